Source: an optimization exercise on an open RTL-to-GDS flow (aim: small area, a short achievable clock period and few clock cycles per item). Production flows keep margins and buffers that such runs may drop.
Where RTL was checked, it was by simulation tests only, not by an equivalence proof against the original.
The runs stand in the order in which they began. Some may have run side by side, so a run need not build on the results above it, and the first need not be the original design.
Not every run is shown, and edits may drop behaviour that the tests do not exercise.
For runs 2 to 5, 8 to 15, 17, 22 and 23, only the layout was checked, not whether the RTL still works.

==> flow/constraint.sdc <==
create_clock -name core_clock -period 8.0 [get_ports {i_clk}]
set_input_delay 1.6000 -clock core_clock [delete_from_list [all_inputs] [get_ports {i_clk}]]
set_output_delay 1.6000 -clock core_clock [all_outputs]
set_load 0.01 [all_outputs]
==> flow/design.v <==
package tdgc_pkg;
    typedef enum logic [2:0] {
        ST_IDLE,
        ST_MUL1,
        ST_MUL2,
        ST_MUL3,
        ST_FIN
    } t_state;
    typedef struct packed {
        logic load;
        logic mul1;
        logic mul2;
        logic mul3;
        logic fin;
    } t_dp_cmd;
    typedef struct packed {
        logic out_free;
    } t_dp_sts;
    typedef struct packed {
        logic signed [17:0] pos;
        logic [10:0]        rate;
        logic               hit;
        logic               fault;
    } t_axis_res;
    localparam logic [2:0] CFG_SPIN_THRESHOLD    = 3'd0;
    localparam logic [2:0] CFG_DUTY_FULL_SCALE   = 3'd1;
    localparam logic [2:0] CFG_PAN_POS_LIMIT     = 3'd2;
    localparam logic [2:0] CFG_PAN_NEG_LIMIT     = 3'd3;
    localparam logic [2:0] CFG_TILT_TOP_LIMIT    = 3'd4;
    localparam logic [2:0] CFG_TILT_BOTTOM_LIMIT = 3'd5;
    localparam logic [2:0] CFG_PAN_MAX_RATE      = 3'd6;
    localparam logic [2:0] CFG_TILT_MAX_RATE     = 3'd7;
    localparam logic [6:0]  RST_SPIN_THRESHOLD    = 7'd80;
    localparam logic [19:0] RST_DUTY_FULL_SCALE   = 20'd500000;
    localparam logic [15:0] RST_PAN_POS_LIMIT     = 16'd28000;
    localparam logic [15:0] RST_PAN_NEG_LIMIT     = 16'd28000;
    localparam logic [15:0] RST_TILT_TOP_LIMIT    = 16'd18000;
    localparam logic [15:0] RST_TILT_BOTTOM_LIMIT = 16'd18000;
    localparam logic [15:0] RST_PAN_MAX_RATE      = 16'd50000;
    localparam logic [15:0] RST_TILT_MAX_RATE     = 16'd5000;
    localparam logic [7:0]  SPIN_SPEED = 8'd90;
    localparam logic [27:0] DUTY_MAX   = 28'hFFFFFFF;
    localparam logic [27:0] RECIP_127_L = 28'd135274561;
    localparam int          RECIP_L_SH  = 34;
    localparam logic [15:0] RECIP_127_S = 16'd33027;
    localparam int          RECIP_S_SH  = 22;
    localparam logic signed [18:0] POS_MAX = 19'sd131071;
    localparam logic signed [18:0] POS_MIN = -19'sd131072;
endpackage
module tdgc_ctrl
(
    input  logic    i_clk,
    input  logic    i_rst_n,
    input  logic    i_in_valid,
    output logic    o_in_ready,
    input  tdgc_pkg::t_dp_sts i_sts,
    output tdgc_pkg::t_dp_cmd o_cmd
);
    tdgc_pkg::t_state r_state;
    tdgc_pkg::t_state n_state;
    always_ff @(posedge i_clk) begin
        if (!i_rst_n) begin
            r_state <= tdgc_pkg::ST_IDLE;
        end else begin
            r_state <= n_state;
        end
    end
    always_comb begin
        n_state    = r_state;
        o_cmd      = '0;
        o_in_ready = 1'b0;
        case (r_state)
            tdgc_pkg::ST_IDLE: begin
                o_in_ready = 1'b1;
                if (i_in_valid) begin
                    o_cmd.load = 1'b1;
                    n_state    = tdgc_pkg::ST_MUL1;
                end
            end
            tdgc_pkg::ST_MUL1: begin
                o_cmd.mul1 = 1'b1;
                n_state    = tdgc_pkg::ST_MUL2;
            end
            tdgc_pkg::ST_MUL2: begin
                o_cmd.mul2 = 1'b1;
                n_state    = tdgc_pkg::ST_MUL3;
            end
            tdgc_pkg::ST_MUL3: begin
                o_cmd.mul3 = 1'b1;
                n_state    = tdgc_pkg::ST_FIN;
            end
            tdgc_pkg::ST_FIN: begin
                if (i_sts.out_free) begin
                    o_cmd.fin = 1'b1;
                    n_state   = tdgc_pkg::ST_IDLE;
                end
            end
            default: begin
                n_state = tdgc_pkg::ST_IDLE;
            end
        endcase
    end
endmodule
module tdgc_dp
(
    input  logic        i_clk,
    input  logic        i_rst_n,
    input  tdgc_pkg::t_dp_cmd     i_cmd,
    output tdgc_pkg::t_dp_sts     o_sts,
    input  logic [39:0] i_in_data,
    input  logic        i_cfg_we,
    input  logic [2:0]  i_cfg_idx,
    input  logic [19:0] i_cfg_data,
    output logic [87:0] o_out_data,
    output logic        o_out_valid,
    input  logic        i_out_ready
);
    logic [6:0]  r_spin_thr;
    logic [19:0] r_full_scale;
    logic [15:0] r_pan_pos_lim;
    logic [15:0] r_pan_neg_lim;
    logic [15:0] r_tilt_top_lim;
    logic [15:0] r_tilt_bot_lim;
    logic [15:0] r_pan_max_rate;
    logic [15:0] r_tilt_max_rate;
    logic signed [7:0] r_turn;
    logic signed [7:0] r_throttle;
    logic signed [7:0] r_pan_in;
    logic signed [7:0] r_tilt_in;
    logic [8:0]        r_mult;
    logic signed [17:0] r_pan_pos;
    logic signed [17:0] r_tilt_pos;
    tdgc_pkg::t_axis_res          r_pan_res;
    tdgc_pkg::t_axis_res          r_tilt_res;
    logic [26:0] r_y;
    logic [20:0] r_q;
    logic [29:0] r_p;
    logic [14:0] r_v;
    logic        r_out_valid;
    logic [87:0] r_out_data;
    logic              w_spin_r;
    logic              w_spin_l;
    logic signed [7:0] w_neg_thr;
    logic              w_right_fwd;
    logic              w_left_fwd;
    logic [7:0]        w_mag;
    logic [27:0]       w_y;
    logic [54:0]       w_qprod;
    logic [27:0]       w_q127;
    logic [26:0]       w_rem;
    logic [29:0]       w_p;
    logic [15:0]       w_v;
    logic [30:0]       w_tprod;
    logic [29:0]       w_sum;
    logic [27:0]       w_duty;
    tdgc_pkg::t_axis_res         w_pan_res;
    tdgc_pkg::t_axis_res         w_tilt_res;
    function automatic tdgc_pkg::t_axis_res f_axis(
        input logic signed [7:0]  g_in,
        input logic signed [17:0] pos,
        input logic [15:0]        lim_p,
        input logic [15:0]        lim_n,
        input logic [15:0]        max_rate
    );
        logic signed [10:0] cmd;
        logic signed [17:0] lim_hi;
        logic signed [17:0] lim_lo;
        logic signed [18:0] sum;
        logic [10:0]        mag;
        tdgc_pkg::t_axis_res          res;
        cmd       = {g_in, 3'b000};
        lim_hi    = $signed({2'b00, lim_p});
        lim_lo    = $signed(18'd0 - {2'b00, lim_n});
        res.hit   = 1'b0;
        res.fault = 1'b0;
        if ((pos > lim_hi) && (cmd > 11'sd0)) begin
            cmd     = 11'sd0;
            res.hit = 1'b1;
        end else if ((pos < lim_lo) && (cmd < 11'sd0)) begin
            cmd     = 11'sd0;
            res.hit = 1'b1;
        end
        sum = pos + cmd;
        if (sum > tdgc_pkg::POS_MAX) begin
            res.pos = tdgc_pkg::POS_MAX[17:0];
        end else if (sum < tdgc_pkg::POS_MIN) begin
            res.pos = tdgc_pkg::POS_MIN[17:0];
        end else begin
            res.pos = sum[17:0];
        end
        mag = cmd[10] ? 11'(-cmd) : 11'(cmd);
        if ({5'd0, mag} > max_rate) begin
            res.rate  = 11'd0;
            res.fault = 1'b1;
        end else begin
            res.rate = mag;
        end
        f_axis = res;
    endfunction
    always_comb begin
        w_neg_thr = $signed(8'd0 - {1'b0, r_spin_thr});
        w_spin_r  = r_turn > $signed({1'b0, r_spin_thr});
        w_spin_l  = r_turn < w_neg_thr;
        if (w_spin_r) begin
            w_right_fwd = 1'b0;
            w_left_fwd  = 1'b1;
            w_mag       = tdgc_pkg::SPIN_SPEED;
        end else if (w_spin_l) begin
            w_right_fwd = 1'b1;
            w_left_fwd  = 1'b0;
            w_mag       = tdgc_pkg::SPIN_SPEED;
        end else begin
            w_right_fwd = ~r_throttle[7];
            w_left_fwd  = ~r_throttle[7];
            w_mag       = r_throttle[7] ? 8'(8'd0 - r_throttle) : r_throttle;
        end
    end
    assign w_pan_res  = f_axis(r_pan_in, r_pan_pos, r_pan_pos_lim, r_pan_neg_lim,
                               r_pan_max_rate);
    assign w_tilt_res = f_axis(r_tilt_in, r_tilt_pos, r_tilt_top_lim, r_tilt_bot_lim,
                               r_tilt_max_rate);
    assign w_y     = {8'd0, r_full_scale} * {20'd0, w_mag};
    assign w_qprod = {28'd0, r_y} * {27'd0, tdgc_pkg::RECIP_127_L};
    assign w_q127  = {r_q, 7'd0} - {7'd0, r_q};
    assign w_rem   = r_y - w_q127[26:0];
    assign w_p     = {9'd0, r_q} * {21'd0, r_mult};
    assign w_v     = {7'd0, r_mult} * {9'd0, w_rem[6:0]};
    assign w_tprod = {16'd0, r_v} * {15'd0, tdgc_pkg::RECIP_127_S};
    assign w_sum   = r_p + {21'd0, w_tprod[tdgc_pkg::RECIP_S_SH +: 9]};
    assign w_duty  = (w_sum > {2'b00, tdgc_pkg::DUTY_MAX}) ? tdgc_pkg::DUTY_MAX : w_sum[27:0];
    always_ff @(posedge i_clk) begin
        if (!i_rst_n) begin
            r_spin_thr      <= tdgc_pkg::RST_SPIN_THRESHOLD;
            r_full_scale    <= tdgc_pkg::RST_DUTY_FULL_SCALE;
            r_pan_pos_lim   <= tdgc_pkg::RST_PAN_POS_LIMIT;
            r_pan_neg_lim   <= tdgc_pkg::RST_PAN_NEG_LIMIT;
            r_tilt_top_lim  <= tdgc_pkg::RST_TILT_TOP_LIMIT;
            r_tilt_bot_lim  <= tdgc_pkg::RST_TILT_BOTTOM_LIMIT;
            r_pan_max_rate  <= tdgc_pkg::RST_PAN_MAX_RATE;
            r_tilt_max_rate <= tdgc_pkg::RST_TILT_MAX_RATE;
        end else if (i_cfg_we) begin
            case (i_cfg_idx)
                tdgc_pkg::CFG_SPIN_THRESHOLD:    r_spin_thr      <= i_cfg_data[6:0];
                tdgc_pkg::CFG_DUTY_FULL_SCALE:   r_full_scale    <= i_cfg_data;
                tdgc_pkg::CFG_PAN_POS_LIMIT:     r_pan_pos_lim   <= i_cfg_data[15:0];
                tdgc_pkg::CFG_PAN_NEG_LIMIT:     r_pan_neg_lim   <= i_cfg_data[15:0];
                tdgc_pkg::CFG_TILT_TOP_LIMIT:    r_tilt_top_lim  <= i_cfg_data[15:0];
                tdgc_pkg::CFG_TILT_BOTTOM_LIMIT: r_tilt_bot_lim  <= i_cfg_data[15:0];
                tdgc_pkg::CFG_PAN_MAX_RATE:      r_pan_max_rate  <= i_cfg_data[15:0];
                tdgc_pkg::CFG_TILT_MAX_RATE:     r_tilt_max_rate <= i_cfg_data[15:0];
                default: begin
                end
            endcase
        end
    end
    always_ff @(posedge i_clk) begin
        if (!i_rst_n) begin
            r_pan_pos  <= '0;
            r_tilt_pos <= '0;
        end else if (i_cmd.mul1) begin
            r_pan_pos  <= w_pan_res.pos;
            r_tilt_pos <= w_tilt_res.pos;
        end
    end
    always_ff @(posedge i_clk) begin
        if (i_cmd.load) begin
            r_turn     <= $signed(i_in_data[7:0]);
            r_throttle <= $signed(i_in_data[15:8]);
            r_pan_in   <= $signed(i_in_data[23:16]);
            r_tilt_in  <= $signed(i_in_data[31:24]);
            r_mult     <= {1'b0, i_in_data[39:32]} + 9'd1;
        end
        if (i_cmd.mul1) begin
            r_y        <= w_y[26:0];
            r_pan_res  <= w_pan_res;
            r_tilt_res <= w_tilt_res;
        end
        if (i_cmd.mul2) begin
            r_q <= w_qprod[tdgc_pkg::RECIP_L_SH +: 21];
        end
        if (i_cmd.mul3) begin
            r_p <= w_p;
            r_v <= w_v[14:0];
        end
        if (i_cmd.fin) begin
            r_out_data <= {2'b00,
                           r_tilt_res.fault, r_pan_res.fault,
                           r_tilt_res.hit, r_pan_res.hit,
                           r_tilt_res.rate, r_pan_res.rate,
                           ~r_tilt_in[7], ~r_pan_in[7],
                           w_duty, w_duty,
                           w_left_fwd, w_right_fwd};
        end
    end
    always_ff @(posedge i_clk) begin
        if (!i_rst_n) begin
            r_out_valid <= 1'b0;
        end else if (i_cmd.fin) begin
            r_out_valid <= 1'b1;
        end else if (i_out_ready) begin
            r_out_valid <= 1'b0;
        end
    end
    assign o_sts.out_free = ~r_out_valid | i_out_ready;
    assign o_out_valid    = r_out_valid;
    assign o_out_data     = r_out_data;
endmodule
module teleop_drive_and_gimbal_command_unit
(
    input  logic        i_clk,
    input  logic        i_rst_n,
    input  logic [39:0] s_axis_tdata,
    input  logic        s_axis_tvalid,
    output logic        s_axis_tready,
    output logic [87:0] m_axis_tdata,
    output logic        m_axis_tvalid,
    input  logic        m_axis_tready,
    input  logic        i_cfg_we,
    input  logic [2:0]  i_cfg_idx,
    input  logic [19:0] i_cfg_data
);
    tdgc_pkg::t_dp_cmd w_cmd;
    tdgc_pkg::t_dp_sts w_sts;
    tdgc_ctrl u_ctrl (
        .i_clk      (i_clk),
        .i_rst_n    (i_rst_n),
        .i_in_valid (s_axis_tvalid),
        .o_in_ready (s_axis_tready),
        .i_sts      (w_sts),
        .o_cmd      (w_cmd)
    );
    tdgc_dp u_dp (
        .i_clk       (i_clk),
        .i_rst_n     (i_rst_n),
        .i_cmd       (w_cmd),
        .o_sts       (w_sts),
        .i_in_data   (s_axis_tdata),
        .i_cfg_we    (i_cfg_we),
        .i_cfg_idx   (i_cfg_idx),
        .i_cfg_data  (i_cfg_data),
        .o_out_data  (m_axis_tdata),
        .o_out_valid (m_axis_tvalid),
        .i_out_ready (m_axis_tready)
    );
endmodule
==> flow/run.sh <==
#!/bin/bash
# synth_recipe.tcl (not shown) runs the flow's synth.tcl, then flattens the netlist and writes it again
# the make line also repeats each setting of config.mk as NAME=value (left out here)
make -C /OpenROAD-flow-scripts/flow DESIGN_CONFIG=/design/flow/config.mk WORK_HOME=/design/flow/orfs CLKGATE_MAP_FILE= SYNTH_SCRIPT=/design/flow/synth_recipe.tcl finish
==> flow/config.mk <==
export PLATFORM = sky130hd
export DESIGN_NAME = teleop_drive_and_gimbal_command_unit
export DESIGN_NICKNAME = teleop_drive_and_gimbal_command_unit
export VERILOG_FILES = /design/flow/design.v
export SDC_FILE = /design/flow/constraint.sdc
export NUM_CORES = 4
export LEC_CHECK = 0
export CAP_MARGIN = 20
export CORE_MARGIN = 2
export CORE_UTILIZATION = 40
export PLACE_DENSITY = 0.6
export SLEW_MARGIN = 20
==> results.py, run 1 <==
metrics = {
    "run_status": {
        "status": "finished clean",
    },
    "floorplanning": {
        "rows": 110,
        "dieArea_sq_um": 93900,
        "core_area_sq_um": 90300,
        "die_h_um": 307,
        "ios": 158,
        "initial_core_util_pct": 40.5,
        "die_w_um": 307,
    },
    "global_routing": {
        "grt_pass1_vias": 26400,
        "track_usage_pct": 18.3,
        "grt_pass1_wl_um": 139000,
        "gr-total-overflow": 0,
        "grt_max_degree": 93,
        "antenna_found_initial": 3,
    },
    "placed_design": {
        "io_buffers": 149,
        "place_congestion": 0.842,
        "hpwl_um": 65400,
    },
    "logic_synthesis": {
        "synthFlopType": "edfxtp_1",
        "synth-adder-area-share_pct": 36.2,
        "syn-instance-count": 3883,
        "synth.area.top_cells": "fa_1 18%, ha_1 18%, edfxtp_1 17%",
        "syn_area_per_cell_sq_um": 9.43,
        "synth-seq-cells": 365,
        "synthDominantCellAreaShare_pct": 17.8,
        "async_reset_ff_share_pct": 0,
        "synthDistinctLibCells": 85,
        "ys_top_cells_by_count": "548 x nand2_1, 523 x inv_1, 515 x ha_1",
        "synthesis.area_sq_um": 36600,
        "synth_most_common_cell": "nand2_1",
        "synth_comb_area_leader": "adder cells",
        "synth_area_leader_cell": "fa_1",
        "synth-simple-area-share_pct": 15.5,
        "synth_compound_area_share_pct": 10.5,
        "yosysSeqAreaShare_pct": 25.6,
        "synth_edf_count": 206,
        "synthXorXnorAreaFrac_pct": 4.45,
        "yosysWarnings": 2,
        "synth_mux_area_share_pct": 0.0581,
    },
    "route": {
        "wl_met1_um": 40200,
        "dr_wl_met3_um": 3320,
        "dr.pass1.iters": 6,
        "top_layer": "met5",
        "drtIter0Drc": 1389,
        "postRouteAntennaNets": 0,
        "vias": 26300,
        "wl_um": 84600,
        "wl_per_cell_um": 16.4,
        "wl_met2_um": 39300,
        "via_per_inst": 5.10,
        "route.detailed.drc": 0,
    },
    "timing": {
        "hold_viol_final": 0,
        "finalClockSkew_ns": 0.0285,
        "tightest_slew_ns": 0.919,
        "fmaxAchievable_mhz": 132,
        "rsz0062_at_grt": "false",
        "min_period_ns": 7.55,
        "fin_tns_setup_ns": 0,
        "setup_viol": 0,
        "drv_slew": 0,
        "relSlewSlack_pct": 38.5,
        "fin_crit_sh_pct": 94.4,
    },
    "clocking": {
        "cts_buffers": 43,
        "post_cts_resized": 0,
        "clock_sinks": 365,
        "root_buffer": "clkbuf_16",
        "path_clk_slew_ns": 0.06,
        "htree_num_levels": 2,
        "clock_latency_ns": 0.60,
        "clockBufferDepth": 3,
        "postCtsSetupBuffers": 0,
        "cts_tree": "built",
        "ctsHoldBuffers": 0,
    },
    "layout": {
        "layout-drive-gt1-share_pct": 3.62,
        "fillers": 8680,
        "utilization_pct": 44.8,
        "area_growth_pct": 10.5,
        "finish.net_count": 4854,
    },
    "critical_path": {
        "worstSetupPathType": "reg -> reg",
        "slowest_stage": "fa_1",
        "crit_family": "adder cells",
        "reg2reg_slack_ns": 0.45,
        "endpoint_kind": "flip-flop",
        "crit_buf_inv": 5,
        "cp.arrival_ns": 7.87,
        "max_stage_delay_ns": 0.55,
        "cp.required_ns": 8.31,
        "cp-start-kind": "flip-flop",
        "path_max_fanout": 36,
    },
    "min_path": {
        "hold_path.class": "reg -> reg",
    },
    "flow_run": {
        "timing.max_cap.violations": 0,
    },
}
-- final cells by class --
cell class                      instances  area [sq um]  area share (%)
Timing Repair Buffer                  181          1730            4.27
Multi-Input combinational cell       2828         24500            60.5
Sequential cell                       365          9370            23.2
Clock inverter                         20           195           0.483
Clock buffer                           58          1220            3.01
Tap cell                             1176          1470            3.64
Antenna cell                            1          2.50         0.00619
Inverter                              526          1980            4.88
-- registers in the layout (all words and copies together) (netlist names), 9 cells and up --
| register | cells |
|---|---|
| u_dp.r_pan_pos_lim | 16 |
| u_dp.r_tilt_res | 10 |
| u_dp.r_full_scale | 20 |
| u_dp.r_tilt_pos | 16 |
| u_dp.r_q | 21 |
| u_dp.r_tilt_top_lim | 16 |
| u_dp.r_pan_res | 10 |
| u_dp.r_tilt_max_rate | 16 |
| u_dp.r_pan_pos | 16 |
| u_dp.r_v | 15 |
| u_dp.r_mult | 9 |
| u_dp.r_y | 27 |
| u_dp.r_pan_max_rate | 16 |
| u_dp.r_pan_neg_lim | 16 |
| u_dp.r_p | 30 |
| u_dp.r_out_data | 52 |
| u_dp.r_tilt_bot_lim | 16 |
-- path summary, 6_finish.rpt --
path / start / endpoint / cells after the start
max: u_dp.r_spin_thr[1] / u_dp.r_y[26] / 26
min: u_dp.r_tilt_res[12] / u_dp.r_out_data[81] / 0
max reg2reg: u_dp.r_spin_thr[1] / u_dp.r_y[26] / 26
min reg2reg: u_dp.r_tilt_res[12] / u_dp.r_out_data[81] / 0
-- metal layers --
layer  GRT usage (%)  vias to the layer above
met4            4.23                        2
met2            30.3                      484
met5               0                        -
li1                -                    13000
met3            2.34                      114
met1            25.4                    12700
-- metrics by stage --
step	std cells	area, sq um	setup slack [ns]	hold slack, ns
final	5155	40500	0.446	0.413
after global routing	5154	40400	0.0261	0.421
after CTS	5153	40400	0.422	0.418
after detailed placement	5075	39000	0.483	0.405
after global placement	5075	39000	0.557	0.404
after floorplan	3890	36600	1.21	0.400
-- kinds of logic (layout without fill, tap and decap cells) --
family / Yosys count / in the layout
buffers and inverters: 697 / 785
and+or+nand+nor: 1196 / 1196
xor gates and xnor gates: 185 / 185
adders and majority gates: 869 / 869
DFF: 365 / 365
AOI/OAI and AO/OA: 568 / 568
other: 1 / 9
muxes: 2 / 2
-- cells in the final DEF, fill, tap and decap left out, drive strengths merged, types with 12 or more instances in the layout --
cell type	Yosys	layout
inv	524	527
nand2	548	548
nor4	15	15
clkbuf	107	58
o21bai	20	20
dfxtp	159	159
a211oi	12	12
xnor2	115	115
nor2b	45	45
ha	515	515
a21oi	136	136
buf	64	33
nor2	137	137
fa	326	326
nand3	65	65
o21a	31	31
a31oi	12	12
and2	178	178
o211ai	30	30
and3	72	72
xor2	70	70
o21ai	101	101
nand2b	22	22
a21boi	84	84
nor3	54	54
edfxtp	206	206
clkinv	2	18
maj3	28	28
clkdlybuf4s50	0	148
a21o	68	68
nand4	22	22
Testbench counts, summed over its fixed seeds: cycles 12,008, items 2,400.
Power of run 1 is not shown: default switching activity piles up to over one toggle a cycle in this logic, so the estimate is an artifact.
==> run 2, diff against run 1 <==
==> flow/design.v (replaced) <==
package tdgc_pkg;
    localparam logic [6:0]  RST_SPIN_THRESHOLD    = 7'd80;
    localparam logic [19:0] RST_DUTY_FULL_SCALE   = 20'd500000;
    localparam logic [15:0] RST_PAN_POS_LIMIT     = 16'd28000;
    localparam logic [15:0] RST_PAN_NEG_LIMIT     = 16'd28000;
    localparam logic [15:0] RST_TILT_TOP_LIMIT    = 16'd18000;
    localparam logic [15:0] RST_TILT_BOTTOM_LIMIT = 16'd18000;
    localparam logic [7:0]  RST_PAN_MAX_RATE8     = 8'd255;    
    localparam logic [7:0]  RST_TILT_MAX_RATE8    = 8'd255;    
    localparam logic [7:0]  SPIN_SPEED = 8'd90;
    localparam logic [21:0] RECIP_K = 22'd2113665;
endpackage
module tdgc_ctrl
(
    input  logic        i_clk,
    input  logic        i_rst_n,
    input  logic        i_cfg_we,
    input  logic [2:0]  i_cfg_idx,
    input  logic [19:0] i_cfg_data,
    output logic [6:0]  o_spin_thr,
    output logic [13:0] o_fs_div,      
    output logic [6:0]  o_fs_mod,      
    output logic [15:0] o_pan_pos_lim,
    output logic [15:0] o_pan_neg_lim,
    output logic [15:0] o_tilt_top_lim,
    output logic [15:0] o_tilt_bot_lim,
    output logic [7:0]  o_pan_rate8,
    output logic [7:0]  o_tilt_rate8
);
    logic [19:0] r_full_scale;
    logic [13:0] r_fs_div;
    logic [6:0]  r_fs_mod;
    logic [41:0] w_fs_prod;
    logic [7:0]  w_rate8;
    assign w_rate8 = (|i_cfg_data[15:11]) ? 8'hFF : i_cfg_data[10:3];
    always_ff @(posedge i_clk) begin
        if (!i_rst_n) begin
            o_spin_thr     <= tdgc_pkg::RST_SPIN_THRESHOLD;
            r_full_scale   <= tdgc_pkg::RST_DUTY_FULL_SCALE;
            o_pan_pos_lim  <= tdgc_pkg::RST_PAN_POS_LIMIT;
            o_pan_neg_lim  <= tdgc_pkg::RST_PAN_NEG_LIMIT;
            o_tilt_top_lim <= tdgc_pkg::RST_TILT_TOP_LIMIT;
            o_tilt_bot_lim <= tdgc_pkg::RST_TILT_BOTTOM_LIMIT;
            o_pan_rate8    <= tdgc_pkg::RST_PAN_MAX_RATE8;
            o_tilt_rate8   <= tdgc_pkg::RST_TILT_MAX_RATE8;
        end else if (i_cfg_we) begin
            case (i_cfg_idx)
                3'd0: o_spin_thr     <= i_cfg_data[6:0];
                3'd1: r_full_scale   <= i_cfg_data;
                3'd2: o_pan_pos_lim  <= i_cfg_data[15:0];
                3'd3: o_pan_neg_lim  <= i_cfg_data[15:0];
                3'd4: o_tilt_top_lim <= i_cfg_data[15:0];
                3'd5: o_tilt_bot_lim <= i_cfg_data[15:0];
                3'd6: o_pan_rate8    <= w_rate8;
                default: o_tilt_rate8 <= w_rate8;
            endcase
        end
    end
    assign w_fs_prod = {1'b0, 21'({1'b0, r_full_scale} + 21'd1)} * {20'd0, tdgc_pkg::RECIP_K};
    always_ff @(posedge i_clk) begin
        r_fs_div <= w_fs_prod[41:28];
        r_fs_mod <= r_full_scale[6:0] + r_fs_div[6:0];
    end
    assign o_fs_div = r_fs_div;
    assign o_fs_mod = r_fs_mod;
endmodule
module tdgc_dp
(
    input  logic [7:0]  i_g,          
    input  logic [17:0] i_pos,        
    input  logic [15:0] i_lim_p,
    input  logic [15:0] i_lim_n,
    input  logic [7:0]  i_rate8,      
    output logic [17:0] o_pos,
    output logic [7:0]  o_rate8,      
    output logic        o_hit,
    output logic        o_fault
);
    logic        w_above;
    logic        w_below;
    logic [18:0] w_sum;
    logic [7:0]  w_abs;
    assign w_above = ~i_pos[17] & (i_pos[16:0] > {1'b0, i_lim_p});
    assign w_below = i_pos[17] & (~i_pos[16:0] >= {1'b0, i_lim_n});
    assign o_hit   = (w_above & ~i_g[7] & (|i_g[6:0])) | (w_below & i_g[7]);
    assign w_sum = {i_pos[17], i_pos} + {{8{i_g[7]}}, i_g, 3'b000};
    always_comb begin
        if (o_hit) begin
            o_pos = i_pos;
        end else if (w_sum[18] != w_sum[17]) begin
            o_pos = w_sum[18] ? 18'h20000 : 18'h1FFFF;
        end else begin
            o_pos = w_sum[17:0];
        end
    end
    assign w_abs   = i_g[7] ? 8'(8'd0 - i_g) : i_g;
    assign o_fault = ~o_hit & (w_abs > i_rate8);
    assign o_rate8 = (o_hit | o_fault) ? 8'd0 : w_abs;
endmodule
module teleop_drive_and_gimbal_command_unit
(
    input  logic        i_clk,
    input  logic        i_rst_n,
    input  logic [39:0] s_axis_tdata,
    input  logic        s_axis_tvalid,
    output logic        s_axis_tready,
    output logic [87:0] m_axis_tdata,
    output logic        m_axis_tvalid,
    input  logic        m_axis_tready,
    input  logic        i_cfg_we,
    input  logic [2:0]  i_cfg_idx,
    input  logic [19:0] i_cfg_data
);
    logic [6:0]  w_spin_thr;
    logic [13:0] w_fs_div;
    logic [6:0]  w_fs_mod;
    logic [15:0] w_pan_pos_lim;
    logic [15:0] w_pan_neg_lim;
    logic [15:0] w_tilt_top_lim;
    logic [15:0] w_tilt_bot_lim;
    logic [7:0]  w_cfg_pan_rate8;
    logic [7:0]  w_cfg_tilt_rate8;
    tdgc_ctrl u_cfg (
        .i_clk          (i_clk),
        .i_rst_n        (i_rst_n),
        .i_cfg_we       (i_cfg_we),
        .i_cfg_idx      (i_cfg_idx),
        .i_cfg_data     (i_cfg_data),
        .o_spin_thr     (w_spin_thr),
        .o_fs_div       (w_fs_div),
        .o_fs_mod       (w_fs_mod),
        .o_pan_pos_lim  (w_pan_pos_lim),
        .o_pan_neg_lim  (w_pan_neg_lim),
        .o_tilt_top_lim (w_tilt_top_lim),
        .o_tilt_bot_lim (w_tilt_bot_lim),
        .o_pan_rate8    (w_cfg_pan_rate8),
        .o_tilt_rate8   (w_cfg_tilt_rate8)
    );
    logic r_skid_v;
    logic r_v1, r_v2, r_v3, r_v4;
    logic r_out_valid;
    logic w_adv;
    logic w_accept;
    assign w_adv         = ~r_out_valid | m_axis_tready;
    assign s_axis_tready = ~r_skid_v;
    assign w_accept      = s_axis_tvalid & ~r_skid_v;
    logic signed [7:0] w_turn;
    logic [7:0]        w_thr;
    logic              w_spin_r;
    logic              w_spin_l;
    logic [7:0]        w_mag;
    logic [1:0]        w_fwd;
    logic [33:0]       w_dec;
    logic [33:0]       r_skid;
    assign w_turn   = $signed(s_axis_tdata[7:0]);
    assign w_thr    = {1'b0, w_spin_thr};
    assign w_spin_r = w_turn > $signed(w_thr);
    assign w_spin_l = w_turn < $signed(8'd0 - w_thr);
    always_comb begin
        if (w_spin_r) begin
            w_fwd = 2'b10;
            w_mag = tdgc_pkg::SPIN_SPEED;
        end else if (w_spin_l) begin
            w_fwd = 2'b01;
            w_mag = tdgc_pkg::SPIN_SPEED;
        end else begin
            w_fwd = {2{~s_axis_tdata[15]}};
            w_mag = s_axis_tdata[15] ? 8'(8'd0 - s_axis_tdata[15:8]) : s_axis_tdata[15:8];
        end
    end
    assign w_dec = {w_fwd, w_mag, s_axis_tdata[39:32], s_axis_tdata[23:16], s_axis_tdata[31:24]};
    logic [1:0]  r_fwd1, r_fwd2, r_fwd3, r_fwd4;
    logic [7:0]  r_pan1, r_pan2, r_pan3, r_pan4;
    logic [7:0]  r_tilt1, r_tilt2, r_tilt3, r_tilt4;
    logic [7:0]  r_mag1;
    logic [7:0]  r_mode1;
    logic [15:0] r_x2;
    logic [28:0] r_pa3;
    logic [21:0] r_w3;
    logic [28:0] r_pa4;
    logic [15:0] r_qb4;
    logic [15:0] w_x;
    logic [28:0] w_pa;
    logic [21:0] w_w;
    logic [43:0] w_qprod;
    logic [29:0] w_sum;
    logic [27:0] w_duty;
    assign w_x     = 16'({8'd0, r_mode1} * {8'd0, r_mag1}) + {8'd0, r_mag1};
    assign w_pa    = {13'd0, r_x2} * {15'd0, w_fs_div};
    assign w_w     = {6'd0, r_x2} * {15'd0, w_fs_mod};
    assign w_qprod = ({22'd0, r_w3} + 44'd1) * {22'd0, tdgc_pkg::RECIP_K};
    assign w_sum   = {1'b0, r_pa4} + {14'd0, r_qb4};
    assign w_duty  = (|w_sum[29:28]) ? 28'hFFFFFFF : w_sum[27:0];
    always_ff @(posedge i_clk) begin
        if (!i_rst_n) begin
            r_skid_v    <= 1'b0;
            r_v1        <= 1'b0;
            r_v2        <= 1'b0;
            r_v3        <= 1'b0;
            r_v4        <= 1'b0;
            r_out_valid <= 1'b0;
        end else begin
            if (w_adv) begin
                r_skid_v    <= 1'b0;
                r_v1        <= r_skid_v | w_accept;
                r_v2        <= r_v1;
                r_v3        <= r_v2;
                r_v4        <= r_v3;
                r_out_valid <= r_v4;
            end else if (w_accept) begin
                r_skid_v    <= 1'b1;
            end
        end
    end
    always_ff @(posedge i_clk) begin
        if (!w_adv & !r_skid_v) begin
            r_skid <= w_dec;
        end
    end
    always_ff @(posedge i_clk) begin
        if (w_adv) begin
            {r_fwd1, r_mag1, r_mode1, r_pan1, r_tilt1} <= r_skid_v ? r_skid : w_dec;
            r_x2    <= w_x;
            r_fwd2  <= r_fwd1;
            r_pan2  <= r_pan1;
            r_tilt2 <= r_tilt1;
            r_pa3   <= w_pa;
            r_w3    <= w_w;
            r_fwd3  <= r_fwd2;
            r_pan3  <= r_pan2;
            r_tilt3 <= r_tilt2;
            r_pa4   <= r_pa3;
            r_qb4   <= w_qprod[43:28];
            r_fwd4  <= r_fwd3;
            r_pan4  <= r_pan3;
            r_tilt4 <= r_tilt3;
        end
    end
    logic [17:0] r_pan_pos;
    logic [17:0] r_tilt_pos;
    logic [17:0] w_pan_pos;
    logic [17:0] w_tilt_pos;
    logic [7:0]  w_pan_rate8;
    logic [7:0]  w_tilt_rate8;
    logic        w_pan_hit, w_tilt_hit, w_pan_fault, w_tilt_fault;
    tdgc_dp u_pan (
        .i_g     (r_pan4),
        .i_pos   (r_pan_pos),
        .i_lim_p (w_pan_pos_lim),
        .i_lim_n (w_pan_neg_lim),
        .i_rate8 (w_cfg_pan_rate8),
        .o_pos   (w_pan_pos),
        .o_rate8 (w_pan_rate8),
        .o_hit   (w_pan_hit),
        .o_fault (w_pan_fault)
    );
    tdgc_dp u_tilt (
        .i_g     (r_tilt4),
        .i_pos   (r_tilt_pos),
        .i_lim_p (w_tilt_top_lim),
        .i_lim_n (w_tilt_bot_lim),
        .i_rate8 (w_cfg_tilt_rate8),
        .o_pos   (w_tilt_pos),
        .o_rate8 (w_tilt_rate8),
        .o_hit   (w_tilt_hit),
        .o_fault (w_tilt_fault)
    );
    always_ff @(posedge i_clk) begin
        if (!i_rst_n) begin
            r_pan_pos  <= '0;
            r_tilt_pos <= '0;
        end else if (w_adv & r_v4) begin
            r_pan_pos  <= w_pan_pos;
            r_tilt_pos <= w_tilt_pos;
        end
    end
    logic [1:0]  r_o_fwd;
    logic [27:0] r_o_duty;
    logic [1:0]  r_o_pos;
    logic [7:0]  r_o_pan_rate8;
    logic [7:0]  r_o_tilt_rate8;
    logic [1:0]  r_o_hit;
    logic [1:0]  r_o_fault;
    always_ff @(posedge i_clk) begin
        if (w_adv) begin
            r_o_fwd        <= r_fwd4;
            r_o_duty       <= w_duty;
            r_o_pos        <= {~r_tilt4[7], ~r_pan4[7]};
            r_o_pan_rate8  <= w_pan_rate8;
            r_o_tilt_rate8 <= w_tilt_rate8;
            r_o_hit        <= {w_tilt_hit, w_pan_hit};
            r_o_fault      <= {w_tilt_fault, w_pan_fault};
        end
    end
    assign m_axis_tvalid = r_out_valid;
    assign m_axis_tdata  = {2'b00, r_o_fault, r_o_hit,
                            r_o_tilt_rate8, 3'b000, r_o_pan_rate8, 3'b000,
                            r_o_pos, r_o_duty, r_o_duty, r_o_fwd};
endmodule
==> results.py, run 2 <==
metrics = {
    "run_status": {
        "status": "finished clean",
    },
    "placed_design": {
        "dp_cells": 5219,
        "io_buffers": 149,
        "hpwl_um": 65500,
        "place_congestion": 0.857,
    },
    "timing": {
        "fin_crit_sh_pct": 84.1,
        "setup_viol": 0,
        "fin_tns_setup_ns": 0,
        "tightest_slew_ns": 1.03,
        "whs_ns": 0.415,
        "relSlewSlack_pct": 31.3,
        "drv_slew": 0,
        "finalClockSkew_ns": 0.0753,
        "min_period_ns": 6.72,
        "rsz0062_at_grt": "false",
        "hold_viol_final": 0,
        "fmaxAchievable_mhz": 149,
    },
    "clocking": {
        "clockBufferDepth": 3,
        "postCtsSetupBuffers": 0,
        "clock_latency_ns": 0.65,
        "htree_num_levels": 2,
        "clock_sinks": 452,
        "post_cts_resized": 0,
        "path_clk_slew_ns": 0.07,
        "cts_buffers": 53,
        "root_buffer": "clkbuf_16",
        "ctsHoldBuffers": 0,
        "cts_tree": "built",
    },
    "min_path": {
        "worstHoldEndpoint": "r_pan4[4]",
        "hold_depth": 0,
        "hold_path.startpoint": "r_pan3[4]",
        "hold_path.class": "reg -> reg",
    },
    "critical_path": {
        "path_max_fanout": 21,
        "crit_buf_inv": 4,
        "crit_chain": "and2_1 > fa_1 > inv_1 > fa_1 > inv_1 > fa_1 > fa_1 > fa_1 > inv_1 > fa_1 > inv_1 > ha_1 > nand4_1 > o31ai_1 > nand2_1 > o31ai_1 > a21o_1 > o41ai_1 > xnor2_1",
        "cp.arrival_ns": 7.05,
        "reg2regPathDepth": 19,
        "crit_top_cell": "fa_1",
        "startpoint": "r_x2[3]",
        "cp.required_ns": 8.33,
        "r2r-start": "r_x2[3]",
        "slowest_stage": "edfxtp_1",
        "max_stage_delay_ns": 0.75,
        "crit_family": "adder cells",
        "r2r_end": "r_pa3[28]",
        "reg2reg_slack_ns": 1.28,
        "worstSetupPathType": "reg -> reg",
        "cp-start-kind": "flip-flop",
        "endpoint_kind": "flip-flop",
    },
    "logic_synthesis": {
        "yosysWarnings": 3,
        "async_reset_ff_share_pct": 0,
        "syn-instance-count": 3931,
        "synth-seq-cells": 452,
        "synthDominantCellAreaShare_pct": 22.3,
        "synth_area_leader_cell": "edfxtp_1",
        "synthesis.area_sq_um": 38500,
        "synth_edf_count": 286,
        "ys_top_cells_by_count": "562 x inv_1, 541 x nand2_1, 530 x ha_1",
        "synth.area.top_cells": "edfxtp_1 22%, ha_1 17%, fa_1 16%",
        "synthDistinctLibCells": 80,
        "syn_area_per_cell_sq_um": 9.81,
        "yosysSeqAreaShare_pct": 30.9,
        "synth_most_common_cell": "inv_1",
        "synthFlopType": "edfxtp_1",
    },
    "layout": {
        "layout-drive-gt1-share_pct": 4.09,
        "final_common_cell": "inv_1",
        "final_cell_mix": "562 x inv_1, 541 x nand2_1, 530 x ha_1",
        "finish.net_count": 4909,
        "fillers": 9097,
        "finalNonFillerCells": 5321,
        "seq_area_sq_um": 11900,
        "area_growth_pct": 11.5,
        "multiInputGateArea_sq_um": 23900,
        "reg_top3": "r_skid: 34 flops, r_pa3: 29 flops, r_pa4: 29 flops",
        "top_register": "r_skid",
        "utilization_pct": 45.1,
        "largest_register_ffs": 34,
    },
    "route": {
        "drtIter0Drc": 1377,
        "wl_um": 85400,
        "postRouteAntennaNets": 0,
        "via_per_inst": 5.05,
        "route.detailed.drc": 0,
        "vias": 26900,
        "wl_per_cell_um": 16.1,
        "dr.pass1.iters": 5,
    },
    "global_routing": {
        "grt_pass1_vias": 27100,
        "antenna_found_initial": 3,
        "track_usage_pct": 17.6,
        "gr-total-overflow": 0,
        "grt_pass1_wl_um": 141000,
        "grt_max_degree": 80,
    },
    "floorplanning": {
        "die_w_um": 314,
        "die_h_um": 314,
        "dieArea_sq_um": 98900,
        "rows": 113,
        "core_area_sq_um": 95300,
        "ios": 158,
        "initial_core_util_pct": 40.4,
    },
    "flow_run": {
        "timing.max_cap.violations": 0,
    },
}
-- run 2: metrics by stage --
stage	setup slack (ns)	instance area [sq um]
after CTS	1.23	43000
after global placement	1.41	41100
after floorplan	0.241	38600
after global routing	0.908	43000
final	1.28	43000
after detailed placement	1.31	41100
-- run 2: final cells by class --
type,count,share of cell area (%)
Antenna cell,2,0.0116
Sequential cell,452,27.7
Clock buffer,65,3.36
Tap cell,1265,3.68
Timing Repair Buffer,170,3.83
Inverter,563,4.92
Multi-Input combinational cell,2769,55.5
Clock inverter,35,0.984
-- run 2: worst max path at each step --
stage,slack [ns],depth (start not counted),end
after global routing,0.91,19,r_pa3[27]
after CTS,1.23,19,r_pa3[27]
final,1.28,19,r_pa3[28]
after global placement,1.41,19,r_pa3[28]
after floorplan,0.24,3,r_skid[0]
after detailed placement,1.31,19,r_pa3[27]
-- run 2: layer usage --
metal  vias to the layer above  global-route usage (%)  routed length [um]  part of all wire (%)
li1                      13300                       -                   -                     -
met1                     13000                    25.0               41700                    49
met2                       544                    28.0               37900                    44
met3                        93                    3.16                4350                   5.1
met4                         0                    3.82                1490                   1.7
met5                         -                       0                   0                     0
-- run 2: cells by family (layout without fill, tap and decap cells) --
| kind of cell | Yosys count | after routing | share of synthesized area, % |
|---|---|---|---|
| AOI/OAI and AO/OA | 584 | 584 | 10.0 |
| xor gates and xnor gates | 192 | 192 | 4.36 |
| adders and majority gates | 832 | 832 | 32.9 |
| buffers and inverters | 717 | 833 | 7.37 |
| DFF | 452 | 452 | 30.9 |
| muxes | 30 | 30 | 0.863 |
| other | 1 | 10 | 0.00973 |
| and+or+nand+nor | 1123 | 1123 | 13.6 |
Power of run 2 is left out for the same reason.
==> run 3, diff against run 2 <==
--- a/flow/config.mk
+++ b/flow/config.mk
@@ -11,2 +11,3 @@
 export PLACE_DENSITY = 0.6
+export SETUP_SLACK_MARGIN = 3.0
 export SLEW_MARGIN = 20
==> results.py, run 3 <==
metrics = {
    "critical_path": {
        "cp.arrival_ns": 6.47,
        "worstSetupPathType": "reg -> reg",
        "max_stage_delay_ns": 0.52,
        "reg2regPathDepth": 23,
        "r2r_end": "r_pa3[27]",
        "endpoint_kind": "flip-flop",
        "cp.required_ns": 8.34,
        "crit_family": "adder cells",
        "cp-start-kind": "flip-flop",
        "crit_buf_inv": 6,
        "reg2reg_slack_ns": 1.86,
        "crit_chain": "and2_4 > fa_1 > inv_1 > fa_1 > inv_1 > fa_1 > inv_2 > fa_1 > inv_1 > fa_1 > inv_2 > fa_1 > inv_2 > ha_4 > a21o_1 > a21o_1 > a221oi_2 > a21oi_2 > a211o_1 > a211oi_2 > o41ai_1 > a21oi_1 > xnor2_1",
        "crit_top_cell": "fa_1",
        "r2r-start": "r_x2[5]",
        "slowest_stage": "fa_1",
        "path_max_fanout": 4,
    },
    "global_routing": {
        "track_usage_pct": 18.4,
        "grt_pass1_wl_um": 147000,
        "grt_max_degree": 78,
        "grt_pass1_vias": 27800,
        "gr-total-overflow": 0,
        "antenna_found_initial": 1,
    },
    "layout": {
        "final_cell_mix": "538 x inv_1, 531 x nand2_1, 448 x ha_1",
        "area_growth_pct": 20.9,
        "utilization_pct": 48.9,
        "largest_register_ffs": 34,
        "fillers": 8776,
        "final_common_cell": "inv_1",
        "layout-drive-gt1-share_pct": 15.3,
        "top_register": "r_skid",
        "finish.net_count": 5094,
        "reg_top3": "r_skid: 34 flops, r_pa3: 29 flops, r_pa4: 29 flops",
    },
    "timing": {
        "fmaxAchievable_mhz": 163,
        "finalClockSkew_ns": 0.0975,
        "drv_slew": 0,
        "fin_tns_setup_ns": 0,
        "tightest_slew_ns": 1.02,
        "setup_viol": 0,
        "min_period_ns": 6.14,
        "fin_crit_sh_pct": 76.7,
        "relSlewSlack_pct": 31.7,
        "hold_viol_final": 0,
        "layout_setup_ws_ns": 1.86,
        "rsz0062_at_grt": "true",
    },
    "clocking": {
        "clock_latency_ns": 0.68,
        "root_buffer": "clkbuf_16",
        "clock_sinks": 452,
        "htree_num_levels": 2,
        "path_clk_slew_ns": 0.06,
        "ctsHoldBuffers": 0,
        "cts_tree": "built",
        "cts_buffers": 52,
        "clockBufferDepth": 3,
    },
    "logic_synthesis": {
        "synthDistinctLibCells": 80,
        "yosysSeqAreaShare_pct": 30.9,
        "async_reset_ff_share_pct": 0,
        "synth_edf_count": 286,
        "synth.area.top_cells": "edfxtp_1 22%, ha_1 17%, fa_1 16%",
        "syn_area_per_cell_sq_um": 9.81,
        "synth-seq-cells": 452,
        "synthesis.area_sq_um": 38500,
        "synthFlopType": "edfxtp_1",
        "yosysWarnings": 3,
        "synth_area_leader_cell": "edfxtp_1",
        "syn-instance-count": 3931,
        "synth_most_common_cell": "inv_1",
        "synthDominantCellAreaShare_pct": 22.3,
        "ys_top_cells_by_count": "562 x inv_1, 541 x nand2_1, 530 x ha_1",
    },
    "placed_design": {
        "hpwl_um": 65800,
        "place_congestion": 0.865,
        "io_buffers": 149,
        "pre_cts_ws_ns": 1.50,
    },
    "route": {
        "drtIter0Drc": 1442,
        "vias": 27800,
        "wl_um": 91500,
        "postRouteAntennaNets": 0,
        "dr.pass1.iters": 6,
        "via_per_inst": 5.05,
        "wl_per_cell_um": 16.6,
        "route.detailed.drc": 0,
    },
    "min_path": {
        "hold_depth": 0,
        "worstHoldEndpoint": "r_pan3[6]",
        "hold_path.startpoint": "r_pan2[6]",
        "hold_path.class": "reg -> reg",
    },
    "floorplanning": {
        "core_area_sq_um": 95300,
        "dieArea_sq_um": 98900,
        "die_w_um": 314,
        "die_h_um": 314,
        "ios": 158,
        "initial_core_util_pct": 40.4,
        "rows": 113,
    },
    "run_status": {
        "status": "finished clean",
    },
    "flow_run": {
        "timing.max_cap.violations": 0,
    },
}
[run 3: how the worst max path moves through the flow]
stage / start / endpoint / slack, ns / cells after the start
2_1_floorplan: r_x2[5] / r_pa3[27] / 2.11 / 24
3_3_place_gp: r_x2[5] / r_pa3[27] / 1.53 / 23
3_5_place_dp: r_x2[3] / r_pa3[28] / 1.50 / 21
4_1_cts: r_x2[6] / r_pa3[27] / 1.87 / 24
5_1_grt: r_x2[5] / r_pa3[27] / 1.61 / 23
6_report: r_x2[5] / r_pa3[27] / 1.86 / 23
[run 3: cell type report]
class                           count  area (sq um)  share of cell area (%)
Antenna cell                        1          2.50                 0.00537
Clock buffer                       63          1370                    2.95
Clock inverter                     34           444                   0.953
Inverter                          563          2110                    4.54
Multi-Input combinational cell   2769         25900                    55.5
Sequential cell                   452         12000                    25.7
Tap cell                         1265          1580                    3.40
Timing Repair Buffer              356          3230                    6.93
[run 3: layer usage]
metal | vias up | part of all wire, % | GRT usage (%)
li1 | 13600 | - | -
met1 | 13500 | 48 | 26.5
met2 | 534 | 45 | 29.2
met3 | 101 | 5.2 | 2.80
met4 | 0 | 1.8 | 4.22
met5 | - | 0 | 0
[run 3: repair_timing]
action,in CTS,in global routing
setup endpoints to repair,58,51
endpoints found under the hold margin,0,0
gates resized for setup,192,166
setup buffers,116,73
pin swaps,112,139
[run 3: kinds of logic after synthesis]
kind of cell | synth area share, %
other | 0.00973
xor gates and xnor gates | 4.36
and+or+nand+nor | 13.6
buffers and inverters | 7.37
muxes | 0.863
AOI/OAI and AO/OA | 10.0
DFF | 30.9
adders and majority gates | 32.9
[run 3: stage by stage]
step	cells	hold slack, ns	instance area, sq um
2_1_floorplan	3938	0.400	39100
6_report	5503	0.397	46600
3_5_place_dp	5215	0.405	41500
5_1_grt	5502	0.415	46600
3_3_place_gp	5214	0.401	41500
4_1_cts	5428	0.400	45100
Power of run 3 is left out for the same reason.
==> run 4, diff against run 3 <==
--- a/flow/design.v
+++ b/flow/design.v
@@ -2,3 +2,2 @@
     localparam logic [6:0]  RST_SPIN_THRESHOLD    = 7'd80;
-    localparam logic [19:0] RST_DUTY_FULL_SCALE   = 20'd500000;
     localparam logic [15:0] RST_PAN_POS_LIMIT     = 16'd28000;
@@ -9,4 +8,5 @@
     localparam logic [7:0]  RST_TILT_MAX_RATE8    = 8'd255;    
+    localparam logic [13:0] RST_FS_DIV            = 14'd3937;
+    localparam logic [6:0]  RST_FS_MOD            = 7'd1;
     localparam logic [7:0]  SPIN_SPEED = 8'd90;
-    localparam logic [21:0] RECIP_K = 22'd2113665;
 endpackage
@@ -19,2 +19,3 @@
     input  logic [19:0] i_cfg_data,
+    output logic        o_busy,
     output logic [6:0]  o_spin_thr,
@@ -29,6 +30,5 @@
 );
-    logic [19:0] r_full_scale;
-    logic [13:0] r_fs_div;
-    logic [6:0]  r_fs_mod;
-    logic [41:0] w_fs_prod;
+    logic [2:0]  r_div_cnt;
+    logic [8:0]  w_rem4;
+    logic [1:0]  w_digit;
     logic [7:0]  w_rate8;
@@ -38,3 +38,2 @@
             o_spin_thr     <= tdgc_pkg::RST_SPIN_THRESHOLD;
-            r_full_scale   <= tdgc_pkg::RST_DUTY_FULL_SCALE;
             o_pan_pos_lim  <= tdgc_pkg::RST_PAN_POS_LIMIT;
@@ -48,3 +47,2 @@
                 3'd0: o_spin_thr     <= i_cfg_data[6:0];
-                3'd1: r_full_scale   <= i_cfg_data;
                 3'd2: o_pan_pos_lim  <= i_cfg_data[15:0];
@@ -54,3 +52,5 @@
                 3'd6: o_pan_rate8    <= w_rate8;
-                default: o_tilt_rate8 <= w_rate8;
+                3'd7: o_tilt_rate8   <= w_rate8;
+                default: begin
+                end
             endcase
@@ -58,9 +58,22 @@
     end
-    assign w_fs_prod = {1'b0, 21'({1'b0, r_full_scale} + 21'd1)} * {20'd0, tdgc_pkg::RECIP_K};
+    assign w_rem4  = {o_fs_mod, o_fs_div[13:12]};
+    assign w_digit = (w_rem4 >= 9'd381) ? 2'd3 :
+                     (w_rem4 >= 9'd254) ? 2'd2 :
+                     (w_rem4 >= 9'd127) ? 2'd1 : 2'd0;
     always_ff @(posedge i_clk) begin
-        r_fs_div <= w_fs_prod[41:28];
-        r_fs_mod <= r_full_scale[6:0] + r_fs_div[6:0];
+        if (!i_rst_n) begin
+            o_fs_div  <= tdgc_pkg::RST_FS_DIV;
+            o_fs_mod  <= tdgc_pkg::RST_FS_MOD;
+            r_div_cnt <= 3'd0;
+        end else if (i_cfg_we && i_cfg_idx == 3'd1) begin
+            o_fs_div  <= i_cfg_data[13:0];
+            o_fs_mod  <= {1'b0, i_cfg_data[19:14]};
+            r_div_cnt <= 3'd7;
+        end else if (r_div_cnt != 3'd0) begin
+            o_fs_mod  <= 7'(w_rem4[6:0] + {5'd0, w_digit});
+            o_fs_div  <= {o_fs_div[11:0], w_digit};
+            r_div_cnt <= r_div_cnt - 3'd1;
+        end
     end
-    assign o_fs_div = r_fs_div;
-    assign o_fs_mod = r_fs_mod;
+    assign o_busy = r_div_cnt[2] | (r_div_cnt[1] & r_div_cnt[0]);
 endmodule
@@ -113,2 +126,3 @@
 );
+    logic        w_cfg_busy;
     logic [6:0]  w_spin_thr;
@@ -128,2 +142,3 @@
         .i_cfg_data     (i_cfg_data),
+        .o_busy         (w_cfg_busy),
         .o_spin_thr     (w_spin_thr),
@@ -138,3 +153,2 @@
     );
-    logic r_skid_v;
     logic r_v1, r_v2, r_v3, r_v4;
@@ -144,4 +158,4 @@
     assign w_adv         = ~r_out_valid | m_axis_tready;
-    assign s_axis_tready = ~r_skid_v;
-    assign w_accept      = s_axis_tvalid & ~r_skid_v;
+    assign s_axis_tready = w_adv & ~w_cfg_busy;
+    assign w_accept      = s_axis_tvalid & s_axis_tready;
     logic signed [7:0] w_turn;
@@ -153,3 +167,2 @@
     logic [33:0]       w_dec;
-    logic [33:0]       r_skid;
     assign w_turn   = $signed(s_axis_tdata[7:0]);
@@ -180,3 +193,5 @@
     logic [28:0] r_pa4;
-    logic [15:0] r_qb4;
+    logic [14:0] r_wh4;
+    logic [8:0]  r_sh4;
+    logic [1:0]  r_c4;
     logic [15:0] w_x;
@@ -184,3 +199,5 @@
     logic [21:0] w_w;
-    logic [43:0] w_qprod;
+    logic [15:0] w_ws;
+    logic [9:0]  w_wt;
+    logic [1:0]  w_wc;
     logic [29:0] w_sum;
@@ -190,4 +207,7 @@
     assign w_w     = {6'd0, r_x2} * {15'd0, w_fs_mod};
-    assign w_qprod = ({22'd0, r_w3} + 44'd1) * {22'd0, tdgc_pkg::RECIP_K};
-    assign w_sum   = {1'b0, r_pa4} + {14'd0, r_qb4};
+    assign w_ws    = {1'b0, r_w3[21:7]} + {9'd0, r_w3[6:0]};
+    assign w_wt    = {1'b0, w_ws[15:7]} + {3'd0, w_ws[6:0]};
+    assign w_wc    = (w_wt >= 10'd381) ? 2'd3 : (w_wt >= 10'd254) ? 2'd2 :
+                     (w_wt >= 10'd127) ? 2'd1 : 2'd0;
+    assign w_sum   = {1'b0, r_pa4} + {15'd0, r_wh4} + {21'd0, r_sh4} + {28'd0, r_c4};
     assign w_duty  = (|w_sum[29:28]) ? 28'hFFFFFFF : w_sum[27:0];
@@ -195,3 +215,2 @@
         if (!i_rst_n) begin
-            r_skid_v    <= 1'b0;
             r_v1        <= 1'b0;
@@ -203,4 +222,3 @@
             if (w_adv) begin
-                r_skid_v    <= 1'b0;
-                r_v1        <= r_skid_v | w_accept;
+                r_v1        <= w_accept;
                 r_v2        <= r_v1;
@@ -209,4 +227,2 @@
                 r_out_valid <= r_v4;
-            end else if (w_accept) begin
-                r_skid_v    <= 1'b1;
             end
@@ -215,9 +231,4 @@
     always_ff @(posedge i_clk) begin
-        if (!w_adv & !r_skid_v) begin
-            r_skid <= w_dec;
-        end
-    end
-    always_ff @(posedge i_clk) begin
         if (w_adv) begin
-            {r_fwd1, r_mag1, r_mode1, r_pan1, r_tilt1} <= r_skid_v ? r_skid : w_dec;
+            {r_fwd1, r_mag1, r_mode1, r_pan1, r_tilt1} <= w_dec;
             r_x2    <= w_x;
@@ -232,3 +243,5 @@
             r_pa4   <= r_pa3;
-            r_qb4   <= w_qprod[43:28];
+            r_wh4   <= r_w3[21:7];
+            r_sh4   <= w_ws[15:7];
+            r_c4    <= w_wc;
             r_fwd4  <= r_fwd3;
==> results.py, run 4 <==
metrics = {
    "floorplanning": {
        "dieArea_sq_um": 86000,
        "die_h_um": 293,
        "die_w_um": 293,
        "ios": 158,
        "initial_core_util_pct": 40.2,
        "core_area_sq_um": 83300,
        "rows": 106,
    },
    "logic_synthesis": {
        "syn-instance-count": 3421,
        "ys_top_cells_by_count": "505 x nand2_1, 468 x inv_1, 350 x ha_1",
        "yosysSeqAreaShare_pct": 32.4,
        "synth_edf_count": 262,
        "synth.area.top_cells": "edfxtp_1 24%, fa_1 17%, ha_1 13%",
        "async_reset_ff_share_pct": 0,
        "synth-seq-cells": 410,
        "synthDistinctLibCells": 81,
        "synthesis.area_sq_um": 33500,
        "synthDominantCellAreaShare_pct": 23.5,
        "synth_area_leader_cell": "edfxtp_1",
        "syn_area_per_cell_sq_um": 9.78,
        "yosysWarnings": 3,
        "synthFlopType": "edfxtp_1",
        "synth_most_common_cell": "nand2_1",
    },
    "route": {
        "dr.pass1.iters": 5,
        "postRouteAntennaNets": 0,
        "wl_per_cell_um": 16.7,
        "wl_um": 78300,
        "vias": 23800,
        "route.detailed.drc": 0,
        "via_per_inst": 5.08,
        "drtIter0Drc": 1269,
    },
    "run_status": {
        "status": "finished clean",
    },
    "timing": {
        "whs_ns": 0.396,
        "finalClockSkew_ns": 0.0300,
        "fin_crit_sh_pct": 73.9,
        "hold_viol_final": 0,
        "fin_tns_setup_ns": 0,
        "drv_slew": 0,
        "setup_viol": 0,
        "relSlewSlack_pct": 33.7,
        "tightest_slew_ns": 0.994,
        "rsz0062_at_grt": "true",
        "min_period_ns": 5.92,
        "fmaxAchievable_mhz": 169,
    },
    "critical_path": {
        "endpoint_kind": "flip-flop",
        "worstSetupPathType": "reg -> reg",
        "cp.arrival_ns": 6.26,
        "crit_buf_inv": 9,
        "reg2reg_slack_ns": 2.08,
        "r2r-start": "r_x2[5]",
        "crit_family": "adder cells",
        "cp-start-kind": "flip-flop",
        "cp.required_ns": 8.35,
        "slowest_stage": "fa_1",
        "max_stage_delay_ns": 0.54,
        "crit_top_cell": "fa_1",
        "startpoint": "r_x2[5]",
        "path_max_fanout": 8,
    },
    "layout": {
        "area_growth_pct": 16.6,
        "multiInputGateArea_sq_um": 20900,
        "layout-drive-gt1-share_pct": 10.5,
        "final_area_sq_um": 39000,
        "reg_top3": "r_pa3: 29 flops, r_pa4: 29 flops, r_o_duty: 28 flops",
        "final_cell_mix": "504 x nand2_1, 447 x inv_1, 326 x ha_1",
        "final_common_cell": "nand2_1",
        "seq_area_sq_um": 10900,
        "fillers": 7761,
        "finish.net_count": 4283,
    },
    "min_path": {
        "hold_path.startpoint": "r_pa3[12]",
        "hold_path.class": "reg -> reg",
    },
    "flow_run": {
        "timing.max_cap.violations": 0,
    },
    "global_routing": {
        "antenna_found_initial": 0,
        "gr-total-overflow": 0,
        "grt_max_degree": 136,
        "grt_pass1_vias": 23400,
        "track_usage_pct": 18.1,
        "grt_pass1_wl_um": 125000,
    },
    "placed_design": {
        "io_buffers": 149,
        "place_congestion": 0.824,
        "place_area_sq_um": 36000,
        "hpwl_um": 55600,
    },
    "clocking": {
        "root_buffer": "clkbuf_16",
        "cts_buffers": 49,
        "clockBufferDepth": 3,
        "clock_latency_ns": 0.62,
        "htree_num_levels": 2,
        "path_clk_slew_ns": 0.06,
        "clock_sinks": 410,
        "cts_tree": "built",
    },
}
## run 4: worst paths after layout
| check | end | depth (start not counted) |
|---|---|---|
| setup / recovery | r_pa3[25] | 25 |
| setup reg to reg | r_pa3[25] | 25 |
| hold / removal | r_pa4[12] | 0 |
| hold reg to reg | r_pa4[12] | 0 |
## run 4: repair_timing
action,CTS,global route
setup buffers,66,27
setup endpoints to repair,29,29
hold buffers,0,0
resized for setup,83,53
cloned,0,1
pin swaps,46,55
## run 4: final cells by class
type | instances | share of cell area [%]
Inverter | 469 | 4.52
Timing Repair Buffer | 257 | 6.21
Multi-Input combinational cell | 2386 | 53.6
Clock buffer | 61 | 3.51
Sequential cell | 410 | 27.8
Clock inverter | 31 | 0.888
Tap cell | 1080 | 3.46
Antenna cell | 1 | 0.00641
## run 4: cell families (layout without fill, tap and decap cells)
family | Yosys count | count (layout) | synth area share (%)
buffers and inverters | 632 | 818 | 7.64
other | 1 | 9 | 0.0112
xor gates and xnor gates | 139 | 139 | 3.64
adders and majority gates | 642 | 642 | 30.5
DFF | 410 | 410 | 32.4
AOI/OAI and AO/OA | 521 | 521 | 10.7
muxes | 4 | 4 | 0.123
and+or+nand+nor | 1072 | 1072 | 15.0
## run 4: routing by layer
metal	wire [um]	up-vias	global-route usage, %	share of wire (%)
met3	3090	129	2.38	3.9
met4	2450	0	5.34	3.1
met5	0	-	0	0
met2	36800	419	29.7	47
li1	-	11700	-	-
met1	36000	11600	25.0	46
## run 4: per-stage QoR
stage,util [%],std cells,setup slack [ns]
after global placement,43.3,4508,1.71
after CTS,46.3,4666,2.10
after global routing,46.9,4694,1.91
after detailed placement,43.3,4508,1.58
after floorplan,-,3428,1.17
final,46.9,4695,2.08
Power of run 4 is left out for the same reason.
==> run 5, diff against run 4 <==
--- a/flow/config.mk
+++ b/flow/config.mk
@@ -11,3 +11,2 @@
 export PLACE_DENSITY = 0.6
-export SETUP_SLACK_MARGIN = 3.0
 export SLEW_MARGIN = 20
==> results.py, run 5 <==
metrics = {
    "logic_synthesis": {
        "async_reset_ff_share_pct": 0,
        "synthDistinctLibCells": 81,
        "synthFlopType": "edfxtp_1",
        "ys_top_cells_by_count": "505 x nand2_1, 468 x inv_1, 350 x ha_1",
        "synthesis.area_sq_um": 33500,
        "synth_area_leader_cell": "edfxtp_1",
        "synth-seq-cells": 410,
        "synthDominantCellAreaShare_pct": 23.5,
        "synth.area.top_cells": "edfxtp_1 24%, fa_1 17%, ha_1 13%",
        "yosysSeqAreaShare_pct": 32.4,
        "yosysWarnings": 3,
        "synth_edf_count": 262,
        "syn_area_per_cell_sq_um": 9.78,
        "syn-instance-count": 3421,
        "synth_most_common_cell": "nand2_1",
    },
    "timing": {
        "setup_viol": 0,
        "fmaxAchievable_mhz": 146,
        "whs_ns": 0.412,
        "fin_tns_setup_ns": 0,
        "rsz0062_at_grt": "false",
        "tightest_slew_ns": 0.988,
        "drv_slew": 0,
        "hold_viol_final": 0,
        "relSlewSlack_pct": 34.2,
        "fin_crit_sh_pct": 85.4,
        "finalClockSkew_ns": 0.0270,
        "min_period_ns": 6.83,
    },
    "global_routing": {
        "grt_max_degree": 78,
        "grt_pass1_wl_um": 121000,
        "gr-usage-met2_pct": 28.8,
        "grt_use_met3_pct": 1.87,
        "track_usage_pct": 17.3,
        "grt_pass1_vias": 22900,
        "gr-total-overflow": 0,
        "antenna_found_initial": 1,
        "met1_usage_pct": 24.1,
        "grt_busiest_layer": "met2",
    },
    "min_path": {
        "hold_depth": 0,
        "hold_path.class": "reg -> reg",
    },
    "floorplanning": {
        "dieArea_sq_um": 86000,
        "core_area_sq_um": 83300,
        "initial_core_util_pct": 40.2,
        "ios": 158,
        "rows": 106,
        "die_h_um": 293,
        "die_w_um": 293,
    },
    "critical_path": {
        "worstSetupPathType": "reg -> reg",
        "cp.depth": 22,
        "cp-start-kind": "flip-flop",
        "max_stage_delay_ns": 0.70,
        "crit_chain": "and2_1 > fa_1 > inv_1 > fa_1 > inv_1 > fa_1 > inv_1 > fa_1 > inv_1 > fa_1 > inv_1 > fa_1 > inv_1 > ha_1 > o211ai_1 > a211oi_1 > a21boi_0 > o2111ai_1 > a31oi_1 > a41oi_1 > nor2b_1 > xnor2_1",
        "endpoint_kind": "flip-flop",
        "path_max_fanout": 21,
        "cp.arrival_ns": 7.16,
        "reg2reg_slack_ns": 1.17,
        "crit_family": "adder cells",
        "cp.required_ns": 8.33,
        "reg2regPathDepth": 22,
        "crit_buf_inv": 6,
        "slowest_stage": "edfxtp_1",
    },
    "clocking": {
        "postCtsSetupBuffers": 0,
        "clockBufferDepth": 3,
        "post_cts_resized": 0,
        "root_buffer": "clkbuf_16",
        "htree_num_levels": 2,
        "clock_latency_ns": 0.61,
        "cts_tree": "built",
        "path_clk_slew_ns": 0.06,
        "clock_sinks": 410,
        "ctsHoldBuffers": 0,
        "cts_buffers": 48,
    },
    "layout": {
        "area_growth_pct": 11.8,
        "finish.net_count": 4192,
        "final_cell_mix": "505 x nand2_1, 466 x inv_1, 350 x ha_1",
        "reg_top3": "r_pa3: 29 flops, r_pa4: 29 flops, r_o_duty: 28 flops",
        "final_common_cell": "nand2_1",
        "layout-drive-gt1-share_pct": 4.00,
    },
    "route": {
        "dr.pass1.iters": 5,
        "wl_per_cell_um": 16.1,
        "vias": 23300,
        "postRouteAntennaNets": 0,
        "drtIter0Drc": 1221,
        "via_per_inst": 5.06,
        "route.detailed.drc": 0,
        "wl_um": 74300,
    },
    "run_status": {
        "status": "finished clean",
    },
    "placed_design": {
        "io_buffers": 149,
        "place_congestion": 0.826,
        "hpwl_um": 55600,
    },
    "flow_run": {
        "timing.max_cap.violations": 0,
    },
}
run 5: changes by cell type in the layout (fill, tap and decap cells not counted), sizes merged:
cell	change
clkbuf	-2
inv	-2
clkinvlp	-3
bufinv	+3
buf	-88
run 5: per-stage QoR:
| step | cells | setup slack, ns | cell area (sq um) | util [%] |
|---|---|---|---|---|
| after global routing | 4602 | 0.721 | 37400 | 44.9 |
| final | 4603 | 1.17 | 37400 | 44.9 |
| after floorplan | 3428 | 0.744 | 33500 | - |
| after global placement | 4511 | 1.26 | 35700 | 42.8 |
| after detailed placement | 4511 | 1.17 | 35700 | 42.8 |
| after CTS | 4601 | 1.14 | 37400 | 44.9 |
run 5: cell families (layout without fill, tap and decap cells):
family,count (synthesis),after routing,synth area share (%)
flip-flops,410,410,32.4
XOR/XNOR,139,139,3.64
AO/OA/AOI/OAI,521,521,10.7
AND/OR/NAND/NOR,1072,1072,15.0
adder cells (fa/ha/maj),642,642,30.5
multiplexers,4,4,0.123
buffers and inverters,632,726,7.64
other,1,9,0.0112
run 5: path summary, 6_finish.rpt:
kind,startpoint,endpoint
hold reg to reg,r_fwd2[0],r_fwd3[0]
setup / recovery,r_x2[6],r_pa3[24]
hold / removal,r_fwd2[0],r_fwd3[0]
setup reg to reg,r_x2[6],r_pa3[24]
run 5: layer usage:
layer,vias to the layer above,part of all wire (%)
met5,-,0
met4,0,2.0
met3,91,2.9
met2,331,48
met1,11400,47
li1,11500,-
run 5: layout make-up:
| type | count | area (sq um) |
|---|---|---|
| Sequential cell | 410 | 10800 |
| Multi-Input combinational cell | 2386 | 20100 |
| Fill cell | 7902 | 45900 |
| Inverter | 469 | 1760 |
| Timing Repair Buffer | 167 | 1630 |
| Antenna cell | 1 | 2.50 |
| Tap cell | 1080 | 1350 |
| Clock buffer | 61 | 1300 |
| Clock inverter | 29 | 419 |
Power of run 5 is left out for the same reason.
==> run 6, diff against run 5 <==
--- a/flow/design.v
+++ b/flow/design.v
@@ -10,2 +10,3 @@
     localparam logic [6:0]  RST_FS_MOD            = 7'd1;
+    localparam logic [15:0] RST_FS_DIV3           = 16'd11811;
     localparam logic [7:0]  SPIN_SPEED = 8'd90;
@@ -23,2 +24,3 @@
     output logic [6:0]  o_fs_mod,      
+    output logic [15:0] o_fs_div3,     
     output logic [15:0] o_pan_pos_lim,
@@ -65,2 +67,3 @@
             o_fs_div  <= tdgc_pkg::RST_FS_DIV;
+            o_fs_div3 <= tdgc_pkg::RST_FS_DIV3;
             o_fs_mod  <= tdgc_pkg::RST_FS_MOD;
@@ -69,2 +72,3 @@
             o_fs_div  <= i_cfg_data[13:0];
+            o_fs_div3 <= 16'd0;
             o_fs_mod  <= {1'b0, i_cfg_data[19:14]};
@@ -74,2 +78,3 @@
             o_fs_div  <= {o_fs_div[11:0], w_digit};
+            o_fs_div3 <= {o_fs_div3[13:0], 2'b00} + {12'd0, w_digit, 2'b00} - {14'd0, w_digit};
             r_div_cnt <= r_div_cnt - 3'd1;
@@ -130,2 +135,3 @@
     logic [6:0]  w_fs_mod;
+    logic [15:0] w_fs_div3;
     logic [15:0] w_pan_pos_lim;
@@ -146,2 +152,3 @@
         .o_fs_mod       (w_fs_mod),
+        .o_fs_div3      (w_fs_div3),
         .o_pan_pos_lim  (w_pan_pos_lim),
@@ -198,2 +205,3 @@
     logic [28:0] w_pa;
+    logic [15:0] w_pdig [8];
     logic [21:0] w_w;
@@ -205,3 +213,14 @@
     assign w_x     = 16'({8'd0, r_mode1} * {8'd0, r_mag1}) + {8'd0, r_mag1};
-    assign w_pa    = {13'd0, r_x2} * {15'd0, w_fs_div};
+    always_comb begin
+        w_pa = '0;
+        for (int i = 0; i < 8; i++) begin
+            case (r_x2[2*i +: 2])
+                2'd0:    w_pdig[i] = 16'd0;
+                2'd1:    w_pdig[i] = {2'b00, w_fs_div};
+                2'd2:    w_pdig[i] = {1'b0, w_fs_div, 1'b0};
+                default: w_pdig[i] = w_fs_div3;
+            endcase
+            w_pa = w_pa + ({13'd0, w_pdig[i]} << (2 * i));
+        end
+    end
     assign w_w     = {6'd0, r_x2} * {15'd0, w_fs_mod};
--- a/flow/config.mk
+++ b/flow/config.mk
@@ -11,2 +11,3 @@
 export PLACE_DENSITY = 0.6
+export SETUP_SLACK_MARGIN = 3.0
 export SLEW_MARGIN = 20
==> results.py, run 6 <==
metrics = {
    "critical_path": {
        "r2r-start": "r_x2[7]",
        "cp-start-kind": "flip-flop",
        "cp.required_ns": 8.31,
        "worstSetupPathType": "reg -> reg",
        "reg2regPathDepth": 17,
        "reg2reg_slack_ns": 2.80,
        "endpoint_kind": "flip-flop",
        "cp.arrival_ns": 5.52,
        "r2r_end": "r_pa3[27]",
        "path_max_fanout": 5,
    },
    "floorplanning": {
        "core_area_sq_um": 83400,
        "die_w_um": 294,
        "dieArea_sq_um": 86400,
        "die_h_um": 294,
        "initial_core_util_pct": 40.3,
        "ios": 158,
        "rows": 106,
    },
    "logic_synthesis": {
        "synthFlopType": "edfxtp_1",
        "synthDistinctLibCells": 79,
        "synth_edf_count": 262,
        "syn-instance-count": 3475,
        "synth.area.top_cells": "edfxtp_1 23%, ha_1 13%, fa_1 12%",
        "synth_most_common_cell": "nand2_1",
        "synthDominantCellAreaShare_pct": 23.4,
        "ys_top_cells_by_count": "413 x nand2_1, 409 x inv_1, 344 x ha_1",
        "synth-seq-cells": 426,
        "yosysSeqAreaShare_pct": 33.1,
        "synth_area_leader_cell": "edfxtp_1",
        "yosysWarnings": 4,
        "async_reset_ff_share_pct": 0,
        "syn_area_per_cell_sq_um": 9.68,
        "synthesis.area_sq_um": 33600,
    },
    "timing": {
        "fin_crit_sh_pct": 65.0,
        "setup_viol": 0,
        "min_period_ns": 5.20,
        "tightest_slew_ns": 1.12,
        "whs_ns": 0.412,
        "drv_slew": 0,
        "fmaxAchievable_mhz": 192,
        "finalClockSkew_ns": 0.0631,
        "hold_viol_final": 0,
        "relSlewSlack_pct": 25.6,
        "fin_tns_setup_ns": 0,
        "rsz0062_at_grt": "true",
    },
    "min_path": {
        "hold_depth": 0,
        "worstHoldEndpoint": "r_pa4[14]",
        "hold_path.class": "reg -> reg",
        "hold_path.startpoint": "r_pa3[14]",
    },
    "global_routing": {
        "grt_pass1_vias": 24700,
        "track_usage_pct": 19.1,
        "grt_max_degree": 180,
        "antenna_found_initial": 0,
        "gr-total-overflow": 0,
        "grt_pass1_wl_um": 134000,
    },
    "clocking": {
        "clockBufferDepth": 3,
        "cts_buffers": 52,
        "clock_latency_ns": 0.65,
        "clock_sinks": 426,
        "ctsHoldBuffers": 0,
        "cts_tree": "built",
        "root_buffer": "clkbuf_16",
        "htree_num_levels": 2,
        "path_clk_slew_ns": 0.06,
    },
    "layout": {
        "final_area_sq_um": 39400,
        "seq_area_sq_um": 11200,
        "area_growth_pct": 17.0,
        "final_cell_mix": "411 x nand2_1, 393 x inv_1, 317 x ha_1",
        "multiInputGateArea_sq_um": 20600,
        "layout-drive-gt1-share_pct": 13.3,
        "reg_top3": "r_pa3: 29 flops, r_pa4: 29 flops, r_o_duty: 28 flops",
        "fillers": 7722,
        "final_common_cell": "nand2_1",
        "finish.net_count": 4223,
    },
    "route": {
        "dr.pass1.iters": 5,
        "postRouteAntennaNets": 0,
        "wl_um": 82900,
        "route.detailed.drc": 0,
        "vias": 25100,
        "wl_per_cell_um": 17.5,
        "via_per_inst": 5.31,
        "drtIter0Drc": 1817,
    },
    "run_status": {
        "status": "finished clean",
    },
    "placed_design": {
        "place_congestion": 0.877,
        "hpwl_um": 58000,
        "io_buffers": 149,
        "place_area_sq_um": 35900,
    },
    "flow_run": {
        "timing.max_cap.violations": 0,
    },
}
[run 6: how the worst max path moves through the flow]
| stage | depth (start not counted) | start | end | slack, ns |
|---|---|---|---|---|
| floorplan | 7 | m_axis_tready | r_pan_pos[10] | 1.23 |
| global placement | 18 | r_x2[7] | r_pa3[21] | 2.06 |
| detailed placement | 18 | r_x2[0] | r_pa3[28] | 2.02 |
| CTS | 18 | r_x2[11] | r_pa3[21] | 2.87 |
| global route | 18 | r_x2[3] | r_pa3[27] | 2.64 |
| finish | 17 | r_x2[7] | r_pa3[27] | 2.80 |
[run 6: final cells by class]
class | instances | share of cell area [%]
Inverter | 410 | 3.92
Clock buffer | 62 | 3.52
Multi-Input combinational cell | 2428 | 52.5
Clock inverter | 35 | 1.06
Sequential cell | 426 | 28.4
Timing Repair Buffer | 292 | 7.26
Tap cell | 1080 | 3.43
Antenna cell | 1 | 0.00636
[run 6: cells by family (layout without fill, tap and decap cells)]
group	after synthesis	count (layout)	share of synthesized area, %
simple gates	947	947	13.3
other cells	1	9	0.0111
flops	426	426	33.1
xor+xnor	130	130	3.38
buf+inv	628	799	7.45
compound gates	669	669	13.7
fa+ha+maj	545	545	24.8
mux	129	129	4.24
[run 6: through the flow]
stage          setup slack (ns)  util [%]  cells
2_1_floorplan              1.23         -   3482
3_3_place_gp               2.06      43.0   4530
3_5_place_dp               2.02      43.0   4530
4_1_cts                    2.87      46.5   4692
5_1_grt                    2.64      47.2   4733
6_report                   2.80      47.2   4734
[run 6: metal layers]
layer	global-route usage, %	share of wire (%)
met5	0	0
met3	3.13	6.2
met1	26.7	46
met4	4.73	2.2
met2	30.8	45
[run 6: worst max-delay path: stages, from the launching register on]
cell      delay [ns]
edfxtp_1        0.52
mux2_2          0.37
a22o_1          0.20
fa_1            0.59
fa_1            0.44
fa_1            0.49
inv_1           0.05
fa_1            0.53
inv_1           0.04
ha_2            0.19
a21o_1          0.19
or3_1           0.32
a31oi_2         0.21
nor3_2          0.08
o31a_1          0.27
o21ai_2         0.17
a21o_1          0.15
o311ai_2        0.09
[run 6: timing repair]
| action | 4_1_cts | 5_1_grt |
|---|---|---|
| hold endpoints to repair | 0 | 0 |
| endpoints found under the setup margin | 26 | 24 |
| cloned | 5 | 1 |
| pin swaps | 48 | 55 |
| gates resized for setup | 96 | 73 |
| setup buffers | 60 | 40 |
Testbench counts for the RTL of run 6, summed over its fixed seeds: cycles 2,440, items 2,400.
Power of run 6 is left out for the same reason.
==> run 7, diff against run 6 <==
--- a/flow/config.mk
+++ b/flow/config.mk
@@ -11,3 +11,3 @@
 export PLACE_DENSITY = 0.6
-export SETUP_SLACK_MARGIN = 3.0
+export SETUP_SLACK_MARGIN = 4.0
 export SLEW_MARGIN = 20
==> results.py, run 7 <==
metrics = {
    "critical_path": {
        "endpoint_kind": "flip-flop",
        "startpoint": "r_x2[7]",
        "cp.required_ns": 8.33,
        "r2r-start": "r_x2[7]",
        "path_max_fanout": 4,
        "worstSetupPathType": "reg -> reg",
        "reg2reg_slack_ns": 2.85,
        "reg2regPathDepth": 19,
        "r2r_end": "r_pa3[21]",
        "cp.arrival_ns": 5.48,
        "cp-start-kind": "flip-flop",
    },
    "placed_design": {
        "io_buffers": 149,
        "place_congestion": 0.866,
        "hpwl_um": 57800,
        "dp_cells": 4526,
    },
    "timing": {
        "hold_viol_final": 0,
        "finalClockSkew_ns": 0.0378,
        "fmaxAchievable_mhz": 194,
        "rsz0062_at_grt": "true",
        "fin_tns_setup_ns": 0,
        "min_period_ns": 5.15,
        "fin_crit_sh_pct": 64.4,
        "setup_viol": 0,
        "tightest_slew_ns": 0.875,
        "relSlewSlack_pct": 41.4,
        "drv_slew": 0,
        "whs_ns": 0.390,
    },
    "flow_run": {
        "timing.max_cap.violations": 0,
    },
    "clocking": {
        "cts_tree": "built",
        "clock_latency_ns": 0.62,
        "root_buffer": "clkbuf_16",
        "ctsHoldBuffers": 0,
        "path_clk_slew_ns": 0.06,
        "htree_num_levels": 2,
        "clock_sinks": 426,
        "cts_buffers": 50,
        "clockBufferDepth": 3,
    },
    "global_routing": {
        "track_usage_pct": 19.4,
        "grt_pass1_wl_um": 135000,
        "gr-total-overflow": 0,
        "antenna_found_initial": 1,
        "grt_pass1_vias": 24900,
        "grt_max_degree": 154,
    },
    "route": {
        "postRouteAntennaNets": 0,
        "vias": 25400,
        "wl_um": 84600,
        "route.detailed.drc": 0,
        "drtIter0Drc": 1568,
        "wl_per_cell_um": 17.6,
        "dr.pass1.iters": 7,
        "via_per_inst": 5.30,
    },
    "logic_synthesis": {
        "syn_area_per_cell_sq_um": 9.68,
        "synth_most_common_cell": "nand2_1",
        "yosysSeqAreaShare_pct": 33.1,
        "synthFlopType": "edfxtp_1",
        "synthDistinctLibCells": 79,
        "synthDominantCellAreaShare_pct": 23.4,
        "synth_edf_count": 262,
        "synth.area.top_cells": "edfxtp_1 23%, ha_1 13%, fa_1 12%",
        "async_reset_ff_share_pct": 0,
        "yosysWarnings": 4,
        "ys_top_cells_by_count": "413 x nand2_1, 409 x inv_1, 344 x ha_1",
        "synthesis.area_sq_um": 33600,
        "syn-instance-count": 3475,
        "synth-seq-cells": 426,
        "synth_area_leader_cell": "edfxtp_1",
    },
    "layout": {
        "antenna_cells": 0,
        "finalNonFillerCells": 4797,
        "layout-drive-gt1-share_pct": 17.9,
        "final_common_cell": "nand2_1",
        "final_cell_mix": "404 x nand2_1, 385 x inv_1, 293 x ha_1",
        "area_growth_pct": 20.6,
        "finish.net_count": 4289,
        "reg_top3": "r_pa3: 29 flops, r_pa4: 29 flops, r_o_duty: 28 flops",
    },
    "min_path": {
        "worstHoldEndpoint": "r_tilt2[7]",
        "hold_path.startpoint": "r_tilt1[7]",
        "hold_depth": 0,
        "hold_path.class": "reg -> reg",
    },
    "floorplanning": {
        "die_h_um": 294,
        "core_area_sq_um": 83400,
        "ios": 158,
        "rows": 106,
        "die_w_um": 294,
        "initial_core_util_pct": 40.3,
        "dieArea_sq_um": 86400,
    },
    "run_status": {
        "status": "finished clean",
    },
}
-- run 7: changes by cell type in the layout (fill, tap and decap cells not counted), moves of 9 or more --
cell     change
fa_1        -11
a21oi_2      +9
nor2b_1      -9
ha_1        -24
ha_4        +21
a21oi_1     -10
buf_4       +62
fa_2        +11
o21ai_0      -9
-- run 7: worst max-delay path: stages, from the launching register on --
cell,delay (ns)
edfxtp_1,0.40
buf_6,0.14
buf_6,0.12
mux2_4,0.29
a22o_1,0.21
fa_1,0.52
fa_1,0.42
fa_1,0.49
inv_1,0.05
fa_1,0.49
inv_2,0.05
ha_4,0.21
a21o_1,0.17
or3_4,0.35
a31oi_4,0.19
nor2_2,0.07
and2_4,0.14
o21a_1,0.20
o41ai_2,0.24
xnor2_1,0.12
-- run 7: layout make-up --
class | count | area, sq um
fillers | 7648 | 42900
repair buffers | 357 | 3320
clock buffers | 61 | 1310
clock inverters | 32 | 350
multi-input cells | 2431 | 21500
inverters | 410 | 1550
well taps | 1080 | 1350
flip-flops and latches | 426 | 11200
-- run 7: metrics by stage --
stage,instance area (sq um),utilization [%],setup slack [ns]
after CTS,39700,47.6,2.86
after global placement,36200,43.4,1.91
after detailed placement,36200,43.4,1.85
after floorplan,34300,-,1.23
final,40600,48.6,2.85
after global routing,40600,48.6,2.70
-- run 7: worst max-delay path by stage --
stage                    endpoint  slack (ns)
floorplan           r_pan_pos[10]        1.23
global placement        r_pa3[21]        1.91
detailed placement      r_pa3[28]        1.85
CTS                     r_pa3[27]        2.86
global route            r_pa3[21]        2.70
finish                  r_pa3[21]        2.85
-- run 7: metal layers --
metal,routed length (um),global-route usage [%],vias to the layer above,part of all wire (%)
li1,-,-,12400,-
met4,2260,5.11,0,2.7
met2,38700,31.9,703,46
met5,0,0,-,0
met3,4570,2.48,165,5.4
met1,39100,26.8,12100,46
-- run 7: timing repair --
item | in CTS | in global routing
pin swaps | 94 | 85
setup buffers | 129 | 42
endpoints found under the setup margin | 191 | 182
cloned | 5 | 2
resized for setup | 174 | 110
-- run 7: cell families after synthesis --
family | share of synthesized area [%]
simple gates | 13.3
compound gates | 13.7
buf+inv | 7.45
fa+ha+maj | 24.8
flops | 33.1
xor+xnor | 3.38
mux | 4.24
other cells | 0.0111
Power of run 7 is left out for the same reason.
==> run 8, diff against run 7 <==
--- a/flow/design.v
+++ b/flow/design.v
@@ -197,6 +197,5 @@
     logic [15:0] r_x2;
-    logic [28:0] r_pa3;
+    logic [15:0] r_x3;
     logic [21:0] r_w3;
-    logic [28:0] r_pa4;
-    logic [14:0] r_wh4;
+    logic [29:0] r_pa4;
     logic [8:0]  r_sh4;
@@ -204,3 +203,3 @@
     logic [15:0] w_x;
-    logic [28:0] w_pa;
+    logic [29:0] w_pa;
     logic [15:0] w_pdig [8];
@@ -214,5 +213,5 @@
     always_comb begin
-        w_pa = '0;
+        w_pa = {15'd0, r_w3[21:7]};
         for (int i = 0; i < 8; i++) begin
-            case (r_x2[2*i +: 2])
+            case (r_x3[2*i +: 2])
                 2'd0:    w_pdig[i] = 16'd0;
@@ -222,3 +221,3 @@
             endcase
-            w_pa = w_pa + ({13'd0, w_pdig[i]} << (2 * i));
+            w_pa = w_pa + ({14'd0, w_pdig[i]} << (2 * i));
         end
@@ -230,3 +229,3 @@
                      (w_wt >= 10'd127) ? 2'd1 : 2'd0;
-    assign w_sum   = {1'b0, r_pa4} + {15'd0, r_wh4} + {21'd0, r_sh4} + {28'd0, r_c4};
+    assign w_sum   = r_pa4 + {21'd0, r_sh4} + {28'd0, r_c4};
     assign w_duty  = (|w_sum[29:28]) ? 28'hFFFFFFF : w_sum[27:0];
@@ -256,3 +255,3 @@
             r_tilt2 <= r_tilt1;
-            r_pa3   <= w_pa;
+            r_x3    <= r_x2;
             r_w3    <= w_w;
@@ -261,4 +260,3 @@
             r_tilt3 <= r_tilt2;
-            r_pa4   <= r_pa3;
-            r_wh4   <= r_w3[21:7];
+            r_pa4   <= w_pa;
             r_sh4   <= w_ws[15:7];
--- a/flow/config.mk
+++ b/flow/config.mk
@@ -11,3 +11,3 @@
 export PLACE_DENSITY = 0.6
-export SETUP_SLACK_MARGIN = 4.0
+export SETUP_SLACK_MARGIN = 3.0
 export SLEW_MARGIN = 20
==> results.py, run 8 <==
metrics = {
    "global_routing": {
        "antenna_found_initial": 0,
        "grt_pass1_wl_um": 128000,
        "gr-total-overflow": 0,
        "grt_max_degree": 155,
        "grt_pass1_vias": 23700,
        "track_usage_pct": 18.8,
    },
    "layout": {
        "largest_register_ffs": 30,
        "reg_top3": "r_pa4: 30 flops, r_o_duty: 28 flops, r_w3: 22 flops",
        "layout-drive-gt1-share_pct": 12.5,
        "final_common_cell": "nand2_1",
        "fillers": 7590,
        "seq_area_sq_um": 10400,
        "finish.net_count": 4115,
        "finalNonFillerCells": 4609,
        "multiInputGateArea_sq_um": 20300,
        "top_register": "r_pa4",
        "antenna_cells": 0,
        "area_growth_pct": 15.8,
        "final_cell_mix": "413 x nand2_1, 398 x inv_1, 317 x ha_1",
    },
    "route": {
        "postRouteAntennaNets": 0,
        "via_per_inst": 5.24,
        "route.detailed.drc": 0,
        "dr.pass1.iters": 5,
        "vias": 24100,
        "drtIter0Drc": 1774,
        "wl_per_cell_um": 17.0,
        "wl_um": 78400,
    },
    "timing": {
        "fin_crit_sh_pct": 65.9,
        "drv_slew": 0,
        "rsz0062_at_grt": "true",
        "tightest_slew_ns": 1.06,
        "fmaxAchievable_mhz": 190,
        "fin_tns_setup_ns": 0,
        "whs_ns": 0.416,
        "finalClockSkew_ns": 0.0344,
        "hold_viol_final": 0,
        "layout_setup_ws_ns": 2.73,
        "relSlewSlack_pct": 29.0,
        "setup_viol": 0,
        "min_period_ns": 5.27,
    },
    "logic_synthesis": {
        "synth_edf_count": 235,
        "yosysWarnings": 4,
        "synth_most_common_cell": "nand2_1",
        "synth.area.top_cells": "edfxtp_1 22%, ha_1 13%, fa_1 13%",
        "async_reset_ff_share_pct": 0,
        "syn-instance-count": 3385,
        "synthDominantCellAreaShare_pct": 21.7,
        "synthFlopType": "edfxtp_1",
        "synthDistinctLibCells": 80,
        "syn_area_per_cell_sq_um": 9.61,
        "ys_top_cells_by_count": "413 x nand2_1, 408 x inv_1, 332 x ha_1",
        "synthesis.area_sq_um": 32500,
        "synth-seq-cells": 399,
        "synth_area_leader_cell": "edfxtp_1",
        "yosysSeqAreaShare_pct": 31.8,
    },
    "placed_design": {
        "dp_cells": 4421,
        "pre_cts_ws_ns": 2.09,
        "hpwl_um": 56500,
        "io_buffers": 149,
        "place_congestion": 0.863,
    },
    "critical_path": {
        "worstSetupPathType": "reg -> reg",
        "cp.required_ns": 8.36,
        "r2r-start": "r_x3[5]",
        "r2r_end": "r_pa4[27]",
        "reg2reg_slack_ns": 2.73,
        "crit_end": "r_pa4[27]",
        "cp-start-kind": "flip-flop",
        "path_max_fanout": 6,
        "endpoint_kind": "flip-flop",
        "startpoint": "r_x3[5]",
        "reg2regPathDepth": 20,
        "cp.arrival_ns": 5.63,
    },
    "floorplanning": {
        "die_h_um": 289,
        "rows": 104,
        "dieArea_sq_um": 83600,
        "core_area_sq_um": 80500,
        "die_w_um": 289,
        "initial_core_util_pct": 40.4,
        "ios": 158,
    },
    "clocking": {
        "htree_num_levels": 2,
        "cts_buffers": 49,
        "root_buffer": "clkbuf_16",
        "clock_sinks": 399,
        "path_clk_slew_ns": 0.06,
        "clockBufferDepth": 3,
        "cts_tree": "built",
        "clock_latency_ns": 0.61,
    },
    "flow_run": {
        "timing.max_cap.violations": 0,
    },
    "run_status": {
        "status": "finished clean",
    },
    "min_path": {
        "hold_path.class": "reg -> reg",
    },
}
-- run 8: cell types whose count changed in the layout (fill, tap and decap cells not counted), moves of 15 or more --
cell and change:
buf_4 -62, edfxtp_1 -27, xnor2_1 +15, ha_4 -31
buf_6 -16, fa_1 +16, xor2_1 +17, a21oi_1 +40
a21o_1 +15, ha_1 +24
-- run 8: how the worst min path moves through the flow --
| stage | startpoint | cells after the start | slack [ns] | endpoint |
|---|---|---|---|---|
| 3_5_place_dp | r_fwd2[1] | 0 | 0.40 | r_fwd3[1] |
| 4_1_cts | r_pan2[3] | 0 | 0.41 | r_pan3[3] |
| 5_1_grt | r_pan2[3] | 0 | 0.42 | r_pan3[3] |
| 2_1_floorplan | r_fwd1[0] | 0 | 0.40 | r_fwd2[0] |
| 3_3_place_gp | r_tilt1[0] | 0 | 0.40 | r_tilt2[0] |
| 6_report | r_pan2[3] | 0 | 0.42 | r_pan3[3] |
-- run 8: what timing repair did --
item | in CTS | in global routing
resized for setup | 70 | 20
pin swaps | 42 | 14
setup buffers | 79 | 17
setup endpoints to repair | 25 | 17
hold buffers | 0 | 0
-- run 8: critical path, stage by stage (launching register included) --
cell and delay [ns]:
edfxtp_1 0.44, buf_12 0.17, buf_6 0.13, mux2_4 0.30
a22oi_2 0.15, fa_1 0.47, inv_2 0.08, fa_1 0.42
fa_1 0.48, inv_1 0.05, fa_1 0.51, inv_2 0.04
ha_4 0.21, a21o_1 0.15, a21o_1 0.18, a221o_1 0.37
a2111oi_4 0.33, o31ai_4 0.12, a22oi_2 0.20, nor2b_4 0.19
xnor2_1 0.06
-- run 8: layer usage --
metal  track usage, %  routed length (um)
met1             26.7               37500
met2             29.8               34700
met3             2.84                4080
met4             5.41                2100
met5                0                   0
-- run 8: area by class of cell --
class / count / share of cell area [%]
inverters: 409 / 4.09
clock buffers: 58 / 3.37
well taps: 1060 / 3.52
clock inverters: 33 / 1.01
repair buffers: 270 / 6.62
multi-input cells: 2380 / 53.8
flip-flops and latches: 399 / 27.6
-- run 8: cells by family (layout without fill, tap and decap cells) --
logic type                 count (synthesis)  count (layout)  share of synthesized area, %
and+or+nand+nor                          904             904                          12.9
AOI/OAI and AO/OA                        654             654                          13.9
buffers and inverters                    613             770                          7.55
adders and majority gates                538             538                          25.5
DFF                                      399             399                          31.8
xor gates and xnor gates                 150             150                          4.04
muxes                                    126             126                          4.30
other                                      1               8                        0.0115
-- run 8: metrics by stage --
| stage | utilization [%] | cell area [sq um] |
|---|---|---|
| floorplan | - | 33000 |
| global placement | 43.4 | 34900 |
| detailed placement | 43.4 | 34900 |
| CTS | 46.5 | 37400 |
| global route | 46.8 | 37700 |
| finish | 46.8 | 37700 |
Power of run 8 is left out for the same reason.
==> run 9, diff against run 8 <==
--- a/flow/config.mk
+++ b/flow/config.mk
@@ -7,2 +7,3 @@
 export LEC_CHECK = 0
+export ABC_CLOCK_PERIOD_IN_PS = 4500
 export CAP_MARGIN = 20
==> results.py, run 9 <==
metrics = {
    "timing": {
        "tightest_slew_ns": 1.06,
        "drv_slew": 0,
        "hold_viol_final": 0,
        "setup_viol": 0,
        "fmaxAchievable_mhz": 190,
        "fin_crit_sh_pct": 65.9,
        "relSlewSlack_pct": 29.0,
        "min_period_ns": 5.27,
        "rsz0062_at_grt": "true",
        "fin_tns_setup_ns": 0,
        "whs_ns": 0.416,
        "finalClockSkew_ns": 0.0344,
    },
    "logic_synthesis": {
        "synth_edf_count": 235,
        "async_reset_ff_share_pct": 0,
        "synth_comb_area_leader": "adder cells",
        "synth-seq-cells": 399,
        "syn-instance-count": 3385,
        "synth_area_leader_cell": "edfxtp_1",
        "synth-adder-area-share_pct": 25.5,
        "synthFlopType": "edfxtp_1",
        "yosysSeqAreaShare_pct": 31.8,
        "yosysWarnings": 4,
        "synth-simple-area-share_pct": 12.9,
        "synth_compound_area_share_pct": 13.9,
        "synthesis.area_sq_um": 32500,
        "synthDistinctLibCells": 80,
        "synthXorXnorAreaFrac_pct": 4.04,
        "synthDominantCellAreaShare_pct": 21.7,
        "synth_most_common_cell": "nand2_1",
        "synth.area.top_cells": "edfxtp_1 22%, ha_1 13%, fa_1 13%",
        "syn_area_per_cell_sq_um": 9.61,
        "synth_mux_area_share_pct": 4.30,
        "ys_top_cells_by_count": "413 x nand2_1, 408 x inv_1, 332 x ha_1",
    },
    "critical_path": {
        "cp.required_ns": 8.36,
        "path_max_fanout": 6,
        "max_stage_delay_ns": 0.51,
        "crit_family": "adder cells",
        "crit_chain": "buf_12 > buf_6 > mux2_4 > a22oi_2 > fa_1 > inv_2 > fa_1 > fa_1 > inv_1 > fa_1 > inv_2 > ha_4 > a21o_1 > a21o_1 > a221o_1 > a2111oi_4 > o31ai_4 > a22oi_2 > nor2b_4 > xnor2_1",
        "crit_buf_inv": 5,
        "worstSetupPathType": "reg -> reg",
        "crit_top_cell": "fa_1",
        "endpoint_kind": "flip-flop",
        "cp.arrival_ns": 5.63,
        "slowest_stage": "fa_1",
        "cp-start-kind": "flip-flop",
    },
    "layout": {
        "antenna_cells": 0,
        "finish.net_count": 4115,
        "area_growth_pct": 15.8,
        "layout-drive-gt1-share_pct": 12.5,
        "largest_register_ffs": 30,
        "fillers": 7590,
        "final_common_cell": "nand2_1",
        "seq_area_sq_um": 10400,
        "multiInputGateArea_sq_um": 20300,
        "top_register": "r_pa4",
        "reg_top3": "r_pa4: 30 flops, r_o_duty: 28 flops, r_w3: 22 flops",
        "final_cell_mix": "413 x nand2_1, 398 x inv_1, 317 x ha_1",
    },
    "clocking": {
        "cts_buffers": 49,
        "clock_latency_ns": 0.61,
        "ctsHoldBuffers": 0,
        "root_buffer": "clkbuf_16",
        "clock_sinks": 399,
        "cts_tree": "built",
        "clockBufferDepth": 3,
        "path_clk_slew_ns": 0.06,
        "htree_num_levels": 2,
    },
    "global_routing": {
        "grt_max_degree": 155,
        "grt_pass1_vias": 23700,
        "grt_pass1_wl_um": 128000,
        "gr-total-overflow": 0,
        "track_usage_pct": 18.8,
        "antenna_found_initial": 0,
    },
    "route": {
        "route.detailed.drc": 0,
        "postRouteAntennaNets": 0,
        "wl_per_cell_um": 17.0,
        "drtIter0Drc": 1774,
        "vias": 24100,
        "wl_um": 78400,
        "via_per_inst": 5.24,
        "dr.pass1.iters": 5,
    },
    "placed_design": {
        "place_congestion": 0.863,
        "io_buffers": 149,
        "hpwl_um": 56500,
    },
    "run_status": {
        "status": "finished clean",
    },
    "min_path": {
        "hold_path.class": "reg -> reg",
    },
    "floorplanning": {
        "initial_core_util_pct": 40.4,
        "die_w_um": 289,
        "rows": 104,
        "core_area_sq_um": 80500,
        "dieArea_sq_um": 83600,
        "die_h_um": 289,
        "ios": 158,
    },
    "flow_run": {
        "timing.max_cap.violations": 0,
    },
}
run 9: cell counts after synthesis:
No cell type changed its count.
run 9: per-layer routing:
metal	share of wire, %	vias to the layer above	global-route usage, %
met5	0	-	0
met3	5.2	128	2.84
met2	44	623	29.8
li1	-	11900	-
met1	48	11500	26.7
met4	2.7	0	5.41
run 9: worst paths after layout:
| path | depth (start not counted) | startpoint | end | slack (ns) |
|---|---|---|---|---|
| worst max-delay path | 20 | r_x3[5] | r_pa4[27] | 2.73 |
| worst min register to register | 0 | r_pan2[3] | r_pan3[3] | 0.42 |
| worst max register to register | 20 | r_x3[5] | r_pa4[27] | 2.73 |
| worst min-delay path | 0 | r_pan2[3] | r_pan3[3] | 0.42 |
run 9: kinds of logic (layout without fill, tap and decap cells):
kind of cell               count (synthesis)  count (layout)
and+or+nand+nor                          904             904
AOI/OAI and AO/OA                        654             654
buffers and inverters                    613             770
adders and majority gates                538             538
DFF                                      399             399
xor gates and xnor gates                 150             150
muxes                                    126             126
other                                      1               8
run 9: timing repair:
action                     in CTS  in global routing
setup buffers                  79                 17
pin swaps                      42                 14
setup endpoints to repair      25                 17
gates resized for setup        70                 20
run 9: layout make-up:
type	count	share of cell area, %
clock buffer	58	3.37
clock inverter	33	1.01
inverter	409	4.09
multi-input combinational	2380	53.8
sequential	399	27.6
tap	1060	3.52
timing repair buffer	270	6.62
run 9: through the flow:
step	instance area, sq um	util, %	instances	setup slack [ns]
after global routing	37700	46.8	4609	2.54
after global placement	34900	43.4	4421	2.16
after floorplan	33000	-	3392	1.65
final	37700	46.8	4609	2.73
after CTS	37400	46.5	4591	2.73
after detailed placement	34900	43.4	4421	2.09
Power of run 9 is left out for the same reason.
==> run 10, diff against run 9 <==
--- a/flow/config.mk
+++ b/flow/config.mk
@@ -7,7 +7,6 @@
 export LEC_CHECK = 0
-export ABC_CLOCK_PERIOD_IN_PS = 4500
 export CAP_MARGIN = 20
 export CORE_MARGIN = 2
-export CORE_UTILIZATION = 40
-export PLACE_DENSITY = 0.6
+export CORE_UTILIZATION = 55
+export PLACE_DENSITY = 0.72
 export SETUP_SLACK_MARGIN = 3.0
==> results.py, run 10 <==
metrics = {
    "layout": {
        "top_register": "r_pa4",
        "layout-drive-gt1-share_pct": 12.3,
        "reg_top3": "r_pa4: 30 flops, r_o_duty: 28 flops, r_w3: 22 flops",
        "finish.net_count": 4093,
        "largest_register_ffs": 30,
        "final_common_cell": "nand2_1",
        "antenna_cells": 0,
        "final_cell_mix": "413 x nand2_1, 398 x inv_1, 320 x ha_1",
        "area_growth_pct": 14.3,
    },
    "timing": {
        "drv_slew": 0,
        "setup_viol": 0,
        "relSlewSlack_pct": 30.8,
        "rsz0062_at_grt": "true",
        "hold_viol_final": 0,
        "fin_crit_sh_pct": 65.9,
        "tightest_slew_ns": 1.04,
        "min_period_ns": 5.27,
        "finalClockSkew_ns": 0.0587,
        "fin_tns_setup_ns": 0,
        "fmaxAchievable_mhz": 190,
    },
    "logic_synthesis": {
        "synth_edf_count": 235,
        "yosysSeqAreaShare_pct": 31.8,
        "ys_top_cells_by_count": "413 x nand2_1, 408 x inv_1, 332 x ha_1",
        "synthesis.area_sq_um": 32500,
        "synth_area_leader_cell": "edfxtp_1",
        "synth_most_common_cell": "nand2_1",
        "yosysWarnings": 4,
        "synth.area.top_cells": "edfxtp_1 22%, ha_1 13%, fa_1 13%",
        "synthDominantCellAreaShare_pct": 21.7,
        "async_reset_ff_share_pct": 0,
        "synthDistinctLibCells": 80,
        "syn_area_per_cell_sq_um": 9.61,
        "synthFlopType": "edfxtp_1",
        "synth-seq-cells": 399,
        "syn-instance-count": 3385,
    },
    "critical_path": {
        "worstSetupPathType": "reg -> reg",
        "cp-start-kind": "flip-flop",
        "crit_buf_inv": 5,
        "cp.arrival_ns": 5.63,
        "crit_top_cell": "fa_1",
        "r2r-start": "r_x3[6]",
        "path_max_fanout": 4,
        "endpoint_kind": "flip-flop",
        "cp.required_ns": 8.36,
        "max_stage_delay_ns": 0.54,
        "crit_chain": "buf_12 > buf_4 > mux2_2 > a22oi_2 > fa_1 > inv_2 > fa_1 > fa_1 > inv_2 > fa_1 > inv_2 > ha_4 > a21o_1 > a21o_1 > a221o_1 > a2111oi_4 > o31ai_4 > a22oi_2 > nor2b_2 > xnor2_1",
        "crit_family": "adder cells",
        "reg2reg_slack_ns": 2.73,
        "slowest_stage": "fa_1",
        "reg2regPathDepth": 20,
        "r2r_end": "r_pa4[27]",
        "cp.depth": 20,
    },
    "global_routing": {
        "grt_max_degree": 172,
        "track_usage_pct": 26.8,
        "grt_pass1_wl_um": 131000,
        "gr-total-overflow": 0,
        "antenna_found_initial": 1,
        "grt_pass1_vias": 25100,
    },
    "floorplanning": {
        "die_w_um": 247,
        "dieArea_sq_um": 61100,
        "rows": 89,
        "core_area_sq_um": 58700,
        "die_h_um": 247,
        "initial_core_util_pct": 55.4,
        "ios": 158,
    },
    "clocking": {
        "cts_buffers": 47,
        "clockBufferDepth": 3,
        "ctsHoldBuffers": 0,
        "cts_tree": "built",
        "htree_num_levels": 2,
        "clock_sinks": 399,
        "clock_latency_ns": 0.61,
        "root_buffer": "clkbuf_16",
        "path_clk_slew_ns": 0.06,
    },
    "route": {
        "postRouteAntennaNets": 0,
        "wl_um": 81300,
        "wl_per_cell_um": 18.9,
        "dr.pass1.iters": 6,
        "drtIter0Drc": 1480,
        "vias": 24700,
        "route.detailed.drc": 0,
        "via_per_inst": 5.76,
    },
    "min_path": {
        "hold_path.class": "reg -> reg",
        "worstHoldEndpoint": "r_tilt4[3]",
        "hold_depth": 0,
        "hold_path.startpoint": "r_tilt3[3]",
    },
    "placed_design": {
        "place_congestion": 0.920,
        "hpwl_um": 59400,
        "io_buffers": 149,
    },
    "run_status": {
        "status": "finished clean",
    },
    "flow_run": {
        "timing.max_cap.violations": 0,
    },
}
[run 10: cell counts after synthesis]
No cell type changed its count.
[run 10: metrics by stage]
stage               util, %  hold slack, ns  instance area (sq um)  worst slack [ns]  instances
global route           63.4           0.421                  37200              2.52       4298
floorplan                 -           0.400                  33000              1.65       3392
finish                 63.4           0.413                  37200              2.73       4298
detailed placement     58.8           0.405                  34500              2.03       4125
global placement       58.8           0.401                  34500              2.12       4125
CTS                    62.9           0.415                  36900              2.69       4276
[run 10: layout make-up]
class	count	area, sq um
fill	4712	21500
tap	773	967
multi-input combinational	2380	20200
inverter	409	1540
sequential	399	10400
clock buffer	51	1200
clock inverter	36	495
timing repair buffer	250	2340
[run 10: repair_timing]
item | CTS | global route
resized for setup | 77 | 20
setup buffers | 63 | 22
cloned | 1 | 0
pin swaps | 57 | 16
setup endpoints to repair | 23 | 20
[run 10: how the worst max path moves through the flow]
| stage | slack [ns] | start | to |
|---|---|---|---|
| 3_3_place_gp | 2.12 | r_x3[8] | r_pa4[27] |
| 4_1_cts | 2.69 | r_x3[6] | r_pa4[27] |
| 6_report | 2.73 | r_x3[6] | r_pa4[27] |
| 2_1_floorplan | 1.65 | m_axis_tready | r_tilt_pos[10] |
| 5_1_grt | 2.52 | r_x3[6] | r_pa4[28] |
| 3_5_place_dp | 2.03 | r_x3[10] | r_pa4[27] |
[run 10: metal layers]
layer | share of wire [%] | GRT usage, % | vias to the layer above
li1 | - | - | 11800
met1 | 45 | 36.6 | 12000
met2 | 47 | 44.2 | 739
met3 | 5.7 | 3.98 | 171
met4 | 2.5 | 7.90 | 2
met5 | 0.016 | 0 | -
[run 10: kinds of logic after synthesis]
kind of cell	Yosys count	share of synthesized area, %
mux	126	4.30
fa+ha+maj	538	25.5
other cells	1	0.0115
simple gates	904	12.9
buf+inv	613	7.55
flops	399	31.8
compound gates	654	13.9
xor+xnor	150	4.04
Power of run 10 is left out for the same reason.
==> run 11, diff against run 10 <==
--- a/flow/design.v
+++ b/flow/design.v
@@ -199,3 +199,4 @@
     logic [21:0] r_w3;
-    logic [29:0] r_pa4;
+    logic [29:0] r_pa4_s;
+    logic [29:0] r_pa4_c;
     logic [8:0]  r_sh4;
@@ -203,4 +204,8 @@
     logic [15:0] w_x;
-    logic [29:0] w_pa;
-    logic [15:0] w_pdig [8];
+    logic [29:0] w_pa_s;
+    logic [29:0] w_pa_c;
+    logic [29:0] w_prow [9];
+    logic [29:0] w_csa1 [6];
+    logic [29:0] w_csa2 [4];
+    logic [29:0] w_csa3 [3];
     logic [21:0] w_w;
@@ -213,12 +218,28 @@
     always_comb begin
-        w_pa = {15'd0, r_w3[21:7]};
         for (int i = 0; i < 8; i++) begin
             case (r_x3[2*i +: 2])
-                2'd0:    w_pdig[i] = 16'd0;
-                2'd1:    w_pdig[i] = {2'b00, w_fs_div};
-                2'd2:    w_pdig[i] = {1'b0, w_fs_div, 1'b0};
-                default: w_pdig[i] = w_fs_div3;
+                2'd0:    w_prow[i] = '0;
+                2'd1:    w_prow[i] = {16'd0, w_fs_div} << (2 * i);
+                2'd2:    w_prow[i] = {15'd0, w_fs_div, 1'b0} << (2 * i);
+                default: w_prow[i] = {14'd0, w_fs_div3} << (2 * i);
             endcase
-            w_pa = w_pa + ({14'd0, w_pdig[i]} << (2 * i));
         end
+        w_prow[8] = {15'd0, r_w3[21:7]};
+        for (int i = 0; i < 3; i++) begin
+            w_csa1[2*i]     = w_prow[3*i] ^ w_prow[3*i+1] ^ w_prow[3*i+2];
+            w_csa1[2*i + 1] = 30'(((w_prow[3*i] & w_prow[3*i+1]) | (w_prow[3*i] & w_prow[3*i+2]) |
+                                   (w_prow[3*i+1] & w_prow[3*i+2])) << 1);
+        end
+        for (int i = 0; i < 2; i++) begin
+            w_csa2[2*i]     = w_csa1[3*i] ^ w_csa1[3*i+1] ^ w_csa1[3*i+2];
+            w_csa2[2*i + 1] = 30'(((w_csa1[3*i] & w_csa1[3*i+1]) | (w_csa1[3*i] & w_csa1[3*i+2]) |
+                                   (w_csa1[3*i+1] & w_csa1[3*i+2])) << 1);
+        end
+        w_csa3[0] = w_csa2[0] ^ w_csa2[1] ^ w_csa2[2];
+        w_csa3[1] = 30'(((w_csa2[0] & w_csa2[1]) | (w_csa2[0] & w_csa2[2]) |
+                         (w_csa2[1] & w_csa2[2])) << 1);
+        w_csa3[2] = w_csa2[3];
+        w_pa_s    = w_csa3[0] ^ w_csa3[1] ^ w_csa3[2];
+        w_pa_c    = 30'(((w_csa3[0] & w_csa3[1]) | (w_csa3[0] & w_csa3[2]) |
+                         (w_csa3[1] & w_csa3[2])) << 1);
     end
@@ -229,3 +250,3 @@
                      (w_wt >= 10'd127) ? 2'd1 : 2'd0;
-    assign w_sum   = r_pa4 + {21'd0, r_sh4} + {28'd0, r_c4};
+    assign w_sum   = r_pa4_s + r_pa4_c + {21'd0, r_sh4} + {28'd0, r_c4};
     assign w_duty  = (|w_sum[29:28]) ? 28'hFFFFFFF : w_sum[27:0];
@@ -260,3 +281,4 @@
             r_tilt3 <= r_tilt2;
-            r_pa4   <= w_pa;
+            r_pa4_s <= w_pa_s;
+            r_pa4_c <= w_pa_c;
             r_sh4   <= w_ws[15:7];
--- a/flow/config.mk
+++ b/flow/config.mk
@@ -9,4 +9,4 @@
 export CORE_MARGIN = 2
-export CORE_UTILIZATION = 55
-export PLACE_DENSITY = 0.72
+export CORE_UTILIZATION = 40
+export PLACE_DENSITY = 0.6
 export SETUP_SLACK_MARGIN = 3.0
==> results.py, run 11 <==
metrics = {
    "timing": {
        "rsz0062_at_grt": "false",
        "hold_viol_final": 0,
        "relSlewSlack_pct": 21.8,
        "finalClockSkew_ns": 0.0471,
        "tightest_slew_ns": 1.17,
        "drv_slew": 0,
        "min_period_ns": 4.87,
        "fmaxAchievable_mhz": 205,
        "fin_crit_sh_pct": 60.8,
        "setup_viol": 0,
        "fin_tns_setup_ns": 0,
    },
    "run_status": {
        "status": "finished clean",
    },
    "route": {
        "dr.pass1.iters": 5,
        "via_per_inst": 5.21,
        "drtIter0Drc": 1393,
        "wl_um": 77200,
        "route.detailed.drc": 0,
        "postRouteAntennaNets": 0,
        "wl_per_cell_um": 16.8,
        "vias": 23900,
    },
    "global_routing": {
        "grt_pass1_wl_um": 126000,
        "gr-total-overflow": 0,
        "antenna_found_initial": 2,
        "grt_max_degree": 92,
        "grt_pass1_vias": 23600,
        "track_usage_pct": 17.9,
    },
    "layout": {
        "final_cell_mix": "413 x inv_1, 380 x nand2_1, 336 x ha_1",
        "reg_top3": "r_pa4_s: 30 flops, r_o_duty: 28 flops, r_pa4_c: 28 flops",
        "area_growth_pct": 13.4,
        "seq_area_sq_um": 11200,
        "largest_register_ffs": 30,
        "antenna_cells": 0,
        "layout-drive-gt1-share_pct": 9.63,
        "multiInputGateArea_sq_um": 20100,
        "fillers": 7883,
        "finish.net_count": 4089,
        "top_register": "r_pa4_s",
        "final_common_cell": "inv_1",
    },
    "critical_path": {
        "max_stage_delay_ns": 0.57,
        "path_max_fanout": 4,
        "slowest_stage": "fa_1",
        "endpoint_kind": "flip-flop",
        "cp.required_ns": 8.36,
        "worstSetupPathType": "reg -> reg",
        "reg2reg_slack_ns": 3.13,
        "crit_top_cell": "fa_1",
        "cp-start-kind": "flip-flop",
        "crit_chain": "and2_4 > fa_1 > inv_2 > fa_1 > inv_1 > fa_1 > fa_1 > ha_4 > o21a_1 > o21ai_2 > nand2b_1 > a41o_1 > a41oi_2 > a31oi_4 > a211o_1 > a21oi_2 > xor2_1",
        "cp.arrival_ns": 5.23,
    },
    "logic_synthesis": {
        "synth.area.top_cells": "edfxtp_1 24%, ha_1 13%, fa_1 13%",
        "synth-seq-cells": 427,
        "synthFlopType": "edfxtp_1",
        "synth_area_leader_cell": "edfxtp_1",
        "yosysWarnings": 7,
        "syn_area_per_cell_sq_um": 9.87,
        "synth_most_common_cell": "inv_1",
        "ys_top_cells_by_count": "416 x inv_1, 380 x nand2_1, 341 x ha_1",
        "async_reset_ff_share_pct": 0,
        "synth_edf_count": 263,
        "syn-instance-count": 3405,
        "yosysSeqAreaShare_pct": 33.3,
        "synthesis.area_sq_um": 33600,
        "synthDominantCellAreaShare_pct": 23.5,
        "synthDistinctLibCells": 79,
    },
    "floorplanning": {
        "rows": 106,
        "dieArea_sq_um": 86300,
        "die_w_um": 294,
        "ios": 158,
        "die_h_um": 294,
        "core_area_sq_um": 83400,
        "initial_core_util_pct": 40.3,
    },
    "min_path": {
        "hold_path.class": "reg -> reg",
    },
    "clocking": {
        "htree_num_levels": 2,
        "ctsHoldBuffers": 0,
        "root_buffer": "clkbuf_16",
        "clock_sinks": 427,
        "clock_latency_ns": 0.63,
        "cts_tree": "built",
        "path_clk_slew_ns": 0.06,
        "clockBufferDepth": 3,
        "cts_buffers": 51,
    },
    "placed_design": {
        "place_congestion": 0.838,
        "hpwl_um": 56800,
        "io_buffers": 149,
    },
    "flow_run": {
        "timing.max_cap.violations": 0,
    },
}
[run 11: changes by cell type after synthesis, sizes merged, moves of 21 or more]
cell	previous run	this run
a21boi	5	59
a21oi	174	96
a31oi	11	32
and2	68	99
edfxtp	235	263
nor2	143	102
[run 11: timing repair]
item / in CTS / in global routing
resized for setup: 22 / 32
setup buffers: 11 / 23
pin swaps: 8 / 26
setup endpoints to repair: 5 / 10
[run 11: stage by stage]
step           hold slack (ns)  worst slack, ns  instances  area, sq um  util, %
6_report                 0.395             3.13       4591        38100     45.7
5_1_grt                  0.399             2.96       4591        38100     45.7
3_3_place_gp             0.401             2.55       4462        35800     42.9
4_1_cts                  0.398             3.02       4568        37800     45.3
2_1_floorplan            0.400             1.58       3412        33700        -
3_5_place_dp             0.405             2.49       4462        35800     42.9
[run 11: kinds of logic after synthesis]
logic type | synth area share, %
AND/OR/NAND/NOR | 12.9
AO/OA/AOI/OAI | 13.7
buffers and inverters | 7.45
adder cells (fa/ha/maj) | 25.3
flip-flops | 33.3
multiplexers | 4.21
XOR/XNOR | 3.19
other | 0.0112
[run 11: critical path: cells and delay by family, from the launching register on]
kind / cells / cell delay [ns]
buf+inv: 2 / 0.10
compound gates: 7 / 1.41
xor+xnor: 1 / 0.07
fa+ha+maj: 5 / 2.31
flops: 1 / 0.44
simple gates: 2 / 0.27
[run 11: layer usage]
layer  GRT usage [%]  share of wire [%]  wire, um  vias to the layer above
met5               0              0.016        12                        -
met4            4.58                1.9      1460                        2
met3            2.80                4.9      3810                      104
met2            28.7                 45     35000                      548
met1            25.1                 48     37000                    11500
li1                -                  -         -                    11800
[run 11: worst paths after layout]
| check | from | to | cells past startpoint |
|---|---|---|---|
| worst max-delay path | r_x2[5] | r_w3[21] | 17 |
| worst min register to register | r_tilt1[2] | r_tilt2[2] | 0 |
| worst min-delay path | r_tilt1[2] | r_tilt2[2] | 0 |
| worst max register to register | r_x2[5] | r_w3[21] | 17 |
[run 11: layout make-up]
cell class,instances,share of cell area [%]
inverters,416,4.11
clock inverters,28,1.14
flip-flops and latches,427,29.4
repair buffers,215,5.21
clock buffers,67,3.78
well taps,1080,3.55
multi-input cells,2358,52.8
Power of run 11 is not shown: the default activity estimate is doubtful for this run.
==> run 12, diff against run 11 <==
--- a/flow/config.mk
+++ b/flow/config.mk
@@ -7,6 +7,7 @@
 export LEC_CHECK = 0
+export ABC_AREA = 1
 export CAP_MARGIN = 20
 export CORE_MARGIN = 2
-export CORE_UTILIZATION = 40
-export PLACE_DENSITY = 0.6
+export CORE_UTILIZATION = 55
+export PLACE_DENSITY = 0.72
 export SETUP_SLACK_MARGIN = 3.0
==> results.py, run 12 <==
metrics = {
    "global_routing": {
        "grt_pass1_wl_um": 131000,
        "track_usage_pct": 26.0,
        "gr-total-overflow": 0,
        "grt_pass1_vias": 24800,
        "antenna_found_initial": 2,
        "grt_max_degree": 161,
    },
    "logic_synthesis": {
        "ys_top_cells_by_count": "706 x inv_1, 595 x nand2_1, 341 x ha_1",
        "synthFlopType": "edfxtp_1",
        "synthDistinctLibCells": 62,
        "synth_most_common_cell": "inv_1",
        "synth.area.top_cells": "edfxtp_1 24%, ha_1 13%, fa_1 13%",
        "yosysSeqAreaShare_pct": 33.8,
        "synthesis.area_sq_um": 33100,
        "syn-instance-count": 3757,
        "syn_area_per_cell_sq_um": 8.80,
        "yosysWarnings": 7,
        "synth-seq-cells": 427,
        "synth_area_leader_cell": "edfxtp_1",
        "synthDominantCellAreaShare_pct": 23.9,
        "synth_edf_count": 263,
        "async_reset_ff_share_pct": 0,
    },
    "timing": {
        "whs_ns": 0.416,
        "tightest_slew_ns": 1.07,
        "fmaxAchievable_mhz": 205,
        "fin_crit_sh_pct": 60.9,
        "fin_tns_setup_ns": 0,
        "drv_slew": 0,
        "min_period_ns": 4.87,
        "rsz0062_at_grt": "true",
        "finalClockSkew_ns": 0.0218,
        "hold_viol_final": 0,
        "relSlewSlack_pct": 28.8,
        "setup_viol": 0,
    },
    "route": {
        "vias": 25700,
        "wl_per_cell_um": 17.6,
        "wl_met2_um": 36400,
        "top_layer": "met5",
        "wl_um": 81600,
        "wl_met1_um": 36300,
        "drtIter0Drc": 2132,
        "postRouteAntennaNets": 0,
        "dr.pass1.iters": 5,
        "route.detailed.drc": 0,
        "dr_wl_met3_um": 6270,
        "via_per_inst": 5.56,
    },
    "min_path": {
        "hold_path.class": "reg -> reg",
        "hold_depth": 0,
    },
    "layout": {
        "reg_top3": "r_pa4_s: 30 flops, r_o_duty: 28 flops, r_pa4_c: 28 flops",
        "antenna_cells": 0,
        "final_cell_mix": "705 x inv_1, 595 x nand2_1, 341 x ha_1",
        "final_common_cell": "inv_1",
        "finish.net_count": 4440,
        "largest_register_ffs": 30,
        "top_register": "r_pa4_s",
        "layout-drive-gt1-share_pct": 4.09,
        "utilization_pct": 61.9,
        "fillers": 5148,
        "final_area_sq_um": 36700,
        "area_growth_pct": 10.9,
    },
    "clocking": {
        "path_clk_slew_ns": 0.05,
        "ctsHoldBuffers": 0,
        "clock_latency_ns": 0.61,
        "cts_tree": "built",
        "root_buffer": "clkbuf_16",
        "cts_buffers": 50,
        "clockBufferDepth": 3,
        "clock_sinks": 427,
        "htree_num_levels": 2,
    },
    "critical_path": {
        "worstSetupPathType": "in -> out",
        "slowest_stage": "clkdlybuf4s50_1",
        "reg2regPathDepth": 18,
        "endpoint_kind": "output port",
        "cp.required_ns": 6.40,
        "max_stage_delay_ns": 0.64,
        "crit_chain": "clkdlybuf4s50_1 > nor2_4 > nor3_1 > clkdlybuf4s50_1",
        "cp-start-kind": "primary input",
        "path_max_fanout": 8,
        "cp.arrival_ns": 3.27,
        "crit_top_cell": "clkdlybuf4s50_1",
    },
    "placed_design": {
        "io_buffers": 149,
        "place_congestion": 1.01,
        "hpwl_um": 61000,
        "place_area_sq_um": 34900,
    },
    "floorplanning": {
        "ios": 158,
        "die_w_um": 249,
        "core_area_sq_um": 59200,
        "die_h_um": 249,
        "initial_core_util_pct": 55.8,
        "rows": 89,
        "dieArea_sq_um": 62100,
    },
    "run_status": {
        "status": "finished clean",
    },
    "flow_run": {
        "timing.max_cap.violations": 0,
    },
}
run 12: per-layer routing:
metal | global-route usage (%) | vias up
met2 | 41.4 | 940
met4 | 8.80 | 4
met1 | 36.3 | 12000
li1 | - | 12600
met3 | 3.99 | 198
met5 | 0 | -
run 12: worst max-delay path: cells and delay by family:
kind / cells / cell delay (ns)
buffers and inverters: 2 / 1.15
AND/OR/NAND/NOR: 2 / 0.52
run 12: cell families after synthesis:
kind of cell,after synthesis,synth area share (%)
other cells,1,0.0113
simple gates,1012,12.9
buf+inv,888,10.6
fa+ha+maj,552,25.7
flops,427,33.8
xor+xnor,112,3.02
compound gates,765,14.0
run 12: worst paths after layout:
check / from / endpoint / slack [ns]
min: r_tilt1[5] / r_tilt2[5] / 0.42
max: m_axis_tready / s_axis_tready / 3.13
min reg2reg: r_tilt1[5] / r_tilt2[5] / 0.42
max reg2reg: u_cfg.o_fs_mod[5] / r_w3[16] / 3.26
run 12: timing repair:
| action | in CTS | in global routing |
|---|---|---|
| resized for setup | 1 | 6 |
| setup endpoints to repair | 1 | 8 |
| setup buffers | 0 | 2 |
run 12: final cells by class:
| cell class | count | area (sq um) | area share (%) |
|---|---|---|---|
| flip-flops and latches | 427 | 11200 | 30.5 |
| multi-input cells | 2449 | 18400 | 50.2 |
| well taps | 773 | 967 | 2.64 |
| clock inverters | 26 | 364 | 0.992 |
| repair buffers | 162 | 1600 | 4.36 |
| clock buffers | 67 | 1410 | 3.84 |
| inverters | 730 | 2740 | 7.48 |
run 12: stage by stage:
stage | setup WS [ns] | std cells
floorplan | 1.87 | 3764
global placement | 3.09 | 4539
detailed placement | 3.00 | 4539
CTS | 3.03 | 4632
global route | 2.97 | 4634
finish | 3.13 | 4634
Power of run 12 is not shown: the default activity estimate is doubtful for this run.
==> run 13, diff against run 12 <==
--- a/flow/config.mk
+++ b/flow/config.mk
@@ -7,3 +7,2 @@
 export LEC_CHECK = 0
-export ABC_AREA = 1
 export CAP_MARGIN = 20
@@ -12,3 +11,3 @@
 export PLACE_DENSITY = 0.72
-export SETUP_SLACK_MARGIN = 3.0
+export SETUP_SLACK_MARGIN = 4.0
 export SLEW_MARGIN = 20
==> results.py, run 13 <==
metrics = {
    "timing": {
        "hold_viol_final": 0,
        "finalClockSkew_ns": 0.0329,
        "tightest_slew_ns": 0.993,
        "fin_crit_sh_pct": 60.6,
        "min_period_ns": 4.85,
        "fmaxAchievable_mhz": 206,
        "rsz0062_at_grt": "true",
        "drv_slew": 0,
        "setup_viol": 0,
        "fin_tns_setup_ns": 0,
        "relSlewSlack_pct": 33.8,
    },
    "min_path": {
        "worstHoldEndpoint": "r_pan3[5]",
        "hold_depth": 0,
        "hold_path.startpoint": "r_pan2[5]",
        "hold_path.class": "reg -> reg",
    },
    "logic_synthesis": {
        "synth.area.top_cells": "edfxtp_1 24%, ha_1 13%, fa_1 13%",
        "yosysSeqAreaShare_pct": 33.3,
        "synthFlopType": "edfxtp_1",
        "syn-instance-count": 3405,
        "yosysWarnings": 7,
        "synthDominantCellAreaShare_pct": 23.5,
        "ys_top_cells_by_count": "416 x inv_1, 380 x nand2_1, 341 x ha_1",
        "synth_edf_count": 263,
        "synth_most_common_cell": "inv_1",
        "synth-seq-cells": 427,
        "synthesis.area_sq_um": 33600,
        "synth_area_leader_cell": "edfxtp_1",
        "async_reset_ff_share_pct": 0,
        "syn_area_per_cell_sq_um": 9.87,
        "synthDistinctLibCells": 79,
    },
    "critical_path": {
        "max_stage_delay_ns": 0.54,
        "cp-start-kind": "flip-flop",
        "crit_top_cell": "fa_1",
        "r2r_end": "r_w3[21]",
        "worstSetupPathType": "reg -> reg",
        "crit_chain": "buf_6 > and2_4 > fa_1 > fa_1 > fa_1 > inv_2 > fa_2 > inv_2 > ha_4 > a2111oi_4 > o21ai_2 > a41o_1 > a41oi_2 > a31oi_4 > a211o_1 > a21oi_2 > xor2_1",
        "r2r-start": "r_x2[5]",
        "crit_family": "adder cells",
        "cp.required_ns": 8.35,
        "reg2reg_slack_ns": 3.15,
        "crit_buf_inv": 3,
        "reg2regPathDepth": 17,
        "cp.arrival_ns": 5.20,
        "endpoint_kind": "flip-flop",
        "path_max_fanout": 4,
        "slowest_stage": "fa_2",
    },
    "clocking": {
        "clock_sinks": 427,
        "clockBufferDepth": 3,
        "clock_latency_ns": 0.61,
        "root_buffer": "clkbuf_16",
        "cts_buffers": 48,
        "cts_tree": "built",
        "ctsHoldBuffers": 0,
        "htree_num_levels": 2,
        "path_clk_slew_ns": 0.06,
    },
    "layout": {
        "top_register": "r_pa4_s",
        "reg_top3": "r_pa4_s: 30 flops, r_o_duty: 28 flops, r_pa4_c: 28 flops",
        "utilization_pct": 65.2,
        "layout-drive-gt1-share_pct": 15.8,
        "final_common_cell": "inv_1",
        "largest_register_ffs": 30,
        "area_growth_pct": 17.2,
        "finish.net_count": 4184,
        "final_cell_mix": "397 x inv_1, 369 x nand2_1, 318 x ha_1",
        "fillers": 4646,
    },
    "placed_design": {
        "hpwl_um": 56800,
        "io_buffers": 149,
        "place_congestion": 0.896,
    },
    "floorplanning": {
        "initial_core_util_pct": 55.7,
        "die_w_um": 251,
        "core_area_sq_um": 60400,
        "rows": 90,
        "die_h_um": 251,
        "dieArea_sq_um": 63100,
        "ios": 158,
    },
    "route": {
        "dr.pass1.iters": 5,
        "via_per_inst": 5.81,
        "postRouteAntennaNets": 0,
        "vias": 25500,
        "dr_wl_met3_um": 4970,
        "top_layer": "met5",
        "route.detailed.drc": 0,
        "wl_um": 81800,
        "drtIter0Drc": 1787,
        "wl_per_cell_um": 18.6,
        "wl_met1_um": 34800,
        "wl_met2_um": 39600,
    },
    "global_routing": {
        "antenna_found_initial": 2,
        "grt_max_degree": 161,
        "track_usage_pct": 25.7,
        "grt_pass1_wl_um": 132000,
        "gr-total-overflow": 0,
        "grt_pass1_vias": 26000,
    },
    "flow_run": {
        "timing.max_cap.violations": 0,
    },
    "run_status": {
        "status": "finished clean",
    },
}
run 13: cell types whose count changed after synthesis, moves of 72 or more:
cell	change
mux2_2	+106
inv_1	-290
nor2b_1	+72
a21oi_1	-237
a22o_1	+83
nand2_1	-215
and2_1	+97
nor2_1	-92
run 13: worst max path at each step:
stage / start / endpoint / slack (ns) / cells past startpoint
2_1_floorplan: m_axis_tready / r_pan_pos[6] / 1.58 / 8
4_1_cts: r_x2[5] / r_w3[21] / 3.14 / 16
3_5_place_dp: u_cfg.o_fs_mod[3] / r_w3[21] / 2.78 / 16
5_1_grt: r_x2[5] / r_w3[21] / 2.99 / 17
3_3_place_gp: u_cfg.o_fs_mod[3] / r_w3[21] / 2.97 / 16
6_report: r_x2[5] / r_w3[21] / 3.15 / 17
run 13: kinds of logic (layout without fill, tap and decap cells):
kind of cell	Yosys count	after routing	share of synthesized area, %
fa+ha+maj	552	552	25.3
simple gates	895	895	12.9
other cells	1	9	0.0112
flops	427	427	33.3
mux	128	128	4.21
compound gates	654	654	13.7
xor+xnor	121	121	3.19
buf+inv	627	818	7.45
run 13: area by class of cell:
cell class | count | area, sq um | share of cell area [%]
Antenna cell | 1 | 2.50 | 0.00635
Clock buffer | 65 | 1360 | 3.46
Clock inverter | 24 | 225 | 0.572
Inverter | 416 | 1570 | 3.97
Multi-Input combinational cell | 2358 | 21100 | 53.5
Sequential cell | 427 | 11200 | 28.5
Tap cell | 782 | 978 | 2.48
Timing Repair Buffer | 313 | 2960 | 7.52
run 13: repair_timing:
item	CTS	global route
gates cloned	2	1
setup buffers	96	44
resized for setup	111	125
pin swaps	75	70
setup endpoints to repair	114	95
run 13: layer usage:
metal | track usage (%) | up-vias
li1 | - | 12000
met1 | 33.4 | 12400
met2 | 44.0 | 873
met3 | 3.63 | 190
met4 | 9.01 | 4
met5 | 0 | -
run 13: stage by stage:
stage | setup slack, ns | cells | hold slack [ns] | cell area (sq um)
2_1_floorplan | 1.58 | 3412 | 0.400 | 34100
3_3_place_gp | 2.97 | 4153 | 0.400 | 35600
3_5_place_dp | 2.78 | 4153 | 0.405 | 35600
4_1_cts | 3.14 | 4340 | 0.418 | 38400
5_1_grt | 2.99 | 4385 | 0.423 | 39400
6_report | 3.15 | 4386 | 0.415 | 39400
Power of run 13 is not shown: the default activity estimate is doubtful for this run.
==> run 14, diff against run 13 <==
--- a/flow/design.v
+++ b/flow/design.v
@@ -98,3 +98,6 @@
     logic        w_below;
-    logic [18:0] w_sum;
+    logic [9:0]  w_lo;
+    logic [6:0]  w_hi_up;
+    logic [6:0]  w_hi_dn;
+    logic [6:0]  w_hi;
     logic [7:0]  w_abs;
@@ -103,3 +106,6 @@
     assign o_hit   = (w_above & ~i_g[7] & (|i_g[6:0])) | (w_below & i_g[7]);
-    assign w_sum = {i_pos[17], i_pos} + {{8{i_g[7]}}, i_g, 3'b000};
+    assign w_lo    = {2'b00, i_pos[10:3]} + {{2{i_g[7]}}, i_g};
+    assign w_hi_up = i_pos[17:11] + 7'd1;
+    assign w_hi_dn = i_pos[17:11] - 7'd1;
+    assign w_hi    = w_lo[9] ? w_hi_dn : (w_lo[8] ? w_hi_up : i_pos[17:11]);
     always_comb begin
@@ -107,6 +113,4 @@
             o_pos = i_pos;
-        end else if (w_sum[18] != w_sum[17]) begin
-            o_pos = w_sum[18] ? 18'h20000 : 18'h1FFFF;
         end else begin
-            o_pos = w_sum[17:0];
+            o_pos = {w_hi, w_lo[7:0], i_pos[2:0]};
         end
@@ -173,3 +177,5 @@
     logic [1:0]        w_fwd;
-    logic [33:0]       w_dec;
+    logic [8:0]        w_m1;
+    logic [10:0]       w_m3;
+    logic [45:0]       w_dec;
     assign w_turn   = $signed(s_axis_tdata[7:0]);
@@ -190,3 +196,5 @@
     end
-    assign w_dec = {w_fwd, w_mag, s_axis_tdata[39:32], s_axis_tdata[23:16], s_axis_tdata[31:24]};
+    assign w_m1  = {1'b0, s_axis_tdata[39:32]} + 9'd1;
+    assign w_m3  = {2'b00, s_axis_tdata[39:32], 1'b0} + {3'b000, s_axis_tdata[39:32]} + 11'd3;
+    assign w_dec = {w_fwd, w_mag, w_m1, w_m3, s_axis_tdata[23:16], s_axis_tdata[31:24]};
     logic [1:0]  r_fwd1, r_fwd2, r_fwd3, r_fwd4;
@@ -195,3 +203,4 @@
     logic [7:0]  r_mag1;
-    logic [7:0]  r_mode1;
+    logic [8:0]  r_m1_1;
+    logic [10:0] r_m3_1;
     logic [15:0] r_x2;
@@ -201,3 +210,2 @@
     logic [29:0] r_pa4_c;
-    logic [8:0]  r_sh4;
     logic [1:0]  r_c4;
@@ -206,9 +214,10 @@
     logic [29:0] w_pa_c;
-    logic [29:0] w_prow [9];
-    logic [29:0] w_csa1 [6];
-    logic [29:0] w_csa2 [4];
-    logic [29:0] w_csa3 [3];
+    logic [29:0] w_prow [11];
+    logic [29:0] w_csa1 [8];
+    logic [29:0] w_csa2 [6];
+    logic [29:0] w_csa3 [4];
+    logic [29:0] w_csa4 [3];
     logic [21:0] w_w;
-    logic [15:0] w_ws;
-    logic [9:0]  w_wt;
+    logic [15:0] w_xrow [4];
+    logic [8:0]  w_wd;
     logic [1:0]  w_wc;
@@ -216,3 +225,17 @@
     logic [27:0] w_duty;
-    assign w_x     = 16'({8'd0, r_mode1} * {8'd0, r_mag1}) + {8'd0, r_mag1};
+    always_comb begin
+        for (int i = 0; i < 4; i++) begin
+            case (r_mag1[2*i +: 2])
+                2'd0:    w_xrow[i] = '0;
+                2'd1:    w_xrow[i] = {7'd0, r_m1_1} << (2 * i);
+                2'd2:    w_xrow[i] = {6'd0, r_m1_1, 1'b0} << (2 * i);
+                default: w_xrow[i] = {5'd0, r_m3_1} << (2 * i);
+            endcase
+        end
+    end
+    assign w_x     = w_xrow[0] + w_xrow[1] + w_xrow[2] + w_xrow[3];
+    function automatic logic [59:0] f_csa(input logic [29:0] a, input logic [29:0] b,
+                                          input logic [29:0] c);
+        f_csa = {a ^ b ^ c, ((a & b) | (a & c) | (b & c)) << 1};
+    endfunction
     always_comb begin
@@ -226,27 +249,26 @@
         end
-        w_prow[8] = {15'd0, r_w3[21:7]};
-        for (int i = 0; i < 3; i++) begin
-            w_csa1[2*i]     = w_prow[3*i] ^ w_prow[3*i+1] ^ w_prow[3*i+2];
-            w_csa1[2*i + 1] = 30'(((w_prow[3*i] & w_prow[3*i+1]) | (w_prow[3*i] & w_prow[3*i+2]) |
-                                   (w_prow[3*i+1] & w_prow[3*i+2])) << 1);
-        end
-        for (int i = 0; i < 2; i++) begin
-            w_csa2[2*i]     = w_csa1[3*i] ^ w_csa1[3*i+1] ^ w_csa1[3*i+2];
-            w_csa2[2*i + 1] = 30'(((w_csa1[3*i] & w_csa1[3*i+1]) | (w_csa1[3*i] & w_csa1[3*i+2]) |
-                                   (w_csa1[3*i+1] & w_csa1[3*i+2])) << 1);
-        end
-        w_csa3[0] = w_csa2[0] ^ w_csa2[1] ^ w_csa2[2];
-        w_csa3[1] = 30'(((w_csa2[0] & w_csa2[1]) | (w_csa2[0] & w_csa2[2]) |
-                         (w_csa2[1] & w_csa2[2])) << 1);
-        w_csa3[2] = w_csa2[3];
-        w_pa_s    = w_csa3[0] ^ w_csa3[1] ^ w_csa3[2];
-        w_pa_c    = 30'(((w_csa3[0] & w_csa3[1]) | (w_csa3[0] & w_csa3[2]) |
-                         (w_csa3[1] & w_csa3[2])) << 1);
+        w_prow[8]  = {15'd0, r_w3[21], r_w3[20:14], r_w3[20:14]};
+        w_prow[9]  = {23'd0, r_w3[13:7]};
+        w_prow[10] = {22'd0, r_w3[21], 6'd0, r_w3[21]};
+        {w_csa1[0], w_csa1[1]} = f_csa(w_prow[0], w_prow[1], w_prow[2]);
+        {w_csa1[2], w_csa1[3]} = f_csa(w_prow[3], w_prow[4], w_prow[5]);
+        {w_csa1[4], w_csa1[5]} = f_csa(w_prow[6], w_prow[7], w_prow[8]);
+        w_csa1[6] = w_prow[9];
+        w_csa1[7] = w_prow[10];
+        {w_csa2[0], w_csa2[1]} = f_csa(w_csa1[0], w_csa1[1], w_csa1[2]);
+        {w_csa2[2], w_csa2[3]} = f_csa(w_csa1[3], w_csa1[4], w_csa1[5]);
+        w_csa2[4] = w_csa1[6];
+        w_csa2[5] = w_csa1[7];
+        {w_csa3[0], w_csa3[1]} = f_csa(w_csa2[0], w_csa2[1], w_csa2[2]);
+        {w_csa3[2], w_csa3[3]} = f_csa(w_csa2[3], w_csa2[4], w_csa2[5]);
+        {w_csa4[0], w_csa4[1]} = f_csa(w_csa3[0], w_csa3[1], w_csa3[2]);
+        w_csa4[2] = w_csa3[3];
+        {w_pa_s, w_pa_c} = f_csa(w_csa4[0], w_csa4[1], w_csa4[2]);
     end
     assign w_w     = {6'd0, r_x2} * {15'd0, w_fs_mod};
-    assign w_ws    = {1'b0, r_w3[21:7]} + {9'd0, r_w3[6:0]};
-    assign w_wt    = {1'b0, w_ws[15:7]} + {3'd0, w_ws[6:0]};
-    assign w_wc    = (w_wt >= 10'd381) ? 2'd3 : (w_wt >= 10'd254) ? 2'd2 :
-                     (w_wt >= 10'd127) ? 2'd1 : 2'd0;
-    assign w_sum   = r_pa4_s + r_pa4_c + {21'd0, r_sh4} + {28'd0, r_c4};
+    assign w_wd    = {2'b00, r_w3[6:0]} + {2'b00, r_w3[13:7]} + {2'b00, r_w3[20:14]} +
+                     {8'd0, r_w3[21]};
+    assign w_wc    = (w_wd >= 9'd381) ? 2'd3 : (w_wd >= 9'd254) ? 2'd2 :
+                     (w_wd >= 9'd127) ? 2'd1 : 2'd0;
+    assign w_sum   = r_pa4_s + r_pa4_c + {28'd0, r_c4};
     assign w_duty  = (|w_sum[29:28]) ? 28'hFFFFFFF : w_sum[27:0];
@@ -271,3 +293,3 @@
         if (w_adv) begin
-            {r_fwd1, r_mag1, r_mode1, r_pan1, r_tilt1} <= w_dec;
+            {r_fwd1, r_mag1, r_m1_1, r_m3_1, r_pan1, r_tilt1} <= w_dec;
             r_x2    <= w_x;
@@ -283,3 +305,2 @@
             r_pa4_c <= w_pa_c;
-            r_sh4   <= w_ws[15:7];
             r_c4    <= w_wc;
--- a/flow/config.mk
+++ b/flow/config.mk
@@ -7,2 +7,3 @@
 export LEC_CHECK = 0
+export ABC_AREA = 1
 export CAP_MARGIN = 20
@@ -11,3 +12,3 @@
 export PLACE_DENSITY = 0.72
-export SETUP_SLACK_MARGIN = 4.0
+export SETUP_SLACK_MARGIN = 3.0
 export SLEW_MARGIN = 20
==> results.py, run 14 <==
metrics = {
    "floorplanning": {
        "rows": 89,
        "ios": 158,
        "initial_core_util_pct": 55.7,
        "die_h_um": 248,
        "dieArea_sq_um": 61700,
        "core_area_sq_um": 59000,
        "die_w_um": 248,
    },
    "timing": {
        "fmaxAchievable_mhz": 210,
        "tightest_slew_ns": 1.05,
        "fin_crit_sh_pct": 59.4,
        "hold_viol_final": 0,
        "relSlewSlack_pct": 29.9,
        "rsz0062_at_grt": "false",
        "finalClockSkew_ns": 0.0137,
        "fin_tns_setup_ns": 0,
        "min_period_ns": 4.76,
        "drv_slew": 0,
        "setup_viol": 0,
    },
    "logic_synthesis": {
        "synth-adder-area-share_pct": 23.8,
        "synthXorXnorAreaFrac_pct": 3.30,
        "synthDistinctLibCells": 53,
        "synth-seq-cells": 426,
        "synth_compound_area_share_pct": 13.4,
        "synthFlopType": "edfxtp_1",
        "synth_comb_area_leader": "adder cells",
        "synthDominantCellAreaShare_pct": 24.1,
        "yosysWarnings": 9,
        "yosysSeqAreaShare_pct": 34.0,
        "synthesis.area_sq_um": 32900,
        "synth_mux_area_share_pct": 0,
        "synth-simple-area-share_pct": 14.4,
        "synth_most_common_cell": "inv_1",
        "syn-instance-count": 3889,
        "synth_edf_count": 264,
        "async_reset_ff_share_pct": 0,
        "syn_area_per_cell_sq_um": 8.45,
        "synth_area_leader_cell": "edfxtp_1",
        "ys_top_cells_by_count": "779 x inv_1, 680 x nand2_1, 326 x ha_1",
        "synth.area.top_cells": "edfxtp_1 24%, ha_1 12%, fa_1 11%",
    },
    "clocking": {
        "cts_tree": "built",
        "cts_buffers": 50,
        "clockBufferDepth": 3,
        "htree_num_levels": 2,
        "root_buffer": "clkbuf_16",
        "clock_sinks": 426,
        "clock_latency_ns": 0.61,
        "path_clk_slew_ns": 0.06,
    },
    "min_path": {
        "hold_depth": 0,
        "worstHoldEndpoint": "r_pan4[3]",
        "hold_path.class": "reg -> reg",
        "hold_path.startpoint": "r_pan3[3]",
    },
    "global_routing": {
        "track_usage_pct": 27.2,
        "grt_pass1_vias": 25700,
        "grt_max_degree": 156,
        "antenna_found_initial": 4,
        "gr-total-overflow": 0,
        "grt_pass1_wl_um": 136000,
    },
    "route": {
        "route.detailed.drc": 0,
        "drtIter0Drc": 2302,
        "postRouteAntennaNets": 0,
        "via_per_inst": 5.56,
        "dr.pass1.iters": 6,
        "wl_per_cell_um": 17.7,
        "vias": 26500,
        "wl_um": 84800,
    },
    "critical_path": {
        "crit_chain": "inv_1 > a21oi_1 > o21ai_0 > fa_1 > fa_1 > inv_1 > fa_1 > inv_1 > fa_1 > inv_1 > ha_1",
        "endpoint_kind": "flip-flop",
        "startpoint": "u_cfg.o_fs_div[13]",
        "cp-start-kind": "flip-flop",
        "slowest_stage": "dfxtp_1",
        "path_max_fanout": 16,
        "r2r-start": "u_cfg.o_fs_div[13]",
        "cp.arrival_ns": 5.11,
        "worstSetupPathType": "reg -> reg",
        "max_stage_delay_ns": 0.94,
        "r2r_end": "r_pa4_s[14]",
        "reg2reg_slack_ns": 3.24,
        "cp.required_ns": 8.36,
        "reg2regPathDepth": 11,
    },
    "placed_design": {
        "place_congestion": 0.980,
        "io_buffers": 149,
        "dp_cells": 4682,
        "hpwl_um": 63100,
    },
    "layout": {
        "area_growth_pct": 10.6,
        "largest_register_ffs": 30,
        "finish.net_count": 4542,
        "antenna_cells": 0,
        "multiInputGateArea_sq_um": 18100,
        "top_register": "r_pa4_s",
        "finalNonFillerCells": 4775,
        "fillers": 5178,
        "reg_top3": "r_pa4_s: 30 flops, r_o_duty: 28 flops, r_pa4_c: 28 flops",
        "layout-drive-gt1-share_pct": 3.35,
        "final_common_cell": "inv_1",
        "seq_area_sq_um": 11200,
        "final_cell_mix": "778 x inv_1, 680 x nand2_1, 326 x ha_1",
    },
    "run_status": {
        "status": "finished clean",
    },
    "flow_run": {
        "timing.max_cap.violations": 0,
    },
}
-- run 14: worst max path at each step --
stage / endpoint / cells past startpoint
2_1_floorplan: r_c4[0] / 2
3_3_place_gp: r_w3[17] / 16
3_5_place_dp: r_w3[17] / 16
4_1_cts: r_w3[17] / 16
5_1_grt: r_w3[21] / 18
6_report: r_pa4_s[14] / 11
-- run 14: cells by family after synthesis --
family	count (synthesis)
flip-flops	426
buffers and inverters	933
other	1
adder cells (fa/ha/maj)	513
XOR/XNOR	124
AND/OR/NAND/NOR	1155
AO/OA/AOI/OAI	737
-- run 14: through the flow --
stage	instance area (sq um)	util, %	hold slack (ns)	worst slack [ns]
5_1_grt	36400	61.6	0.412	3.06
6_report	36400	61.6	0.411	3.24
3_3_place_gp	34700	58.9	0.402	3.21
4_1_cts	36400	61.6	0.413	3.10
3_5_place_dp	34700	58.9	0.405	3.10
2_1_floorplan	32900	-	0.400	1.86
-- run 14: metal layers --
layer | track usage [%] | vias up | wire (um)
li1 | - | 12900 | -
met1 | 35.9 | 12400 | 36200
met2 | 44.9 | 1004 | 39300
met3 | 4.66 | 241 | 6080
met4 | 9.97 | 8 | 3110
met5 | 0 | - | 50
-- run 14: worst max-delay path: cells and delay by family, from the launching register on --
kind | cells | cell delay [ns]
AOI/OAI and AO/OA | 2 | 0.40
adders and majority gates | 5 | 2.49
buffers and inverters | 4 | 0.67
DFF | 1 | 0.94
-- run 14: timing repair --
| item | CTS | global route |
|---|---|---|
| setup buffers | 0 | 0 |
| endpoints found under the setup margin | 0 | 10 |
| resized for setup | 0 | 6 |
| hold endpoints to repair | 0 | 0 |
| hold buffers | 0 | 0 |
-- run 14: area by class of cell --
type | instances | area share [%]
multi-input cells | 2537 | 49.7
flip-flops and latches | 426 | 30.7
inverters | 786 | 8.12
repair buffers | 160 | 4.35
clock buffers | 56 | 3.50
well taps | 773 | 2.66
clock inverters | 37 | 0.973
Power of run 14 is not shown: the default activity estimate is doubtful for this run.
==> run 15, diff against run 14 <==
--- a/flow/design.v
+++ b/flow/design.v
@@ -179,3 +179,4 @@
     logic [10:0]       w_m3;
-    logic [45:0]       w_dec;
+    logic [11:0]       w_m9;
+    logic [57:0]       w_dec;
     assign w_turn   = $signed(s_axis_tdata[7:0]);
@@ -198,3 +199,4 @@
     assign w_m3  = {2'b00, s_axis_tdata[39:32], 1'b0} + {3'b000, s_axis_tdata[39:32]} + 11'd3;
-    assign w_dec = {w_fwd, w_mag, w_m1, w_m3, s_axis_tdata[23:16], s_axis_tdata[31:24]};
+    assign w_m9  = {1'b0, s_axis_tdata[39:32], 3'b000} + {4'd0, s_axis_tdata[39:32]} + 12'd9;
+    assign w_dec = {w_fwd, w_mag, w_m1, w_m3, w_m9, s_axis_tdata[23:16], s_axis_tdata[31:24]};
     logic [1:0]  r_fwd1, r_fwd2, r_fwd3, r_fwd4;
@@ -205,2 +207,4 @@
     logic [10:0] r_m3_1;
+    logic [11:0] r_m9_1;
+    logic [16:0] r_x3_2;
     logic [15:0] r_x2;
@@ -221,2 +225,6 @@
     logic [15:0] w_xrow [4];
+    logic [16:0] w_x3row [4];
+    logic [16:0] w_x3;
+    logic [21:0] w_wrow [4];
+    logic [7:0]  w_mod8;
     logic [8:0]  w_wd;
@@ -236,2 +244,24 @@
     assign w_x     = w_xrow[0] + w_xrow[1] + w_xrow[2] + w_xrow[3];
+    always_comb begin
+        for (int i = 0; i < 4; i++) begin
+            case (r_mag1[2*i +: 2])
+                2'd0:    w_x3row[i] = '0;
+                2'd1:    w_x3row[i] = {6'd0, r_m3_1} << (2 * i);
+                2'd2:    w_x3row[i] = {5'd0, r_m3_1, 1'b0} << (2 * i);
+                default: w_x3row[i] = {5'd0, r_m9_1} << (2 * i);
+            endcase
+        end
+    end
+    assign w_x3    = w_x3row[0] + w_x3row[1] + w_x3row[2] + w_x3row[3];
+    assign w_mod8 = {1'b0, w_fs_mod};
+    always_comb begin
+        for (int i = 0; i < 4; i++) begin
+            case (w_mod8[2*i +: 2])
+                2'd0:    w_wrow[i] = '0;
+                2'd1:    w_wrow[i] = {6'd0, r_x2} << (2 * i);
+                2'd2:    w_wrow[i] = {5'd0, r_x2, 1'b0} << (2 * i);
+                default: w_wrow[i] = {5'd0, r_x3_2} << (2 * i);
+            endcase
+        end
+    end
     function automatic logic [59:0] f_csa(input logic [29:0] a, input logic [29:0] b,
@@ -267,3 +297,3 @@
     end
-    assign w_w     = {6'd0, r_x2} * {15'd0, w_fs_mod};
+    assign w_w     = w_wrow[0] + w_wrow[1] + w_wrow[2] + w_wrow[3];
     assign w_wd    = {2'b00, r_w3[6:0]} + {2'b00, r_w3[13:7]} + {2'b00, r_w3[20:14]} +
@@ -293,4 +323,5 @@
         if (w_adv) begin
-            {r_fwd1, r_mag1, r_m1_1, r_m3_1, r_pan1, r_tilt1} <= w_dec;
+            {r_fwd1, r_mag1, r_m1_1, r_m3_1, r_m9_1, r_pan1, r_tilt1} <= w_dec;
             r_x2    <= w_x;
+            r_x3_2  <= w_x3;
             r_fwd2  <= r_fwd1;
==> results.py, run 15 <==
metrics = {
    "run_status": {
        "status": "finished clean",
    },
    "layout": {
        "top_register": "r_pa4_s",
        "multiInputGateArea_sq_um": 19000,
        "utilization_pct": 61.6,
        "area_growth_pct": 10.5,
        "final_common_cell": "inv_1",
        "antenna_cells": 0,
        "reg_top3": "r_pa4_s: 30 flops, r_o_duty: 28 flops, r_pa4_c: 28 flops",
        "largest_register_ffs": 30,
        "final_cell_mix": "748 x inv_1, 600 x nand2_1, 348 x ha_1",
        "finalNonFillerCells": 4970,
        "seq_area_sq_um": 11900,
        "layout-drive-gt1-share_pct": 3.07,
        "fillers": 5487,
        "finish.net_count": 4672,
    },
    "logic_synthesis": {
        "synth-seq-cells": 451,
        "synth.area.top_cells": "edfxtp_1 25%, ha_1 13%, dfxtp_1 9.4%",
        "syn-instance-count": 4017,
        "synth-adder-area-share_pct": 22.0,
        "synth_comb_area_leader": "adder cells",
        "synthesis.area_sq_um": 34600,
        "async_reset_ff_share_pct": 0,
        "syn_area_per_cell_sq_um": 8.60,
        "synth_mux_area_share_pct": 0,
        "synth_most_common_cell": "inv_1",
        "synthXorXnorAreaFrac_pct": 3.40,
        "synthDominantCellAreaShare_pct": 25.1,
        "synth_area_leader_cell": "edfxtp_1",
        "synth_edf_count": 289,
        "synthDistinctLibCells": 56,
        "ys_top_cells_by_count": "749 x inv_1, 600 x nand2_1, 348 x ha_1",
        "synthFlopType": "edfxtp_1",
        "yosysSeqAreaShare_pct": 34.5,
        "synth_compound_area_share_pct": 16.3,
        "yosysWarnings": 11,
        "synth-simple-area-share_pct": 13.2,
    },
    "floorplanning": {
        "rows": 91,
        "initial_core_util_pct": 55.8,
        "die_h_um": 255,
        "die_w_um": 255,
        "ios": 158,
        "dieArea_sq_um": 64900,
        "core_area_sq_um": 61900,
    },
    "clocking": {
        "clock_sinks": 451,
        "postCtsSetupBuffers": 0,
        "ctsHoldBuffers": 0,
        "clock_latency_ns": 0.65,
        "path_clk_slew_ns": 0.06,
        "post_cts_resized": 0,
        "htree_num_levels": 2,
        "clockBufferDepth": 3,
        "cts_tree": "built",
        "root_buffer": "clkbuf_16",
        "cts_buffers": 50,
    },
    "timing": {
        "fmaxAchievable_mhz": 218,
        "drv_slew": 0,
        "tightest_slew_ns": 1.01,
        "fin_crit_sh_pct": 57.2,
        "finalClockSkew_ns": 0.0541,
        "hold_viol_final": 0,
        "setup_viol": 0,
        "min_period_ns": 4.58,
        "rsz0062_at_grt": "false",
        "relSlewSlack_pct": 33.0,
        "layout_setup_ws_ns": 3.42,
        "fin_tns_setup_ns": 0,
    },
    "route": {
        "route.detailed.drc": 0,
        "dr.pass1.iters": 7,
        "postRouteAntennaNets": 0,
        "drtIter0Drc": 2663,
        "vias": 28600,
        "wl_um": 94300,
        "via_per_inst": 5.75,
        "wl_per_cell_um": 19.0,
    },
    "global_routing": {
        "antenna_found_initial": 0,
        "grt_max_degree": 144,
        "gr-total-overflow": 0,
        "grt_pass1_wl_um": 150000,
        "track_usage_pct": 29.3,
        "grt_pass1_vias": 28100,
    },
    "placed_design": {
        "place_congestion": 1.02,
        "io_buffers": 149,
        "dp_cells": 4879,
        "pre_cts_ws_ns": 3.45,
        "hpwl_um": 71600,
    },
    "critical_path": {
        "cp.arrival_ns": 4.96,
        "path_max_fanout": 13,
        "worstSetupPathType": "reg -> reg",
        "cp.required_ns": 8.38,
        "endpoint_kind": "flip-flop",
        "cp-start-kind": "flip-flop",
    },
    "flow_run": {
        "timing.max_cap.violations": 0,
    },
    "min_path": {
        "hold_path.class": "reg -> reg",
    },
}
[run 15: layout make-up]
class	instances	share of cell area, %
Tap cell	837	2.74
Clock buffer	64	3.52
Multi-Input combinational cell	2652	49.8
Clock inverter	27	0.816
Inverter	776	7.64
Timing Repair Buffer	163	4.21
Sequential cell	451	31.2
[run 15: critical path: stages, from the launching register on]
cell,delay (ns)
edfxtp_1,0.50
nand2_1,0.49
inv_1,0.30
nand2_1,0.13
o221ai_1,0.15
fa_1,0.56
inv_1,0.05
fa_1,0.52
inv_1,0.04
ha_1,0.35
nand2_1,0.06
o21ai_0,0.36
a31oi_1,0.20
o21ai_0,0.30
a21oi_1,0.13
xor2_1,0.17
[run 15: per-stage QoR]
stage	instance area [sq um]	hold slack, ns
final	38200	0.416
after CTS	38200	0.413
after floorplan	34600	0.400
after global placement	36500	0.402
after global routing	38200	0.428
after detailed placement	36500	0.405
[run 15: worst paths after layout]
kind         startpoint    endpoint  slack, ns  depth (start not counted)
max           r_mag1[0]  r_x3_2[14]       3.42                         15
min          r_tilt1[7]  r_tilt2[7]       0.42                          0
max reg2reg   r_mag1[0]  r_x3_2[14]       3.42                         15
min reg2reg  r_tilt1[7]  r_tilt2[7]       0.42                          0
[run 15: per-layer routing]
layer | vias up | track usage [%] | share of wire, %
met4 | 0 | 12.9 | 4.7
met3 | 328 | 4.34 | 7.4
met1 | 13300 | 38.2 | 42
li1 | 13700 | - | -
met5 | - | 0 | 0
met2 | 1214 | 48.5 | 46
[run 15: kinds of logic after synthesis]
group	Yosys count
flops	451
simple gates	1095
other cells	1
xor+xnor	134
buf+inv	921
fa+ha+maj	510
compound gates	905
Power of run 15 is not shown: the default activity estimate is doubtful for this run.
==> run 16, diff against run 15 <==
--- a/flow/design.v
+++ b/flow/design.v
@@ -214,3 +214,4 @@
     logic [29:0] r_pa4_c;
-    logic [1:0]  r_c4;
+    logic [7:0]  r_wl4;
+    logic [2:0]  r_c4;
     logic [15:0] w_x;
@@ -218,7 +219,6 @@
     logic [29:0] w_pa_c;
-    logic [29:0] w_prow [11];
-    logic [29:0] w_csa1 [8];
-    logic [29:0] w_csa2 [6];
-    logic [29:0] w_csa3 [4];
-    logic [29:0] w_csa4 [3];
+    logic [29:0] w_prow [9];
+    logic [29:0] w_csa1 [6];
+    logic [29:0] w_csa2 [4];
+    logic [29:0] w_csa3 [3];
     logic [21:0] w_w;
@@ -230,3 +230,3 @@
     logic [8:0]  w_wd;
-    logic [1:0]  w_wc;
+    logic [2:0]  w_wc;
     logic [29:0] w_sum;
@@ -280,4 +280,2 @@
         w_prow[8]  = {15'd0, r_w3[21], r_w3[20:14], r_w3[20:14]};
-        w_prow[9]  = {23'd0, r_w3[13:7]};
-        w_prow[10] = {22'd0, r_w3[21], 6'd0, r_w3[21]};
         {w_csa1[0], w_csa1[1]} = f_csa(w_prow[0], w_prow[1], w_prow[2]);
@@ -285,13 +283,7 @@
         {w_csa1[4], w_csa1[5]} = f_csa(w_prow[6], w_prow[7], w_prow[8]);
-        w_csa1[6] = w_prow[9];
-        w_csa1[7] = w_prow[10];
         {w_csa2[0], w_csa2[1]} = f_csa(w_csa1[0], w_csa1[1], w_csa1[2]);
         {w_csa2[2], w_csa2[3]} = f_csa(w_csa1[3], w_csa1[4], w_csa1[5]);
-        w_csa2[4] = w_csa1[6];
-        w_csa2[5] = w_csa1[7];
         {w_csa3[0], w_csa3[1]} = f_csa(w_csa2[0], w_csa2[1], w_csa2[2]);
-        {w_csa3[2], w_csa3[3]} = f_csa(w_csa2[3], w_csa2[4], w_csa2[5]);
-        {w_csa4[0], w_csa4[1]} = f_csa(w_csa3[0], w_csa3[1], w_csa3[2]);
-        w_csa4[2] = w_csa3[3];
-        {w_pa_s, w_pa_c} = f_csa(w_csa4[0], w_csa4[1], w_csa4[2]);
+        w_csa3[2] = w_csa2[3];
+        {w_pa_s, w_pa_c} = f_csa(w_csa3[0], w_csa3[1], w_csa3[2]);
     end
@@ -300,5 +292,6 @@
                      {8'd0, r_w3[21]};
-    assign w_wc    = (w_wd >= 9'd381) ? 2'd3 : (w_wd >= 9'd254) ? 2'd2 :
-                     (w_wd >= 9'd127) ? 2'd1 : 2'd0;
-    assign w_sum   = r_pa4_s + r_pa4_c + {28'd0, r_c4};
+    assign w_wc    = {2'b00, r_w3[21]} +
+                     ((w_wd >= 9'd381) ? 3'd3 : (w_wd >= 9'd254) ? 3'd2 :
+                      (w_wd >= 9'd127) ? 3'd1 : 3'd0);
+    assign w_sum   = r_pa4_s + r_pa4_c + {22'd0, r_wl4} + {27'd0, r_c4};
     assign w_duty  = (|w_sum[29:28]) ? 28'hFFFFFFF : w_sum[27:0];
@@ -336,2 +329,3 @@
             r_pa4_c <= w_pa_c;
+            r_wl4   <= {r_w3[21], r_w3[13:7]};
             r_c4    <= w_wc;
==> results.py, run 16 <==
metrics = {
    "global_routing": {
        "antenna_found_initial": 0,
        "gr-total-overflow": 0,
        "met1_usage_pct": 37.8,
        "track_usage_pct": 28.9,
        "grt_max_degree": 75,
        "grt_busiest_layer": "met2",
        "grt_use_met3_pct": 4.59,
        "gr-usage-met2_pct": 47.2,
        "grt_pass1_vias": 27300,
        "grt_pass1_wl_um": 147000,
    },
    "logic_synthesis": {
        "ys_top_cells_by_count": "662 x inv_1, 594 x nand2_1, 372 x ha_1",
        "synthXorXnorAreaFrac_pct": 3.50,
        "synth.area.top_cells": "edfxtp_1 26%, ha_1 13%, fa_1 9.5%",
        "async_reset_ff_share_pct": 0,
        "synth-adder-area-share_pct": 22.9,
        "synth_comb_area_leader": "adder cells",
        "synth_mux_area_share_pct": 0,
        "synthesis.area_sq_um": 34500,
        "yosysWarnings": 10,
        "synth-seq-cells": 460,
        "synth_area_leader_cell": "edfxtp_1",
        "syn-instance-count": 3919,
        "synthFlopType": "edfxtp_1",
        "synth_compound_area_share_pct": 16.0,
        "syn_area_per_cell_sq_um": 8.80,
        "synth_edf_count": 298,
        "synthDominantCellAreaShare_pct": 25.9,
        "yosysSeqAreaShare_pct": 35.3,
        "synth_most_common_cell": "inv_1",
        "synth-simple-area-share_pct": 12.7,
        "synthDistinctLibCells": 51,
    },
    "clocking": {
        "cts_tree": "built",
        "postCtsSetupBuffers": 0,
        "clockBufferDepth": 3,
        "cts_buffers": 51,
        "path_clk_slew_ns": 0.06,
        "clock_latency_ns": 0.64,
        "root_buffer": "clkbuf_16",
        "post_cts_resized": 0,
        "clock_sinks": 460,
        "ctsHoldBuffers": 0,
        "htree_num_levels": 2,
    },
    "layout": {
        "reg_top3": "r_pa4_s: 30 flops, r_o_duty: 28 flops, r_pa4_c: 28 flops",
        "top_register": "r_pa4_s",
        "finish.net_count": 4600,
        "finalNonFillerCells": 4877,
        "layout-drive-gt1-share_pct": 3.19,
        "final_common_cell": "inv_1",
        "largest_register_ffs": 30,
        "final_cell_mix": "661 x inv_1, 594 x nand2_1, 372 x ha_1",
        "area_growth_pct": 10.8,
        "antenna_cells": 0,
    },
    "route": {
        "via_per_inst": 5.82,
        "route.detailed.drc": 0,
        "postRouteAntennaNets": 0,
        "drtIter0Drc": 2715,
        "wl_um": 93500,
        "dr.pass1.iters": 6,
        "vias": 28400,
        "wl_per_cell_um": 19.2,
    },
    "timing": {
        "hold_viol_final": 0,
        "relSlewSlack_pct": 32.4,
        "fin_tns_setup_ns": 0,
        "tightest_slew_ns": 1.01,
        "finalClockSkew_ns": 0.0464,
        "rsz0062_at_grt": "false",
        "fmaxAchievable_mhz": 215,
        "drv_slew": 0,
        "min_period_ns": 4.65,
        "setup_viol": 0,
        "fin_crit_sh_pct": 58.1,
    },
    "placed_design": {
        "dp_cells": 4780,
        "place_congestion": 0.995,
        "hpwl_um": 71000,
        "io_buffers": 149,
    },
    "critical_path": {
        "cp-start-kind": "flip-flop",
        "cp.arrival_ns": 5.01,
        "worstSetupPathType": "reg -> reg",
        "path_max_fanout": 12,
        "cp.required_ns": 8.37,
        "endpoint_kind": "flip-flop",
    },
    "min_path": {
        "hold_path.class": "reg -> reg",
    },
    "floorplanning": {
        "dieArea_sq_um": 64700,
        "ios": 158,
        "rows": 91,
        "die_h_um": 254,
        "die_w_um": 254,
        "core_area_sq_um": 61800,
        "initial_core_util_pct": 55.8,
    },
    "run_status": {
        "status": "finished clean",
    },
    "flow_run": {
        "timing.max_cap.violations": 0,
    },
}
-- run 16: cell types whose count changed after synthesis, sizes merged, moves of 8 or more --
cell    before  now
o21ai      236  227
inv        753  665
nand3b      22    5
xnor2       36   47
edfxtp     289  298
buf         58   50
o21bai      16    8
ha         348  372
-- run 16: worst max-delay path, stage by stage, from the launching register on --
cell and delay, ns:
dfxtp_1 0.53, inv_1 0.18, nor2_1 0.79, a221oi_1 0.22
a21oi_1 0.22, fa_1 0.45, ha_1 0.35, fa_1 0.47
nand3_1 0.10, nand2_1 0.10, nand2_1 0.08, nand3_1 0.13
a21boi_0 0.31, o21ai_0 0.19, nand2_1 0.11, nand2_1 0.05
nand2_1 0.06, nand2_1 0.05
-- run 16: cells by family after synthesis --
logic type	after synthesis
XOR/XNOR	138
AND/OR/NAND/NOR	1070
AO/OA/AOI/OAI	885
other	1
flip-flops	460
adder cells (fa/ha/maj)	535
buffers and inverters	830
-- run 16: routing by layer --
layer	up-vias	wire (um)	part of all wire [%]
met5	-	0	0
met4	0	4710	5.0
met3	297	6940	7.4
met2	1250	42700	46
met1	13300	39100	42
li1	13500	-	-
-- run 16: per-stage QoR --
step                utilization, %  hold slack [ns]  area (sq um)  setup WS (ns)
floorplan                        -            0.400         34500           1.34
global placement              59.0            0.401         36500           3.47
detailed placement            59.0            0.405         36500           3.38
CTS                           61.8            0.419         38200           3.41
global route                  61.8            0.424         38200           3.10
finish                        61.8            0.418         38200           3.35
-- run 16: path summary, 6_finish.rpt --
kind | slack, ns | depth (start not counted) | startpoint | end
max | 3.35 | 17 | u_cfg.o_fs_mod[4] | r_w3[18]
min | 0.42 | 0 | r_tilt3[7] | r_tilt4[7]
max reg2reg | 3.35 | 17 | u_cfg.o_fs_mod[4] | r_w3[18]
min reg2reg | 0.42 | 0 | r_tilt3[7] | r_tilt4[7]
-- run 16: cell type report --
type / count / area (sq um)
inverter: 686 / 2580
fill: 5399 / 23600
multi-input combinational: 2636 / 19100
sequential: 460 / 12200
clock inverter: 39 / 449
clock buffer: 57 / 1300
timing repair buffer: 162 / 1590
tap: 837 / 1050
Testbench counts for the RTL of run 16, summed over its fixed seeds: cycles 2,440, items 2,400.
Power of run 16 is not shown: the default activity estimate is doubtful for this run.
==> run 17, diff against run 16 <==
--- a/flow/design.v
+++ b/flow/design.v
@@ -179,4 +179,3 @@
     logic [10:0]       w_m3;
-    logic [11:0]       w_m9;
-    logic [57:0]       w_dec;
+    logic [45:0]       w_dec;
     assign w_turn   = $signed(s_axis_tdata[7:0]);
@@ -199,4 +198,3 @@
     assign w_m3  = {2'b00, s_axis_tdata[39:32], 1'b0} + {3'b000, s_axis_tdata[39:32]} + 11'd3;
-    assign w_m9  = {1'b0, s_axis_tdata[39:32], 3'b000} + {4'd0, s_axis_tdata[39:32]} + 12'd9;
-    assign w_dec = {w_fwd, w_mag, w_m1, w_m3, w_m9, s_axis_tdata[23:16], s_axis_tdata[31:24]};
+    assign w_dec = {w_fwd, w_mag, w_m1, w_m3, s_axis_tdata[23:16], s_axis_tdata[31:24]};
     logic [1:0]  r_fwd1, r_fwd2, r_fwd3, r_fwd4;
@@ -207,4 +205,2 @@
     logic [10:0] r_m3_1;
-    logic [11:0] r_m9_1;
-    logic [16:0] r_x3_2;
     logic [15:0] r_x2;
@@ -225,6 +221,2 @@
     logic [15:0] w_xrow [4];
-    logic [16:0] w_x3row [4];
-    logic [16:0] w_x3;
-    logic [21:0] w_wrow [4];
-    logic [7:0]  w_mod8;
     logic [8:0]  w_wd;
@@ -244,24 +236,2 @@
     assign w_x     = w_xrow[0] + w_xrow[1] + w_xrow[2] + w_xrow[3];
-    always_comb begin
-        for (int i = 0; i < 4; i++) begin
-            case (r_mag1[2*i +: 2])
-                2'd0:    w_x3row[i] = '0;
-                2'd1:    w_x3row[i] = {6'd0, r_m3_1} << (2 * i);
-                2'd2:    w_x3row[i] = {5'd0, r_m3_1, 1'b0} << (2 * i);
-                default: w_x3row[i] = {5'd0, r_m9_1} << (2 * i);
-            endcase
-        end
-    end
-    assign w_x3    = w_x3row[0] + w_x3row[1] + w_x3row[2] + w_x3row[3];
-    assign w_mod8 = {1'b0, w_fs_mod};
-    always_comb begin
-        for (int i = 0; i < 4; i++) begin
-            case (w_mod8[2*i +: 2])
-                2'd0:    w_wrow[i] = '0;
-                2'd1:    w_wrow[i] = {6'd0, r_x2} << (2 * i);
-                2'd2:    w_wrow[i] = {5'd0, r_x2, 1'b0} << (2 * i);
-                default: w_wrow[i] = {5'd0, r_x3_2} << (2 * i);
-            endcase
-        end
-    end
     function automatic logic [59:0] f_csa(input logic [29:0] a, input logic [29:0] b,
@@ -289,3 +259,3 @@
     end
-    assign w_w     = w_wrow[0] + w_wrow[1] + w_wrow[2] + w_wrow[3];
+    assign w_w     = {6'd0, r_x2} * {15'd0, w_fs_mod};
     assign w_wd    = {2'b00, r_w3[6:0]} + {2'b00, r_w3[13:7]} + {2'b00, r_w3[20:14]} +
@@ -316,5 +286,4 @@
         if (w_adv) begin
-            {r_fwd1, r_mag1, r_m1_1, r_m3_1, r_m9_1, r_pan1, r_tilt1} <= w_dec;
+            {r_fwd1, r_mag1, r_m1_1, r_m3_1, r_pan1, r_tilt1} <= w_dec;
             r_x2    <= w_x;
-            r_x3_2  <= w_x3;
             r_fwd2  <= r_fwd1;
--- a/flow/config.mk
+++ b/flow/config.mk
@@ -12,3 +12,3 @@
 export PLACE_DENSITY = 0.72
-export SETUP_SLACK_MARGIN = 3.0
+export SETUP_SLACK_MARGIN = 4.0
 export SLEW_MARGIN = 20
==> results.py, run 17 <==
metrics = {
    "clocking": {
        "root_buffer": "clkbuf_16",
        "cts_tree": "built",
        "clockBufferDepth": 3,
        "htree_num_levels": 2,
        "cts_buffers": 49,
        "path_clk_slew_ns": 0.06,
        "clock_sinks": 435,
        "clock_latency_ns": 0.61,
    },
    "route": {
        "vias": 27300,
        "wl_um": 89000,
        "dr_wl_met3_um": 6120,
        "drtIter0Drc": 2426,
        "wl_met1_um": 38000,
        "top_layer": "met5",
        "dr.pass1.iters": 6,
        "wl_per_cell_um": 18.4,
        "postRouteAntennaNets": 0,
        "wl_met2_um": 40500,
        "route.detailed.drc": 0,
        "via_per_inst": 5.65,
    },
    "run_status": {
        "status": "finished clean",
    },
    "timing": {
        "drv_slew": 0,
        "fin_tns_setup_ns": 0,
        "finalClockSkew_ns": 0.0275,
        "fmaxAchievable_mhz": 231,
        "relSlewSlack_pct": 33.8,
        "tightest_slew_ns": 0.992,
        "hold_viol_final": 0,
        "whs_ns": 0.414,
        "fin_crit_sh_pct": 54.2,
        "setup_viol": 0,
        "min_period_ns": 4.34,
        "rsz0062_at_grt": "true",
    },
    "critical_path": {
        "crit_chain": "buf_6 > nand2_1 > inv_1 > fa_1 > inv_1 > fa_1 > inv_1 > fa_1 > inv_1 > fa_1 > inv_2 > ha_4 > buf_4 > a21oi_4 > o21ai_0 > a21oi_1 > nand2_1 > xor2_1",
        "crit_buf_inv": 7,
        "reg2regPathDepth": 18,
        "cp.required_ns": 8.35,
        "path_max_fanout": 4,
        "slowest_stage": "fa_1",
        "cp-start-kind": "flip-flop",
        "worstSetupPathType": "reg -> reg",
        "endpoint_kind": "flip-flop",
        "crit_family": "adder cells",
        "cp.arrival_ns": 4.68,
        "max_stage_delay_ns": 0.56,
        "cp.depth": 18,
    },
    "layout": {
        "finish.net_count": 4619,
        "reg_top3": "r_pa4_s: 30 flops, r_o_duty: 28 flops, r_pa4_c: 28 flops",
        "largest_register_ffs": 30,
        "final_common_cell": "inv_1",
        "finalNonFillerCells": 4834,
        "layout-drive-gt1-share_pct": 10.1,
        "top_register": "r_pa4_s",
        "fillers": 5021,
        "antenna_cells": 0,
        "final_area_sq_um": 38600,
        "area_growth_pct": 15.2,
        "final_cell_mix": "648 x inv_1, 637 x nand2_1, 338 x ha_1",
    },
    "placed_design": {
        "hpwl_um": 65400,
        "dp_cells": 4638,
        "io_buffers": 149,
        "place_congestion": 0.989,
        "place_area_sq_um": 35600,
    },
    "logic_synthesis": {
        "synth_compound_area_share_pct": 13.4,
        "synth_most_common_cell": "inv_1",
        "async_reset_ff_share_pct": 0,
        "syn_area_per_cell_sq_um": 8.76,
        "synthDominantCellAreaShare_pct": 24.4,
        "synth_edf_count": 273,
        "syn-instance-count": 3830,
        "synth.area.top_cells": "edfxtp_1 24%, ha_1 13%, fa_1 11%",
        "synth-simple-area-share_pct": 15.0,
        "synth-adder-area-share_pct": 24.3,
        "synthXorXnorAreaFrac_pct": 3.16,
        "yosysWarnings": 8,
        "synth_area_leader_cell": "edfxtp_1",
        "synth_mux_area_share_pct": 0,
        "synthDistinctLibCells": 58,
        "yosysSeqAreaShare_pct": 34.1,
        "synthFlopType": "edfxtp_1",
        "synth-seq-cells": 435,
        "synthesis.area_sq_um": 33500,
        "synth_comb_area_leader": "adder cells",
        "ys_top_cells_by_count": "671 x inv_1, 659 x nand2_1, 351 x ha_1",
    },
    "floorplanning": {
        "core_area_sq_um": 60400,
        "die_h_um": 251,
        "initial_core_util_pct": 55.6,
        "dieArea_sq_um": 63000,
        "ios": 158,
        "rows": 90,
        "die_w_um": 251,
    },
    "global_routing": {
        "grt_pass1_vias": 26300,
        "track_usage_pct": 28.2,
        "grt_pass1_wl_um": 142000,
        "grt_max_degree": 146,
        "antenna_found_initial": 1,
        "gr-total-overflow": 0,
    },
    "min_path": {
        "hold_depth": 0,
        "hold_path.class": "reg -> reg",
    },
    "flow_run": {
        "timing.max_cap.violations": 0,
    },
}
## run 17: cell count changes after synthesis, moves of 12 or more
cell | previous run | this run
o221ai_1 | 117 | 45
nand2_1 | 594 | 659
o21ai_0 | 225 | 173
nand3_1 | 131 | 100
edfxtp_1 | 298 | 273
fa_1 | 163 | 188
ha_1 | 372 | 351
nor2_1 | 266 | 245
nand4_1 | 22 | 39
nand3_2 | 1 | 14
o21ai_1 | 1 | 14
nand3b_2 | 0 | 12
## run 17: through the flow
| step | setup slack, ns | utilization [%] |
|---|---|---|
| 2_1_floorplan | 1.72 | - |
| 3_3_place_gp | 3.47 | 59.0 |
| 3_5_place_dp | 3.40 | 59.0 |
| 4_1_cts | 3.76 | 62.5 |
| 5_1_grt | 3.54 | 64.0 |
| 6_report | 3.66 | 64.0 |
## run 17: final cells by class
class / instances / area (sq um) / area share [%]
Tap cell: 782 / 978 / 2.53
Clock inverter: 31 / 374 / 0.969
Sequential cell: 435 / 11500 / 29.7
Multi-Input combinational cell: 2564 / 19400 / 50.3
Clock buffer: 60 / 1320 / 3.42
Timing Repair Buffer: 266 / 2410 / 6.23
Inverter: 696 / 2640 / 6.85
## run 17: worst paths after layout
path | from | endpoint | slack (ns)
worst max register to register | r_x2[9] | r_w3[18] | 3.66
worst min register to register | r_fwd4[1] | r_o_fwd[1] | 0.41
worst max-delay path | r_x2[9] | r_w3[18] | 3.66
worst min-delay path | r_fwd4[1] | r_o_fwd[1] | 0.41
## run 17: what timing repair did
action | 4_1_cts | 5_1_grt
hold buffers | 0 | 0
pin swaps | 21 | 58
resized for setup | 53 | 87
setup buffers | 33 | 71
endpoints found under the hold margin | 0 | 0
setup endpoints to repair | 31 | 45
## run 17: layer usage
layer	up-vias	track usage [%]
li1	13100	-
met1	12800	38.0
met2	1056	45.7
met3	302	3.72
met4	2	12.3
met5	-	0
## run 17: cell families after synthesis
group,Yosys count
and+or+nand+nor,1154
adders and majority gates,539
DFF,435
other,1
buffers and inverters,838
xor gates and xnor gates,121
AOI/OAI and AO/OA,742
Power of run 17 is not shown: the default activity estimate is doubtful for this run.
==> run 18, diff against run 17 <==
==> flow/design.v: back to that of run 16 <==
==> results.py, run 18 <==
metrics = {
    "run_status": {
        "status": "finished clean",
    },
    "critical_path": {
        "slowest_stage": "fa_1",
        "cp.arrival_ns": 4.32,
        "r2r-start": "u_cfg.o_fs_mod[1]",
        "worstSetupPathType": "reg -> reg",
        "crit_top_cell": "nand2_1",
        "cp-start-kind": "flip-flop",
        "max_stage_delay_ns": 0.57,
        "reg2regPathDepth": 20,
        "reg2reg_slack_ns": 4.05,
        "crit_buf_inv": 3,
        "path_max_fanout": 7,
        "r2r_end": "r_w3[18]",
        "endpoint_kind": "flip-flop",
        "cp.required_ns": 8.36,
        "crit_family": "adder cells",
        "crit_chain": "clkinvlp_4 > nor2_4 > clkinvlp_4 > o22ai_1 > a21oi_1 > fa_1 > inv_1 > ha_1 > ha_1 > fa_1 > nand3_1 > nand2_1 > nand2_1 > nand3_1 > a21boi_2 > o21ai_1 > nand2_1 > nand2_1 > nand2_1 > nand2_1",
        "startpoint": "u_cfg.o_fs_mod[1]",
    },
    "placed_design": {
        "io_buffers": 149,
        "place_congestion": 0.995,
        "hpwl_um": 71000,
        "dp_cells": 4780,
        "pre_cts_ws_ns": 3.38,
    },
    "layout": {
        "final_cell_mix": "644 x inv_1, 581 x nand2_1, 371 x ha_1",
        "largest_register_ffs": 30,
        "layout-drive-gt1-share_pct": 6.97,
        "top_register": "r_pa4_s",
        "antenna_cells": 0,
        "utilization_pct": 63.4,
        "final_common_cell": "inv_1",
        "fillers": 5343,
        "finalNonFillerCells": 4957,
        "finish.net_count": 4680,
        "reg_top3": "r_pa4_s: 30 flops, r_o_duty: 28 flops, r_pa4_c: 28 flops",
        "area_growth_pct": 13.6,
    },
    "logic_synthesis": {
        "synthDistinctLibCells": 51,
        "yosysSeqAreaShare_pct": 35.3,
        "ys_top_cells_by_count": "662 x inv_1, 594 x nand2_1, 372 x ha_1",
        "async_reset_ff_share_pct": 0,
        "syn-instance-count": 3919,
        "synth-seq-cells": 460,
        "synthFlopType": "edfxtp_1",
        "synth_edf_count": 298,
        "synthDominantCellAreaShare_pct": 25.9,
        "synth_most_common_cell": "inv_1",
        "syn_area_per_cell_sq_um": 8.80,
        "synth_area_leader_cell": "edfxtp_1",
        "synthesis.area_sq_um": 34500,
        "synth.area.top_cells": "edfxtp_1 26%, ha_1 13%, fa_1 9.5%",
        "yosysWarnings": 10,
    },
    "floorplanning": {
        "die_h_um": 254,
        "die_w_um": 254,
        "rows": 91,
        "ios": 158,
        "initial_core_util_pct": 55.8,
        "core_area_sq_um": 61800,
        "dieArea_sq_um": 64700,
    },
    "route": {
        "via_per_inst": 5.82,
        "drtIter0Drc": 3083,
        "vias": 28900,
        "wl_um": 95000,
        "wl_per_cell_um": 19.2,
        "route.detailed.drc": 0,
        "dr.pass1.iters": 7,
        "postRouteAntennaNets": 0,
    },
    "clocking": {
        "cts_buffers": 51,
        "clock_sinks": 460,
        "ctsHoldBuffers": 0,
        "root_buffer": "clkbuf_16",
        "htree_num_levels": 2,
        "cts_tree": "built",
        "path_clk_slew_ns": 0.06,
        "clock_latency_ns": 0.64,
        "clockBufferDepth": 3,
    },
    "timing": {
        "drv_slew": 0,
        "layout_setup_ws_ns": 4.05,
        "fmaxAchievable_mhz": 253,
        "fin_tns_setup_ns": 0,
        "hold_viol_final": 0,
        "rsz0062_at_grt": "true",
        "min_period_ns": 3.95,
        "setup_viol": 0,
        "tightest_slew_ns": 1.03,
        "relSlewSlack_pct": 31.3,
        "finalClockSkew_ns": 0.0446,
        "fin_crit_sh_pct": 49.4,
    },
    "min_path": {
        "hold_path.class": "reg -> reg",
        "hold_depth": 0,
        "worstHoldEndpoint": "r_pan4[5]",
        "hold_path.startpoint": "r_pan3[5]",
    },
    "global_routing": {
        "track_usage_pct": 29.0,
        "gr-total-overflow": 0,
        "grt_pass1_wl_um": 148000,
        "antenna_found_initial": 0,
        "grt_use_met3_pct": 4.57,
        "grt_busiest_layer": "met2",
        "gr-usage-met2_pct": 47.4,
        "grt_pass1_vias": 27300,
        "grt_max_degree": 75,
        "met1_usage_pct": 37.8,
    },
    "flow_run": {
        "timing.max_cap.violations": 0,
    },
}
run 18: cells by family after synthesis:
kind of cell / synth area share [%]
buffers and inverters: 9.52
adders and majority gates: 22.9
and+or+nand+nor: 12.7
other: 0.0109
DFF: 35.3
xor gates and xnor gates: 3.50
AOI/OAI and AO/OA: 16.0
run 18: per-stage QoR:
step / area (sq um) / hold WS, ns
finish: 39200 / 0.418
global route: 39200 / 0.424
CTS: 38300 / 0.419
detailed placement: 36500 / 0.405
global placement: 36500 / 0.401
floorplan: 34500 / 0.400
run 18: final cells by class:
| cell class | count | area [sq um] | area share (%) |
|---|---|---|---|
| Clock buffer | 57 | 1300 | 3.32 |
| Clock inverter | 39 | 449 | 1.15 |
| Inverter | 686 | 2650 | 6.76 |
| Multi-Input combinational cell | 2637 | 19300 | 49.3 |
| Sequential cell | 460 | 12200 | 31.2 |
| Tap cell | 837 | 1050 | 2.67 |
| Timing Repair Buffer | 241 | 2210 | 5.65 |
run 18: worst register-to-register path, cell delays in order, from the launching register on:
cell,delay [ns]
dfxtp_4,0.40
clkinvlp_4,0.15
nor2_4,0.20
clkinvlp_4,0.14
o22ai_1,0.13
a21oi_1,0.09
fa_1,0.57
inv_1,0.05
ha_1,0.29
ha_1,0.24
fa_1,0.41
nand3_1,0.10
nand2_1,0.10
nand2_1,0.08
nand3_1,0.15
a21boi_2,0.23
o21ai_1,0.11
nand2_1,0.09
nand2_1,0.05
nand2_1,0.06
nand2_1,0.05
run 18: how the worst max path moves through the flow:
| stage | endpoint | slack, ns | depth (start not counted) |
|---|---|---|---|
| floorplan | r_c4[0] | 1.34 | 2 |
| global placement | s_axis_tready | 3.47 | 4 |
| detailed placement | u_cfg.r_div_cnt[0] | 3.38 | 9 |
| CTS | r_w3[18] | 4.00 | 16 |
| global route | r_w3[18] | 3.90 | 20 |
| finish | r_w3[18] | 4.05 | 20 |
run 18: metal layers:
metal  share of wire (%)  vias to the layer above
met5                   0                        -
met4                 5.2                        0
met3                 7.7                      321
met2                  46                     1386
met1                  41                    13500
li1                    -                    13700
run 18: timing repair:
action                                 4_1_cts  5_1_grt
gates resized for setup                     38       69
endpoints found under the hold margin        0        0
cloned                                       0        1
pin swaps                                    0        9
setup buffers                                6       73
setup endpoints to repair                   28       83
Testbench counts for the RTL of run 18, summed over its fixed seeds: cycles 2,440, items 2,400.
Power of run 18 is not shown: the default activity estimate is doubtful for this run.
==> run 19, diff against run 18 <==
--- a/flow/config.mk
+++ b/flow/config.mk
@@ -12,3 +12,3 @@
 export PLACE_DENSITY = 0.72
-export SETUP_SLACK_MARGIN = 4.0
+export SETUP_SLACK_MARGIN = 4.5
 export SLEW_MARGIN = 20
==> results.py, run 19 <==
metrics = {
    "run_status": {
        "status": "finished clean",
    },
    "critical_path": {
        "crit_end": "r_x2[15]",
        "cp.depth": 17,
        "cp.required_ns": 8.36,
        "r2r_end": "r_x2[15]",
        "max_stage_delay_ns": 0.55,
        "endpoint_kind": "flip-flop",
        "reg2regPathDepth": 17,
        "r2r-start": "r_mag1[3]",
        "crit_buf_inv": 4,
        "startpoint": "r_mag1[3]",
        "worstSetupPathType": "reg -> reg",
        "path_max_fanout": 4,
        "crit_family": "adder cells",
        "slowest_stage": "fa_1",
        "cp.arrival_ns": 4.04,
        "reg2reg_slack_ns": 4.32,
        "cp-start-kind": "flip-flop",
        "crit_chain": "clkinvlp_4 > nand2_4 > buf_4 > o221ai_2 > fa_1 > inv_1 > fa_1 > inv_1 > ha_4 > a21oi_2 > nor2_1 > nor2_1 > nand3_2 > a21oi_2 > nor2_1 > nor2_1 > xor2_1",
        "crit_top_cell": "nor2_1",
    },
    "timing": {
        "tightest_slew_ns": 1.09,
        "rsz0062_at_grt": "true",
        "fin_tns_setup_ns": 0,
        "relSlewSlack_pct": 27.0,
        "hold_viol_final": 0,
        "fin_crit_sh_pct": 46.1,
        "fmaxAchievable_mhz": 271,
        "finalClockSkew_ns": 0.0422,
        "setup_viol": 0,
        "drv_slew": 0,
        "min_period_ns": 3.68,
    },
    "clocking": {
        "clockBufferDepth": 3,
        "htree_num_levels": 2,
        "root_buffer": "clkbuf_16",
        "clock_sinks": 460,
        "cts_tree": "built",
        "cts_buffers": 51,
        "path_clk_slew_ns": 0.07,
        "clock_latency_ns": 0.63,
    },
    "logic_synthesis": {
        "yosysSeqAreaShare_pct": 35.3,
        "synth_mux_area_share_pct": 0,
        "synth_area_leader_cell": "edfxtp_1",
        "synthDominantCellAreaShare_pct": 25.9,
        "synthesis.area_sq_um": 34500,
        "synthFlopType": "edfxtp_1",
        "synth_compound_area_share_pct": 16.0,
        "yosysWarnings": 10,
        "synthXorXnorAreaFrac_pct": 3.50,
        "synth_most_common_cell": "inv_1",
        "syn_area_per_cell_sq_um": 8.80,
        "synth_comb_area_leader": "adder cells",
        "synth_edf_count": 298,
        "synth.area.top_cells": "edfxtp_1 26%, ha_1 13%, fa_1 9.5%",
        "synthDistinctLibCells": 51,
        "async_reset_ff_share_pct": 0,
        "ys_top_cells_by_count": "662 x inv_1, 594 x nand2_1, 372 x ha_1",
        "synth-adder-area-share_pct": 22.9,
        "syn-instance-count": 3919,
        "synth-simple-area-share_pct": 12.7,
        "synth-seq-cells": 460,
    },
    "layout": {
        "finish.net_count": 4916,
        "area_growth_pct": 25.6,
        "antenna_cells": 0,
        "final_cell_mix": "568 x inv_1, 544 x nand2_1, 341 x ha_1",
        "reg_top3": "r_pa4_s: 30 flops, r_o_duty: 28 flops, r_pa4_c: 28 flops",
        "largest_register_ffs": 30,
        "layout-drive-gt1-share_pct": 19.7,
        "top_register": "r_pa4_s",
        "final_common_cell": "inv_1",
    },
    "global_routing": {
        "grt_pass1_wl_um": 157000,
        "antenna_found_initial": 1,
        "track_usage_pct": 31.0,
        "grt_pass1_vias": 29200,
        "grt_max_degree": 114,
        "gr-total-overflow": 0,
    },
    "route": {
        "dr.pass1.iters": 6,
        "postRouteAntennaNets": 0,
        "wl_um": 104000,
        "drtIter0Drc": 3087,
        "via_per_inst": 5.87,
        "route.detailed.drc": 0,
        "vias": 30500,
        "wl_per_cell_um": 20.0,
    },
    "floorplanning": {
        "core_area_sq_um": 61800,
        "initial_core_util_pct": 55.8,
        "ios": 158,
        "rows": 91,
        "dieArea_sq_um": 64700,
        "die_w_um": 254,
        "die_h_um": 254,
    },
    "min_path": {
        "hold_depth": 0,
        "hold_path.class": "reg -> reg",
    },
    "placed_design": {
        "io_buffers": 149,
        "hpwl_um": 70200,
        "place_congestion": 1.01,
    },
    "flow_run": {
        "timing.max_cap.violations": 0,
    },
}
## run 19: cell counts after synthesis
No cell type changed its count.
## run 19: logic make-up after synthesis
group,Yosys count
flip-flops,460
AO/OA/AOI/OAI,885
AND/OR/NAND/NOR,1070
buffers and inverters,830
XOR/XNOR,138
adder cells (fa/ha/maj),535
other,1
## run 19: what timing repair did
| action | in CTS | in global routing |
|---|---|---|
| endpoints found under the setup margin | 134 | 102 |
| setup buffers | 192 | 121 |
| gates resized for setup | 284 | 337 |
| hold buffers | 0 | 0 |
| pin swaps | 54 | 171 |
| cloned | 5 | 1 |
## run 19: final cells by class
class                   count  area [sq um]
repair buffers            472          4260
clock buffers              60          1330
well taps                 837          1050
clock inverters            36           492
repair inverters            3          13.8
inverters                 686          2830
multi-input cells        2639         21100
flip-flops and latches    460         12300
fillers                  4739         18500
## run 19: worst min path at each step
stage / startpoint / end / slack [ns]
after floorplan: r_fwd1[0] / r_fwd2[0] / 0.40
after global placement: r_tilt1[4] / r_tilt2[4] / 0.40
after detailed placement: r_tilt2[3] / r_tilt3[3] / 0.40
after CTS: r_pan3[5] / r_pan4[5] / 0.42
after global routing: r_pan2[2] / r_pan3[2] / 0.43
final: r_pan3[5] / r_pan4[5] / 0.41
## run 19: per-stage QoR
stage | util, % | std cells | setup WS (ns) | instance area [sq um] | hold slack [ns]
after floorplan | - | 3926 | 1.34 | 34600 | 0.400
after global placement | 59.1 | 4778 | 3.47 | 36500 | 0.402
after detailed placement | 59.1 | 4778 | 3.46 | 36500 | 0.405
after CTS | 66.3 | 5071 | 4.34 | 41000 | 0.417
after global routing | 70.1 | 5193 | 4.21 | 43300 | 0.426
final | 70.1 | 5193 | 4.32 | 43300 | 0.415
## run 19: routing by layer
| metal | routed length [um] | track usage, % |
|---|---|---|
| met5 | 13 | 0 |
| met3 | 8840 | 5.77 |
| met1 | 40400 | 38.9 |
| met4 | 6850 | 17.5 |
| met2 | 47500 | 50.5 |
Power of run 19 is not shown: the default activity estimate is doubtful for this run.
==> run 20, diff against run 19 <==
--- a/flow/config.mk
+++ b/flow/config.mk
@@ -11,4 +11,6 @@
 export CORE_UTILIZATION = 55
+export CTS_BUF_LIST = sky130_fd_sc_hd__clkbuf_4 sky130_fd_sc_hd__clkbuf_8
+export CTS_CLUSTER_SIZE = 24
 export PLACE_DENSITY = 0.72
-export SETUP_SLACK_MARGIN = 4.5
+export SETUP_SLACK_MARGIN = 4.0
 export SLEW_MARGIN = 20
==> results.py, run 20 <==
metrics = {
    "run_status": {
        "status": "finished clean",
    },
    "critical_path": {
        "endpoint_kind": "flip-flop",
        "cp-start-kind": "flip-flop",
        "reg2regPathDepth": 8,
        "path_max_fanout": 10,
        "cp.arrival_ns": 4.44,
        "worstSetupPathType": "reg -> reg",
        "cp.required_ns": 8.42,
    },
    "logic_synthesis": {
        "syn_area_per_cell_sq_um": 8.80,
        "synth.area.top_cells": "edfxtp_1 26%, ha_1 13%, fa_1 9.5%",
        "synth-adder-area-share_pct": 22.9,
        "synthDistinctLibCells": 51,
        "synth-seq-cells": 460,
        "synth_mux_area_share_pct": 0,
        "synth-simple-area-share_pct": 12.7,
        "synth_comb_area_leader": "adder cells",
        "synth_edf_count": 298,
        "yosysWarnings": 10,
        "synthDominantCellAreaShare_pct": 25.9,
        "synth_compound_area_share_pct": 16.0,
        "synthXorXnorAreaFrac_pct": 3.50,
        "synthesis.area_sq_um": 34500,
        "yosysSeqAreaShare_pct": 35.3,
        "ys_top_cells_by_count": "662 x inv_1, 594 x nand2_1, 372 x ha_1",
        "synth_area_leader_cell": "edfxtp_1",
        "synthFlopType": "edfxtp_1",
        "async_reset_ff_share_pct": 0,
        "syn-instance-count": 3919,
        "synth_most_common_cell": "inv_1",
    },
    "route": {
        "wl_per_cell_um": 19.0,
        "postRouteAntennaNets": 0,
        "wl_um": 95000,
        "route.detailed.drc": 0,
        "drtIter0Drc": 2852,
        "via_per_inst": 5.79,
        "dr.pass1.iters": 6,
        "vias": 28900,
    },
    "timing": {
        "tightest_slew_ns": 0.991,
        "fin_tns_setup_ns": 0,
        "setup_viol": 0,
        "whs_ns": 0.413,
        "min_period_ns": 4.02,
        "drv_slew": 0,
        "fmaxAchievable_mhz": 249,
        "hold_viol_final": 0,
        "finalClockSkew_ns": 0.0454,
        "rsz0062_at_grt": "true",
        "fin_crit_sh_pct": 50.2,
        "relSlewSlack_pct": 33.7,
        "layout_setup_ws_ns": 3.98,
    },
    "global_routing": {
        "grt_pass1_vias": 27500,
        "antenna_found_initial": 0,
        "track_usage_pct": 29.2,
        "grt_max_degree": 75,
        "grt_pass1_wl_um": 148000,
        "gr-total-overflow": 0,
    },
    "layout": {
        "fillers": 5393,
        "finish.net_count": 4697,
        "top_register": "r_pa4_s",
        "area_growth_pct": 13.2,
        "multiInputGateArea_sq_um": 19300,
        "final_common_cell": "inv_1",
        "layout-drive-gt1-share_pct": 7.72,
        "final_cell_mix": "649 x inv_1, 580 x nand2_1, 370 x ha_1",
        "largest_register_ffs": 30,
        "seq_area_sq_um": 12200,
        "reg_top3": "r_pa4_s: 30 flops, r_o_duty: 28 flops, r_pa4_c: 28 flops",
    },
    "placed_design": {
        "pre_cts_ws_ns": 3.38,
        "place_congestion": 0.995,
        "hpwl_um": 71000,
        "io_buffers": 149,
    },
    "flow_run": {
        "timing.max_cap.violations": 0,
    },
    "clocking": {
        "root_buffer": "clkbuf_8",
        "clock_sinks": 460,
        "ctsHoldBuffers": 0,
        "cts_tree": "built",
        "path_clk_slew_ns": 0.06,
        "cts_buffers": 81,
        "clock_latency_ns": 0.71,
        "clockBufferDepth": 3,
        "htree_num_levels": 3,
    },
    "min_path": {
        "hold_path.class": "reg -> reg",
        "hold_depth": 0,
    },
    "floorplanning": {
        "die_h_um": 254,
        "dieArea_sq_um": 64700,
        "core_area_sq_um": 61800,
        "initial_core_util_pct": 55.8,
        "ios": 158,
        "die_w_um": 254,
        "rows": 91,
    },
}
[run 20: cell counts after synthesis]
Identical to the previous run, type by type.
[run 20: per-layer routing]
metal	global-route usage [%]	share of wire, %	vias up
met2	47.5	46	1353
met1	37.7	41	13500
met4	14.2	4.8	0
li1	-	-	13700
met3	5.07	7.9	304
met5	0	0	-
[run 20: path summary, 6_finish.rpt]
kind | start | to | slack, ns
max | u_cfg.o_fs_div[6] | r_pa4_s[17] | 3.98
min | r_pan3[1] | r_pan4[1] | 0.41
max reg2reg | u_cfg.o_fs_div[6] | r_pa4_s[17] | 3.98
min reg2reg | r_pan3[1] | r_pan4[1] | 0.41
[run 20: per-stage QoR]
| stage | utilization (%) | std cells | area (sq um) |
|---|---|---|---|
| 2_1_floorplan | - | 3926 | 34500 |
| 3_3_place_gp | 59.0 | 4780 | 36500 |
| 3_5_place_dp | 59.0 | 4780 | 36500 |
| 4_1_cts | 62.0 | 4934 | 38300 |
| 5_1_grt | 63.2 | 4997 | 39100 |
| 6_report | 63.2 | 4998 | 39100 |
[run 20: cells by family after synthesis]
kind of cell             after synthesis
AND/OR/NAND/NOR                     1070
AO/OA/AOI/OAI                        885
buffers and inverters                830
adder cells (fa/ha/maj)              535
flip-flops                           460
XOR/XNOR                             138
other                                  1
[run 20: critical path, cell delays in order (launching register included)]
cell	delay, ns
dfxtp_1	0.71
clkinvlp_4	0.48
a221oi_1	0.43
fa_1	0.53
inv_1	0.11
fa_1	0.44
fa_1	0.55
inv_1	0.05
fa_1	0.45
[run 20: layout make-up]
class | count | share of cell area [%]
antenna | 1 | 0.00641
clock buffer | 108 | 3.53
clock inverter | 41 | 0.974
inverter | 686 | 6.75
multi-input combinational | 2637 | 49.4
sequential | 460 | 31.3
tap | 837 | 2.68
timing repair buffer | 227 | 5.39
timing repair inverter | 1 | 0.0192
[run 20: what timing repair did]
action | in CTS | in global routing
gates resized for setup | 40 | 58
endpoints found under the setup margin | 31 | 86
pin swaps | 0 | 5
cloned | 0 | 2
setup buffers | 5 | 60
Power of run 20 is not shown: the default activity estimate is doubtful for this run.
==> run 21, diff against run 20 <==
--- a/flow/design.v
+++ b/flow/design.v
@@ -121,2 +121,411 @@
 endmodule
+module tdgc_tree
+(
+    input  logic [15:0] i_d0,
+    input  logic [15:0] i_d1,
+    input  logic [15:0] i_d2,
+    input  logic [15:0] i_d3,
+    input  logic [15:0] i_d4,
+    input  logic [15:0] i_d5,
+    input  logic [15:0] i_d6,
+    input  logic [15:0] i_d7,
+    input  logic [14:0] i_b,
+    output logic [29:0] o_s,
+    output logic [29:0] o_c
+);
+    logic t1;
+    logic t2;
+    logic t3;
+    logic t4;
+    logic t5;
+    logic t6;
+    logic t7;
+    logic t8;
+    logic t9;
+    logic t10;
+    logic t11;
+    logic t12;
+    logic t13;
+    logic t14;
+    logic t15;
+    logic t16;
+    logic t17;
+    logic t18;
+    logic t19;
+    logic t20;
+    logic t21;
+    logic t22;
+    logic t23;
+    logic t24;
+    logic t25;
+    logic t26;
+    logic t27;
+    logic t28;
+    logic t29;
+    logic t30;
+    logic t31;
+    logic t32;
+    logic t33;
+    logic t34;
+    logic t35;
+    logic t36;
+    logic t37;
+    logic t38;
+    logic t39;
+    logic t40;
+    logic t41;
+    logic t42;
+    logic t43;
+    logic t44;
+    logic t45;
+    logic t46;
+    logic t47;
+    logic t48;
+    logic t49;
+    logic t50;
+    logic t51;
+    logic t52;
+    logic t53;
+    logic t54;
+    logic t55;
+    logic t56;
+    logic t57;
+    logic t58;
+    logic t59;
+    logic t60;
+    logic t61;
+    logic t62;
+    logic t63;
+    logic t64;
+    logic t65;
+    logic t66;
+    logic t67;
+    logic t68;
+    logic t69;
+    logic t70;
+    logic t71;
+    logic t72;
+    logic t73;
+    logic t74;
+    logic t75;
+    logic t76;
+    logic t77;
+    logic t78;
+    logic t79;
+    logic t80;
+    logic t81;
+    logic t82;
+    logic t83;
+    logic t84;
+    logic t85;
+    logic t86;
+    logic t87;
+    logic t88;
+    logic t89;
+    logic t90;
+    logic t91;
+    logic t92;
+    logic t93;
+    logic t94;
+    logic t95;
+    logic t96;
+    logic t97;
+    logic t98;
+    logic t99;
+    logic t100;
+    logic t101;
+    logic t102;
+    logic t103;
+    logic t104;
+    logic t105;
+    logic t106;
+    logic t107;
+    logic t108;
+    logic t109;
+    logic t110;
+    logic t111;
+    logic t112;
+    logic t113;
+    logic t114;
+    logic t115;
+    logic t116;
+    logic t117;
+    logic t118;
+    logic t119;
+    logic t120;
+    logic t121;
+    logic t122;
+    logic t123;
+    logic t124;
+    logic t125;
+    logic t126;
+    logic t127;
+    logic t128;
+    logic t129;
+    logic t130;
+    logic t131;
+    logic t132;
+    logic t133;
+    logic t134;
+    logic t135;
+    logic t136;
+    logic t137;
+    logic t138;
+    logic t139;
+    logic t140;
+    logic t141;
+    logic t142;
+    logic t143;
+    logic t144;
+    logic t145;
+    logic t146;
+    logic t147;
+    logic t148;
+    logic t149;
+    logic t150;
+    logic t151;
+    logic t152;
+    logic t153;
+    logic t154;
+    logic t155;
+    logic t156;
+    logic t157;
+    logic t158;
+    logic t159;
+    logic t160;
+    logic t161;
+    logic t162;
+    logic t163;
+    logic t164;
+    logic t165;
+    logic t166;
+    logic t167;
+    logic t168;
+    logic t169;
+    logic t170;
+    logic t171;
+    logic t172;
+    logic t173;
+    logic t174;
+    logic t175;
+    logic t176;
+    logic t177;
+    logic t178;
+    logic t179;
+    logic t180;
+    logic t181;
+    logic t182;
+    logic t183;
+    logic t184;
+    logic t185;
+    logic t186;
+    logic t187;
+    logic t188;
+    logic t189;
+    logic t190;
+    logic t191;
+    logic t192;
+    logic t193;
+    logic t194;
+    logic t195;
+    logic t196;
+    assign t1 = i_d0[10] ^ i_d1[8];
+    assign t2 = i_d0[10] & i_d1[8];
+    assign t3 = i_d0[11] ^ i_d1[9] ^ i_d2[7];
+    assign t4 = (i_d0[11] & i_d1[9]) | (i_d0[11] & i_d2[7]) | (i_d1[9] & i_d2[7]);
+    assign t5 = i_d0[12] ^ i_d1[10] ^ i_d2[8];
+    assign t6 = (i_d0[12] & i_d1[10]) | (i_d0[12] & i_d2[8]) | (i_d1[10] & i_d2[8]);
+    assign t7 = i_d3[6] ^ i_d4[4];
+    assign t8 = i_d3[6] & i_d4[4];
+    assign t9 = i_d0[13] ^ i_d1[11] ^ i_d2[9];
+    assign t10 = (i_d0[13] & i_d1[11]) | (i_d0[13] & i_d2[9]) | (i_d1[11] & i_d2[9]);
+    assign t11 = i_d3[7] ^ i_d4[5] ^ i_d5[3];
+    assign t12 = (i_d3[7] & i_d4[5]) | (i_d3[7] & i_d5[3]) | (i_d4[5] & i_d5[3]);
+    assign t13 = i_d0[14] ^ i_d1[12] ^ i_d2[10];
+    assign t14 = (i_d0[14] & i_d1[12]) | (i_d0[14] & i_d2[10]) | (i_d1[12] & i_d2[10]);
+    assign t15 = i_d3[8] ^ i_d4[6] ^ i_d5[4];
+    assign t16 = (i_d3[8] & i_d4[6]) | (i_d3[8] & i_d5[4]) | (i_d4[6] & i_d5[4]);
+    assign t17 = i_d6[2] ^ i_d7[0];
+    assign t18 = i_d6[2] & i_d7[0];
+    assign t19 = i_d0[15] ^ i_d1[13] ^ i_d2[11];
+    assign t20 = (i_d0[15] & i_d1[13]) | (i_d0[15] & i_d2[11]) | (i_d1[13] & i_d2[11]);
+    assign t21 = i_d3[9] ^ i_d4[7] ^ i_d5[5];
+    assign t22 = (i_d3[9] & i_d4[7]) | (i_d3[9] & i_d5[5]) | (i_d4[7] & i_d5[5]);
+    assign t23 = i_d6[3] ^ i_d7[1];
+    assign t24 = i_d6[3] & i_d7[1];
+    assign t25 = i_d1[14] ^ i_d2[12] ^ i_d3[10];
+    assign t26 = (i_d1[14] & i_d2[12]) | (i_d1[14] & i_d3[10]) | (i_d2[12] & i_d3[10]);
+    assign t27 = i_d4[8] ^ i_d5[6] ^ i_d6[4];
+    assign t28 = (i_d4[8] & i_d5[6]) | (i_d4[8] & i_d6[4]) | (i_d5[6] & i_d6[4]);
+    assign t29 = i_d1[15] ^ i_d2[13] ^ i_d3[11];
+    assign t30 = (i_d1[15] & i_d2[13]) | (i_d1[15] & i_d3[11]) | (i_d2[13] & i_d3[11]);
+    assign t31 = i_d4[9] ^ i_d5[7];
+    assign t32 = i_d4[9] & i_d5[7];
+    assign t33 = i_d2[14] ^ i_d3[12] ^ i_d4[10];
+    assign t34 = (i_d2[14] & i_d3[12]) | (i_d2[14] & i_d4[10]) | (i_d3[12] & i_d4[10]);
+    assign t35 = i_d2[15] ^ i_d3[13];
+    assign t36 = i_d2[15] & i_d3[13];
+    assign t37 = i_d0[6] ^ i_d1[4];
+    assign t38 = i_d0[6] & i_d1[4];
+    assign t39 = i_d0[7] ^ i_d1[5] ^ i_d2[3];
+    assign t40 = (i_d0[7] & i_d1[5]) | (i_d0[7] & i_d2[3]) | (i_d1[5] & i_d2[3]);
+    assign t41 = i_d0[8] ^ i_d1[6] ^ i_d2[4];
+    assign t42 = (i_d0[8] & i_d1[6]) | (i_d0[8] & i_d2[4]) | (i_d1[6] & i_d2[4]);
+    assign t43 = i_d3[2] ^ i_d4[0];
+    assign t44 = i_d3[2] & i_d4[0];
+    assign t45 = i_d0[9] ^ i_d1[7] ^ i_d2[5];
+    assign t46 = (i_d0[9] & i_d1[7]) | (i_d0[9] & i_d2[5]) | (i_d1[7] & i_d2[5]);
+    assign t47 = i_d3[3] ^ i_d4[1] ^ i_b[9];
+    assign t48 = (i_d3[3] & i_d4[1]) | (i_d3[3] & i_b[9]) | (i_d4[1] & i_b[9]);
+    assign t49 = t1 ^ i_d2[6] ^ i_d3[4];
+    assign t50 = (t1 & i_d2[6]) | (t1 & i_d3[4]) | (i_d2[6] & i_d3[4]);
+    assign t51 = i_d4[2] ^ i_d5[0] ^ i_b[10];
+    assign t52 = (i_d4[2] & i_d5[0]) | (i_d4[2] & i_b[10]) | (i_d5[0] & i_b[10]);
+    assign t53 = t2 ^ t3 ^ i_d3[5];
+    assign t54 = (t2 & t3) | (t2 & i_d3[5]) | (t3 & i_d3[5]);
+    assign t55 = i_d4[3] ^ i_d5[1] ^ i_b[11];
+    assign t56 = (i_d4[3] & i_d5[1]) | (i_d4[3] & i_b[11]) | (i_d5[1] & i_b[11]);
+    assign t57 = t4 ^ t5 ^ t7;
+    assign t58 = (t4 & t5) | (t4 & t7) | (t5 & t7);
+    assign t59 = i_d5[2] ^ i_d6[0] ^ i_b[12];
+    assign t60 = (i_d5[2] & i_d6[0]) | (i_d5[2] & i_b[12]) | (i_d6[0] & i_b[12]);
+    assign t61 = t6 ^ t8 ^ t9;
+    assign t62 = (t6 & t8) | (t6 & t9) | (t8 & t9);
+    assign t63 = t11 ^ i_d6[1] ^ i_b[13];
+    assign t64 = (t11 & i_d6[1]) | (t11 & i_b[13]) | (i_d6[1] & i_b[13]);
+    assign t65 = t10 ^ t12 ^ t13;
+    assign t66 = (t10 & t12) | (t10 & t13) | (t12 & t13);
+    assign t67 = t15 ^ t17 ^ i_b[14];
+    assign t68 = (t15 & t17) | (t15 & i_b[14]) | (t17 & i_b[14]);
+    assign t69 = t14 ^ t16 ^ t18;
+    assign t70 = (t14 & t16) | (t14 & t18) | (t16 & t18);
+    assign t71 = t19 ^ t21 ^ t23;
+    assign t72 = (t19 & t21) | (t19 & t23) | (t21 & t23);
+    assign t73 = t20 ^ t22 ^ t24;
+    assign t74 = (t20 & t22) | (t20 & t24) | (t22 & t24);
+    assign t75 = t25 ^ t27 ^ i_d7[2];
+    assign t76 = (t25 & t27) | (t25 & i_d7[2]) | (t27 & i_d7[2]);
+    assign t77 = t26 ^ t28 ^ t29;
+    assign t78 = (t26 & t28) | (t26 & t29) | (t28 & t29);
+    assign t79 = t31 ^ i_d6[5] ^ i_d7[3];
+    assign t80 = (t31 & i_d6[5]) | (t31 & i_d7[3]) | (i_d6[5] & i_d7[3]);
+    assign t81 = t30 ^ t32 ^ t33;
+    assign t82 = (t30 & t32) | (t30 & t33) | (t32 & t33);
+    assign t83 = i_d5[8] ^ i_d6[6] ^ i_d7[4];
+    assign t84 = (i_d5[8] & i_d6[6]) | (i_d5[8] & i_d7[4]) | (i_d6[6] & i_d7[4]);
+    assign t85 = t34 ^ t35 ^ i_d4[11];
+    assign t86 = (t34 & t35) | (t34 & i_d4[11]) | (t35 & i_d4[11]);
+    assign t87 = i_d5[9] ^ i_d6[7] ^ i_d7[5];
+    assign t88 = (i_d5[9] & i_d6[7]) | (i_d5[9] & i_d7[5]) | (i_d6[7] & i_d7[5]);
+    assign t89 = t36 ^ i_d3[14] ^ i_d4[12];
+    assign t90 = (t36 & i_d3[14]) | (t36 & i_d4[12]) | (i_d3[14] & i_d4[12]);
+    assign t91 = i_d5[10] ^ i_d6[8] ^ i_d7[6];
+    assign t92 = (i_d5[10] & i_d6[8]) | (i_d5[10] & i_d7[6]) | (i_d6[8] & i_d7[6]);
+    assign t93 = i_d3[15] ^ i_d4[13] ^ i_d5[11];
+    assign t94 = (i_d3[15] & i_d4[13]) | (i_d3[15] & i_d5[11]) | (i_d4[13] & i_d5[11]);
+    assign t95 = i_d6[9] ^ i_d7[7];
+    assign t96 = i_d6[9] & i_d7[7];
+    assign t97 = i_d4[14] ^ i_d5[12] ^ i_d6[10];
+    assign t98 = (i_d4[14] & i_d5[12]) | (i_d4[14] & i_d6[10]) | (i_d5[12] & i_d6[10]);
+    assign t99 = i_d4[15] ^ i_d5[13];
+    assign t100 = i_d4[15] & i_d5[13];
+    assign t101 = i_d0[4] ^ i_d1[2];
+    assign t102 = i_d0[4] & i_d1[2];
+    assign t103 = i_d0[5] ^ i_d1[3] ^ i_d2[1];
+    assign t104 = (i_d0[5] & i_d1[3]) | (i_d0[5] & i_d2[1]) | (i_d1[3] & i_d2[1]);
+    assign t105 = t37 ^ i_d2[2] ^ i_d3[0];
+    assign t106 = (t37 & i_d2[2]) | (t37 & i_d3[0]) | (i_d2[2] & i_d3[0]);
+    assign t107 = t38 ^ t39 ^ i_d3[1];
+    assign t108 = (t38 & t39) | (t38 & i_d3[1]) | (t39 & i_d3[1]);
+    assign t109 = t40 ^ t41 ^ t43;
+    assign t110 = (t40 & t41) | (t40 & t43) | (t41 & t43);
+    assign t111 = t42 ^ t44 ^ t45;
+    assign t112 = (t42 & t44) | (t42 & t45) | (t44 & t45);
+    assign t113 = t46 ^ t48 ^ t49;
+    assign t114 = (t46 & t48) | (t46 & t49) | (t48 & t49);
+    assign t115 = t50 ^ t52 ^ t53;
+    assign t116 = (t50 & t52) | (t50 & t53) | (t52 & t53);
+    assign t117 = t54 ^ t56 ^ t57;
+    assign t118 = (t54 & t56) | (t54 & t57) | (t56 & t57);
+    assign t119 = t58 ^ t60 ^ t61;
+    assign t120 = (t58 & t60) | (t58 & t61) | (t60 & t61);
+    assign t121 = t62 ^ t64 ^ t65;
+    assign t122 = (t62 & t64) | (t62 & t65) | (t64 & t65);
+    assign t123 = t66 ^ t68 ^ t69;
+    assign t124 = (t66 & t68) | (t66 & t69) | (t68 & t69);
+    assign t125 = t70 ^ t72 ^ t73;
+    assign t126 = (t70 & t72) | (t70 & t73) | (t72 & t73);
+    assign t127 = t74 ^ t76 ^ t77;
+    assign t128 = (t74 & t76) | (t74 & t77) | (t76 & t77);
+    assign t129 = t78 ^ t80 ^ t81;
+    assign t130 = (t78 & t80) | (t78 & t81) | (t80 & t81);
+    assign t131 = t82 ^ t84 ^ t85;
+    assign t132 = (t82 & t84) | (t82 & t85) | (t84 & t85);
+    assign t133 = t86 ^ t88 ^ t89;
+    assign t134 = (t86 & t88) | (t86 & t89) | (t88 & t89);
+    assign t135 = t90 ^ t92 ^ t93;
+    assign t136 = (t90 & t92) | (t90 & t93) | (t92 & t93);
+    assign t137 = t94 ^ t96 ^ t97;
+    assign t138 = (t94 & t96) | (t94 & t97) | (t96 & t97);
+    assign t139 = t98 ^ t99 ^ i_d6[11];
+    assign t140 = (t98 & t99) | (t98 & i_d6[11]) | (t99 & i_d6[11]);
+    assign t141 = t100 ^ i_d5[14] ^ i_d6[12];
+    assign t142 = (t100 & i_d5[14]) | (t100 & i_d6[12]) | (i_d5[14] & i_d6[12]);
+    assign t143 = i_d5[15] ^ i_d6[13];
+    assign t144 = i_d5[15] & i_d6[13];
+    assign t145 = i_d0[2] ^ i_d1[0];
+    assign t146 = i_d0[2] & i_d1[0];
+    assign t147 = i_d0[3] ^ i_d1[1] ^ i_b[3];
+    assign t148 = (i_d0[3] & i_d1[1]) | (i_d0[3] & i_b[3]) | (i_d1[1] & i_b[3]);
+    assign t149 = t101 ^ i_d2[0] ^ i_b[4];
+    assign t150 = (t101 & i_d2[0]) | (t101 & i_b[4]) | (i_d2[0] & i_b[4]);
+    assign t151 = t102 ^ t103 ^ i_b[5];
+    assign t152 = (t102 & t103) | (t102 & i_b[5]) | (t103 & i_b[5]);
+    assign t153 = t104 ^ t105 ^ i_b[6];
+    assign t154 = (t104 & t105) | (t104 & i_b[6]) | (t105 & i_b[6]);
+    assign t155 = t106 ^ t107 ^ i_b[7];
+    assign t156 = (t106 & t107) | (t106 & i_b[7]) | (t107 & i_b[7]);
+    assign t157 = t108 ^ t109 ^ i_b[8];
+    assign t158 = (t108 & t109) | (t108 & i_b[8]) | (t109 & i_b[8]);
+    assign t159 = t110 ^ t111 ^ t47;
+    assign t160 = (t110 & t111) | (t110 & t47) | (t111 & t47);
+    assign t161 = t112 ^ t113 ^ t51;
+    assign t162 = (t112 & t113) | (t112 & t51) | (t113 & t51);
+    assign t163 = t114 ^ t115 ^ t55;
+    assign t164 = (t114 & t115) | (t114 & t55) | (t115 & t55);
+    assign t165 = t116 ^ t117 ^ t59;
+    assign t166 = (t116 & t117) | (t116 & t59) | (t117 & t59);
+    assign t167 = t118 ^ t119 ^ t63;
+    assign t168 = (t118 & t119) | (t118 & t63) | (t119 & t63);
+    assign t169 = t120 ^ t121 ^ t67;
+    assign t170 = (t120 & t121) | (t120 & t67) | (t121 & t67);
+    assign t171 = t122 ^ t123 ^ t71;
+    assign t172 = (t122 & t123) | (t122 & t71) | (t123 & t71);
+    assign t173 = t124 ^ t125 ^ t75;
+    assign t174 = (t124 & t125) | (t124 & t75) | (t125 & t75);
+    assign t175 = t126 ^ t127 ^ t79;
+    assign t176 = (t126 & t127) | (t126 & t79) | (t127 & t79);
+    assign t177 = t128 ^ t129 ^ t83;
+    assign t178 = (t128 & t129) | (t128 & t83) | (t129 & t83);
+    assign t179 = t130 ^ t131 ^ t87;
+    assign t180 = (t130 & t131) | (t130 & t87) | (t131 & t87);
+    assign t181 = t132 ^ t133 ^ t91;
+    assign t182 = (t132 & t133) | (t132 & t91) | (t133 & t91);
+    assign t183 = t134 ^ t135 ^ t95;
+    assign t184 = (t134 & t135) | (t134 & t95) | (t135 & t95);
+    assign t185 = t136 ^ t137 ^ i_d7[8];
+    assign t186 = (t136 & t137) | (t136 & i_d7[8]) | (t137 & i_d7[8]);
+    assign t187 = t138 ^ t139 ^ i_d7[9];
+    assign t188 = (t138 & t139) | (t138 & i_d7[9]) | (t139 & i_d7[9]);
+    assign t189 = t140 ^ t141 ^ i_d7[10];
+    assign t190 = (t140 & t141) | (t140 & i_d7[10]) | (t141 & i_d7[10]);
+    assign t191 = t142 ^ t143 ^ i_d7[11];
+    assign t192 = (t142 & t143) | (t142 & i_d7[11]) | (t143 & i_d7[11]);
+    assign t193 = t144 ^ i_d6[14] ^ i_d7[12];
+    assign t194 = (t144 & i_d6[14]) | (t144 & i_d7[12]) | (i_d6[14] & i_d7[12]);
+    assign t195 = i_d6[15] ^ i_d7[13];
+    assign t196 = i_d6[15] & i_d7[13];
+    assign o_s = {i_d7[15], t196, t194, t192, t190, t188, t186, t184, t182, t180, t178, t176, t174, t172, t170, t168, t166, t164, t162, t160, t158, t156, t154, t152, t150, t148, t146, t145, i_d0[1], i_d0[0]};
+    assign o_c = {1'b0, i_d7[14], t195, t193, t191, t189, t187, t185, t183, t181, t179, t177, t175, t173, t171, t169, t167, t165, t163, t161, t159, t157, t155, t153, t151, t149, t147, i_b[2], i_b[1], i_b[0]};
+endmodule
 module teleop_drive_and_gimbal_command_unit
@@ -219,6 +628,3 @@
     logic [29:0] w_pa_c;
-    logic [29:0] w_prow [9];
-    logic [29:0] w_csa1 [6];
-    logic [29:0] w_csa2 [4];
-    logic [29:0] w_csa3 [3];
+    logic [15:0] w_pdig [8];
     logic [21:0] w_w;
@@ -266,6 +672,2 @@
     end
-    function automatic logic [59:0] f_csa(input logic [29:0] a, input logic [29:0] b,
-                                          input logic [29:0] c);
-        f_csa = {a ^ b ^ c, ((a & b) | (a & c) | (b & c)) << 1};
-    endfunction
     always_comb begin
@@ -273,18 +675,22 @@
             case (r_x3[2*i +: 2])
-                2'd0:    w_prow[i] = '0;
-                2'd1:    w_prow[i] = {16'd0, w_fs_div} << (2 * i);
-                2'd2:    w_prow[i] = {15'd0, w_fs_div, 1'b0} << (2 * i);
-                default: w_prow[i] = {14'd0, w_fs_div3} << (2 * i);
+                2'd0:    w_pdig[i] = '0;
+                2'd1:    w_pdig[i] = {2'b00, w_fs_div};
+                2'd2:    w_pdig[i] = {1'b0, w_fs_div, 1'b0};
+                default: w_pdig[i] = w_fs_div3;
             endcase
         end
-        w_prow[8]  = {15'd0, r_w3[21], r_w3[20:14], r_w3[20:14]};
-        {w_csa1[0], w_csa1[1]} = f_csa(w_prow[0], w_prow[1], w_prow[2]);
-        {w_csa1[2], w_csa1[3]} = f_csa(w_prow[3], w_prow[4], w_prow[5]);
-        {w_csa1[4], w_csa1[5]} = f_csa(w_prow[6], w_prow[7], w_prow[8]);
-        {w_csa2[0], w_csa2[1]} = f_csa(w_csa1[0], w_csa1[1], w_csa1[2]);
-        {w_csa2[2], w_csa2[3]} = f_csa(w_csa1[3], w_csa1[4], w_csa1[5]);
-        {w_csa3[0], w_csa3[1]} = f_csa(w_csa2[0], w_csa2[1], w_csa2[2]);
-        w_csa3[2] = w_csa2[3];
-        {w_pa_s, w_pa_c} = f_csa(w_csa3[0], w_csa3[1], w_csa3[2]);
     end
+    tdgc_tree u_tree (
+        .i_d0 (w_pdig[0]),
+        .i_d1 (w_pdig[1]),
+        .i_d2 (w_pdig[2]),
+        .i_d3 (w_pdig[3]),
+        .i_d4 (w_pdig[4]),
+        .i_d5 (w_pdig[5]),
+        .i_d6 (w_pdig[6]),
+        .i_d7 (w_pdig[7]),
+        .i_b  ({r_w3[21], r_w3[20:14], r_w3[20:14]}),
+        .o_s  (w_pa_s),
+        .o_c  (w_pa_c)
+    );
     assign w_w     = w_wrow[0] + w_wrow[1] + w_wrow[2] + w_wrow[3];
--- a/flow/config.mk
+++ b/flow/config.mk
@@ -11,4 +11,2 @@
 export CORE_UTILIZATION = 55
-export CTS_BUF_LIST = sky130_fd_sc_hd__clkbuf_4 sky130_fd_sc_hd__clkbuf_8
-export CTS_CLUSTER_SIZE = 24
 export PLACE_DENSITY = 0.72
==> results.py, run 21 <==
metrics = {
    "run_status": {
        "status": "finished clean",
    },
    "timing": {
        "drv_slew": 0,
        "finalClockSkew_ns": 0.0273,
        "relSlewSlack_pct": 26.7,
        "setup_viol": 0,
        "whs_ns": 0.417,
        "min_period_ns": 4.00,
        "fmaxAchievable_mhz": 250,
        "fin_tns_setup_ns": 0,
        "rsz0062_at_grt": "true",
        "hold_viol_final": 0,
        "fin_crit_sh_pct": 50.0,
        "tightest_slew_ns": 1.09,
    },
    "critical_path": {
        "r2r-start": "u_cfg.o_fs_div[4]",
        "crit_end": "r_pa4_c[14]",
        "endpoint_kind": "flip-flop",
        "reg2reg_slack_ns": 4.00,
        "cp.arrival_ns": 4.36,
        "cp-start-kind": "flip-flop",
        "path_max_fanout": 11,
        "startpoint": "u_cfg.o_fs_div[4]",
        "cp.required_ns": 8.36,
        "worstSetupPathType": "reg -> reg",
        "r2r_end": "r_pa4_c[14]",
        "reg2regPathDepth": 8,
    },
    "layout": {
        "fillers": 5390,
        "final_cell_mix": "682 x inv_1, 616 x nand2_1, 332 x ha_1",
        "final_area_sq_um": 38700,
        "finalNonFillerCells": 4942,
        "top_register": "r_pa4_s",
        "finish.net_count": 4626,
        "final_common_cell": "inv_1",
        "reg_top3": "r_pa4_s: 30 flops, r_pa4_c: 29 flops, r_o_duty: 28 flops",
        "largest_register_ffs": 30,
        "area_growth_pct": 12.3,
        "antenna_cells": 0,
        "layout-drive-gt1-share_pct": 5.87,
    },
    "route": {
        "dr.pass1.iters": 8,
        "wl_per_cell_um": 19.5,
        "postRouteAntennaNets": 0,
        "vias": 28700,
        "route.detailed.drc": 0,
        "via_per_inst": 5.80,
        "wl_um": 96500,
        "drtIter0Drc": 3011,
    },
    "global_routing": {
        "grt_max_degree": 99,
        "grt_pass1_wl_um": 151000,
        "gr-total-overflow": 0,
        "antenna_found_initial": 0,
        "track_usage_pct": 29.8,
        "grt_pass1_vias": 27500,
    },
    "logic_synthesis": {
        "synth_edf_count": 299,
        "synthesis.area_sq_um": 34500,
        "synth_most_common_cell": "inv_1",
        "ys_top_cells_by_count": "697 x inv_1, 624 x nand2_1, 332 x ha_1",
        "syn-instance-count": 3951,
        "synth-simple-area-share_pct": 13.4,
        "synthFlopType": "edfxtp_1",
        "synth_comb_area_leader": "adder cells",
        "synth_compound_area_share_pct": 16.3,
        "synth_mux_area_share_pct": 0,
        "synthDistinctLibCells": 58,
        "synthXorXnorAreaFrac_pct": 3.30,
        "synthDominantCellAreaShare_pct": 26.1,
        "synth-seq-cells": 461,
        "yosysSeqAreaShare_pct": 35.5,
        "synth-adder-area-share_pct": 21.6,
        "async_reset_ff_share_pct": 0,
        "synth.area.top_cells": "edfxtp_1 26%, ha_1 12%, fa_1 9.5%",
        "synth_area_leader_cell": "edfxtp_1",
        "yosysWarnings": 11,
        "syn_area_per_cell_sq_um": 8.72,
    },
    "clocking": {
        "ctsHoldBuffers": 0,
        "htree_num_levels": 2,
        "path_clk_slew_ns": 0.06,
        "clock_latency_ns": 0.63,
        "root_buffer": "clkbuf_16",
        "cts_buffers": 51,
        "cts_tree": "built",
        "clockBufferDepth": 3,
        "clock_sinks": 461,
    },
    "placed_design": {
        "hpwl_um": 72000,
        "dp_cells": 4801,
        "io_buffers": 149,
        "place_area_sq_um": 36400,
        "place_congestion": 0.995,
    },
    "floorplanning": {
        "die_w_um": 254,
        "rows": 91,
        "core_area_sq_um": 61800,
        "ios": 158,
        "dieArea_sq_um": 64700,
        "initial_core_util_pct": 55.7,
        "die_h_um": 254,
    },
    "min_path": {
        "hold_path.startpoint": "r_pan1[2]",
        "hold_path.class": "reg -> reg",
    },
    "flow_run": {
        "timing.max_cap.violations": 0,
    },
}
[run 21: metal layers]
metal  part of all wire, %  GRT usage (%)  vias up
li1                      -              -    13600
met1                    41           38.6    13300
met2                    46           49.0     1341
met3                   7.9           5.13      354
met4                   5.0           13.2        0
met5                     0              0        -
[run 21: worst min path at each step]
stage                      endpoint  slack, ns  cells after the start
after global routing      r_pan4[6]       0.42                      0
final                     r_pan2[2]       0.42                      0
after CTS                 r_pan2[0]       0.42                      0
after detailed placement  r_pan2[0]       0.40                      0
after global placement    r_pan2[1]       0.40                      0
after floorplan           r_fwd2[0]       0.40                      0
[run 21: what timing repair did]
item                                    in CTS  in global routing
resized for setup                           28                 48
cloned                                       0                  0
endpoints found under the setup margin      27                122
pin swaps                                    1                  0
setup buffers                                7                 38
endpoints found under the hold margin        0                  0
[run 21: worst max-delay path, cell delays in order, from the launching register on]
cell	delay [ns]
dfxtp_1	0.72
inv_1	0.53
a221oi_2	0.56
fa_1	0.54
fa_1	0.40
inv_1	0.08
fa_1	0.41
inv_1	0.08
fa_1	0.41
[run 21: logic make-up after synthesis]
kind of cell,Yosys count
AOI/OAI and AO/OA,903
xor gates and xnor gates,130
adders and majority gates,496
buffers and inverters,869
DFF,461
other,1
and+or+nand+nor,1091
[run 21: final cells by class]
cell class	count	area (sq um)	area share, %
flip-flops and latches	461	12200	31.6
repair buffers	206	1920	4.96
clock buffers	58	1320	3.42
multi-input cells	2628	19000	49.0
clock inverters	38	490	1.27
well taps	837	1050	2.71
inverters	714	2710	7.01
[run 21: per-stage QoR]
step                worst slack (ns)  util, %
floorplan                       1.33        -
global placement                3.48     58.8
detailed placement              3.43     58.8
CTS                             3.83     61.9
global route                    3.88     62.6
finish                          4.00     62.6
Testbench counts for the RTL of run 21, summed over its fixed seeds: cycles 2,440, items 2,400.
Power of run 21 is not shown: the default activity estimate is doubtful for this run.
==> run 22, diff against run 21 <==
==> flow/design.v (replaced) <==
package tdgc_pkg;
    localparam logic [6:0]  RST_SPIN_THRESHOLD    = 7'd80;
    localparam logic [15:0] RST_PAN_POS_LIMIT     = 16'd28000;
    localparam logic [15:0] RST_PAN_NEG_LIMIT     = 16'd28000;
    localparam logic [15:0] RST_TILT_TOP_LIMIT    = 16'd18000;
    localparam logic [15:0] RST_TILT_BOTTOM_LIMIT = 16'd18000;
    localparam logic [7:0]  RST_PAN_MAX_RATE8     = 8'd255;    
    localparam logic [7:0]  RST_TILT_MAX_RATE8    = 8'd255;    
    localparam logic [13:0] RST_FS_DIV            = 14'd3937;
    localparam logic [6:0]  RST_FS_MOD            = 7'd1;
    localparam logic [15:0] RST_FS_DIV3           = 16'd11811;
    localparam logic [7:0]  SPIN_SPEED = 8'd90;
endpackage
module tdgc_ctrl
(
    input  logic        i_clk,
    input  logic        i_rst_n,
    input  logic        i_cfg_we,
    input  logic [2:0]  i_cfg_idx,
    input  logic [19:0] i_cfg_data,
    output logic        o_busy,
    output logic [6:0]  o_spin_thr,
    output logic [13:0] o_fs_div,      
    output logic [6:0]  o_fs_mod,      
    output logic [15:0] o_fs_div3,     
    output logic [15:0] o_pan_pos_lim,
    output logic [15:0] o_pan_neg_lim,
    output logic [15:0] o_tilt_top_lim,
    output logic [15:0] o_tilt_bot_lim,
    output logic [7:0]  o_pan_rate8,
    output logic [7:0]  o_tilt_rate8
);
    logic [2:0]  r_div_cnt;
    logic [8:0]  w_rem4;
    logic [1:0]  w_digit;
    logic [7:0]  w_rate8;
    assign w_rate8 = (|i_cfg_data[15:11]) ? 8'hFF : i_cfg_data[10:3];
    always_ff @(posedge i_clk) begin
        if (!i_rst_n) begin
            o_spin_thr     <= tdgc_pkg::RST_SPIN_THRESHOLD;
            o_pan_pos_lim  <= tdgc_pkg::RST_PAN_POS_LIMIT;
            o_pan_neg_lim  <= tdgc_pkg::RST_PAN_NEG_LIMIT;
            o_tilt_top_lim <= tdgc_pkg::RST_TILT_TOP_LIMIT;
            o_tilt_bot_lim <= tdgc_pkg::RST_TILT_BOTTOM_LIMIT;
            o_pan_rate8    <= tdgc_pkg::RST_PAN_MAX_RATE8;
            o_tilt_rate8   <= tdgc_pkg::RST_TILT_MAX_RATE8;
        end else if (i_cfg_we) begin
            case (i_cfg_idx)
                3'd0: o_spin_thr     <= i_cfg_data[6:0];
                3'd2: o_pan_pos_lim  <= i_cfg_data[15:0];
                3'd3: o_pan_neg_lim  <= i_cfg_data[15:0];
                3'd4: o_tilt_top_lim <= i_cfg_data[15:0];
                3'd5: o_tilt_bot_lim <= i_cfg_data[15:0];
                3'd6: o_pan_rate8    <= w_rate8;
                3'd7: o_tilt_rate8   <= w_rate8;
                default: begin
                end
            endcase
        end
    end
    assign w_rem4  = {o_fs_mod, o_fs_div[13:12]};
    assign w_digit = (w_rem4 >= 9'd381) ? 2'd3 :
                     (w_rem4 >= 9'd254) ? 2'd2 :
                     (w_rem4 >= 9'd127) ? 2'd1 : 2'd0;
    always_ff @(posedge i_clk) begin
        if (!i_rst_n) begin
            o_fs_div  <= tdgc_pkg::RST_FS_DIV;
            o_fs_div3 <= tdgc_pkg::RST_FS_DIV3;
            o_fs_mod  <= tdgc_pkg::RST_FS_MOD;
            r_div_cnt <= 3'd0;
        end else if (i_cfg_we && i_cfg_idx == 3'd1) begin
            o_fs_div  <= i_cfg_data[13:0];
            o_fs_div3 <= 16'd0;
            o_fs_mod  <= {1'b0, i_cfg_data[19:14]};
            r_div_cnt <= 3'd7;
        end else if (r_div_cnt != 3'd0) begin
            o_fs_mod  <= 7'(w_rem4[6:0] + {5'd0, w_digit});
            o_fs_div  <= {o_fs_div[11:0], w_digit};
            o_fs_div3 <= {o_fs_div3[13:0], 2'b00} + {12'd0, w_digit, 2'b00} - {14'd0, w_digit};
            r_div_cnt <= r_div_cnt - 3'd1;
        end
    end
    assign o_busy = r_div_cnt[2] | (r_div_cnt[1] & r_div_cnt[0]);
endmodule
module tdgc_dp
(
    input  logic [7:0]  i_g,          
    input  logic [17:0] i_pos,        
    input  logic [15:0] i_lim_p,
    input  logic [15:0] i_lim_n,
    input  logic [7:0]  i_rate8,      
    output logic [17:0] o_pos,
    output logic [7:0]  o_rate8,      
    output logic        o_hit,
    output logic        o_fault
);
    logic        w_above;
    logic        w_below;
    logic [9:0]  w_lo;
    logic [6:0]  w_hi_up;
    logic [6:0]  w_hi_dn;
    logic [6:0]  w_hi;
    logic [7:0]  w_abs;
    assign w_above = ~i_pos[17] & (i_pos[16:0] > {1'b0, i_lim_p});
    assign w_below = i_pos[17] & (~i_pos[16:0] >= {1'b0, i_lim_n});
    assign o_hit   = (w_above & ~i_g[7] & (|i_g[6:0])) | (w_below & i_g[7]);
    assign w_lo    = {2'b00, i_pos[10:3]} + {{2{i_g[7]}}, i_g};
    assign w_hi_up = i_pos[17:11] + 7'd1;
    assign w_hi_dn = i_pos[17:11] - 7'd1;
    assign w_hi    = w_lo[9] ? w_hi_dn : (w_lo[8] ? w_hi_up : i_pos[17:11]);
    always_comb begin
        if (o_hit) begin
            o_pos = i_pos;
        end else begin
            o_pos = {w_hi, w_lo[7:0], i_pos[2:0]};
        end
    end
    assign w_abs   = i_g[7] ? 8'(8'd0 - i_g) : i_g;
    assign o_fault = ~o_hit & (w_abs > i_rate8);
    assign o_rate8 = (o_hit | o_fault) ? 8'd0 : w_abs;
endmodule
module teleop_drive_and_gimbal_command_unit
(
    input  logic        i_clk,
    input  logic        i_rst_n,
    input  logic [39:0] s_axis_tdata,
    input  logic        s_axis_tvalid,
    output logic        s_axis_tready,
    output logic [87:0] m_axis_tdata,
    output logic        m_axis_tvalid,
    input  logic        m_axis_tready,
    input  logic        i_cfg_we,
    input  logic [2:0]  i_cfg_idx,
    input  logic [19:0] i_cfg_data
);
    logic        w_cfg_busy;
    logic [6:0]  w_spin_thr;
    logic [13:0] w_fs_div;
    logic [6:0]  w_fs_mod;
    logic [15:0] w_fs_div3;
    logic [15:0] w_pan_pos_lim;
    logic [15:0] w_pan_neg_lim;
    logic [15:0] w_tilt_top_lim;
    logic [15:0] w_tilt_bot_lim;
    logic [7:0]  w_cfg_pan_rate8;
    logic [7:0]  w_cfg_tilt_rate8;
    tdgc_ctrl u_cfg (
        .i_clk          (i_clk),
        .i_rst_n        (i_rst_n),
        .i_cfg_we       (i_cfg_we),
        .i_cfg_idx      (i_cfg_idx),
        .i_cfg_data     (i_cfg_data),
        .o_busy         (w_cfg_busy),
        .o_spin_thr     (w_spin_thr),
        .o_fs_div       (w_fs_div),
        .o_fs_mod       (w_fs_mod),
        .o_fs_div3      (w_fs_div3),
        .o_pan_pos_lim  (w_pan_pos_lim),
        .o_pan_neg_lim  (w_pan_neg_lim),
        .o_tilt_top_lim (w_tilt_top_lim),
        .o_tilt_bot_lim (w_tilt_bot_lim),
        .o_pan_rate8    (w_cfg_pan_rate8),
        .o_tilt_rate8   (w_cfg_tilt_rate8)
    );
    logic r_v1, r_v2, r_v3, r_v4;
    logic r_out_valid;
    logic w_adv;
    logic w_accept;
    assign w_adv         = ~r_out_valid | m_axis_tready;
    assign s_axis_tready = w_adv & ~w_cfg_busy;
    assign w_accept      = s_axis_tvalid & s_axis_tready;
    logic signed [7:0] w_turn;
    logic [7:0]        w_thr;
    logic              w_spin_r;
    logic              w_spin_l;
    logic [7:0]        w_mag;
    logic [1:0]        w_fwd;
    logic [8:0]        w_m1;
    logic [10:0]       w_m3;
    logic [45:0]       w_dec;
    assign w_turn   = $signed(s_axis_tdata[7:0]);
    assign w_thr    = {1'b0, w_spin_thr};
    assign w_spin_r = w_turn > $signed(w_thr);
    assign w_spin_l = w_turn < $signed(8'd0 - w_thr);
    always_comb begin
        if (w_spin_r) begin
            w_fwd = 2'b10;
            w_mag = tdgc_pkg::SPIN_SPEED;
        end else if (w_spin_l) begin
            w_fwd = 2'b01;
            w_mag = tdgc_pkg::SPIN_SPEED;
        end else begin
            w_fwd = {2{~s_axis_tdata[15]}};
            w_mag = s_axis_tdata[15] ? 8'(8'd0 - s_axis_tdata[15:8]) : s_axis_tdata[15:8];
        end
    end
    assign w_m1  = {1'b0, s_axis_tdata[39:32]} + 9'd1;
    assign w_m3  = {2'b00, s_axis_tdata[39:32], 1'b0} + {3'b000, s_axis_tdata[39:32]} + 11'd3;
    assign w_dec = {w_fwd, w_mag, w_m1, w_m3, s_axis_tdata[23:16], s_axis_tdata[31:24]};
    logic [1:0]  r_fwd1, r_fwd2, r_fwd3, r_fwd4;
    logic [7:0]  r_pan1, r_pan2, r_pan3, r_pan4;
    logic [7:0]  r_tilt1, r_tilt2, r_tilt3, r_tilt4;
    logic [7:0]  r_mag1;
    logic [8:0]  r_m1_1;
    logic [10:0] r_m3_1;
    logic [15:0] r_x2;
    logic [15:0] r_x3;
    logic [21:0] r_w3;
    logic [29:0] r_pa4_s;
    logic [29:0] r_pa4_c;
    logic [7:0]  r_wl4;
    logic [2:0]  r_c4;
    logic [15:0] w_x;
    logic [29:0] w_pa_s;
    logic [29:0] w_pa_c;
    logic [29:0] w_prow [9];
    logic [29:0] w_csa1 [6];
    logic [29:0] w_csa2 [4];
    logic [29:0] w_csa3 [3];
    logic [21:0] w_w;
    logic [15:0] w_xrow [4];
    logic [21:0] w_wrow [4];
    logic [8:0]  w_modx;
    logic [2:0]  w_bd [4];
    logic [3:0]  w_neg;
    logic [16:0] w_bm [4];
    logic [8:0]  w_wd;
    logic [2:0]  w_wc;
    logic [29:0] w_sum;
    logic [27:0] w_duty;
    always_comb begin
        for (int i = 0; i < 4; i++) begin
            case (r_mag1[2*i +: 2])
                2'd0:    w_xrow[i] = '0;
                2'd1:    w_xrow[i] = {7'd0, r_m1_1} << (2 * i);
                2'd2:    w_xrow[i] = {6'd0, r_m1_1, 1'b0} << (2 * i);
                default: w_xrow[i] = {5'd0, r_m3_1} << (2 * i);
            endcase
        end
    end
    assign w_x     = w_xrow[0] + w_xrow[1] + w_xrow[2] + w_xrow[3];
    assign w_modx = {1'b0, w_fs_mod, 1'b0};
    always_comb begin
        for (int j = 0; j < 4; j++) begin
            w_bd[j]  = w_modx[2*j +: 3];
            w_neg[j] = w_bd[j][2] & ~(w_bd[j][1] & w_bd[j][0]);
            case (w_bd[j])
                3'b001, 3'b010: w_bm[j] = {1'b0, r_x2};            
                3'b011:         w_bm[j] = {r_x2, 1'b0};            
                3'b100:         w_bm[j] = ~{r_x2, 1'b0};           
                3'b101, 3'b110: w_bm[j] = ~{1'b0, r_x2};           
                default:        w_bm[j] = '0;
            endcase
        end
        w_wrow[0] = {{5{w_neg[0]}}, w_bm[0]};
        w_wrow[1] = {{3{w_neg[1]}}, w_bm[1], 1'b0, w_neg[0]};
        w_wrow[2] = {w_neg[2], w_bm[2], 1'b0, w_neg[1], 2'b00};
        w_wrow[3] = {w_bm[3][15:0], 1'b0, w_neg[2], 4'b0000};
    end
    function automatic logic [59:0] f_csa(input logic [29:0] a, input logic [29:0] b,
                                          input logic [29:0] c);
        f_csa = {a ^ b ^ c, ((a & b) | (a & c) | (b & c)) << 1};
    endfunction
    always_comb begin
        for (int i = 0; i < 8; i++) begin
            case (r_x3[2*i +: 2])
                2'd0:    w_prow[i] = '0;
                2'd1:    w_prow[i] = {16'd0, w_fs_div} << (2 * i);
                2'd2:    w_prow[i] = {15'd0, w_fs_div, 1'b0} << (2 * i);
                default: w_prow[i] = {14'd0, w_fs_div3} << (2 * i);
            endcase
        end
        w_prow[8]  = {15'd0, r_w3[21], r_w3[20:14], r_w3[20:14]};
        {w_csa1[0], w_csa1[1]} = f_csa(w_prow[0], w_prow[1], w_prow[2]);
        {w_csa1[2], w_csa1[3]} = f_csa(w_prow[3], w_prow[4], w_prow[5]);
        {w_csa1[4], w_csa1[5]} = f_csa(w_prow[6], w_prow[7], w_prow[8]);
        {w_csa2[0], w_csa2[1]} = f_csa(w_csa1[0], w_csa1[1], w_csa1[2]);
        {w_csa2[2], w_csa2[3]} = f_csa(w_csa1[3], w_csa1[4], w_csa1[5]);
        {w_csa3[0], w_csa3[1]} = f_csa(w_csa2[0], w_csa2[1], w_csa2[2]);
        w_csa3[2] = w_csa2[3];
        {w_pa_s, w_pa_c} = f_csa(w_csa3[0], w_csa3[1], w_csa3[2]);
    end
    assign w_w     = w_wrow[0] + w_wrow[1] + w_wrow[2] + w_wrow[3];
    assign w_wd    = {2'b00, r_w3[6:0]} + {2'b00, r_w3[13:7]} + {2'b00, r_w3[20:14]} +
                     {8'd0, r_w3[21]};
    assign w_wc    = {2'b00, r_w3[21]} +
                     ((w_wd >= 9'd381) ? 3'd3 : (w_wd >= 9'd254) ? 3'd2 :
                      (w_wd >= 9'd127) ? 3'd1 : 3'd0);
    assign w_sum   = r_pa4_s + r_pa4_c + {22'd0, r_wl4} + {27'd0, r_c4};
    assign w_duty  = (|w_sum[29:28]) ? 28'hFFFFFFF : w_sum[27:0];
    always_ff @(posedge i_clk) begin
        if (!i_rst_n) begin
            r_v1        <= 1'b0;
            r_v2        <= 1'b0;
            r_v3        <= 1'b0;
            r_v4        <= 1'b0;
            r_out_valid <= 1'b0;
        end else begin
            if (w_adv) begin
                r_v1        <= w_accept;
                r_v2        <= r_v1;
                r_v3        <= r_v2;
                r_v4        <= r_v3;
                r_out_valid <= r_v4;
            end
        end
    end
    always_ff @(posedge i_clk) begin
        if (w_adv) begin
            {r_fwd1, r_mag1, r_m1_1, r_m3_1, r_pan1, r_tilt1} <= w_dec;
            r_x2    <= w_x;
            r_fwd2  <= r_fwd1;
            r_pan2  <= r_pan1;
            r_tilt2 <= r_tilt1;
            r_x3    <= r_x2;
            r_w3    <= w_w;
            r_fwd3  <= r_fwd2;
            r_pan3  <= r_pan2;
            r_tilt3 <= r_tilt2;
            r_pa4_s <= w_pa_s;
            r_pa4_c <= w_pa_c;
            r_wl4   <= {r_w3[21], r_w3[13:7]};
            r_c4    <= w_wc;
            r_fwd4  <= r_fwd3;
            r_pan4  <= r_pan3;
            r_tilt4 <= r_tilt3;
        end
    end
    logic [17:0] r_pan_pos;
    logic [17:0] r_tilt_pos;
    logic [17:0] w_pan_pos;
    logic [17:0] w_tilt_pos;
    logic [7:0]  w_pan_rate8;
    logic [7:0]  w_tilt_rate8;
    logic        w_pan_hit, w_tilt_hit, w_pan_fault, w_tilt_fault;
    tdgc_dp u_pan (
        .i_g     (r_pan4),
        .i_pos   (r_pan_pos),
        .i_lim_p (w_pan_pos_lim),
        .i_lim_n (w_pan_neg_lim),
        .i_rate8 (w_cfg_pan_rate8),
        .o_pos   (w_pan_pos),
        .o_rate8 (w_pan_rate8),
        .o_hit   (w_pan_hit),
        .o_fault (w_pan_fault)
    );
    tdgc_dp u_tilt (
        .i_g     (r_tilt4),
        .i_pos   (r_tilt_pos),
        .i_lim_p (w_tilt_top_lim),
        .i_lim_n (w_tilt_bot_lim),
        .i_rate8 (w_cfg_tilt_rate8),
        .o_pos   (w_tilt_pos),
        .o_rate8 (w_tilt_rate8),
        .o_hit   (w_tilt_hit),
        .o_fault (w_tilt_fault)
    );
    always_ff @(posedge i_clk) begin
        if (!i_rst_n) begin
            r_pan_pos  <= '0;
            r_tilt_pos <= '0;
        end else if (w_adv & r_v4) begin
            r_pan_pos  <= w_pan_pos;
            r_tilt_pos <= w_tilt_pos;
        end
    end
    logic [1:0]  r_o_fwd;
    logic [27:0] r_o_duty;
    logic [1:0]  r_o_pos;
    logic [7:0]  r_o_pan_rate8;
    logic [7:0]  r_o_tilt_rate8;
    logic [1:0]  r_o_hit;
    logic [1:0]  r_o_fault;
    always_ff @(posedge i_clk) begin
        if (w_adv) begin
            r_o_fwd        <= r_fwd4;
            r_o_duty       <= w_duty;
            r_o_pos        <= {~r_tilt4[7], ~r_pan4[7]};
            r_o_pan_rate8  <= w_pan_rate8;
            r_o_tilt_rate8 <= w_tilt_rate8;
            r_o_hit        <= {w_tilt_hit, w_pan_hit};
            r_o_fault      <= {w_tilt_fault, w_pan_fault};
        end
    end
    assign m_axis_tvalid = r_out_valid;
    assign m_axis_tdata  = {2'b00, r_o_fault, r_o_hit,
                            r_o_tilt_rate8, 3'b000, r_o_pan_rate8, 3'b000,
                            r_o_pos, r_o_duty, r_o_duty, r_o_fwd};
endmodule
==> results.py, run 22 <==
metrics = {
    "timing": {
        "relSlewSlack_pct": 28.4,
        "setup_viol": 0,
        "tightest_slew_ns": 1.07,
        "fin_crit_sh_pct": 56.2,
        "rsz0062_at_grt": "true",
        "fin_tns_setup_ns": 0,
        "fmaxAchievable_mhz": 222,
        "drv_slew": 0,
        "min_period_ns": 4.50,
        "finalClockSkew_ns": 0.0385,
        "hold_viol_final": 0,
    },
    "critical_path": {
        "cp.required_ns": 8.44,
        "endpoint_kind": "flip-flop",
        "max_stage_delay_ns": 0.50,
        "r2r-start": "u_cfg.o_fs_mod[1]",
        "worstSetupPathType": "reg -> reg",
        "slowest_stage": "fa_1",
        "cp.arrival_ns": 4.94,
        "reg2reg_slack_ns": 3.50,
        "reg2regPathDepth": 29,
        "path_max_fanout": 6,
        "cp-start-kind": "flip-flop",
        "r2r_end": "r_w3[20]",
    },
    "global_routing": {
        "antenna_found_initial": 5,
        "grt_use_met3_pct": 4.59,
        "grt_pass1_wl_um": 144000,
        "grt_max_degree": 101,
        "track_usage_pct": 28.7,
        "gr-usage-met2_pct": 46.3,
        "met1_usage_pct": 39.3,
        "grt_busiest_layer": "met2",
        "gr-total-overflow": 0,
        "grt_pass1_vias": 26700,
    },
    "clocking": {
        "clock_latency_ns": 0.64,
        "clock_sinks": 435,
        "cts_buffers": 49,
        "root_buffer": "clkbuf_16",
        "htree_num_levels": 2,
        "path_clk_slew_ns": 0.07,
        "ctsHoldBuffers": 0,
        "cts_tree": "built",
        "clockBufferDepth": 3,
    },
    "logic_synthesis": {
        "syn-instance-count": 3891,
        "ys_top_cells_by_count": "635 x nand2_1, 609 x inv_1, 357 x ha_1",
        "yosysWarnings": 11,
        "synthDominantCellAreaShare_pct": 24.7,
        "synthXorXnorAreaFrac_pct": 3.54,
        "synth-simple-area-share_pct": 14.8,
        "synth_comb_area_leader": "adder cells",
        "synth-seq-cells": 435,
        "yosysSeqAreaShare_pct": 34.5,
        "synth_area_leader_cell": "edfxtp_1",
        "synth.area.top_cells": "edfxtp_1 25%, ha_1 13%, dfxtp_1 9.8%",
        "synthesis.area_sq_um": 33200,
        "synth_compound_area_share_pct": 16.1,
        "synthDistinctLibCells": 54,
        "synth_mux_area_share_pct": 0,
        "synth_edf_count": 273,
        "async_reset_ff_share_pct": 0,
        "syn_area_per_cell_sq_um": 8.53,
        "synthFlopType": "edfxtp_1",
        "synth-adder-area-share_pct": 21.7,
        "synth_most_common_cell": "nand2_1",
    },
    "floorplanning": {
        "initial_core_util_pct": 55.3,
        "ios": 158,
        "rows": 90,
        "core_area_sq_um": 60000,
        "dieArea_sq_um": 62300,
        "die_w_um": 250,
        "die_h_um": 250,
    },
    "flow_run": {
        "timing.max_cap.violations": 0,
    },
    "layout": {
        "finish.net_count": 4646,
        "final_common_cell": "nand2_1",
        "reg_top3": "r_pa4_s: 30 flops, r_o_duty: 28 flops, r_pa4_c: 28 flops",
        "finalNonFillerCells": 4908,
        "antenna_cells": 0,
        "top_register": "r_pa4_s",
        "area_growth_pct": 17.0,
        "layout-drive-gt1-share_pct": 10.7,
        "largest_register_ffs": 30,
        "final_cell_mix": "601 x nand2_1, 581 x inv_1, 341 x ha_1",
    },
    "route": {
        "wl_per_cell_um": 18.7,
        "route.detailed.drc": 0,
        "postRouteAntennaNets": 0,
        "dr.pass1.iters": 6,
        "wl_um": 91900,
        "vias": 28500,
        "via_per_inst": 5.80,
        "drtIter0Drc": 2500,
    },
    "min_path": {
        "hold_depth": 0,
        "hold_path.class": "reg -> reg",
        "hold_path.startpoint": "r_tilt3[7]",
        "worstHoldEndpoint": "r_tilt4[7]",
    },
    "placed_design": {
        "io_buffers": 149,
        "place_congestion": 0.984,
        "dp_cells": 4700,
        "hpwl_um": 67200,
    },
    "run_status": {
        "status": "finished clean",
    },
}
==> run 22: cell count changes after synthesis, sizes merged, moves of 16 or more <==
| cell | previous run | this run |
|---|---|---|
| fa | 164 | 136 |
| edfxtp | 299 | 273 |
| clkinv | 12 | 29 |
| inv | 702 | 611 |
| nor2 | 240 | 281 |
| o221ai | 129 | 61 |
| a221oi | 65 | 102 |
| ha | 332 | 357 |
| clkbuf | 99 | 83 |
==> run 22: worst max-delay path by stage <==
stage / startpoint / to / slack (ns) / cells after the start
floorplan: m_axis_tready / r_c4[0] / 1.72 / 2
global placement: m_axis_tready / s_axis_tready / 3.23 / 4
detailed placement: u_cfg.o_fs_mod[0] / r_w3[21] / 3.16 / 21
CTS: u_cfg.o_fs_mod[1] / r_w3[21] / 3.74 / 30
global route: u_cfg.o_fs_mod[1] / r_w3[21] / 3.30 / 33
finish: u_cfg.o_fs_mod[1] / r_w3[20] / 3.50 / 29
==> run 22: metrics by stage <==
step / utilization (%) / hold WS, ns / setup WS [ns] / area (sq um)
after floorplan: - / 0.400 / 1.72 / 33400
after global placement: 58.7 / 0.401 / 3.23 / 35300
after detailed placement: 58.7 / 0.405 / 3.16 / 35300
after CTS: 63.0 / 0.413 / 3.74 / 37800
after global routing: 64.7 / 0.423 / 3.30 / 38800
final: 64.7 / 0.416 / 3.50 / 38800
==> run 22: timing repair <==
action | CTS | global route
setup buffers | 65 | 49
endpoints found under the setup margin | 38 | 71
gates resized for setup | 105 | 128
pin swaps | 51 | 70
hold endpoints to repair | 0 | 0
cloned | 0 | 1
==> run 22: cell type report <==
type                       instances  area (sq um)
fill                            5043         21200
sequential                       435         11500
clock inverter                    33           442
inverter                         640          2460
tap                              782           978
multi-input combinational       2682         19600
clock buffer                      59          1330
timing repair inverter             1          5.00
timing repair buffer             276          2520
==> run 22: worst max-delay path: cells and delay by family, from the launching register on <==
kind	cells	cell delay, ns
xor gates and xnor gates	1	0.22
DFF	1	0.40
buffers and inverters	7	0.64
AOI/OAI and AO/OA	7	0.99
and+or+nand+nor	11	0.92
adders and majority gates	3	1.15
==> run 22: routing by layer <==
layer  vias up  share of wire [%]
li1      13700                  -
met1     13300                 43
met2      1217                 45
met3       247                7.6
met4         6                3.7
met5         -              0.050
==> run 22: kinds of logic after synthesis <==
group / count (synthesis)
AOI/OAI and AO/OA: 874
xor gates and xnor gates: 134
adders and majority gates: 493
buffers and inverters: 781
DFF: 435
other: 1
and+or+nand+nor: 1173
Power of run 22 is not shown: the default activity estimate is doubtful for this run.
==> run 23, diff against run 22 <==
--- a/flow/design.v
+++ b/flow/design.v
@@ -178,4 +178,3 @@
     logic [8:0]        w_m1;
-    logic [10:0]       w_m3;
-    logic [45:0]       w_dec;
+    logic [34:0]       w_dec;
     assign w_turn   = $signed(s_axis_tdata[7:0]);
@@ -197,4 +196,3 @@
     assign w_m1  = {1'b0, s_axis_tdata[39:32]} + 9'd1;
-    assign w_m3  = {2'b00, s_axis_tdata[39:32], 1'b0} + {3'b000, s_axis_tdata[39:32]} + 11'd3;
-    assign w_dec = {w_fwd, w_mag, w_m1, w_m3, s_axis_tdata[23:16], s_axis_tdata[31:24]};
+    assign w_dec = {w_fwd, w_mag, w_m1, s_axis_tdata[23:16], s_axis_tdata[31:24]};
     logic [1:0]  r_fwd1, r_fwd2, r_fwd3, r_fwd4;
@@ -204,3 +202,2 @@
     logic [8:0]  r_m1_1;
-    logic [10:0] r_m3_1;
     logic [15:0] r_x2;
@@ -221,2 +218,6 @@
     logic [15:0] w_xrow [4];
+    logic [8:0]  w_magx;
+    logic [2:0]  w_xd [4];
+    logic [3:0]  w_xneg;
+    logic [9:0]  w_xm [4];
     logic [21:0] w_wrow [4];
@@ -230,11 +231,20 @@
     logic [27:0] w_duty;
+    assign w_magx = {r_mag1, 1'b0};
     always_comb begin
-        for (int i = 0; i < 4; i++) begin
-            case (r_mag1[2*i +: 2])
-                2'd0:    w_xrow[i] = '0;
-                2'd1:    w_xrow[i] = {7'd0, r_m1_1} << (2 * i);
-                2'd2:    w_xrow[i] = {6'd0, r_m1_1, 1'b0} << (2 * i);
-                default: w_xrow[i] = {5'd0, r_m3_1} << (2 * i);
+        for (int j = 0; j < 4; j++) begin
+            w_xd[j]   = (j == 3) ? {1'b0, r_mag1[7] | (r_mag1[6] & r_mag1[5]),
+                                    r_mag1[7] | r_mag1[6] | r_mag1[5]} : w_magx[2*j +: 3];
+            w_xneg[j] = w_xd[j][2] & ~(w_xd[j][1] & w_xd[j][0]);
+            case (w_xd[j])
+                3'b001, 3'b010: w_xm[j] = {1'b0, r_m1_1};          
+                3'b011:         w_xm[j] = {r_m1_1, 1'b0};          
+                3'b100:         w_xm[j] = ~{r_m1_1, 1'b0};         
+                3'b101, 3'b110: w_xm[j] = ~{1'b0, r_m1_1};         
+                default:        w_xm[j] = '0;
             endcase
         end
+        w_xrow[0] = {{6{w_xneg[0]}}, w_xm[0]};
+        w_xrow[1] = {{4{w_xneg[1]}}, w_xm[1], 1'b0, w_xneg[0]};
+        w_xrow[2] = {{2{w_xneg[2]}}, w_xm[2], 1'b0, w_xneg[1], 2'b00};
+        w_xrow[3] = {w_xm[3], 1'b0, w_xneg[2], 4'b0000};
     end
@@ -309,3 +319,3 @@
         if (w_adv) begin
-            {r_fwd1, r_mag1, r_m1_1, r_m3_1, r_pan1, r_tilt1} <= w_dec;
+            {r_fwd1, r_mag1, r_m1_1, r_pan1, r_tilt1} <= w_dec;
             r_x2    <= w_x;
==> results.py, run 23 <==
metrics = {
    "logic_synthesis": {
        "yosysWarnings": 13,
        "synth_most_common_cell": "nand2_1",
        "synthDistinctLibCells": 56,
        "synth-seq-cells": 426,
        "syn-instance-count": 3894,
        "async_reset_ff_share_pct": 0,
        "syn_area_per_cell_sq_um": 8.48,
        "synthFlopType": "edfxtp_1",
        "synthesis.area_sq_um": 33000,
        "synth.area.top_cells": "edfxtp_1 24%, ha_1 13%, dfxtp_1 9.8%",
        "ys_top_cells_by_count": "640 x nand2_1, 591 x inv_1, 339 x ha_1",
        "synthDominantCellAreaShare_pct": 24.0,
        "yosysSeqAreaShare_pct": 33.8,
        "synth_area_leader_cell": "edfxtp_1",
        "synth_edf_count": 264,
    },
    "layout": {
        "top_register": "r_pa4_s",
        "utilization_pct": 66.0,
        "finish.net_count": 4637,
        "final_common_cell": "nand2_1",
        "largest_register_ffs": 30,
        "layout-drive-gt1-share_pct": 13.3,
        "reg_top3": "r_pa4_s: 30 flops, r_o_duty: 28 flops, r_pa4_c: 28 flops",
        "final_cell_mix": "600 x nand2_1, 568 x inv_1, 308 x ha_1",
        "area_growth_pct": 18.4,
        "seq_area_sq_um": 11200,
        "multiInputGateArea_sq_um": 20200,
        "fillers": 4883,
        "antenna_cells": 0,
    },
    "min_path": {
        "hold_depth": 0,
        "hold_path.class": "reg -> reg",
    },
    "timing": {
        "relSlewSlack_pct": 37.5,
        "tightest_slew_ns": 0.937,
        "setup_viol": 0,
        "hold_viol_final": 0,
        "min_period_ns": 4.48,
        "rsz0062_at_grt": "true",
        "fin_tns_setup_ns": 0,
        "fin_crit_sh_pct": 56.0,
        "drv_slew": 0,
        "finalClockSkew_ns": 0.0405,
        "fmaxAchievable_mhz": 223,
    },
    "clocking": {
        "path_clk_slew_ns": 0.07,
        "htree_num_levels": 2,
        "clock_latency_ns": 0.61,
        "cts_tree": "built",
        "clock_sinks": 426,
        "cts_buffers": 49,
        "root_buffer": "clkbuf_16",
        "ctsHoldBuffers": 0,
        "clockBufferDepth": 3,
    },
    "global_routing": {
        "grt_pass1_wl_um": 144000,
        "grt_busiest_layer": "met2",
        "gr-total-overflow": 0,
        "antenna_found_initial": 2,
        "grt_max_degree": 94,
        "grt_use_met3_pct": 4.66,
        "track_usage_pct": 28.7,
        "grt_pass1_vias": 27000,
        "met1_usage_pct": 38.0,
        "gr-usage-met2_pct": 47.7,
    },
    "flow_run": {
        "timing.max_cap.violations": 0,
    },
    "critical_path": {
        "cp-start-kind": "flip-flop",
        "crit_buf_inv": 5,
        "max_stage_delay_ns": 0.48,
        "cp.required_ns": 8.34,
        "cp.arrival_ns": 4.83,
        "slowest_stage": "fa_1",
        "worstSetupPathType": "reg -> reg",
        "reg2regPathDepth": 23,
        "cp.depth": 23,
        "crit_chain": "buf_6 > inv_4 > nor2_4 > nand2_4 > buf_4 > buf_4 > o21ai_2 > ha_1 > a21o_1 > a31oi_4 > o21ai_4 > a21oi_2 > xor2_2 > fa_1 > inv_2 > ha_4 > a21oi_2 > o21ai_1 > nand2_1 > nand3_2 > a31oi_4 > o21bai_1 > xor2_1",
        "path_max_fanout": 6,
        "crit_family": "compound AO/OA/AOI/OAI gates",
        "endpoint_kind": "flip-flop",
    },
    "placed_design": {
        "io_buffers": 149,
        "hpwl_um": 65500,
        "place_congestion": 1.00,
    },
    "route": {
        "route.detailed.drc": 0,
        "wl_per_cell_um": 18.8,
        "vias": 28500,
        "via_per_inst": 5.81,
        "postRouteAntennaNets": 0,
        "dr.pass1.iters": 7,
        "wl_um": 91900,
        "drtIter0Drc": 2314,
    },
    "floorplanning": {
        "rows": 89,
        "die_w_um": 249,
        "initial_core_util_pct": 55.8,
        "ios": 158,
        "die_h_um": 249,
        "dieArea_sq_um": 62000,
        "core_area_sq_um": 59200,
    },
    "run_status": {
        "status": "finished clean",
    },
}
run 23: area by class of cell:
| cell class | count | share of cell area, % |
|---|---|---|
| Timing Repair Buffer | 294 | 6.91 |
| Inverter | 631 | 6.22 |
| Clock inverter | 38 | 1.04 |
| Tap cell | 773 | 2.47 |
| Sequential cell | 426 | 28.6 |
| Multi-Input combinational cell | 2683 | 51.6 |
| Clock buffer | 53 | 3.17 |
run 23: routing by layer:
layer / up-vias / share of wire [%] / wire length [um]
met3: 305 / 7.7 / 7070
met4: 4 / 4.0 / 3660
met1: 13300 / 42 / 38300
met5: - / 0.025 / 23
met2: 1259 / 47 / 42800
li1: 13600 / - / -
run 23: what timing repair did:
action	in CTS	in global routing
setup endpoints to repair	58	60
setup buffers	74	57
cloned	1	2
resized for setup	170	147
pin swaps	67	80
run 23: cell families after synthesis:
family | count (synthesis) | synth area share, %
compound gates | 862 | 16.1
flops | 426 | 33.8
simple gates | 1193 | 15.2
fa+ha+maj | 484 | 21.6
other cells | 1 | 0.0114
buf+inv | 794 | 9.61
xor+xnor | 134 | 3.55
run 23: path summary, 6_finish.rpt:
path	startpoint	to	slack (ns)
min	r_pan3[7]	r_pan4[7]	0.41
max reg2reg	u_cfg.o_fs_mod[3]	r_w3[16]	3.52
min reg2reg	r_pan3[7]	r_pan4[7]	0.41
max	u_cfg.o_fs_mod[3]	r_w3[16]	3.52
run 23: metrics by stage:
| stage | hold WS (ns) | setup slack, ns | cell area, sq um | instances |
|---|---|---|---|---|
| 2_1_floorplan | 0.400 | 1.86 | 33300 | 3901 |
| 3_3_place_gp | 0.400 | 3.13 | 35000 | 4673 |
| 3_5_place_dp | 0.405 | 3.09 | 35000 | 4673 |
| 4_1_cts | 0.416 | 3.77 | 37900 | 4839 |
| 5_1_grt | 0.424 | 3.39 | 39100 | 4898 |
| 6_report | 0.410 | 3.52 | 39100 | 4898 |
run 23: worst reg2reg max path: cells and delay by family, from the launching register on:
| family | cells | cell delay [ns] |
|---|---|---|
| buffers and inverters | 5 | 0.54 |
| XOR/XNOR | 2 | 0.42 |
| adder cells (fa/ha/maj) | 3 | 0.97 |
| AO/OA/AOI/OAI | 9 | 1.46 |
| flip-flops | 1 | 0.43 |
| AND/OR/NAND/NOR | 4 | 0.40 |
Power of run 23 is not shown: default switching activity piles up to over one toggle a cycle in this logic, so the estimate is an artifact.
==> run 24, diff against run 23 <==
==> flow/design.v: back to that of run 16 <==
--- a/flow/config.mk
+++ b/flow/config.mk
@@ -10,5 +10,5 @@
 export CORE_MARGIN = 2
-export CORE_UTILIZATION = 55
-export PLACE_DENSITY = 0.72
-export SETUP_SLACK_MARGIN = 4.0
+export CORE_UTILIZATION = 65
+export PLACE_DENSITY = 0.8
+export SETUP_SLACK_MARGIN = 4.2
 export SLEW_MARGIN = 20
==> results.py, run 24 <==
metrics = {
    "clocking": {
        "clock_latency_ns": 0.64,
        "cts_tree": "built",
        "path_clk_slew_ns": 0.06,
        "clock_sinks": 460,
        "htree_num_levels": 2,
        "cts_buffers": 51,
        "clockBufferDepth": 3,
        "root_buffer": "clkbuf_16",
    },
    "critical_path": {
        "slowest_stage": "fa_1",
        "max_stage_delay_ns": 0.53,
        "endpoint_kind": "flip-flop",
        "worstSetupPathType": "reg -> reg",
        "cp.arrival_ns": 4.16,
        "cp.depth": 9,
        "cp.required_ns": 8.35,
        "crit_chain": "nand2_2 > inv_1 > a221oi_2 > fa_1 > fa_1 > inv_1 > fa_1 > inv_1 > fa_1",
        "crit_family": "adder cells",
        "crit_top_cell": "fa_1",
        "cp-start-kind": "flip-flop",
        "path_max_fanout": 11,
        "crit_buf_inv": 3,
        "reg2regPathDepth": 9,
    },
    "global_routing": {
        "antenna_found_initial": 1,
        "gr-total-overflow": 0,
        "grt_pass1_wl_um": 150000,
        "track_usage_pct": 35.1,
        "grt_max_degree": 196,
        "grt_pass1_vias": 28100,
    },
    "logic_synthesis": {
        "yosysSeqAreaShare_pct": 35.3,
        "synthesis.area_sq_um": 34500,
        "synth_area_leader_cell": "edfxtp_1",
        "async_reset_ff_share_pct": 0,
        "synth_edf_count": 298,
        "synth_most_common_cell": "inv_1",
        "synthFlopType": "edfxtp_1",
        "synth-seq-cells": 460,
        "synthDistinctLibCells": 51,
        "syn_area_per_cell_sq_um": 8.80,
        "ys_top_cells_by_count": "662 x inv_1, 594 x nand2_1, 372 x ha_1",
        "syn-instance-count": 3919,
        "yosysWarnings": 10,
        "synthDominantCellAreaShare_pct": 25.9,
        "synth.area.top_cells": "edfxtp_1 26%, ha_1 13%, fa_1 9.5%",
    },
    "timing": {
        "drv_slew": 0,
        "fin_tns_setup_ns": 0,
        "fmaxAchievable_mhz": 262,
        "finalClockSkew_ns": 0.0494,
        "setup_viol": 0,
        "tightest_slew_ns": 1.07,
        "rsz0062_at_grt": "true",
        "min_period_ns": 3.81,
        "fin_crit_sh_pct": 47.6,
        "hold_viol_final": 0,
        "relSlewSlack_pct": 28.7,
        "whs_ns": 0.387,
    },
    "layout": {
        "seq_area_sq_um": 12200,
        "reg_top3": "r_pa4_s: 30 flops, r_o_duty: 28 flops, r_pa4_c: 28 flops",
        "layout-drive-gt1-share_pct": 10.4,
        "top_register": "r_pa4_s",
        "final_common_cell": "inv_1",
        "largest_register_ffs": 30,
        "fillers": 3782,
        "finalNonFillerCells": 4863,
        "final_area_sq_um": 40100,
        "antenna_cells": 0,
        "final_cell_mix": "627 x inv_1, 575 x nand2_1, 357 x ha_1",
        "area_growth_pct": 16.1,
        "finish.net_count": 4736,
        "multiInputGateArea_sq_um": 19700,
    },
    "floorplanning": {
        "initial_core_util_pct": 65.7,
        "die_w_um": 234,
        "ios": 158,
        "dieArea_sq_um": 54900,
        "core_area_sq_um": 52600,
        "die_h_um": 234,
        "rows": 84,
    },
    "min_path": {
        "hold_depth": 0,
        "hold_path.class": "reg -> reg",
    },
    "route": {
        "postRouteAntennaNets": 0,
        "drtIter0Drc": 3549,
        "wl_per_cell_um": 20.1,
        "route.detailed.drc": 0,
        "via_per_inst": 6.12,
        "dr.pass1.iters": 7,
        "vias": 29800,
        "wl_um": 97900,
    },
    "flow_run": {
        "timing.max_cap.violations": 0,
    },
    "placed_design": {
        "hpwl_um": 69700,
        "io_buffers": 149,
        "place_area_sq_um": 36300,
        "dp_cells": 4628,
        "place_congestion": 1.04,
    },
    "run_status": {
        "status": "finished clean",
    },
}
-- run 24: cell count changes after synthesis, sizes merged, moves of 12 or more --
cell    previous run  this run
o22ai             64        45
edfxtp           264       298
o221ai            52       117
ha               339       372
o21ai            210       227
buf               62        50
nand2            677       611
a221oi           118        76
inv              602       665
fa               145       163
nor2             292       267
-- run 24: timing repair --
| action | CTS | global route |
|---|---|---|
| hold buffers | 0 | 0 |
| gates resized for setup | 73 | 152 |
| setup buffers | 46 | 91 |
| cloned | 2 | 1 |
| setup endpoints to repair | 81 | 73 |
| pin swaps | 5 | 35 |
| hold endpoints to repair | 0 | 0 |
-- run 24: worst paths after layout --
kind / slack [ns] / endpoint / startpoint
worst min register to register: 0.39 / r_fwd3[1] / r_fwd2[1]
worst min-delay path: 0.39 / r_fwd3[1] / r_fwd2[1]
worst max register to register: 4.19 / r_pa4_s[18] / r_x3[11]
worst max-delay path: 4.19 / r_pa4_s[18] / r_x3[11]
-- run 24: metal layers --
layer | GRT usage (%) | share of wire (%) | routed length, um | vias to the layer above
li1 | - | - | - | 13800
met1 | 44.5 | 39 | 37900 | 13800
met2 | 57.7 | 46 | 45100 | 1661
met3 | 6.08 | 9.2 | 8970 | 453
met4 | 18.1 | 6.1 | 5930 | 0
met5 | 0 | 0 | 0 | -
-- run 24: logic make-up after synthesis --
kind of cell / after synthesis / share of synthesized area [%]
simple gates: 1070 / 12.7
compound gates: 885 / 16.0
buf+inv: 830 / 9.52
fa+ha+maj: 535 / 22.9
flops: 460 / 35.3
xor+xnor: 138 / 3.50
other cells: 1 / 0.0109
-- run 24: final cells by class --
class | instances | share of cell area [%]
Multi-Input combinational cell | 2638 | 49.3
Tap cell | 688 | 2.15
Clock inverter | 37 | 1.31
Clock buffer | 58 | 3.28
Sequential cell | 460 | 30.5
Timing Repair inverter | 1 | 0.0187
Timing Repair Buffer | 295 | 6.68
Inverter | 686 | 6.74
-- run 24: metrics by stage --
step / utilization (%) / setup WS, ns
6_report: 76.2 / 4.19
5_1_grt: 76.2 / 4.09
2_1_floorplan: - / 1.34
3_5_place_dp: 69.0 / 3.46
4_1_cts: 73.6 / 4.15
3_3_place_gp: 69.0 / 3.47
-- run 24: worst reg2reg max path: stages (launching register included) --
cell and delay (ns):
edfxtp_1 0.49, nand2_2 0.21, inv_1 0.28, a221oi_2 0.44, fa_1 0.49, fa_1 0.49
inv_1 0.05, fa_1 0.53, inv_1 0.06, fa_1 0.48
Testbench counts for the RTL of run 24, summed over its fixed seeds: cycles 2,440, items 2,400.
Power of run 24 is not shown: the default activity estimate is doubtful for this run.
==> run 25, diff against run 24 <==
==> flow/design.v: back to that of run 21 <==
==> results.py, run 25 <==
metrics = {
    "clocking": {
        "path_clk_slew_ns": 0.07,
        "clock_sinks": 461,
        "ctsHoldBuffers": 0,
        "cts_tree": "built",
        "htree_num_levels": 2,
        "root_buffer": "clkbuf_16",
        "clockBufferDepth": 3,
        "cts_buffers": 49,
        "clock_latency_ns": 0.63,
    },
    "route": {
        "wl_met2_um": 47600,
        "drtIter0Drc": 3370,
        "top_layer": "met4",
        "postRouteAntennaNets": 0,
        "dr_wl_met3_um": 8730,
        "via_per_inst": 6.14,
        "dr.pass1.iters": 8,
        "wl_met1_um": 38100,
        "vias": 29600,
        "route.detailed.drc": 0,
        "wl_um": 100000,
        "wl_per_cell_um": 20.7,
    },
    "timing": {
        "fin_tns_setup_ns": 0,
        "fmaxAchievable_mhz": 264,
        "min_period_ns": 3.78,
        "finalClockSkew_ns": 0.0179,
        "tightest_slew_ns": 0.973,
        "rsz0062_at_grt": "true",
        "relSlewSlack_pct": 35.1,
        "drv_slew": 0,
        "hold_viol_final": 0,
        "setup_viol": 0,
        "fin_crit_sh_pct": 47.3,
        "whs_ns": 0.417,
    },
    "global_routing": {
        "grt_pass1_wl_um": 153000,
        "grt_max_degree": 172,
        "grt_pass1_vias": 28200,
        "gr-total-overflow": 0,
        "antenna_found_initial": 0,
        "track_usage_pct": 36.1,
    },
    "logic_synthesis": {
        "syn-instance-count": 3951,
        "yosysWarnings": 11,
        "async_reset_ff_share_pct": 0,
        "synthDistinctLibCells": 58,
        "synth_area_leader_cell": "edfxtp_1",
        "synth_most_common_cell": "inv_1",
        "yosysSeqAreaShare_pct": 35.5,
        "synth_edf_count": 299,
        "synth-seq-cells": 461,
        "syn_area_per_cell_sq_um": 8.72,
        "synth.area.top_cells": "edfxtp_1 26%, ha_1 12%, fa_1 9.5%",
        "synthDominantCellAreaShare_pct": 26.1,
        "ys_top_cells_by_count": "697 x inv_1, 624 x nand2_1, 332 x ha_1",
        "synthesis.area_sq_um": 34500,
        "synthFlopType": "edfxtp_1",
    },
    "floorplanning": {
        "dieArea_sq_um": 54900,
        "core_area_sq_um": 52400,
        "initial_core_util_pct": 65.7,
        "die_w_um": 234,
        "die_h_um": 234,
        "ios": 158,
        "rows": 84,
    },
    "critical_path": {
        "cp-start-kind": "flip-flop",
        "crit_chain": "buf_4 > nand2_8 > inv_1 > nand2_1 > o221ai_1 > fa_1 > inv_1 > fa_1 > inv_1 > ha_2 > a21oi_2 > o21a_1 > o31ai_4 > nand2_1 > nand2_1 > a21oi_2 > xnor2_1",
        "crit_buf_inv": 4,
        "cp.arrival_ns": 4.16,
        "endpoint_kind": "flip-flop",
        "max_stage_delay_ns": 0.53,
        "slowest_stage": "fa_1",
        "cp.required_ns": 8.37,
        "crit_family": "adder cells",
        "worstSetupPathType": "reg -> reg",
        "path_max_fanout": 18,
    },
    "layout": {
        "seq_area_sq_um": 12300,
        "final_common_cell": "inv_1",
        "antenna_cells": 0,
        "largest_register_ffs": 30,
        "layout-drive-gt1-share_pct": 7.87,
        "fillers": 3836,
        "finish.net_count": 4664,
        "multiInputGateArea_sq_um": 19200,
        "reg_top3": "r_pa4_s: 30 flops, r_pa4_c: 29 flops, r_o_duty: 28 flops",
        "area_growth_pct": 13.0,
        "top_register": "r_pa4_s",
        "final_cell_mix": "679 x inv_1, 611 x nand2_1, 322 x ha_1",
    },
    "flow_run": {
        "timing.max_cap.violations": 0,
    },
    "min_path": {
        "hold_path.class": "reg -> reg",
    },
    "placed_design": {
        "place_congestion": 1.03,
        "io_buffers": 149,
        "hpwl_um": 73600,
    },
    "run_status": {
        "status": "finished clean",
    },
}
run 25: cell type report:
| type | count | area share [%] |
|---|---|---|
| Multi-Input combinational cell | 2628 | 49.4 |
| Sequential cell | 461 | 31.5 |
| Inverter | 714 | 7.05 |
| Timing Repair Buffer | 245 | 5.71 |
| Clock buffer | 58 | 3.32 |
| Tap cell | 688 | 2.21 |
| Clock inverter | 34 | 0.871 |
| Timing Repair inverter | 1 | 0.0225 |
run 25: per-layer routing:
metal / up-vias / track usage [%]
met4: 0 / 18.7
li1: 13700 / -
met5: - / 0
met1: 13900 / 44.5
met2: 1548 / 61.1
met3: 410 / 5.78
run 25: through the flow:
stage | cells | setup slack [ns] | utilization [%] | instance area (sq um)
5_1_grt | 4829 | 4.09 | 74.2 | 38900
3_3_place_gp | 4653 | 3.48 | 69.0 | 36200
4_1_cts | 4774 | 4.12 | 72.8 | 38200
6_report | 4829 | 4.22 | 74.2 | 38900
3_5_place_dp | 4653 | 3.41 | 69.0 | 36200
2_1_floorplan | 3958 | 1.33 | - | 34500
run 25: final timing paths:
| kind | from | endpoint | slack (ns) | depth (start not counted) |
|---|---|---|---|---|
| setup / recovery | r_mag1[5] | r_x3_2[14] | 4.22 | 17 |
| hold / removal | r_tilt2[5] | r_tilt3[5] | 0.42 | 0 |
| setup reg to reg | r_mag1[5] | r_x3_2[14] | 4.22 | 17 |
| hold reg to reg | r_tilt2[5] | r_tilt3[5] | 0.42 | 0 |
run 25: worst register-to-register path: stages (launching register included):
cell	delay, ns
edfxtp_1	0.50
buf_4	0.22
nand2_8	0.13
inv_1	0.11
nand2_1	0.07
o221ai_1	0.16
fa_1	0.54
inv_1	0.06
fa_1	0.53
inv_1	0.04
ha_2	0.32
a21oi_2	0.19
o21a_1	0.19
o31ai_4	0.09
nand2_1	0.07
nand2_1	0.08
a21oi_2	0.15
xnor2_1	0.08
run 25: logic make-up (layout without fill, tap and decap cells):
family	count (synthesis)	in the layout	share of synthesized area, %
buffers and inverters	869	1052	10.0
AO/OA/AOI/OAI	903	903	16.3
other	1	8	0.0109
AND/OR/NAND/NOR	1091	1091	13.4
adder cells (fa/ha/maj)	496	496	21.6
XOR/XNOR	130	130	3.30
flip-flops	461	461	35.5
run 25: what timing repair did:
item / in CTS / in global routing
pin swaps: 1 / 13
setup buffers: 29 / 54
cloned: 0 / 1
resized for setup: 58 / 91
hold endpoints to repair: 0 / 0
endpoints found under the setup margin: 50 / 68
Testbench counts for the RTL of run 25, summed over its fixed seeds: cycles 2,440, items 2,400.
Power of run 25 is not shown: the default activity estimate is doubtful for this run.

==> re-timing with driven ports <==
How much do the figures lean on ideal ports? The routed layouts below were timed once more, with nothing changed but the port constraints.
Step 1 assumes that a clkbuf_16 drives the clock port and a buf_2 every other input.
Step 2 also shifts input and output timing later by t, the mid clock arrival at the registers, as if the neighbouring blocks saw the same clock.
Three values: ideal, step 1, step 2; two values: the first two.
run | t, ns | setup slack, ns | hold WS [ns] | slew at the worst register clock pin (ns)
run 1 | 0.647 | 0.446 / 0.446 / 0.446 | 0.413 / 0.413 / 0.413 | 0.06 / 0.06
run 2 | 0.678 | 1.275 / 1.275 / 1.275 | 0.415 / 0.415 / 0.415 | 0.07 / 0.07
run 3 | 0.698 | 1.862 / 1.862 / 1.862 | 0.397 / 0.397 / 0.397 | 0.07 / 0.07
run 4 | 0.666 | 2.085 / 2.085 / 2.085 | 0.396 / 0.396 / 0.396 | 0.07 / 0.07
run 5 | 0.658 | 1.168 / 1.168 / 1.168 | 0.412 / 0.412 / 0.412 | 0.07 / 0.07
run 6 | 0.677 | 2.796 / 2.796 / 2.796 | 0.412 / 0.412 / 0.412 | 0.07 / 0.07
run 7 | 0.661 | 2.850 / 2.850 / 2.850 | 0.390 / 0.390 / 0.390 | 0.07 / 0.07
run 8 | 0.655 | 2.732 / 2.732 / 2.732 | 0.416 / 0.416 / 0.416 | 0.07 / 0.07
run 9 | 0.655 | 2.732 / 2.732 / 2.732 | 0.416 / 0.416 / 0.416 | 0.07 / 0.07
run 10 | 0.647 | 2.728 / 2.728 / 2.728 | 0.413 / 0.413 / 0.413 | 0.06 / 0.06
run 11 | 0.664 | 3.133 / 3.133 / 3.107 | 0.395 / 0.395 / 0.395 | 0.06 / 0.06
run 12 | 0.665 | 3.126 / 3.104 / 3.104 | 0.416 / 0.416 / 0.416 | 0.07 / 0.07
run 13 | 0.659 | 3.153 / 3.153 / 3.153 | 0.415 / 0.415 / 0.415 | 0.07 / 0.07
run 14 | 0.666 | 3.245 / 3.245 / 3.245 | 0.411 / 0.411 / 0.411 | 0.07 / 0.07
run 15 | 0.680 | 3.421 / 3.421 / 3.421 | 0.416 / 0.416 / 0.416 | 0.07 / 0.07
run 16 | 0.681 | 3.353 / 3.353 / 3.287 | 0.418 / 0.418 / 0.418 | 0.07 / 0.07
run 17 | 0.655 | 3.664 / 3.664 / 3.664 | 0.414 / 0.414 / 0.414 | 0.07 / 0.07
run 18 | 0.682 | 4.046 / 4.046 / 3.798 | 0.418 / 0.418 / 0.418 | 0.07 / 0.07
run 19 | 0.677 | 4.315 / 4.315 / 3.993 | 0.415 / 0.415 / 0.415 | 0.07 / 0.07
run 20 | 0.740 | 3.982 / 3.982 / 3.833 | 0.413 / 0.413 / 0.413 | 0.08 / 0.08
run 21 | 0.677 | 4.001 / 4.001 / 3.570 | 0.417 / 0.417 / 0.417 | 0.07 / 0.07
run 22 | 0.681 | 3.502 / 3.502 / 3.502 | 0.416 / 0.416 / 0.416 | 0.07 / 0.07
run 23 | 0.657 | 3.517 / 3.517 / 3.517 | 0.410 / 0.410 / 0.410 | 0.07 / 0.07
run 24 | 0.681 | 4.189 / 4.189 / 3.729 | 0.387 / 0.387 / 0.387 | 0.06 / 0.06
run 25 | 0.682 | 4.215 / 4.215 / 3.709 | 0.417 / 0.417 / 0.417 | 0.07 / 0.07
After both steps every run listed still meets setup and hold. The setup slack of run 25, which loses most, moves by 0.000 ns with the drivers and by -0.506 ns with both steps.
